What follows belongs to an exercise in optimizing a design on an open flow for small area, a short achievable clock period and few clock cycles per item; a production flow would make more cautious choices. At most, simulation tests tie the RTL to the original design; equivalence was not proved. The runs stand in the order in which they began. Some may have run side by side, so a run need not build on the results above it, and the first need not be the original design. Not every run is shown, and edits may drop behaviour that the tests do not exercise. No functional check of the RTL was part of runs 2 to 8, 10, 12 to 14 and 17. Power figures rest on the tool's default switching activity, not on a simulated workload.

## design/flow/design.v

```verilog
package fft8_pkg;
    typedef struct packed {
        logic signed [12-1:0] re;
        logic signed [12-1:0] im;
    } sample_t;
    typedef struct packed {
        logic signed [16-1:0] re;
        logic signed [16-1:0] im;
    } bin_t;
    typedef logic [1:0] bin_idx_t;
endpackage
module fft8_sample_router
(
    input  logic              clk,
    input  logic              reset,
    input  logic              sample_valid_i,
    input  fft8_pkg::sample_t sample_i,
    input  logic              frame_sent_i,
    output logic              accept_o,
    output logic              even_take_o,
    output logic              odd_take_o,
    output fft8_pkg::sample_t route_sample_o
);
    localparam int CNT_W = $clog2(8);
    logic [CNT_W-1:0] sample_cnt;
    logic             accepted;
    logic             last_sample;
    assign accepted    = sample_valid_i & accept_o;
    assign last_sample = (sample_cnt == CNT_W'(8 - 1));
    assign even_take_o    = accepted & ~sample_cnt[0];
    assign odd_take_o     = accepted & sample_cnt[0];
    assign route_sample_o = sample_i;
    always_ff @(posedge clk)
    begin
        if (reset)
        begin
            sample_cnt <= '0;
            accept_o   <= 1'b1;
        end
        else
        begin
            if (accepted)
            begin
                sample_cnt <= sample_cnt + 1'b1;
                if (last_sample)
                    accept_o <= 1'b0;
            end
            if (frame_sent_i)
                accept_o <= 1'b1;
        end
    end
endmodule
module dft4_accumulator
(
    input  logic               clk,
    input  logic               reset,
    input  logic               take_i,
    input  fft8_pkg::sample_t  sample_i,
    input  logic               clear_i,
    input  fft8_pkg::bin_idx_t sel_i,
    output logic               done_o,
    output fft8_pkg::bin_t     bin_o
);
    logic signed [16-1:0] acc_re [4];
    logic signed [16-1:0] acc_im [4];
    logic signed [16-1:0] term_re [4];
    logic signed [16-1:0] term_im [4];
    fft8_pkg::bin_idx_t n_cnt;
    logic signed [16-1:0] xr;
    logic signed [16-1:0] xi;
    logic [1:0]                    p [4];
    assign xr = sample_i.re;
    assign xi = sample_i.im;
    always_comb
    begin
        for (int k = 0; k < 4; k++)
        begin
            p[k] = 2'(n_cnt * 2'(k));
            case (p[k])
                2'd0:
                begin
                    term_re[k] = xr;
                    term_im[k] = xi;
                end
                2'd1:
                begin
                    term_re[k] = xi;
                    term_im[k] = -xr;
                end
                2'd2:
                begin
                    term_re[k] = -xr;
                    term_im[k] = -xi;
                end
                default:
                begin
                    term_re[k] = -xi;
                    term_im[k] = xr;
                end
            endcase
        end
    end
    always_ff @(posedge clk)
    begin
        if (take_i)
        begin
            for (int k = 0; k < 4; k++)
            begin
                if (n_cnt == 2'd0)
                begin
                    acc_re[k] <= term_re[k];
                    acc_im[k] <= term_im[k];
                end
                else
                begin
                    acc_re[k] <= acc_re[k] + term_re[k];
                    acc_im[k] <= acc_im[k] + term_im[k];
                end
            end
        end
    end
    always_ff @(posedge clk)
    begin
        if (reset)
        begin
            n_cnt  <= '0;
            done_o <= 1'b0;
        end
        else
        begin
            if (clear_i)
                done_o <= 1'b0;
            if (take_i)
            begin
                n_cnt <= n_cnt + 1'b1;
                if (n_cnt == 2'd3)
                    done_o <= 1'b1;
            end
        end
    end
    assign bin_o = {acc_re[sel_i], acc_im[sel_i]};
endmodule
module radix2_combiner
(
    input  logic               clk,
    input  logic               reset,
    input  logic               even_done_i,
    input  logic               odd_done_i,
    input  fft8_pkg::bin_t     even_bin_i,
    input  fft8_pkg::bin_t     odd_bin_i,
    output fft8_pkg::bin_idx_t sel_o,
    output logic               clear_o,
    output logic               wr_en_o,
    output logic [2:0]         wr_idx_o,
    output fft8_pkg::bin_t     wr_lo_o,
    output fft8_pkg::bin_t     wr_hi_o,
    output logic               frame_done_o
);
    localparam logic signed [16:0] TW_C = 23170;
    localparam int PROD_W = 2 * 16 + 2;
    logic               busy;
    fft8_pkg::bin_idx_t k_cnt;
    logic               start;
    logic               issue;
    logic signed [16:0] o_sum;
    logic signed [16:0] o_diff;
    logic signed [PROD_W-1:0]    p_sum;
    logic signed [PROD_W-1:0]    p_nsum;
    logic signed [PROD_W-1:0]    p_diff;
    fft8_pkg::bin_t              twid;
    logic               mul_vld;
    fft8_pkg::bin_idx_t mul_k;
    fft8_pkg::bin_t     even_r;
    fft8_pkg::bin_t     twid_r;
    assign start = even_done_i & odd_done_i & ~busy & ~clear_o;
    assign issue = start | busy;
    assign sel_o = k_cnt;
    always_ff @(posedge clk)
    begin
        if (reset)
        begin
            busy    <= 1'b0;
            k_cnt   <= '0;
            clear_o <= 1'b0;
        end
        else
        begin
            clear_o <= issue & (k_cnt == 2'd3);
            if (issue)
            begin
                k_cnt <= k_cnt + 1'b1;
                busy  <= (k_cnt != 2'd3);
            end
        end
    end
    always_comb
    begin
        o_sum  = odd_bin_i.re + odd_bin_i.im;
        o_diff = odd_bin_i.im - odd_bin_i.re;
        p_sum  = (o_sum * TW_C) >>> 15;
        p_nsum = (-(o_sum * TW_C)) >>> 15;
        p_diff = (o_diff * TW_C) >>> 15;
        case (k_cnt)
            2'd0:
                twid = odd_bin_i;
            2'd1:
            begin
                twid.re = p_sum[16-1:0];
                twid.im = p_diff[16-1:0];
            end
            2'd2:
            begin
                twid.re = odd_bin_i.im;
                twid.im = -odd_bin_i.re;
            end
            default:
            begin
                twid.re = p_diff[16-1:0];
                twid.im = p_nsum[16-1:0];
            end
        endcase
    end
    always_ff @(posedge clk)
    begin
        if (reset)
        begin
            mul_vld      <= 1'b0;
            mul_k        <= '0;
            frame_done_o <= 1'b0;
        end
        else
        begin
            mul_vld      <= issue;
            mul_k        <= k_cnt;
            frame_done_o <= mul_vld & (mul_k == 2'd3);
        end
    end
    always_ff @(posedge clk)
    begin
        if (issue)
        begin
            even_r <= even_bin_i;
            twid_r <= twid;
        end
    end
    always_comb
    begin
        wr_lo_o.re = even_r.re + twid_r.re;
        wr_lo_o.im = even_r.im + twid_r.im;
        wr_hi_o.re = even_r.re - twid_r.re;
        wr_hi_o.im = even_r.im - twid_r.im;
    end
    assign wr_en_o  = mul_vld;
    assign wr_idx_o = {1'b0, mul_k};
endmodule
module fft8_result_streamer
(
    input  logic           clk,
    input  logic           reset,
    input  logic           wr_en_i,
    input  logic [2:0]     wr_idx_i,
    input  fft8_pkg::bin_t wr_lo_i,
    input  fft8_pkg::bin_t wr_hi_i,
    input  logic           frame_done_i,
    input  logic           out_ready_i,
    output logic           out_valid_o,
    output logic           complete_o,
    output fft8_pkg::bin_t bin_o,
    output logic           frame_sent_o
);
    localparam int IDX_W = $clog2(8);
    localparam logic [IDX_W-1:0] HALF = IDX_W'(8 / 2);
    localparam logic [IDX_W-1:0] LAST = IDX_W'(8 - 1);
    logic [2*16-1:0] bin_buf [8];
    logic [IDX_W-1:0] send_cnt;
    logic [IDX_W-1:0] next_idx;
    logic             consume;
    assign consume  = out_valid_o & out_ready_i;
    assign next_idx = send_cnt + 1'b1;
    always_ff @(posedge clk)
    begin
        if (wr_en_i)
        begin
            bin_buf[wr_idx_i]        <= wr_lo_i;
            bin_buf[wr_idx_i + HALF] <= wr_hi_i;
        end
    end
    always_ff @(posedge clk)
    begin
        if (frame_done_i)
            bin_o <= bin_buf[0];
        else if (consume)
            bin_o <= bin_buf[next_idx];
    end
    always_ff @(posedge clk)
    begin
        if (reset)
        begin
            out_valid_o  <= 1'b0;
            complete_o   <= 1'b0;
            frame_sent_o <= 1'b0;
            send_cnt     <= '0;
        end
        else
        begin
            frame_sent_o <= consume & (send_cnt == LAST);
            if (wr_en_i)
                complete_o <= 1'b1;
            if (frame_done_i)
            begin
                out_valid_o <= 1'b1;
                send_cnt    <= '0;
            end
            else if (consume)
            begin
                send_cnt <= next_idx;
                if (send_cnt == LAST)
                begin
                    out_valid_o <= 1'b0;
                    complete_o  <= 1'b0;
                end
            end
        end
    end
endmodule
module fft8_top
(
    input  logic              clk,
    input  logic              reset,
    input  logic              sample_valid_i,
    input  logic [23:0]       sample_i,
    output logic              accept_o,
    input  logic              out_ready_i,
    output logic              out_valid_o,
    output logic [31:0]       bin_o,
    output logic              complete_o
);
    fft8_pkg::sample_t  sample_s;
    fft8_pkg::bin_t     bin_s;
    assign sample_s = sample_i;
    assign bin_o    = bin_s;
    logic               even_take;
    logic               odd_take;
    fft8_pkg::sample_t  route_sample;
    logic               even_done;
    logic               odd_done;
    fft8_pkg::bin_t     even_bin;
    fft8_pkg::bin_t     odd_bin;
    fft8_pkg::bin_idx_t kern_sel;
    logic               kern_clear;
    logic               wr_en;
    logic [2:0]         wr_idx;
    fft8_pkg::bin_t     wr_lo;
    fft8_pkg::bin_t     wr_hi;
    logic               frame_done;
    logic               frame_sent;
    fft8_sample_router router_i
    (
        .clk            (clk),
        .reset          (reset),
        .sample_valid_i (sample_valid_i),
        .sample_i       (sample_s),
        .frame_sent_i   (frame_sent),
        .accept_o       (accept_o),
        .even_take_o    (even_take),
        .odd_take_o     (odd_take),
        .route_sample_o (route_sample)
    );
    dft4_accumulator even_dft_i
    (
        .clk      (clk),
        .reset    (reset),
        .take_i   (even_take),
        .sample_i (route_sample),
        .clear_i  (kern_clear),
        .sel_i    (kern_sel),
        .done_o   (even_done),
        .bin_o    (even_bin)
    );
    dft4_accumulator odd_dft_i
    (
        .clk      (clk),
        .reset    (reset),
        .take_i   (odd_take),
        .sample_i (route_sample),
        .clear_i  (kern_clear),
        .sel_i    (kern_sel),
        .done_o   (odd_done),
        .bin_o    (odd_bin)
    );
    radix2_combiner combiner_i
    (
        .clk          (clk),
        .reset        (reset),
        .even_done_i  (even_done),
        .odd_done_i   (odd_done),
        .even_bin_i   (even_bin),
        .odd_bin_i    (odd_bin),
        .sel_o        (kern_sel),
        .clear_o      (kern_clear),
        .wr_en_o      (wr_en),
        .wr_idx_o     (wr_idx),
        .wr_lo_o      (wr_lo),
        .wr_hi_o      (wr_hi),
        .frame_done_o (frame_done)
    );
    fft8_result_streamer streamer_i
    (
        .clk          (clk),
        .reset        (reset),
        .wr_en_i      (wr_en),
        .wr_idx_i     (wr_idx),
        .wr_lo_i      (wr_lo),
        .wr_hi_i      (wr_hi),
        .frame_done_i (frame_done),
        .out_ready_i  (out_ready_i),
        .out_valid_o  (out_valid_o),
        .complete_o   (complete_o),
        .bin_o        (bin_s),
        .frame_sent_o (frame_sent)
    );
endmodule
```

## design/flow/run.sh

```bash
#!/bin/bash
# synth_recipe.tcl (not shown) runs the flow's synth.tcl, then flattens the netlist and writes it again
# the make line also repeats each setting of config.mk as NAME=value (left out here)
make -C /OpenROAD-flow-scripts/flow DESIGN_CONFIG=/design/flow/config.mk WORK_HOME=/design/flow/orfs CLKGATE_MAP_FILE= SYNTH_SCRIPT=/design/flow/synth_recipe.tcl finish
```

## design/flow/config.mk

```make
export PLATFORM = sky130hd
export DESIGN_NAME = fft8_top
export DESIGN_NICKNAME = fft8_top
export VERILOG_FILES = /design/flow/design.v
export SDC_FILE = /design/flow/constraint.sdc
export NUM_CORES = 4
export LEC_CHECK = 0
export CAP_MARGIN = 20
export CORE_MARGIN = 2
export CORE_UTILIZATION = 40
export SLEW_MARGIN = 20
```

## design/flow/constraint.sdc

```tcl
create_clock -name core_clock -period 9.5 [get_ports {clk}]
set_input_delay 1.9000 -clock core_clock [delete_from_list [all_inputs] [get_ports {clk}]]
set_output_delay 1.9000 -clock core_clock [all_outputs]
set_load 0.01 [all_outputs]
```

==> results of run 1 <==
[how the worst min path moves through the flow]
stage          slack (ps)                          startpoint                             end  cells after the start
3_5_place_dp          400  streamer_i.frame_sent_o$_SDFF_PP0_  router_i.accept_o$_SDFFE_PP1P_                      1
5_1_grt               460  streamer_i.frame_sent_o$_SDFF_PP0_  router_i.accept_o$_SDFFE_PP1P_                      1
6_report              440  streamer_i.frame_sent_o$_SDFF_PP0_  router_i.accept_o$_SDFFE_PP1P_                      1
3_3_place_gp          410  streamer_i.frame_sent_o$_SDFF_PP0_  router_i.accept_o$_SDFFE_PP1P_                      1
4_1_cts               440  streamer_i.frame_sent_o$_SDFF_PP0_  router_i.accept_o$_SDFFE_PP1P_                      1
2_1_floorplan         390  streamer_i.frame_sent_o$_SDFF_PP0_  router_i.accept_o$_SDFFE_PP1P_                      1
[through the flow]
stage / setup WS, ps / util / std cells / hold WS [ps]
after detailed placement: 105.6 / 0.4268 / 6952 / 404.5
after global routing: 12.75 / 0.4446 / 7074 / 463.8
after floorplan: 41.09 / - / 5245 / 390.1
final: 464.6 / 0.4446 / 7074 / 435.6
after global placement: 245.9 / 0.4268 / 6952 / 409.1
after CTS: 48.68 / 0.4437 / 7071 / 440.2
[registers in the layout (all words and copies together) (netlist names), 3 cells and up]
register	count
combiner_i.twid_r	32
router_i.sample_cnt	3
streamer_i.bin_buf	248
even_dft_i.acc_im	64
odd_dft_i.acc_re	64
streamer_i.bin_o	32
odd_dft_i.acc_im	64
streamer_i.send_cnt	3
even_dft_i.acc_re	64
combiner_i.even_r	32
[synth_stat cells (40+ instances only)]
master | instances | share of area
a21o_1 | 98 | 0.014
a21oi_1 | 479 | 0.046
a222oi_1 | 103 | 0.020
clkbuf_1 | 208 | 0.015
edfxtp_1 | 600 | 0.35
fa_1 | 147 | 0.057
ha_1 | 603 | 0.15
inv_1 | 375 | 0.027
mux2_2 | 40 | 0.0087
mux2i_1 | 59 | 0.011
mux4_2 | 44 | 0.019
nand2_1 | 423 | 0.031
nand3_1 | 55 | 0.0053
nor2_1 | 356 | 0.026
nor2b_1 | 50 | 0.0060
nor3_1 | 103 | 0.0099
o21a_1 | 52 | 0.0075
o21ai_0 | 347 | 0.033
o21bai_1 | 64 | 0.0092
o22ai_1 | 47 | 0.0057
or3_1 | 44 | 0.0053
xnor2_1 | 282 | 0.048
xor2_1 | 136 | 0.023
[per-layer routing]
layer / share of wire / global-route usage
met5: 0.000071 / 0
met4: 0.032 / 0.06409
met3: 0.079 / 0.03614
met2: 0.44 / 0.3554
met1: 0.45 / 0.3323
[worst reg2reg max path: cells and delay by family (launching register included)]
family,cells,cell delay [ps]
compound gates,8,1690
fa+ha+maj,9,3230
flops,1,310
buf+inv,5,600
mux,1,360
simple gates,5,1510
xor+xnor,2,1120
[kinds of logic after synthesis]
| family | count (synthesis) | share of synthesized area |
|---|---|---|
| compound gates | 1500 | 0.1847 |
| fa+ha+maj | 750 | 0.2019 |
| mux | 143 | 0.03911 |
| flops | 624 | 0.3560 |
| xor+xnor | 419 | 0.07078 |
| simple gates | 1170 | 0.1010 |
| buf+inv | 639 | 0.04653 |
[cell type report]
class                      count  area share
tap                         1742     0.03796
clock buffer                  75     0.03026
clock inverter                44    0.007888
inverter                     385     0.02521
multi-input combinational   3982      0.5437
timing repair buffer         222     0.03273
sequential                   624      0.3222
[what timing repair did]
item | CTS | global route
hold buffers | 0 | 0
gates resized for setup | 0 | 20
setup buffers | 0 | 3
setup endpoints to repair | 0 | 18
==> flow_metrics.py, run 1 <==
metrics = {
    "floorplan": {
        "start_util": 0.4023,
        "die_h_um": 364.4,
        "die_width_um": 364.4,
        "ios": 63,
        "rows": 132,
        "coreArea_mm2": 0.1292,
        "dieArea_mm2": 0.1328,
    },
    "critical_path": {
        "path_delay_family": "adder cells",
        "slowest_stage": "or4b_2",
        "reg2regPathDepth": 30,
        "r2r-end": "combiner_i.twid_r[2]$_DFFE_PP_",
        "crit_fanout": 35,
        "r2r_start": "combiner_i.k_cnt[0]$_SDFFE_PP0P_",
        "arrival_ps": 9430,
        "crit_path_end_kind": "flip-flop",
        "rrSetupSlack_ps": 460,
        "cp-endpoint": "combiner_i.twid_r[2]$_DFFE_PP_",
        "cp_num_cells": 30,
        "cp_common_cell": "ha_1",
        "crit_type": "reg -> reg",
        "worst_path_largest_cell_delay_ps": 740,
        "worstPathRequired_ps": 9890,
        "path_buf_inv": 5,
        "crit_path_start": "combiner_i.k_cnt[0]$_SDFFE_PP0P_",
        "critPathLaunchType": "flip-flop",
    },
    "cts": {
        "cts_htree_levels": 3,
        "cts-root-buf": "clkbuf_16",
        "cts_buffers": 68,
        "cts_tree": "done",
        "cts_num_sinks": 624,
        "clk_pin_slew_worst_paths_ps": 60,
        "clock_latency_ps": 640,
        "clock_path_buffers": 3,
    },
    "run_status": {
        "status": "timing/DRC/antenna clean",
    },
    "synth": {
        "synth-edff-count": 600,
        "syn-num-nets": 6023,
        "avgSynthCellArea_um2": 9.905,
        "yosys_warnings": 9,
        "synth.yosys.seq_area_share": 0.3560,
        "synth_flop_cell": "edfxtp_1",
        "synthCells": 5245,
        "syn_area_mm2": 0.05195,
        "ys_ff_latch": 624,
        "synth_async_sr_flop_share": 0,
        "synth_cell_type_count": 81,
    },
    "placed_design": {
        "place_area_mm2": 0.05512,
        "numPortBuffers": 62,
        "dpl.hpwl_mm": 114.9,
        "gp_congestion": 0.9533,
    },
    "sta": {
        "fmax_mhz": 110.7,
        "fin_skew_ps": 17.83,
        "finalSetupViolations": 0,
        "period_minus_slack_ps": 9035,
        "relSlewSlack": 0.2355,
        "fin_tns_setup_ps": 0,
        "rsz0062_at_grt": "no",
        "worst_slew_pin_slew_ps": 1147,
        "fin_crit_sh": 0.9511,
        "final-max-slew-violation-count": 0,
        "hold_viol_final": 0,
    },
    "cells_and_area": {
        "diodes": 0,
        "final-seq-area_mm2": 0.01850,
        "mostFrequentLayoutCell": "edfxtp_1",
        "multiInputGateArea_mm2": 0.03122,
        "syn_to_final_growth_pct": 10.53,
        "final_cell_area_mm2": 0.05742,
        "layout_common_cells": "edfxtp_1 (600), ha_1 (591), a21oi_1 (473), nand2_1 (423), inv_1 (371)",
        "fillCellCount": 12400,
        "fin_nets": 6061,
        "layout-drive-gt1-share": 0.07933,
    },
    "min_path": {
        "hp-class": "reg -> reg",
    },
    "drt": {
        "wl_per_cell_um": 21.87,
        "routed_wl_mm": 154.7,
        "ant_nets": 0,
        "drtIter0Drc": 4631,
        "drtPass1Iterations": 9,
        "vias": 40760,
        "vias_per_cell": 5.762,
        "drc_errors": 0,
    },
    "global_route": {
        "grt-ovfl-total": 0,
        "grt_pass1_vias": 38380,
        "antenna_found_initial": 13,
        "grt_pass1_wl_mm": 235.7,
        "grt_util_all_layers": 0.2299,
        "grt_max_degree": 141,
    },
    "job": {
        "max-cap-violations": 0,
    },
}
Testbench counts, summed over its fixed seeds: cycles 8,824, frames 384.
Power of run 1 is not shown: the default activity estimate is doubtful for this run.
==> run 2, diff against run 1 <==
==> design/flow/design.v (replaced) <==
module fft8_top
(
    input  logic              clk,
    input  logic              reset,
    input  logic              sample_valid_i,
    input  logic [23:0]       sample_i,
    output logic              accept_o,
    input  logic              out_ready_i,
    output logic              out_valid_o,
    output logic [31:0]       bin_o,
    output logic              complete_o
);
    localparam int AW = 14;
    localparam logic signed [15:0] TW_C = 16'sd23170;
    logic              iv;
    logic [2:0]        in_n;
    logic signed [11:0] ixr;
    logic signed [11:0] ixi;
    logic [2:0]        tcnt;
    logic              take;
    logic              proc;
    logic              h_free;
    assign proc     = iv & ((in_n != 3'd7) | h_free);
    assign accept_o = ~iv | proc;
    assign take     = sample_valid_i & accept_o;
    always_ff @(posedge clk)
    begin
        if (reset)
        begin
            iv   <= 1'b0;
            tcnt <= '0;
        end
        else
        begin
            if (take)
            begin
                iv   <= 1'b1;
                tcnt <= tcnt + 1'b1;
            end
            else if (proc)
                iv <= 1'b0;
        end
    end
    always_ff @(posedge clk)
    begin
        if (take)
        begin
            in_n <= tcnt;
            ixr  <= sample_i[23:12];
            ixi  <= sample_i[11:0];
        end
    end
    logic signed [AW-1:0] p_re [4];
    logic signed [AW-1:0] p_im [4];
    logic signed [AW-1:0] q_re [4];
    logic signed [AW-1:0] q_im [4];
    logic signed [AW-1:0] s_re [4];
    logic signed [AW-1:0] s_im [4];
    logic [1:0]           m;
    logic signed [AW-1:0] xr;
    logic signed [AW-1:0] xi;
    assign m  = in_n[2:1];
    assign xr = AW'(ixr);
    assign xi = AW'(ixi);
    always_comb
    begin
        for (int k = 0; k < 4; k++)
        begin
            logic signed [AW-1:0] tr;
            logic signed [AW-1:0] ti;
            logic signed [AW-1:0] br;
            logic signed [AW-1:0] bi;
            case (2'(m * 2'(k)))
                2'd0: begin tr = xr;  ti = xi;  end
                2'd1: begin tr = xi;  ti = -xr; end
                2'd2: begin tr = -xr; ti = -xi; end
                default: begin tr = -xi; ti = xr; end
            endcase
            br = (m == 2'd0) ? '0 : q_re[k];
            bi = (m == 2'd0) ? '0 : q_im[k];
            s_re[k] = br + tr;
            s_im[k] = bi + ti;
        end
    end
    always_ff @(posedge clk)
    begin
        if (proc)
        begin
            for (int k = 0; k < 4; k++)
            begin
                p_re[k] <= s_re[k];
                p_im[k] <= s_im[k];
                q_re[k] <= p_re[k];
                q_im[k] <= p_im[k];
            end
        end
    end
    logic signed [AW-1:0] he_re [4];
    logic signed [AW-1:0] he_im [4];
    logic signed [AW-1:0] ho_re [4];
    logic signed [AW-1:0] ho_im [4];
    logic                 hv;
    logic [2:0]           c;
    logic                 rdy;
    logic                 iss;
    logic                 load;
    assign iss    = hv & rdy;
    assign h_free = ~hv | (iss & (c == 3'd7));
    assign load   = proc & (in_n == 3'd7);
    always_ff @(posedge clk)
    begin
        if (load)
        begin
            for (int k = 0; k < 4; k++)
            begin
                he_re[k] <= p_re[k];
                he_im[k] <= p_im[k];
                ho_re[k] <= s_re[k];
                ho_im[k] <= s_im[k];
            end
        end
    end
    always_ff @(posedge clk)
    begin
        if (reset)
        begin
            hv <= 1'b0;
            c  <= '0;
        end
        else if (load)
        begin
            hv <= 1'b1;
            c  <= '0;
        end
        else if (iss)
        begin
            c <= c + 1'b1;
            if (c == 3'd7)
                hv <= 1'b0;
        end
    end
    logic                 v1;
    logic [1:0]           k1;
    logic                 h1;
    logic signed [AW-1:0] e1_re;
    logic signed [AW-1:0] e1_im;
    logic signed [14:0]   a1;
    logic signed [14:0]   b1;
    always_ff @(posedge clk)
    begin
        if (reset)
            v1 <= 1'b0;
        else if (rdy)
            v1 <= iss;
    end
    always_ff @(posedge clk)
    begin
        if (rdy)
        begin
            k1    <= c[1:0];
            h1    <= c[2];
            e1_re <= he_re[c[1:0]];
            e1_im <= he_im[c[1:0]];
            if (c[0])
            begin
                a1 <= 15'(ho_re[c[1:0]]) + 15'(ho_im[c[1:0]]);
                b1 <= 15'(ho_im[c[1:0]]) - 15'(ho_re[c[1:0]]);
            end
            else
            begin
                a1 <= 15'(ho_re[c[1:0]]);
                b1 <= 15'(ho_im[c[1:0]]);
            end
        end
    end
    logic                 v2;
    logic signed [AW-1:0] e2_re;
    logic signed [AW-1:0] e2_im;
    logic [15:0]          a2;
    logic [15:0]          b2;
    logic                 cr2;
    logic                 ci2;
    logic signed [30:0]   ps;
    logic signed [30:0]   pd;
    logic signed [15:0]   psh;
    logic signed [15:0]   pdh;
    logic                 nz;
    logic [15:0]          ta;
    logic [15:0]          tb;
    logic                 inv_r;
    logic                 inv_i;
    logic                 cin_i;
    always_comb
    begin
        ps  = 31'(a1) * 31'(TW_C);
        pd  = 31'(b1) * 31'(TW_C);
        psh = 16'(ps >>> 15);
        pdh = 16'(pd >>> 15);
        nz  = |ps[14:0];
        inv_r = h1;
        inv_i = h1;
        cin_i = h1;
        case (k1)
            2'd0:
            begin
                ta = 16'(a1);
                tb = 16'(b1);
            end
            2'd1:
            begin
                ta = psh;
                tb = pdh;
            end
            2'd2:
            begin
                ta = 16'(b1);
                tb = 16'(a1);
                inv_i = ~h1;
                cin_i = ~h1;
            end
            default:
            begin
                ta = pdh;
                tb = psh;
                inv_i = ~h1;
                cin_i = h1 ? nz : ~nz;
            end
        endcase
    end
    always_ff @(posedge clk)
    begin
        if (reset)
            v2 <= 1'b0;
        else if (rdy)
            v2 <= v1;
    end
    always_ff @(posedge clk)
    begin
        if (rdy)
        begin
            e2_re <= e1_re;
            e2_im <= e1_im;
            a2    <= ta ^ {16{inv_r}};
            b2    <= tb ^ {16{inv_i}};
            cr2   <= inv_r;
            ci2   <= cin_i;
        end
    end
    logic [15:0] x_re;
    logic [15:0] x_im;
    logic        send;
    logic        fire;
    logic        sk_v;
    logic [31:0] sk_d;
    assign x_re = 16'(e2_re) + a2 + 16'(cr2);
    assign x_im = 16'(e2_im) + b2 + 16'(ci2);
    assign rdy  = ~sk_v;
    assign send = rdy & v2;
    assign fire = out_valid_o & out_ready_i;
    always_ff @(posedge clk)
    begin
        if (reset)
        begin
            out_valid_o <= 1'b0;
            sk_v        <= 1'b0;
        end
        else if (~out_valid_o | fire)
        begin
            out_valid_o <= sk_v | send;
            sk_v        <= 1'b0;
        end
        else if (send)
            sk_v <= 1'b1;
    end
    always_ff @(posedge clk)
    begin
        if (~out_valid_o | fire)
            bin_o <= sk_v ? sk_d : {x_re, x_im};
        if (send & out_valid_o & ~out_ready_i)
            sk_d <= {x_re, x_im};
    end
    logic [2:0] ocnt;
    logic [1:0] fcnt;
    logic [1:0] fcnt_n;
    logic       f_in;
    logic       f_out;
    assign f_in   = take & (tcnt == 3'd7);
    assign f_out  = fire & (ocnt == 3'd7);
    assign fcnt_n = fcnt + 2'(f_in) - 2'(f_out);
    always_ff @(posedge clk)
    begin
        if (reset)
        begin
            ocnt       <= '0;
            fcnt       <= '0;
            complete_o <= 1'b0;
        end
        else
        begin
            if (fire)
                ocnt <= ocnt + 1'b1;
            fcnt       <= fcnt_n;
            complete_o <= (fcnt_n != 2'd0);
        end
    end
endmodule
==> flow_metrics.py, run 2 <==
metrics = {
    "cells_and_area": {
        "mostFrequentLayoutCell": "edfxtp_1",
        "layout-drive-gt1-share": 0.06882,
        "layout_common_cells": "edfxtp_1 (662), ha_1 (401), nor2_1 (255), inv_1 (251), a21oi_1 (221)",
        "fin_nets": 3992,
        "syn_to_final_growth_pct": 11.78,
    },
    "min_path": {
        "hold_depth": 0,
        "hp-class": "reg -> reg",
    },
    "synth": {
        "yosysTopAreaCell": "edfxtp_1",
        "synth_top_area_share": 0.4912,
        "synth_common_cells": "edfxtp_1 (662), ha_1 (404), nor2_1 (255), inv_1 (252), a21oi_1 (221)",
        "synth_cell_type_count": 79,
        "synth.area.top_cells": "edfxtp_1 (49%), ha_1 (12%), fa_1 (6.1%)",
        "synth_async_sr_flop_share": 0,
        "yosys_warnings": 11,
        "synth-edff-count": 662,
        "syn_area_mm2": 0.04047,
        "avgSynthCellArea_um2": 11.92,
        "synth_flop_cell": "edfxtp_1",
        "synth.yosys.seq_area_share": 0.5001,
        "synth_most_common_cell": "edfxtp_1",
        "syn-num-nets": 3950,
        "ys_ff_latch": 680,
        "synthCells": 3395,
    },
    "global_route": {
        "grt-ovfl-total": 0,
        "grt_util_all_layers": 0.1909,
        "grt_pass1_vias": 25550,
        "grt_pass1_wl_mm": 151.5,
        "grt_max_degree": 148,
        "antenna_found_initial": 10,
    },
    "floorplan": {
        "dieArea_mm2": 0.1037,
        "rows": 116,
        "coreArea_mm2": 0.1001,
        "start_util": 0.4041,
        "die_h_um": 322.1,
        "die_width_um": 322.1,
        "ios": 63,
    },
    "sta": {
        "fin_skew_ps": 25.51,
        "setup_slack_ps": 3201,
        "final-max-slew-violation-count": 0,
        "relSlewSlack": 0.3050,
        "worst_slew_pin_slew_ps": 1043,
        "period_minus_slack_ps": 6299,
        "fmax_mhz": 158.8,
        "rsz0062_at_grt": "no",
        "hold_viol_final": 0,
        "fin_tns_setup_ps": 0,
        "finalSetupViolations": 0,
        "fin_crit_sh": 0.6630,
    },
    "cts": {
        "clk_pin_slew_worst_paths_ps": 60,
        "cts_htree_levels": 3,
        "clock_latency_ps": 640,
        "clock_path_buffers": 3,
        "cts_buffers": 79,
        "cts-root-buf": "clkbuf_16",
        "postCtsResizedCells": 0,
        "cts_num_sinks": 680,
        "hold_buffers": 0,
        "cts_tree": "done",
        "post_cts_buffers": 0,
    },
    "power": {
        "power.leakage_nw": 17.81,
        "vdd_drop_max_mv": 0.1529,
        "power_density_mw_per_mm2": 204.0,
    },
    "critical_path": {
        "arrival_ps": 6670,
        "crit_type": "reg -> reg",
        "worstPathRequired_ps": 9870,
        "critPathLaunchType": "flip-flop",
        "crit_path_end_kind": "flip-flop",
        "reg2regPathDepth": 17,
        "crit_fanout": 21,
    },
    "drt": {
        "ant_nets": 0,
        "routed_wl_mm": 98.07,
        "drc_errors": 0,
        "wl_per_cell_um": 20.43,
        "drtPass1Iterations": 10,
        "vias": 25810,
        "drtIter0Drc": 2335,
        "vias_per_cell": 5.376,
    },
    "job": {
        "max-cap-violations": 0,
    },
    "placed_design": {
        "dpl.hpwl_mm": 70.69,
        "numPortBuffers": 62,
        "preCtsSetupSlack_ps": 3208,
        "gp_congestion": 0.8870,
    },
    "run_status": {
        "status": "timing/DRC/antenna clean",
    },
}
## run 2: layout make-up
cell class / count / area (um2)
inverters: 256 / 967.2
clock inverters: 58 / 673.1
fillers: 9151 / 54910
flip-flops and latches: 680 / 20240
multi-input cells: 2326 / 18790
well taps: 1298 / 1624
diodes: 1 / 2.502
clock buffers: 88 / 2053
repair buffers: 94 / 877.1
## run 2: metrics by stage
step	area, um2	util	power [mW]	cells	hold WS (ps)
after global placement	42500	0.4244	6.087	4654	402.7
after detailed placement	42500	0.4244	6.104	4654	404.5
after global routing	45230	0.4516	9.751	4800	422.1
after CTS	45230	0.4516	9.317	4800	419.2
final	45230	0.4517	9.227	4801	417.3
after floorplan	40470	-	5.478	3395	400.3
## run 2: routing by layer
metal | part of all wire | global-route usage
met2 | 0.47 | 0.3141
met3 | 0.048 | 0.02924
met1 | 0.46 | 0.2632
met4 | 0.023 | 0.04933
met5 | 0 | 0
## run 2: path summary, 6_finish.rpt
check                                   startpoint                  to  slack [ps]
worst max-delay path              a1[14]$_DFFE_PN_    b2[12]$_DFFE_PN_        3200
worst min-delay path            e1_im[5]$_DFFE_PN_  e2_im[5]$_DFFE_PN_         420
worst max register to register    a1[14]$_DFFE_PN_    b2[12]$_DFFE_PN_        3200
worst min register to register  e1_im[5]$_DFFE_PN_  e2_im[5]$_DFFE_PN_         420
## run 2: kinds of logic after synthesis
kind of cell,count (synthesis),synth area share
buffers and inverters,389,0.03639
muxes,68,0.01939
adders and majority gates,527,0.1858
DFF,680,0.5001
xor gates and xnor gates,238,0.05151
and+or+nand+nor,832,0.09823
AOI/OAI and AO/OA,661,0.1086
## run 2: where the power goes
| group | switching [mW] | leakage [nW] | total, mW | internal (mW) |
|---|---|---|---|---|
| sequential | 0.0925 | 6.47 | 3.63 | 3.54 |
| combinational | 1.41 | 10.0 | 2.43 | 1.02 |
| clock | 1.27 | 1.32 | 3.17 | 1.90 |
## run 2: worst max-delay path, stage by stage, from the launching register on
cell and delay [ps]:
edfxtp_1 890, ha_1 370, inv_1 70, fa_1 420
inv_1 80, fa_1 430, fa_1 520, fa_1 500
ha_1 310, ha_1 350, a21o_1 180, a21oi_1 210
or4b_4 510, a41oi_2 280, o21bai_1 140, xor2_1 160
mux4_2 470, xnor2_1 140
==> run 3, diff against run 2 <==
==> design/flow/design.v (replaced) <==
module fft8_top
(
    input  logic              clk,
    input  logic              reset,
    input  logic              sample_valid_i,
    input  logic [23:0]       sample_i,
    output logic              accept_o,
    input  logic              out_ready_i,
    output logic              out_valid_o,
    output logic [31:0]       bin_o,
    output logic              complete_o
);
    localparam int AW = 14;
    localparam logic [15:0] TW_C = 16'd23170;
    localparam logic [15:0] RND  = 16'd32767;
    logic [1:0] r;
    always_ff @(posedge clk)
    begin
        if (reset)
            r <= 2'd3;
        else
            r <= r + 1'b1;
    end
    logic               iv;
    logic [2:0]         in_n;
    logic signed [11:0] ixr;
    logic signed [11:0] ixi;
    logic [2:0]         tcnt;
    logic               take;
    logic               proc;
    logic               h_free;
    assign proc     = iv & (in_n[0] == r[0])
                    & ((in_n != 3'd7) | (h_free & (r == 2'd3)));
    assign accept_o = ~iv | proc;
    assign take     = sample_valid_i & accept_o;
    always_ff @(posedge clk)
    begin
        if (reset)
        begin
            iv   <= 1'b0;
            tcnt <= '0;
        end
        else
        begin
            if (take)
            begin
                iv   <= 1'b1;
                tcnt <= tcnt + 1'b1;
            end
            else if (proc)
                iv <= 1'b0;
        end
    end
    always_ff @(posedge clk)
    begin
        if (take)
        begin
            in_n <= tcnt;
            ixr  <= sample_i[23:12];
            ixi  <= sample_i[11:0];
        end
    end
    logic signed [AW-1:0] p_re [4];
    logic signed [AW-1:0] p_im [4];
    logic signed [AW-1:0] q_re [4];
    logic signed [AW-1:0] q_im [4];
    logic signed [AW-1:0] s_re [4];
    logic signed [AW-1:0] s_im [4];
    logic [1:0]           m;
    logic                 clr;
    logic signed [AW-1:0] xr;
    logic signed [AW-1:0] xi;
    assign m   = in_n[2:1];
    assign clr = proc & (m == 2'd0);
    assign xr  = proc ? AW'(ixr) : '0;
    assign xi  = proc ? AW'(ixi) : '0;
    always_comb
    begin
        for (int k = 0; k < 4; k++)
        begin
            logic signed [AW-1:0] tr;
            logic signed [AW-1:0] ti;
            logic signed [AW-1:0] br;
            logic signed [AW-1:0] bi;
            case (2'(m * 2'(k)))
                2'd0: begin tr = xr;  ti = xi;  end
                2'd1: begin tr = xi;  ti = -xr; end
                2'd2: begin tr = -xr; ti = -xi; end
                default: begin tr = -xi; ti = xr; end
            endcase
            br = clr ? '0 : q_re[k];
            bi = clr ? '0 : q_im[k];
            s_re[k] = br + tr;
            s_im[k] = bi + ti;
        end
    end
    always_ff @(posedge clk)
    begin
        for (int k = 0; k < 4; k++)
        begin
            p_re[k] <= s_re[k];
            p_im[k] <= s_im[k];
            q_re[k] <= p_re[k];
            q_im[k] <= p_im[k];
        end
    end
    logic signed [AW-1:0] he_re [4];
    logic signed [AW-1:0] he_im [4];
    logic signed [AW-1:0] ho_re [4];
    logic signed [AW-1:0] ho_im [4];
    logic                 hv;
    logic [2:0]           c;
    logic                 rdy;
    logic                 iss;
    logic                 load;
    assign iss    = hv & rdy & (c[1:0] == r);
    assign h_free = ~hv | (iss & (c == 3'd7));
    assign load   = proc & (in_n == 3'd7);
    always_ff @(posedge clk)
    begin
        for (int i = 0; i < 4; i++)
        begin
            if (load)
            begin
                he_re[i] <= p_re[i];
                he_im[i] <= p_im[i];
                ho_re[i] <= s_re[i];
                ho_im[i] <= s_im[i];
            end
            else
            begin
                he_re[i] <= he_re[(i + 1) % 4];
                he_im[i] <= he_im[(i + 1) % 4];
                ho_re[i] <= ho_re[(i + 1) % 4];
                ho_im[i] <= ho_im[(i + 1) % 4];
            end
        end
    end
    always_ff @(posedge clk)
    begin
        if (reset)
        begin
            hv <= 1'b0;
            c  <= '0;
        end
        else if (load)
        begin
            hv <= 1'b1;
            c  <= '0;
        end
        else if (iss)
        begin
            c <= c + 1'b1;
            if (c == 3'd7)
                hv <= 1'b0;
        end
    end
    logic [1:0]         k;
    logic               h;
    logic signed [15:0] er;
    logic signed [15:0] ei;
    logic signed [15:0] orr;
    logic signed [15:0] oi;
    logic signed [15:0] ar;
    logic signed [15:0] br;
    logic signed [15:0] ai;
    logic signed [15:0] bi;
    logic               sub_r;
    logic               sub_i;
    logic signed [15:0] vr;
    logic signed [15:0] vi;
    logic               sg_r;
    logic               sg_i;
    assign k   = r;
    assign h   = c[2];
    assign er  = 16'(he_re[0]);
    assign ei  = 16'(he_im[0]);
    assign orr = 16'(ho_re[0]);
    assign oi  = 16'(ho_im[0]);
    always_comb
    begin
        ar = k[0] ? oi : er;
        br = (k == 2'd2) ? oi : orr;
        ai = k[0] ? oi : ei;
        bi = (k == 2'd0) ? oi : orr;
        case (k)
            2'd0: begin sub_r = h;    sub_i = h;    end
            2'd1: begin sub_r = 1'b0; sub_i = 1'b1; end
            2'd2: begin sub_r = h;    sub_i = ~h;   end
            default: begin sub_r = 1'b1; sub_i = 1'b0; end
        endcase
        vr = sub_r ? ar - br : ar + br;
        vi = sub_i ? ai - bi : ai + bi;
        sg_r = h;
        sg_i = (k == 2'd3) ? ~h : h;
    end
    logic               v1;
    logic signed [15:0] e1r;
    logic signed [15:0] e1i;
    logic signed [15:0] u1r;
    logic signed [15:0] u1i;
    logic [15:0]        k1r;
    logic [15:0]        k1i;
    always_ff @(posedge clk)
    begin
        if (reset)
            v1 <= 1'b0;
        else if (rdy)
            v1 <= iss;
    end
    always_ff @(posedge clk)
    begin
        if (rdy)
        begin
            if (k[0])
            begin
                e1r <= er;
                e1i <= ei;
                u1r <= vr ^ {16{sg_r}};
                u1i <= vi ^ {16{sg_i}};
                k1r <= (h ? RND : 16'd0) + (sg_r ? TW_C : 16'd0);
                k1i <= (h ? RND : 16'd0) + (sg_i ? TW_C : 16'd0);
            end
            else
            begin
                e1r <= vr;
                e1i <= vi;
                u1r <= '0;
                u1i <= '0;
                k1r <= '0;
                k1i <= '0;
            end
        end
    end
    logic signed [33:0] t_re;
    logic signed [33:0] t_im;
    logic [15:0]        x_re;
    logic [15:0]        x_im;
    assign t_re = (34'(e1r) <<< 15) + 34'(u1r) * 34'(TW_C) + 34'(k1r);
    assign t_im = (34'(e1i) <<< 15) + 34'(u1i) * 34'(TW_C) + 34'(k1i);
    assign x_re = t_re[30:15];
    assign x_im = t_im[30:15];
    logic        send;
    logic        fire;
    logic        sk_v;
    logic [31:0] sk_d;
    assign rdy  = ~sk_v;
    assign send = rdy & v1;
    assign fire = out_valid_o & out_ready_i;
    always_ff @(posedge clk)
    begin
        if (reset)
        begin
            out_valid_o <= 1'b0;
            sk_v        <= 1'b0;
        end
        else if (~out_valid_o | fire)
        begin
            out_valid_o <= sk_v | send;
            sk_v        <= 1'b0;
        end
        else if (send)
            sk_v <= 1'b1;
    end
    always_ff @(posedge clk)
    begin
        if (~out_valid_o | fire)
            bin_o <= sk_v ? sk_d : {x_re, x_im};
        if (send & out_valid_o & ~out_ready_i)
            sk_d <= {x_re, x_im};
    end
    logic [2:0] ocnt;
    logic [1:0] fcnt;
    logic [1:0] fcnt_n;
    logic       f_in;
    logic       f_out;
    assign f_in   = take & (tcnt == 3'd7);
    assign f_out  = fire & (ocnt == 3'd7);
    assign fcnt_n = fcnt + 2'(f_in) - 2'(f_out);
    always_ff @(posedge clk)
    begin
        if (reset)
        begin
            ocnt       <= '0;
            fcnt       <= '0;
            complete_o <= 1'b0;
        end
        else
        begin
            if (fire)
                ocnt <= ocnt + 1'b1;
            fcnt       <= fcnt_n;
            complete_o <= (fcnt_n != 2'd0);
        end
    end
endmodule
==> flow_metrics.py, run 3 <==
metrics = {
    "synth": {
        "synth_async_sr_flop_share": 0,
        "yosys_warnings": 11,
        "synth-edff-count": 160,
        "synthXorXnorAreaFrac": 0.06880,
        "synth_compound_area_frac": 0.1095,
        "yosys.area_share.simple": 0.1602,
        "synth_common_cells": "nand2_1 (745), dfxtp_1 (467), ha_1 (425), inv_1 (388), o21ai_0 (219)",
        "synth_flop_cell": "dfxtp_1",
        "syn-num-nets": 4724,
        "synth.yosys.seq_area_share": 0.3717,
        "synthMuxAreaShare": 0.02855,
        "synth_most_common_cell": "nand2_1",
        "synthCells": 4141,
        "ys_ff_latch": 627,
        "yosysTopAreaCell": "dfxtp_1",
        "synth_cell_type_count": 82,
        "syn_area_mm2": 0.03808,
        "synthAdderAreaFrac": 0.2080,
        "avgSynthCellArea_um2": 9.196,
        "synth_top_area_share": 0.2455,
        "synth.area.top_cells": "dfxtp_1 (25%), ha_1 (14%), edfxtp_1 (13%)",
        "synth_comb_area_leader": "adder cells",
    },
    "sta": {
        "fin_skew_ps": 32.34,
        "fin_crit_sh": 0.8213,
        "worst_slew_pin_slew_ps": 1062,
        "rsz0062_at_grt": "no",
        "final-max-slew-violation-count": 0,
        "hold_viol_final": 0,
        "holdWs_ps": 337.2,
        "fin_tns_setup_ps": 0,
        "fmax_mhz": 128.2,
        "period_minus_slack_ps": 7802,
        "finalSetupViolations": 0,
        "relSlewSlack": 0.2922,
    },
    "cts": {
        "clock_path_buffers": 3,
        "hold_buffers": 0,
        "clk_pin_slew_worst_paths_ps": 60,
        "cts_tree": "done",
        "postCtsResizedCells": 0,
        "post_cts_buffers": 0,
        "cts_buffers": 70,
        "cts-root-buf": "clkbuf_16",
        "cts_num_sinks": 627,
        "cts_htree_levels": 3,
        "clock_latency_ps": 640,
    },
    "critical_path": {
        "crit_path_end_kind": "flip-flop",
        "r2r-end": "bin_o[15]$_DFFE_PP_",
        "arrival_ps": 8160,
        "rrSetupSlack_ps": 1700,
        "slowest_stage": "o41ai_1",
        "worstPathRequired_ps": 9860,
        "cp_common_cell": "ha_1",
        "crit_type": "reg -> reg",
        "reg2regPathDepth": 28,
        "critPathLaunchType": "flip-flop",
        "crit_fanout": 5,
        "worst_path_largest_cell_delay_ps": 660,
        "r2r_start": "u1i[4]$_SDFFCE_PN0N_",
    },
    "cells_and_area": {
        "final_cell_area_mm2": 0.04226,
        "diodes": 0,
        "syn_to_final_growth_pct": 10.96,
        "finish.utilization": 0.4461,
        "mostFrequentLayoutCell": "nand2_1",
        "layout-drive-gt1-share": 0.05478,
        "layout_common_cells": "nand2_1 (745), dfxtp_1 (466), ha_1 (425), inv_1 (386), o21ai_0 (219)",
        "fin_nets": 4746,
    },
    "drt": {
        "vias": 27540,
        "drc_errors": 0,
        "routed_wl_mm": 93.48,
        "routed.top_layer": "met4",
        "wl_per_cell_um": 17.05,
        "drt-met1-wl_mm": 45.37,
        "met2_length_mm": 41.98,
        "vias_per_cell": 5.024,
        "drtIter0Drc": 2071,
        "drtPass1Iterations": 5,
        "ant_nets": 0,
        "wl_met3_mm": 4.009,
    },
    "floorplan": {
        "rows": 113,
        "die_width_um": 312.5,
        "coreArea_mm2": 0.09473,
        "ios": 63,
        "die_h_um": 312.5,
        "dieArea_mm2": 0.09768,
        "start_util": 0.4020,
    },
    "placed_design": {
        "place_area_mm2": 0.03996,
        "gp_congestion": 0.8871,
        "numPortBuffers": 62,
        "dpl.hpwl_mm": 72.29,
    },
    "global_route": {
        "grt_max_degree": 193,
        "grt_util_all_layers": 0.1906,
        "grt-ovfl-total": 0,
        "grt_pass1_wl_mm": 148.1,
        "grt_pass1_vias": 27020,
        "antenna_found_initial": 3,
    },
    "job": {
        "max-cap-violations": 0,
    },
    "min_path": {
        "worstHoldStart": "p_re[0][11]$_DFF_P_",
        "hold_depth": 0,
        "hp-class": "reg -> reg",
        "hold_end": "q_re[0][11]$_DFF_P_",
    },
    "run_status": {
        "status": "timing/DRC/antenna clean",
    },
}
run 3: cell types whose count changed after synthesis, moves of 57 or more:
cell,delta
o21ai_0,+108
nand2_1,+545
a21oi_1,-57
inv_1,+136
dfxtp_1,+449
edfxtp_1,-502
run 3: worst max-delay path by stage:
stage | slack (ps) | endpoint | from | cells after the start
2_1_floorplan | 2410 | bin_o[15]$_DFFE_PP_ | u1i[2]$_SDFFCE_PN0N_ | 28
3_3_place_gp | 1780 | bin_o[15]$_DFFE_PP_ | u1i[2]$_SDFFCE_PN0N_ | 28
3_5_place_dp | 1710 | bin_o[15]$_DFFE_PP_ | u1i[2]$_SDFFCE_PN0N_ | 28
4_1_cts | 1660 | bin_o[15]$_DFFE_PP_ | u1i[2]$_SDFFCE_PN0N_ | 28
5_1_grt | 1130 | bin_o[15]$_DFFE_PP_ | u1i[2]$_SDFFCE_PN0N_ | 28
6_report | 1700 | bin_o[15]$_DFFE_PP_ | u1i[4]$_SDFFCE_PN0N_ | 28
run 3: critical path: cells and delay by family, from the launching register on:
family | cells | cell delay (ps)
AO/OA/AOI/OAI | 10 | 2450
adder cells (fa/ha/maj) | 9 | 3430
buffers and inverters | 4 | 190
multiplexers | 1 | 260
AND/OR/NAND/NOR | 2 | 430
XOR/XNOR | 2 | 310
flip-flops | 1 | 460
run 3: metal layers:
layer / up-vias / global-route usage
li1: 13920 / -
met1: 12930 / 0.2699
met2: 558 / 0.3080
met3: 130 / 0.02382
met4: 0 / 0.04915
met5: - / 0
run 3: layout make-up:
type / count / area (um2)
timing repair buffer: 87 / 820.8
clock inverter: 28 / 297.8
fill: 9233 / 52470
clock buffer: 98 / 1991
tap: 1265 / 1583
sequential: 627 / 14160
multi-input combinational: 2985 / 21930
inverter: 392 / 1474
run 3: cell families after synthesis:
group | after synthesis
adder cells (fa/ha/maj) | 555
flip-flops | 627
multiplexers | 101
AO/OA/AOI/OAI | 666
buffers and inverters | 529
XOR/XNOR | 292
AND/OR/NAND/NOR | 1371
run 3: metrics by stage:
stage,std cells,worst slack (ps)
after detailed placement,5356,1710
after CTS,5482,1656
after floorplan,4141,2409
after global placement,5356,1781
final,5482,1698
after global routing,5482,1125
Power of run 3 is left out: the tool's default activity adds up to more than one toggle a clock period on the data nets, which glitch-free logic cannot reach.
==> run 4, diff against run 3 <==
--- a/design/flow/config.mk
+++ b/design/flow/config.mk
@@ -5,7 +5,9 @@
 export SDC_FILE = /design/flow/constraint.sdc
 export NUM_CORES = 4
 export LEC_CHECK = 0
+export ABC_CLOCK_PERIOD_IN_PS = 4000
 export CAP_MARGIN = 20
 export CORE_MARGIN = 2
 export CORE_UTILIZATION = 40
+export SETUP_SLACK_MARGIN = 5
 export SLEW_MARGIN = 20
==> flow_metrics.py, run 4 <==
metrics = {
    "run_status": {
        "status": "timing/DRC/antenna clean",
    },
    "floorplan": {
        "ios": 63,
        "die_h_um": 312.5,
        "dieArea_mm2": 0.09768,
        "start_util": 0.4020,
        "coreArea_mm2": 0.09473,
        "rows": 113,
        "die_width_um": 312.5,
    },
    "global_route": {
        "grt_max_degree": 199,
        "grt_util_all_layers": 0.2083,
        "grt_pass1_vias": 29140,
        "grt_pass1_wl_mm": 160.9,
        "grt-ovfl-total": 0,
        "antenna_found_initial": 3,
    },
    "synth": {
        "synth_flop_cell": "dfxtp_1",
        "synth_most_common_cell": "nand2_1",
        "syn_area_mm2": 0.03808,
        "ys_ff_latch": 627,
        "synth_top_area_share": 0.2455,
        "synthXorXnorAreaFrac": 0.06880,
        "syn-num-nets": 4724,
        "synth.area.top_cells": "dfxtp_1 (25%), ha_1 (14%), edfxtp_1 (13%)",
        "yosys_warnings": 11,
        "yosys.area_share.simple": 0.1602,
        "synth_compound_area_frac": 0.1095,
        "synth_common_cells": "nand2_1 (745), dfxtp_1 (467), ha_1 (425), inv_1 (388), o21ai_0 (219)",
        "avgSynthCellArea_um2": 9.196,
        "synthAdderAreaFrac": 0.2080,
        "synth_async_sr_flop_share": 0,
        "synthCells": 4141,
        "synth_cell_type_count": 82,
        "yosysTopAreaCell": "dfxtp_1",
        "synth-edff-count": 160,
        "synth_comb_area_leader": "adder cells",
        "synth.yosys.seq_area_share": 0.3717,
        "synthMuxAreaShare": 0.02855,
    },
    "cts": {
        "clock_latency_ps": 640,
        "clk_pin_slew_worst_paths_ps": 70,
        "cts_buffers": 68,
        "cts-root-buf": "clkbuf_16",
        "cts_tree": "done",
        "clock_path_buffers": 3,
        "cts_num_sinks": 627,
        "cts_htree_levels": 3,
    },
    "sta": {
        "worst_slew_pin_slew_ps": 989.2,
        "final-max-slew-violation-count": 0,
        "finalSetupViolations": 0,
        "relSlewSlack": 0.3313,
        "hold_viol_final": 0,
        "fin_skew_ps": 32.66,
        "setup_slack_ps": 2588,
        "fmax_mhz": 144.7,
        "fin_tns_setup_ps": 0,
        "fin_crit_sh": 0.7276,
        "period_minus_slack_ps": 6912,
        "rsz0062_at_grt": "yes",
    },
    "cells_and_area": {
        "finish.utilization": 0.5160,
        "multiInputGateArea_mm2": 0.02544,
        "diodes": 0,
        "mostFrequentLayoutCell": "nand2_1",
        "layout-drive-gt1-share": 0.2254,
        "fin_nets": 5038,
        "final_cell_area_mm2": 0.04888,
        "fillCellCount": 8440,
        "layout_common_cells": "nand2_1 (721), dfxtp_1 (462), inv_1 (360), ha_1 (338), buf_4 (221)",
        "syn_to_final_growth_pct": 28.37,
        "final-seq-area_mm2": 0.01417,
    },
    "drt": {
        "vias_per_cell": 5.142,
        "wl_per_cell_um": 18.29,
        "drtIter0Drc": 2028,
        "drc_errors": 0,
        "drtPass1Iterations": 7,
        "routed_wl_mm": 105.6,
        "ant_nets": 0,
        "vias": 29680,
    },
    "critical_path": {
        "worstPathRequired_ps": 9870,
        "r2r_start": "u1i[3]$_SDFFCE_PN0N_",
        "crit_path_end_kind": "flip-flop",
        "crit_fanout": 4,
        "slowest_stage": "fa_1",
        "crit_path_start": "u1i[3]$_SDFFCE_PN0N_",
        "critPathLaunchType": "flip-flop",
        "crit_type": "reg -> reg",
        "worst_path_largest_cell_delay_ps": 520,
        "arrival_ps": 7280,
    },
    "job": {
        "max-cap-violations": 0,
    },
    "placed_design": {
        "numPortBuffers": 62,
        "place_area_mm2": 0.04046,
        "preCtsSetupSlack_ps": 2286,
        "gp_congestion": 0.8875,
        "dpl.hpwl_mm": 73.45,
    },
    "min_path": {
        "hp-class": "reg -> reg",
        "worstHoldStart": "p_re[3][2]$_DFF_P_",
    },
}
## run 4: cell types whose count changed in the layout (fill, tap and decap cells not counted), moves of 49 or more
cell     change
a21oi_2     +49
ha_1        -87
a21oi_1     -68
buf_4      +197
buf_6       +67
ha_4        +66
o21ai_0     -70
## run 4: routing by layer
layer | routed length (um) | share of wire | global-route usage
met5 | 13 | 0.00012 | 0
met3 | 5283 | 0.050 | 0.02767
met2 | 49040 | 0.46 | 0.3457
met1 | 47120 | 0.45 | 0.2783
met4 | 4123 | 0.039 | 0.07416
## run 4: per-stage QoR
stage	hold slack (ps)	instances
2_1_floorplan	330.6	4141
3_3_place_gp	332.1	5356
3_5_place_dp	335.9	5356
4_1_cts	336.1	5678
5_1_grt	348.7	5773
6_report	334.4	5773
## run 4: kinds of logic (layout without fill, tap and decap cells)
| kind of cell | after synthesis | in the layout |
|---|---|---|
| AO/OA/AOI/OAI | 666 | 666 |
| buffers and inverters | 529 | 896 |
| flip-flops | 627 | 627 |
| AND/OR/NAND/NOR | 1371 | 1371 |
| adder cells (fa/ha/maj) | 555 | 555 |
| XOR/XNOR | 292 | 292 |
| multiplexers | 101 | 101 |
## run 4: worst paths after layout
check	cells past startpoint	to	slack, ps
worst min-delay path	0	q_re[3][2]$_DFF_P_	330
worst max-delay path	31	bin_o[13]$_DFFE_PP_	2590
worst max register to register	31	bin_o[13]$_DFFE_PP_	2590
worst min register to register	0	q_re[3][2]$_DFF_P_	330
## run 4: what timing repair did
item,CTS,global route
gates cloned,8,3
setup buffers,191,91
hold endpoints to repair,0,0
resized for setup,448,303
pin swaps,211,215
hold buffers,0,0
endpoints found under the setup margin,275,177
## run 4: cell type report
cell class | instances | share of cell area
Clock inverter | 30 | 0.009752
Timing Repair Buffer | 378 | 0.07497
Tap cell | 1265 | 0.03238
Multi-Input combinational cell | 2985 | 0.5204
Clock buffer | 93 | 0.04070
Timing Repair inverter | 3 | 0.0005119
Sequential cell | 627 | 0.2899
Inverter | 392 | 0.03146
## run 4: worst max-delay path, delay by kind of cell, from the launching register on
family	cells	cell delay, ps
buffers and inverters	8	640
AND/OR/NAND/NOR	3	360
multiplexers	1	250
adder cells (fa/ha/maj)	9	3150
XOR/XNOR	2	260
flip-flops	1	490
AO/OA/AOI/OAI	8	1510
Power of run 4 is left out for the same reason.
==> run 5, diff against run 4 <==
==> design/flow/design.v (replaced) <==
module fft8_top
(
    input  logic              clk,
    input  logic              reset,
    input  logic              sample_valid_i,
    input  logic [23:0]       sample_i,
    output logic              accept_o,
    input  logic              out_ready_i,
    output logic              out_valid_o,
    output logic [31:0]       bin_o,
    output logic              complete_o
);
    localparam int AW = 14;
    localparam logic [32:0] TW_C = 33'd23170;
    localparam logic [32:0] RND  = 33'd32767;
    logic [1:0] r;
    always_ff @(posedge clk)
    begin
        if (reset)
            r <= 2'd3;
        else
            r <= r + 1'b1;
    end
    logic               iv;
    logic [2:0]         in_n;
    logic signed [11:0] ixr;
    logic signed [11:0] ixi;
    logic [2:0]         tcnt;
    logic               take;
    logic               proc;
    logic               rf;
    assign proc     = iv & (in_n[0] == r[0])
                    & ((in_n != 3'd7) | (r == 2'd3))
                    & ((in_n != 3'd0) | ~rf);
    assign accept_o = ~iv | proc;
    assign take     = sample_valid_i & accept_o;
    always_ff @(posedge clk)
    begin
        if (reset)
        begin
            iv   <= 1'b0;
            tcnt <= '0;
        end
        else
        begin
            if (take)
            begin
                iv   <= 1'b1;
                tcnt <= tcnt + 1'b1;
            end
            else if (proc)
                iv <= 1'b0;
        end
    end
    always_ff @(posedge clk)
    begin
        if (take)
        begin
            in_n <= tcnt;
            ixr  <= sample_i[23:12];
            ixi  <= sample_i[11:0];
        end
    end
    logic signed [AW-1:0] p_re [4];
    logic signed [AW-1:0] p_im [4];
    logic signed [AW-1:0] q_re [4];
    logic signed [AW-1:0] q_im [4];
    logic signed [AW-1:0] s_re [4];
    logic signed [AW-1:0] s_im [4];
    logic [1:0]           m;
    logic                 clr;
    logic signed [AW-1:0] xr;
    logic signed [AW-1:0] xi;
    assign m   = in_n[2:1];
    assign clr = proc & (m == 2'd0);
    assign xr  = proc ? AW'(ixr) : '0;
    assign xi  = proc ? AW'(ixi) : '0;
    always_comb
    begin
        for (int k = 0; k < 4; k++)
        begin
            logic signed [AW-1:0] tr;
            logic signed [AW-1:0] ti;
            logic signed [AW-1:0] br;
            logic signed [AW-1:0] bi;
            logic [1:0]           p;
            logic                 nr;
            logic                 ni;
            p  = 2'(m * 2'(k));
            nr = proc & p[1];
            ni = proc & (p[0] ^ p[1]);
            tr = (p[0] ? xi : xr) ^ {AW{nr}};
            ti = (p[0] ? xr : xi) ^ {AW{ni}};
            br = clr ? '0 : q_re[k];
            bi = clr ? '0 : q_im[k];
            s_re[k] = br + tr + AW'(nr);
            s_im[k] = bi + ti + AW'(ni);
        end
    end
    always_ff @(posedge clk)
    begin
        for (int k = 0; k < 4; k++)
        begin
            p_re[k] <= s_re[k];
            p_im[k] <= s_im[k];
            q_re[k] <= p_re[k];
            q_im[k] <= p_im[k];
        end
    end
    logic signed [AW-1:0] he_re [4];
    logic signed [AW-1:0] he_im [4];
    logic signed [AW-1:0] ho_re [4];
    logic signed [AW-1:0] ho_im [4];
    logic                 hv;
    logic [2:0]           c;
    logic                 rdy;
    logic                 iss;
    logic                 h_free;
    logic                 load;
    assign rdy    = ~out_valid_o | out_ready_i;
    assign iss    = hv & rdy & (c[1:0] == r);
    assign h_free = ~hv | (iss & (c == 3'd7));
    assign load   = (r == 2'd3) & h_free & (rf | (proc & (in_n == 3'd7)));
    always_ff @(posedge clk)
    begin
        for (int i = 0; i < 4; i++)
        begin
            if (load)
            begin
                he_re[i] <= p_re[i];
                he_im[i] <= p_im[i];
                ho_re[i] <= s_re[i];
                ho_im[i] <= s_im[i];
            end
            else
            begin
                he_re[i] <= he_re[(i + 1) % 4];
                he_im[i] <= he_im[(i + 1) % 4];
                ho_re[i] <= ho_re[(i + 1) % 4];
                ho_im[i] <= ho_im[(i + 1) % 4];
            end
        end
    end
    always_ff @(posedge clk)
    begin
        if (reset)
        begin
            hv <= 1'b0;
            c  <= '0;
            rf <= 1'b0;
        end
        else
        begin
            if (load)
                rf <= 1'b0;
            else if (proc & (in_n == 3'd7))
                rf <= 1'b1;
            if (load)
            begin
                hv <= 1'b1;
                c  <= '0;
            end
            else if (iss)
            begin
                c <= c + 1'b1;
                if (c == 3'd7)
                    hv <= 1'b0;
            end
        end
    end
    logic [1:0]         k;
    logic               h;
    logic signed [15:0] er;
    logic signed [15:0] ei;
    logic signed [15:0] orr;
    logic signed [15:0] oi;
    logic signed [15:0] br;
    logic signed [15:0] bi;
    logic signed [15:0] wr;
    logic signed [15:0] wi;
    logic signed [15:0] oa;
    logic signed [15:0] ob;
    logic signed [15:0] te;
    logic signed [15:0] u;
    logic signed [18:0] f;
    logic [18:0]        oa_x;
    logic               sub_u;
    logic               sg;
    assign k   = r;
    assign h   = c[2];
    assign er  = 16'(he_re[0]);
    assign ei  = 16'(he_im[0]);
    assign orr = 16'(ho_re[0]);
    assign oi  = 16'(ho_im[0]);
    always_comb
    begin
        br = k[1] ? oi : orr;
        bi = k[1] ? orr : oi;
        wr = h ? er - br : er + br;
        wi = (h ^ k[1]) ? ei - bi : ei + bi;
        if (k[0])
        begin
            oa = orr;
            ob = oi;
            te = ei;
        end
        else
        begin
            oa = 16'(ho_re[1]);
            ob = 16'(ho_im[1]);
            te = 16'(he_re[1]);
        end
        sub_u = k[0] ^ k[1];
        oa_x  = 19'(oa) ^ {19{sub_u}};
        u     = 16'(19'(ob) + oa_x + 19'(sub_u));
        f     = (19'(ob) << 2) + 19'(ob) + (oa_x << 2) + oa_x + (sub_u ? 19'd5 : 19'd0);
        sg = (k == 2'd3) ? ~h : h;
    end
    logic               v1;
    logic               odd1;
    logic signed [15:0] w1r;
    logic signed [15:0] w1i;
    logic signed [15:0] e1;
    logic signed [15:0] u1;
    logic signed [18:0] f1;
    logic               rho1;
    logic               sg1;
    always_ff @(posedge clk)
    begin
        if (reset)
            v1 <= 1'b0;
        else if (rdy)
            v1 <= iss;
    end
    always_ff @(posedge clk)
    begin
        if (rdy)
        begin
            odd1 <= k[0];
            w1r  <= wr;
            w1i  <= wi;
            e1   <= te;
            u1   <= u ^ {16{sg}};
            f1   <= f ^ {19{sg}};
            rho1 <= h;
            sg1  <= sg;
        end
    end
    logic [32:0] kk;
    logic [32:0] t;
    logic [15:0] tx;
    logic [15:0] hold_re;
    assign kk = (rho1 ? RND : 33'd0) + (sg1 ? 33'd4738 : 33'd0);
    assign t  = (33'(e1) << 15) + (33'(f1) << 12) + (33'(f1) << 9)
              + (33'(u1) << 7) + (33'(u1) << 1) + kk;
    assign tx = t[30:15];
    always_ff @(posedge clk)
    begin
        if (rdy & v1 & ~odd1)
            hold_re <= tx;
    end
    always_ff @(posedge clk)
    begin
        if (reset)
            out_valid_o <= 1'b0;
        else if (rdy)
            out_valid_o <= v1;
    end
    always_ff @(posedge clk)
    begin
        if (rdy)
            bin_o <= odd1 ? {hold_re, tx} : {w1r, w1i};
    end
    logic [2:0] ocnt;
    logic [1:0] fcnt;
    logic [1:0] fcnt_n;
    logic       f_in;
    logic       f_out;
    logic       fire;
    assign fire   = out_valid_o & out_ready_i;
    assign f_in   = take & (tcnt == 3'd7);
    assign f_out  = fire & (ocnt == 3'd7);
    assign fcnt_n = fcnt + 2'(f_in) - 2'(f_out);
    always_ff @(posedge clk)
    begin
        if (reset)
        begin
            ocnt       <= '0;
            fcnt       <= '0;
            complete_o <= 1'b0;
        end
        else
        begin
            if (fire)
                ocnt <= ocnt + 1'b1;
            fcnt       <= fcnt_n;
            complete_o <= (fcnt_n != 2'd0);
        end
    end
endmodule
==> design/flow/config.mk (replaced) <==
export PLATFORM = sky130hd
export DESIGN_NAME = fft8_top
export DESIGN_NICKNAME = fft8_top
export VERILOG_FILES = /design/flow/design.v
export SDC_FILE = /design/flow/constraint.sdc
export NUM_CORES = 4
export LEC_CHECK = 0
export CAP_MARGIN = 20
export CORE_MARGIN = 2
export CORE_UTILIZATION = 40
export SLEW_MARGIN = 20
==> flow_metrics.py, run 5 <==
metrics = {
    "cells_and_area": {
        "diodes": 0,
        "layout_common_cells": "nand2_1 (665), dfxtp_1 (465), ha_1 (244), inv_1 (206), nor2_1 (185)",
        "mostFrequentLayoutCell": "nand2_1",
        "fillCellCount": 7734,
        "multiInputGateArea_mm2": 0.01738,
        "finish.utilization": 0.4553,
        "layout-drive-gt1-share": 0.07628,
        "fin_nets": 3775,
        "syn_to_final_growth_pct": 12.44,
        "final-seq-area_mm2": 0.01407,
    },
    "cts": {
        "hold_buffers": 0,
        "cts_buffers": 67,
        "cts-root-buf": "clkbuf_16",
        "cts_htree_levels": 3,
        "clock_path_buffers": 3,
        "clock_latency_ps": 630,
        "clk_pin_slew_worst_paths_ps": 60,
        "cts_tree": "done",
        "postCtsResizedCells": 0,
        "cts_num_sinks": 624,
        "post_cts_buffers": 0,
    },
    "critical_path": {
        "arrival_ps": 6180,
        "crit_type": "reg -> reg",
        "crit_fanout": 65,
        "crit_path_end_kind": "flip-flop",
        "critPathLaunchType": "flip-flop",
        "worstPathRequired_ps": 10020,
    },
    "synth": {
        "synth_top_area_share": 0.2862,
        "synth_compound_area_frac": 0.08404,
        "synth_async_sr_flop_share": 0,
        "syn-num-nets": 3752,
        "synthXorXnorAreaFrac": 0.08017,
        "avgSynthCellArea_um2": 9.656,
        "synth_most_common_cell": "nand2_1",
        "yosys_warnings": 11,
        "synth-edff-count": 157,
        "synth_common_cells": "nand2_1 (666), dfxtp_1 (467), ha_1 (245), inv_1 (208), nor2_1 (185)",
        "synth_comb_area_leader": "simple AND/OR/NAND/NOR gates",
        "synthCells": 3383,
        "synth_flop_cell": "dfxtp_1",
        "synth.area.top_cells": "dfxtp_1 (29%), edfxtp_1 (14%), ha_1 (9.4%)",
        "yosysTopAreaCell": "dfxtp_1",
        "yosys.area_share.simple": 0.1602,
        "ys_ff_latch": 624,
        "synthMuxAreaShare": 0.05313,
        "syn_area_mm2": 0.03267,
        "synth.yosys.seq_area_share": 0.4305,
        "synthAdderAreaFrac": 0.1527,
        "synth_cell_type_count": 73,
    },
    "placed_design": {
        "numPortBuffers": 62,
        "gp_congestion": 0.8647,
        "dpl.hpwl_mm": 61.66,
    },
    "sta": {
        "final-max-slew-violation-count": 0,
        "fin_crit_sh": 0.5956,
        "fin_tns_setup_ps": 0,
        "finalSetupViolations": 0,
        "fmax_mhz": 176.7,
        "fin_skew_ps": 25.85,
        "rsz0062_at_grt": "no",
        "hold_viol_final": 0,
        "relSlewSlack": 0.2536,
        "worst_slew_pin_slew_ps": 1116,
        "period_minus_slack_ps": 5658,
    },
    "job": {
        "max-cap-violations": 0,
    },
    "floorplan": {
        "die_width_um": 289.8,
        "ios": 63,
        "rows": 104,
        "coreArea_mm2": 0.08068,
        "dieArea_mm2": 0.08397,
        "start_util": 0.4049,
        "die_h_um": 289.8,
    },
    "drt": {
        "ant_nets": 0,
        "vias_per_cell": 4.971,
        "drtIter0Drc": 1447,
        "routed_wl_mm": 81.78,
        "wl_per_cell_um": 18.09,
        "vias": 22470,
        "drc_errors": 0,
        "drtPass1Iterations": 5,
    },
    "global_route": {
        "grt_pass1_wl_mm": 126.5,
        "grt-ovfl-total": 0,
        "grt_pass1_vias": 22060,
        "antenna_found_initial": 2,
        "grt_util_all_layers": 0.1968,
        "grt_max_degree": 171,
    },
    "min_path": {
        "hp-class": "reg -> reg",
    },
    "run_status": {
        "status": "timing/DRC/antenna clean",
    },
}
[run 5: cell count changes in the layout (fill, tap and decap cells not counted), sizes merged, moves of 19 or more]
| cell | delta |
|---|---|
| mux2 | +41 |
| nor3 | -27 |
| inv | -178 |
| fa | -34 |
| ha | -180 |
| and3 | -19 |
| mux2i | +19 |
| buf | -290 |
| nor2 | -26 |
| nand2 | -80 |
| or3 | -20 |
| o21ai | -153 |
[run 5: kinds of logic (layout without fill, tap and decap cells)]
family                   count (synthesis)  in the layout
buffers and inverters                  336            414
AND/OR/NAND/NOR                       1183           1183
multiplexers                           161            161
flip-flops                             624            624
adder cells (fa/ha/maj)                341            341
AO/OA/AOI/OAI                          439            439
XOR/XNOR                               299            299
[run 5: routing by layer]
metal	up-vias	GRT usage	wire, um
met2	432	0.3165	36980
li1	11290	-	-
met5	-	0	0
met1	10640	0.2826	40410
met4	0	0.04821	1584
met3	116	0.02237	2807
[run 5: worst paths after layout]
path	from	end	slack [ps]	cells after the start
setup reg to reg	in_n[1]$_DFFE_PP_	ho_re[2][12]$_DFF_P_	3840	14
hold / removal	p_im[3][1]$_DFF_P_	q_im[3][1]$_DFF_P_	340	0
hold reg to reg	p_im[3][1]$_DFF_P_	q_im[3][1]$_DFF_P_	340	0
setup / recovery	in_n[1]$_DFFE_PP_	ho_re[2][12]$_DFF_P_	3840	14
[run 5: layout make-up]
class,count,share of cell area
Multi-Input combinational cell,2423,0.4732
Sequential cell,624,0.3830
Clock buffer,82,0.05025
Tap cell,1060,0.03611
Inverter,210,0.02153
Timing Repair Buffer,80,0.02092
Clock inverter,42,0.01499
[run 5: critical path, stage by stage (launching register included)]
cell and delay (ps):
edfxtp_1 820, or4b_1 730, and4_4 560, nand2_4 460, and2_1 360, ha_1 340
nor2b_1 150, o21ai_0 250, a21boi_0 170, o21a_1 210, o21a_1 240, o21a_1 220
o311ai_0 280, or3b_2 480, mux2_2 270
[run 5: stage by stage]
| step | instance area (um2) | hold WS [ps] | std cells | setup WS, ps |
|---|---|---|---|---|
| after global routing | 36730 | 345.3 | 4521 | 3485 |
| after CTS | 36730 | 339.1 | 4521 | 3773 |
| final | 36730 | 337.3 | 4521 | 3842 |
| after global placement | 34330 | 331.7 | 4397 | 3888 |
| after detailed placement | 34330 | 334.9 | 4397 | 3837 |
| after floorplan | 32670 | 330.6 | 3383 | 3107 |
Power of run 5 is not shown: the default activity estimate is doubtful for this run.
==> run 6, diff against run 5 <==
--- a/design/flow/design.v
+++ b/design/flow/design.v
@@ -13,13 +13,17 @@
     localparam int AW = 14;
     localparam logic [32:0] TW_C = 33'd23170;
     localparam logic [32:0] RND  = 33'd32767;
+    logic [2:0] r8;
     logic [1:0] r;
+    logic [2:0] r8_n;
+    assign r    = r8[1:0];
+    assign r8_n = r8 + 1'b1;
     always_ff @(posedge clk)
     begin
         if (reset)
-            r <= 2'd3;
+            r8 <= 3'd7;
         else
-            r <= r + 1'b1;
+            r8 <= r8_n;
     end
     logic               iv;
     logic [2:0]         in_n;
@@ -28,28 +32,37 @@
     logic [2:0]         tcnt;
     logic               take;
     logic               proc;
+    logic               clr;
+    logic               neg2;
     logic               rf;
-    assign proc     = iv & (in_n[0] == r[0])
-                    & ((in_n != 3'd7) | (r == 2'd3))
-                    & ((in_n != 3'd0) | ~rf);
+    logic               rf_n;
+    logic               iv_n;
+    logic [2:0]         in_n_n;
+    logic               proc_n;
+    logic               load;
     assign accept_o = ~iv | proc;
     assign take     = sample_valid_i & accept_o;
+    assign iv_n     = take | (iv & ~proc);
+    assign in_n_n   = take ? tcnt : in_n;
+    assign proc_n   = iv_n & (in_n_n == r8_n) & ((in_n_n != 3'd0) | ~rf_n);
     always_ff @(posedge clk)
     begin
         if (reset)
         begin
             iv   <= 1'b0;
             tcnt <= '0;
+            proc <= 1'b0;
+            clr  <= 1'b0;
+            neg2 <= 1'b0;
         end
         else
         begin
+            iv   <= iv_n;
             if (take)
-            begin
-                iv   <= 1'b1;
                 tcnt <= tcnt + 1'b1;
-            end
-            else if (proc)
-                iv <= 1'b0;
+            proc <= proc_n;
+            clr  <= proc_n & (in_n_n[2:1] == 2'd0);
+            neg2 <= proc_n & in_n_n[1];
         end
     end
     always_ff @(posedge clk)
@@ -67,35 +80,27 @@
     logic signed [AW-1:0] q_im [4];
     logic signed [AW-1:0] s_re [4];
     logic signed [AW-1:0] s_im [4];
-    logic [1:0]           m;
-    logic                 clr;
     logic signed [AW-1:0] xr;
     logic signed [AW-1:0] xi;
-    assign m   = in_n[2:1];
-    assign clr = proc & (m == 2'd0);
-    assign xr  = proc ? AW'(ixr) : '0;
-    assign xi  = proc ? AW'(ixi) : '0;
+    logic signed [AW-1:0] qb_re [4];
+    logic signed [AW-1:0] qb_im [4];
+    assign xr = proc ? AW'(ixr) : '0;
+    assign xi = proc ? AW'(ixi) : '0;
     always_comb
     begin
         for (int k = 0; k < 4; k++)
         begin
-            logic signed [AW-1:0] tr;
-            logic signed [AW-1:0] ti;
-            logic signed [AW-1:0] br;
-            logic signed [AW-1:0] bi;
-            logic [1:0]           p;
-            logic                 nr;
-            logic                 ni;
-            p  = 2'(m * 2'(k));
-            nr = proc & p[1];
-            ni = proc & (p[0] ^ p[1]);
-            tr = (p[0] ? xi : xr) ^ {AW{nr}};
-            ti = (p[0] ? xr : xi) ^ {AW{ni}};
-            br = clr ? '0 : q_re[k];
-            bi = clr ? '0 : q_im[k];
-            s_re[k] = br + tr + AW'(nr);
-            s_im[k] = bi + ti + AW'(ni);
+            qb_re[k] = clr ? '0 : q_re[k];
+            qb_im[k] = clr ? '0 : q_im[k];
         end
+        s_re[0] = xr + qb_re[0];
+        s_im[0] = xi + qb_im[0];
+        s_re[1] = xr - qb_im[1];
+        s_im[1] = xi + qb_re[1];
+        s_re[2] = (xr ^ {AW{neg2}}) + qb_re[2] + AW'(neg2);
+        s_im[2] = (xi ^ {AW{neg2}}) + qb_im[2] + AW'(neg2);
+        s_re[3] = xr + qb_im[3];
+        s_im[3] = xi - qb_re[3];
     end
     always_ff @(posedge clk)
     begin
@@ -116,11 +121,11 @@
     logic                 rdy;
     logic                 iss;
     logic                 h_free;
-    logic                 load;
     assign rdy    = ~out_valid_o | out_ready_i;
     assign iss    = hv & rdy & (c[1:0] == r);
     assign h_free = ~hv | (iss & (c == 3'd7));
-    assign load   = (r == 2'd3) & h_free & (rf | (proc & (in_n == 3'd7)));
+    assign load   = (r8 == 3'd7) & h_free & (rf | proc);
+    assign rf_n   = ~load & (rf | (proc & (in_n == 3'd7)));
     always_ff @(posedge clk)
     begin
         for (int i = 0; i < 4; i++)
@@ -151,10 +156,7 @@
         end
         else
         begin
-            if (load)
-                rf <= 1'b0;
-            else if (proc & (in_n == 3'd7))
-                rf <= 1'b1;
+            rf <= rf_n;
             if (load)
             begin
                 hv <= 1'b1;
@@ -185,8 +187,18 @@
     logic signed [18:0] f;
     logic [18:0]        oa_x;
     logic               sub_u;
+    logic               ng;
     logic               sg;
-    assign k   = r;
+    logic [1:0] kq;
+    logic       subq;
+    logic       is2q;
+    always_ff @(posedge clk)
+    begin
+        kq   <= r8_n[1:0];
+        subq <= ~(r8_n[0] ^ r8_n[1]);
+        is2q <= (r8_n[1:0] == 2'd2);
+    end
+    assign k   = kq;
     assign h   = c[2];
     assign er  = 16'(he_re[0]);
     assign ei  = 16'(he_im[0]);
@@ -200,21 +212,22 @@
         wi = (h ^ k[1]) ? ei - bi : ei + bi;
         if (k[0])
         begin
-            oa = orr;
-            ob = oi;
-            te = ei;
+            oa = oi;
+            ob = orr;
+            te = er;
         end
         else
         begin
-            oa = 16'(ho_re[1]);
-            ob = 16'(ho_im[1]);
-            te = 16'(he_re[1]);
+            oa = 16'(ho_im[1]);
+            ob = 16'(ho_re[1]);
+            te = 16'(he_im[1]);
         end
-        sub_u = k[0] ^ k[1];
+        sub_u = subq;
         oa_x  = 19'(oa) ^ {19{sub_u}};
         u     = 16'(19'(ob) + oa_x + 19'(sub_u));
         f     = (19'(ob) << 2) + 19'(ob) + (oa_x << 2) + oa_x + (sub_u ? 19'd5 : 19'd0);
-        sg = (k == 2'd3) ? ~h : h;
+        ng = sub_u;
+        sg = is2q ^ h;
     end
     logic               v1;
     logic               odd1;
@@ -225,6 +238,7 @@
     logic signed [18:0] f1;
     logic               rho1;
     logic               sg1;
+    logic               ng1;
     always_ff @(posedge clk)
     begin
         if (reset)
@@ -239,18 +253,20 @@
             odd1 <= k[0];
             w1r  <= wr;
             w1i  <= wi;
-            e1   <= te;
+            e1   <= te ^ {16{ng}};
             u1   <= u ^ {16{sg}};
             f1   <= f ^ {19{sg}};
             rho1 <= h;
             sg1  <= sg;
+            ng1  <= ng;
         end
     end
     logic [32:0] kk;
     logic [32:0] t;
     logic [15:0] tx;
     logic [15:0] hold_re;
-    assign kk = (rho1 ? RND : 33'd0) + (sg1 ? 33'd4738 : 33'd0);
+    assign kk = (rho1 ? RND : 33'd0) + (sg1 ? 33'd4738 : 33'd0)
+              + (ng1 ? 33'd32768 : 33'd0);
     assign t  = (33'(e1) << 15) + (33'(f1) << 12) + (33'(f1) << 9)
               + (33'(u1) << 7) + (33'(u1) << 1) + kk;
     assign tx = t[30:15];
==> flow_metrics.py, run 6 <==
metrics = {
    "synth": {
        "synth_top_area_share": 0.2923,
        "syn_area_mm2": 0.03274,
        "avgSynthCellArea_um2": 9.876,
        "synth_async_sr_flop_share": 0,
        "synth_most_common_cell": "nand2_1",
        "synth_common_cells": "nand2_1 (591), dfxtp_1 (478), ha_1 (249), inv_1 (226), xnor2_1 (207)",
        "syn-num-nets": 3689,
        "synthCells": 3315,
        "synth_flop_cell": "dfxtp_1",
        "yosys_warnings": 13,
        "synth.yosys.seq_area_share": 0.4345,
        "synth_cell_type_count": 83,
        "ys_ff_latch": 633,
        "synth.area.top_cells": "dfxtp_1 (29%), edfxtp_1 (14%), ha_1 (9.5%)",
        "yosysTopAreaCell": "dfxtp_1",
        "synth-edff-count": 155,
    },
    "cts": {
        "cts_num_sinks": 633,
        "clk_pin_slew_worst_paths_ps": 60,
        "hold_buffers": 0,
        "clock_latency_ps": 630,
        "cts_tree": "done",
        "cts_htree_levels": 3,
        "post_cts_buffers": 0,
        "cts-root-buf": "clkbuf_16",
        "postCtsResizedCells": 0,
        "clock_path_buffers": 3,
        "cts_buffers": 69,
    },
    "floorplan": {
        "dieArea_mm2": 0.08415,
        "rows": 104,
        "die_width_um": 290.1,
        "coreArea_mm2": 0.08081,
        "die_h_um": 290.1,
        "ios": 63,
        "start_util": 0.4051,
    },
    "sta": {
        "relSlewSlack": 0.3749,
        "period_minus_slack_ps": 5262,
        "fin_skew_ps": 28.83,
        "hold_viol_final": 0,
        "fin_tns_setup_ps": 0,
        "worst_slew_pin_slew_ps": 937.6,
        "finalSetupViolations": 0,
        "fmax_mhz": 190.1,
        "rsz0062_at_grt": "no",
        "fin_crit_sh": 0.5539,
        "final-max-slew-violation-count": 0,
    },
    "cells_and_area": {
        "layout_common_cells": "nand2_1 (591), dfxtp_1 (474), ha_1 (249), inv_1 (225), xnor2_1 (207)",
        "syn_to_final_growth_pct": 11.77,
        "layout-drive-gt1-share": 0.07258,
        "final_cell_area_mm2": 0.03659,
        "fillCellCount": 7656,
        "fin_nets": 3721,
        "mostFrequentLayoutCell": "nand2_1",
    },
    "drt": {
        "ant_nets": 0,
        "routed_wl_mm": 82.05,
        "routed.top_layer": "met4",
        "drt-met1-wl_mm": 40.08,
        "vias": 22400,
        "drc_errors": 0,
        "drtPass1Iterations": 5,
        "drtIter0Drc": 1411,
        "met2_length_mm": 35.89,
        "wl_met3_mm": 3.927,
        "vias_per_cell": 5.017,
        "wl_per_cell_um": 18.38,
    },
    "critical_path": {
        "rrSetupSlack_ps": 4240,
        "arrival_ps": 5620,
        "crit_path_start": "kq[0]$_DFF_P_",
        "crit_fanout": 47,
        "crit_path_end_kind": "flip-flop",
        "r2r-end": "f1[17]$_DFFE_PN_",
        "r2r_start": "kq[0]$_DFF_P_",
        "crit_type": "reg -> reg",
        "worstPathRequired_ps": 9860,
        "reg2regPathDepth": 16,
        "critPathLaunchType": "flip-flop",
        "cp-endpoint": "f1[17]$_DFFE_PN_",
    },
    "min_path": {
        "worstHoldStart": "p_re[3][5]$_DFF_P_",
        "hold_depth": 0,
        "hp-class": "reg -> reg",
    },
    "placed_design": {
        "place_area_mm2": 0.03432,
        "gp_congestion": 0.8597,
        "numPortBuffers": 62,
        "dpl.hpwl_mm": 62.33,
    },
    "global_route": {
        "grt_util_all_layers": 0.1949,
        "grt-ovfl-total": 0,
        "grt_pass1_wl_mm": 127.9,
        "grt_max_degree": 193,
        "antenna_found_initial": 3,
        "grt_pass1_vias": 22170,
    },
    "run_status": {
        "status": "timing/DRC/antenna clean",
    },
    "job": {
        "max-cap-violations": 0,
    },
}
## run 6: per-layer routing
| metal | vias to the layer above | track usage |
|---|---|---|
| li1 | 11200 | - |
| met1 | 10630 | 0.2804 |
| met2 | 455 | 0.3039 |
| met3 | 117 | 0.02543 |
| met4 | 0 | 0.06072 |
| met5 | - | 0 |
## run 6: kinds of logic (layout without fill, tap and decap cells)
family / Yosys count / count (layout) / synth area share
AOI/OAI and AO/OA: 480 / 480 / 0.09512
xor gates and xnor gates: 288 / 288 / 0.07728
buffers and inverters: 345 / 433 / 0.04189
adders and majority gates: 346 / 346 / 0.1545
DFF: 633 / 633 / 0.4345
muxes: 140 / 140 / 0.04624
and+or+nand+nor: 1083 / 1083 / 0.1505
other: 0 / 2 / 0
## run 6: cell type report
| cell class | count | area (um2) | area share |
|---|---|---|---|
| multi-input combinational | 2337 | 17150 | 0.4688 |
| sequential | 633 | 14230 | 0.3889 |
| clock buffer | 102 | 2013 | 0.05501 |
| tap | 1060 | 1326 | 0.03624 |
| inverter | 228 | 858.3 | 0.02346 |
| timing repair buffer | 78 | 753.2 | 0.02058 |
| clock inverter | 25 | 252.7 | 0.006907 |
| antenna | 2 | 5.005 | 0.0001368 |
## run 6: critical path: stages, from the launching register on
cell	delay, ps
dfxtp_2	310
buf_4	570
mux2_2	470
fa_1	550
inv_1	50
fa_1	490
inv_1	40
ha_1	280
ha_1	250
fa_1	420
a21o_1	170
a21oi_1	270
nor2b_1	120
o2111ai_1	320
a21oi_1	150
o41ai_1	360
xnor2_1	120
## run 6: worst min path at each step
stage                              end  slack [ps]
finish              q_re[3][5]$_DFF_P_         340
global route        q_re[3][1]$_DFF_P_         350
CTS                 q_re[3][5]$_DFF_P_         330
detailed placement  q_im[3][0]$_DFF_P_         330
global placement    q_im[0][9]$_DFF_P_         330
floorplan           q_im[0][0]$_DFF_P_         330
## run 6: metrics by stage
stage	hold slack [ps]	std cells	worst slack [ps]	utilization
2_1_floorplan	330.6	3315	3706	-
3_5_place_dp	334.6	4336	3832	0.4247
5_1_grt	349.4	4463	3964	0.4528
3_3_place_gp	332.8	4336	3884	0.4247
6_report	337.6	4465	4238	0.4529
4_1_cts	328.7	4463	4255	0.4528
Power of run 6 is left out: the tool's default activity adds up to more than one toggle a clock period on the data nets, which glitch-free logic cannot reach.
==> run 7, diff against run 6 <==
--- a/design/flow/design.v
+++ b/design/flow/design.v
@@ -118,10 +118,11 @@
     logic signed [AW-1:0] ho_im [4];
     logic                 hv;
     logic [2:0]           c;
+    logic                 sk_v;
     logic                 rdy;
     logic                 iss;
     logic                 h_free;
-    assign rdy    = ~out_valid_o | out_ready_i;
+    assign rdy    = ~sk_v;
     assign iss    = hv & rdy & (c[1:0] == r);
     assign h_free = ~hv | (iss & (c == 3'd7));
     assign load   = (r8 == 3'd7) & h_free & (rf | proc);
@@ -208,8 +209,8 @@
     begin
         br = k[1] ? oi : orr;
         bi = k[1] ? orr : oi;
-        wr = h ? er - br : er + br;
-        wi = (h ^ k[1]) ? ei - bi : ei + bi;
+        wr = er + (br ^ {16{h}}) + 16'(h);
+        wi = ei + (bi ^ {16{h ^ k[1]}}) + 16'(h ^ k[1]);
         if (k[0])
         begin
             oa = oi;
@@ -275,25 +276,40 @@
         if (rdy & v1 & ~odd1)
             hold_re <= tx;
     end
+    logic [31:0] x;
+    logic        send;
+    logic        fire;
+    logic [31:0] sk_d;
+    assign x    = odd1 ? {hold_re, tx} : {w1r, w1i};
+    assign send = rdy & v1;
+    assign fire = out_valid_o & out_ready_i;
     always_ff @(posedge clk)
     begin
         if (reset)
+        begin
             out_valid_o <= 1'b0;
-        else if (rdy)
-            out_valid_o <= v1;
+            sk_v        <= 1'b0;
+        end
+        else if (~out_valid_o | fire)
+        begin
+            out_valid_o <= sk_v | send;
+            sk_v        <= 1'b0;
+        end
+        else if (send)
+            sk_v <= 1'b1;
     end
     always_ff @(posedge clk)
     begin
-        if (rdy)
-            bin_o <= odd1 ? {hold_re, tx} : {w1r, w1i};
+        if (~out_valid_o | fire)
+            bin_o <= sk_v ? sk_d : x;
+        if (send & out_valid_o)
+            sk_d <= x;
     end
     logic [2:0] ocnt;
     logic [1:0] fcnt;
     logic [1:0] fcnt_n;
     logic       f_in;
     logic       f_out;
-    logic       fire;
-    assign fire   = out_valid_o & out_ready_i;
     assign f_in   = take & (tcnt == 3'd7);
     assign f_out  = fire & (ocnt == 3'd7);
     assign fcnt_n = fcnt + 2'(f_in) - 2'(f_out);
==> flow_metrics.py, run 7 <==
metrics = {
    "cts": {
        "clock_path_buffers": 3,
        "cts_tree": "done",
        "clock_latency_ps": 630,
        "cts-root-buf": "clkbuf_16",
        "postCtsResizedCells": 0,
        "cts_num_sinks": 666,
        "clk_pin_slew_worst_paths_ps": 60,
        "cts_htree_levels": 3,
        "cts_buffers": 76,
        "post_cts_buffers": 0,
        "hold_buffers": 0,
    },
    "global_route": {
        "grt-ovfl-total": 0,
        "antenna_found_initial": 2,
        "grt_util_all_layers": 0.1893,
        "grt_pass1_vias": 22900,
        "grt_pass1_wl_mm": 127.9,
        "grt_max_degree": 141,
    },
    "cells_and_area": {
        "layout-drive-gt1-share": 0.08338,
        "fin_nets": 3775,
        "mostFrequentLayoutCell": "nand2_1",
        "finalNonFillerCells": 4601,
        "layout_common_cells": "nand2_1 (558), dfxtp_1 (475), ha_1 (243), inv_1 (219), xnor2_1 (192)",
        "syn_to_final_growth_pct": 13.03,
    },
    "drt": {
        "drtIter0Drc": 1411,
        "wl_met3_mm": 3.164,
        "routed.top_layer": "met4",
        "vias_per_cell": 4.947,
        "wl_per_cell_um": 17.64,
        "ant_nets": 0,
        "routed_wl_mm": 81.14,
        "vias": 22760,
        "drt-met1-wl_mm": 40.00,
        "drc_errors": 0,
        "drtPass1Iterations": 6,
        "met2_length_mm": 35.93,
    },
    "critical_path": {
        "slowest_stage": "buf_4",
        "worst_path_largest_cell_delay_ps": 540,
        "crit_fanout": 46,
        "worstPathRequired_ps": 9880,
        "crit_type": "reg -> reg",
        "crit_path_end_kind": "flip-flop",
        "critPathLaunchType": "flip-flop",
        "arrival_ps": 5580,
        "cp_cell_sequence": "buf_4 -> mux2i_1 -> xnor2_1 -> fa_1 -> fa_1 -> ha_1 -> ha_1 -> nor2b_1 -> o31a_1 -> o41ai_1 -> o21ai_1 -> o41ai_1 -> o211ai_1 -> and3_1",
        "reg2regPathDepth": 14,
    },
    "synth": {
        "synth.area.top_cells": "dfxtp_1 (28%), edfxtp_1 (17%), ha_1 (9.0%)",
        "synth-edff-count": 187,
        "avgSynthCellArea_um2": 10.11,
        "synth_common_cells": "nand2_1 (558), dfxtp_1 (479), ha_1 (243), inv_1 (220), xnor2_1 (192)",
        "yosys_warnings": 13,
        "synth.yosys.seq_area_share": 0.4489,
        "synth_most_common_cell": "nand2_1",
        "syn-num-nets": 3718,
        "synth_top_area_share": 0.2831,
        "yosysTopAreaCell": "dfxtp_1",
        "synth_flop_cell": "dfxtp_1",
        "synth_async_sr_flop_share": 0,
        "ys_ff_latch": 666,
        "synthCells": 3350,
        "synth_cell_type_count": 79,
        "syn_area_mm2": 0.03387,
    },
    "placed_design": {
        "placed_cells": 4463,
        "numPortBuffers": 62,
        "dpl.hpwl_mm": 60.53,
        "gp_congestion": 0.8765,
    },
    "floorplan": {
        "die_width_um": 295.0,
        "rows": 106,
        "coreArea_mm2": 0.08369,
        "ios": 63,
        "start_util": 0.4047,
        "dieArea_mm2": 0.08701,
        "die_h_um": 295.0,
    },
    "sta": {
        "fin_tns_setup_ps": 0,
        "rsz0062_at_grt": "no",
        "fmax_mhz": 192.6,
        "period_minus_slack_ps": 5192,
        "worst_slew_pin_slew_ps": 960.9,
        "hold_viol_final": 0,
        "final-max-slew-violation-count": 0,
        "fin_crit_sh": 0.5465,
        "fin_skew_ps": 30.47,
        "relSlewSlack": 0.3504,
        "finalSetupViolations": 0,
    },
    "run_status": {
        "status": "timing/DRC/antenna clean",
    },
    "job": {
        "max-cap-violations": 0,
    },
    "min_path": {
        "hp-class": "reg -> reg",
        "hold_depth": 0,
    },
}
run 7: changes by cell type in the layout (fill, tap and decap cells not counted), moves of 13 or more:
cell / delta
nand2_1: -33
edfxtp_1: +32
nor3_1: +20
and3_1: +17
mux2i_1: +17
o211ai_1: +17
o31ai_1: -17
a21oi_1: -16
mux2_2: +16
xnor2_1: -15
or3_1: +13
run 7: worst max-delay path: cells and delay by family, from the launching register on:
kind            cells  cell delay, ps
fa+ha+maj           4            1630
compound gates      5            1420
buf+inv             1             540
flops               1             310
mux                 1             210
simple gates        2             340
xor+xnor            1             440
run 7: metrics by stage:
| step | util | setup slack [ps] | cell area [um2] | hold slack [ps] |
|---|---|---|---|---|
| floorplan | - | 4668 | 33870 | 330.6 |
| detailed placement | 0.4263 | 4291 | 35680 | 336.2 |
| global route | 0.4574 | 3862 | 38280 | 349.9 |
| finish | 0.4574 | 4308 | 38280 | 344.4 |
| CTS | 0.4574 | 4258 | 38280 | 339.4 |
| global placement | 0.4263 | 4352 | 35680 | 334.1 |
run 7: area by class of cell:
type / count / area, um2
clock buffers: 91 / 2051
multi-input cells: 2358 / 17420
fillers: 7882 / 45410
clock inverters: 46 / 549.3
diodes: 1 / 2.502
inverters: 222 / 835.8
flip-flops and latches: 666 / 15210
repair buffers: 83 / 790.8
well taps: 1134 / 1419
run 7: kinds of logic (layout without fill, tap and decap cells):
logic type      count (synthesis)  after routing  synth area share
flops                         666            666            0.4489
xor+xnor                      274            274           0.07086
simple gates                 1115           1115            0.1522
mux                           174            174           0.05549
fa+ha+maj                     340            340            0.1471
other cells                     0              1                 0
compound gates                455            455           0.08789
buf+inv                       326            442           0.03750
run 7: routing by layer:
layer  GRT usage  vias up
met5           0        -
li1            -    11490
met3     0.02451      126
met4     0.05438        0
met2      0.3003      402
met1      0.2701    10740
run 7: worst paths after layout:
kind,start,slack [ps],end
max reg2reg,kq[0]$_DFF_P_,4310,f1[17]$_DFFE_PN_
min,p_im[0][1]$_DFF_P_,340,q_im[0][1]$_DFF_P_
max,kq[0]$_DFF_P_,4310,f1[17]$_DFFE_PN_
min reg2reg,p_im[0][1]$_DFF_P_,340,q_im[0][1]$_DFF_P_
Power of run 7 is left out for the same reason.
==> run 8, diff against run 7 <==
--- a/design/flow/design.v
+++ b/design/flow/design.v
@@ -40,11 +40,12 @@
     logic [2:0]         in_n_n;
     logic               proc_n;
     logic               load;
+    logic               hf_n;
     assign accept_o = ~iv | proc;
     assign take     = sample_valid_i & accept_o;
     assign iv_n     = take | (iv & ~proc);
     assign in_n_n   = take ? tcnt : in_n;
-    assign proc_n   = iv_n & (in_n_n == r8_n) & ((in_n_n != 3'd0) | ~rf_n);
+    assign proc_n   = iv_n & (in_n_n == r8_n) & ((in_n_n != 3'd0) | ~rf_n | hf_n);
     always_ff @(posedge clk)
     begin
         if (reset)
@@ -121,22 +122,33 @@
     logic                 sk_v;
     logic                 rdy;
     logic                 iss;
-    logic                 h_free;
+    logic                 hv_n;
+    logic [2:0]           c_n;
+    logic                 sk_v_n;
+    logic [1:0]           k;
     assign rdy    = ~sk_v;
-    assign iss    = hv & rdy & (c[1:0] == r);
-    assign h_free = ~hv | (iss & (c == 3'd7));
-    assign load   = (r8 == 3'd7) & h_free & (rf | proc);
-    assign rf_n   = ~load & (rf | (proc & (in_n == 3'd7)));
+    assign iss    = hv & rdy & (c[1:0] == k);
+    assign hv_n   = load | (hv & ~(iss & (c == 3'd7)));
+    assign c_n    = load ? 3'd0 : (iss ? c + 1'b1 : c);
+    assign hf_n   = ~hv_n | (~sk_v_n & (c_n == 3'd7));
+    assign rf_n   = rf ? ~load : (proc & (in_n == 3'd7));
+    always_ff @(posedge clk)
+    begin
+        if (reset)
+            load <= 1'b0;
+        else
+            load <= (r8_n == 3'd0) & rf_n & hf_n;
+    end
     always_ff @(posedge clk)
     begin
         for (int i = 0; i < 4; i++)
         begin
             if (load)
             begin
-                he_re[i] <= p_re[i];
-                he_im[i] <= p_im[i];
-                ho_re[i] <= s_re[i];
-                ho_im[i] <= s_im[i];
+                he_re[i] <= q_re[i];
+                he_im[i] <= q_im[i];
+                ho_re[i] <= p_re[i];
+                ho_im[i] <= p_im[i];
             end
             else
             begin
@@ -158,20 +170,10 @@
         else
         begin
             rf <= rf_n;
-            if (load)
-            begin
-                hv <= 1'b1;
-                c  <= '0;
-            end
-            else if (iss)
-            begin
-                c <= c + 1'b1;
-                if (c == 3'd7)
-                    hv <= 1'b0;
-            end
+            hv <= hv_n;
+            c  <= c_n;
         end
     end
-    logic [1:0]         k;
     logic               h;
     logic signed [15:0] er;
     logic signed [15:0] ei;
@@ -185,8 +187,6 @@
     logic signed [15:0] ob;
     logic signed [15:0] te;
     logic signed [15:0] u;
-    logic signed [18:0] f;
-    logic [18:0]        oa_x;
     logic               sub_u;
     logic               ng;
     logic               sg;
@@ -195,9 +195,9 @@
     logic       is2q;
     always_ff @(posedge clk)
     begin
-        kq   <= r8_n[1:0];
-        subq <= ~(r8_n[0] ^ r8_n[1]);
-        is2q <= (r8_n[1:0] == 2'd2);
+        kq   <= r8[1:0];
+        subq <= ~(r8[0] ^ r8[1]);
+        is2q <= (r8[1:0] == 2'd2);
     end
     assign k   = kq;
     assign h   = c[2];
@@ -224,9 +224,7 @@
             te = 16'(he_im[1]);
         end
         sub_u = subq;
-        oa_x  = 19'(oa) ^ {19{sub_u}};
-        u     = 16'(19'(ob) + oa_x + 19'(sub_u));
-        f     = (19'(ob) << 2) + 19'(ob) + (oa_x << 2) + oa_x + (sub_u ? 19'd5 : 19'd0);
+        u     = ob + (oa ^ {16{sub_u}}) + 16'(sub_u);
         ng = sub_u;
         sg = is2q ^ h;
     end
@@ -236,7 +234,6 @@
     logic signed [15:0] w1i;
     logic signed [15:0] e1;
     logic signed [15:0] u1;
-    logic signed [18:0] f1;
     logic               rho1;
     logic               sg1;
     logic               ng1;
@@ -256,33 +253,92 @@
             w1i  <= wi;
             e1   <= te ^ {16{ng}};
             u1   <= u ^ {16{sg}};
-            f1   <= f ^ {19{sg}};
             rho1 <= h;
             sg1  <= sg;
             ng1  <= ng;
         end
     end
-    logic [32:0] kk;
-    logic [32:0] t;
+    localparam int TW = 33;
+    logic [TW-1:0] kk;
+    logic [TW-1:0] op [8];
+    logic [TW-1:0] l1 [6];
+    logic [TW-1:0] l2 [4];
+    logic [TW-1:0] l3 [3];
+    logic [TW-1:0] l4 [2];
+    logic [15:0]   lo_sum;
+    logic          lo_c;
+    function automatic void csa(input logic [TW-1:0] a, input logic [TW-1:0] b,
+                                input logic [TW-1:0] c, output logic [TW-1:0] s,
+                                output logic [TW-1:0] y);
+        s = a ^ b ^ c;
+        y = ((a & b) | (a & c) | (b & c)) << 1;
+    endfunction
+    assign kk = (rho1 ? TW'(RND) : '0) + (sg1 ? TW'(TW_C) : '0)
+              + (ng1 ? TW'(33'd32768) : '0);
+    always_comb
+    begin
+        op[0] = TW'(e1) << 15;
+        op[1] = TW'(u1) << 14;
+        op[2] = TW'(u1) << 12;
+        op[3] = TW'(u1) << 11;
+        op[4] = TW'(u1) << 9;
+        op[5] = TW'(u1) << 7;
+        op[6] = TW'(u1) << 1;
+        op[7] = kk;
+        csa(op[0], op[1], op[2], l1[0], l1[1]);
+        csa(op[3], op[4], op[5], l1[2], l1[3]);
+        l1[4] = op[6];
+        l1[5] = op[7];
+        csa(l1[0], l1[1], l1[2], l2[0], l2[1]);
+        csa(l1[3], l1[4], l1[5], l2[2], l2[3]);
+        csa(l2[0], l2[1], l2[2], l3[0], l3[1]);
+        l3[2] = l2[3];
+        csa(l3[0], l3[1], l3[2], l4[0], l4[1]);
+        lo_sum = 16'(l4[0][14:0]) + 16'(l4[1][14:0]);
+        lo_c   = lo_sum[15];
+    end
+    logic        vt;
+    logic        oddt;
+    logic [15:0] tra;
+    logic [15:0] trb;
+    logic        trc;
+    logic [15:0] wtr;
+    logic [15:0] wti;
+    always_ff @(posedge clk)
+    begin
+        if (reset)
+            vt <= 1'b0;
+        else if (rdy)
+            vt <= v1;
+    end
+    always_ff @(posedge clk)
+    begin
+        if (rdy)
+        begin
+            oddt <= odd1;
+            tra  <= l4[0][30:15];
+            trb  <= l4[1][30:15];
+            trc  <= lo_c;
+            wtr  <= w1r;
+            wti  <= w1i;
+        end
+    end
     logic [15:0] tx;
     logic [15:0] hold_re;
-    assign kk = (rho1 ? RND : 33'd0) + (sg1 ? 33'd4738 : 33'd0)
-              + (ng1 ? 33'd32768 : 33'd0);
-    assign t  = (33'(e1) << 15) + (33'(f1) << 12) + (33'(f1) << 9)
-              + (33'(u1) << 7) + (33'(u1) << 1) + kk;
-    assign tx = t[30:15];
+    assign tx = tra + trb + 16'(trc);
     always_ff @(posedge clk)
     begin
-        if (rdy & v1 & ~odd1)
+        if (rdy & vt & ~oddt)
             hold_re <= tx;
     end
     logic [31:0] x;
     logic        send;
     logic        fire;
     logic [31:0] sk_d;
-    assign x    = odd1 ? {hold_re, tx} : {w1r, w1i};
-    assign send = rdy & v1;
+    assign x    = oddt ? {hold_re, tx} : {wtr, wti};
+    assign send = rdy & vt;
     assign fire = out_valid_o & out_ready_i;
+    assign sk_v_n = (~out_valid_o | fire) ? 1'b0 : (sk_v | send);
     always_ff @(posedge clk)
     begin
         if (reset)
@@ -290,13 +346,12 @@
             out_valid_o <= 1'b0;
             sk_v        <= 1'b0;
         end
-        else if (~out_valid_o | fire)
+        else
         begin
-            out_valid_o <= sk_v | send;
-            sk_v        <= 1'b0;
+            if (~out_valid_o | fire)
+                out_valid_o <= sk_v | send;
+            sk_v <= sk_v_n;
         end
-        else if (send)
-            sk_v <= 1'b1;
     end
     always_ff @(posedge clk)
     begin
@@ -326,7 +381,7 @@
             if (fire)
                 ocnt <= ocnt + 1'b1;
             fcnt       <= fcnt_n;
-            complete_o <= (fcnt_n != 2'd0);
+            complete_o <= f_in | fcnt[1] | (fcnt[0] & ~f_out);
         end
     end
 endmodule
==> flow_metrics.py, run 8 <==
metrics = {
    "synth": {
        "synth_cell_type_count": 66,
        "synth_top_area_share": 0.2926,
        "avgSynthCellArea_um2": 12.38,
        "synth_most_common_cell": "dfxtp_1",
        "syn-num-nets": 3005,
        "synth-edff-count": 236,
        "synthCells": 2659,
        "syn_area_mm2": 0.03291,
        "synth.area.top_cells": "dfxtp_1 (29%), edfxtp_1 (22%), mux2_2 (9.8%)",
        "yosys_warnings": 18,
        "ys_ff_latch": 717,
        "synth_common_cells": "dfxtp_1 (481), mux2_2 (285), edfxtp_1 (236), ha_1 (222), xnor2_1 (186)",
        "synth.yosys.seq_area_share": 0.5080,
        "synth_flop_cell": "dfxtp_1",
        "yosysTopAreaCell": "dfxtp_1",
        "synth_async_sr_flop_share": 0,
    },
    "cts": {
        "cts_buffers": 78,
        "cts_tree": "done",
        "cts-root-buf": "clkbuf_16",
        "cts_htree_levels": 3,
        "cts_num_sinks": 717,
        "postCtsResizedCells": 0,
        "post_cts_buffers": 0,
        "clock_path_buffers": 3,
        "clock_latency_ps": 630,
        "hold_buffers": 0,
        "clk_pin_slew_worst_paths_ps": 60,
    },
    "power": {
        "power_density_mw_per_mm2": 332.2,
        "p_sw_mw": 4.144,
        "vdd_drop_max_mv": 0.1507,
        "power.leakage_nw": 16.38,
        "clkPwrFrac": 0.253,
        "power.share.sequential": 0.384,
        "internal_power_mw": 8.287,
        "p_sw_frac": 0.3333,
        "pwr-share-comb": 0.363,
    },
    "sta": {
        "holdWs_ps": 341.4,
        "period_minus_slack_ps": 4121,
        "final-max-slew-violation-count": 0,
        "fmax_mhz": 242.7,
        "relSlewSlack": 0.3315,
        "hold_viol_final": 0,
        "finalSetupViolations": 0,
        "fin_skew_ps": 17.15,
        "fin_tns_setup_ps": 0,
        "worst_slew_pin_slew_ps": 1003,
        "fin_crit_sh": 0.4338,
        "rsz0062_at_grt": "no",
    },
    "min_path": {
        "hp-class": "reg -> reg",
        "hold_end": "q_re[1][5]$_DFF_P_",
        "hold_depth": 0,
        "worstHoldStart": "p_re[1][5]$_DFF_P_",
    },
    "floorplan": {
        "die_width_um": 290.8,
        "die_h_um": 290.8,
        "coreArea_mm2": 0.08172,
        "dieArea_mm2": 0.08458,
        "ios": 63,
        "rows": 105,
        "start_util": 0.4027,
    },
    "placed_design": {
        "dpl.hpwl_mm": 52.48,
        "place_area_mm2": 0.03473,
        "gp_congestion": 0.8902,
        "numPortBuffers": 62,
    },
    "cells_and_area": {
        "mostFrequentLayoutCell": "dfxtp_1",
        "multiInputGateArea_mm2": 0.01525,
        "fillCellCount": 7412,
        "final-seq-area_mm2": 0.01673,
        "syn_to_final_growth_pct": 13.73,
        "layout-drive-gt1-share": 0.1613,
        "fin_nets": 3086,
        "final_cell_area_mm2": 0.03742,
        "layout_common_cells": "dfxtp_1 (475), mux2_2 (285), edfxtp_1 (236), ha_1 (222), xnor2_1 (186)",
    },
    "critical_path": {
        "r2r-end": "w1r[12]$_DFFE_PN_",
        "crit_fanout": 31,
        "r2r_start": "kq[1]$_DFF_P_",
        "cp_cell_sequence": "mux2i_1 -> mux2_4 -> fa_1 -> a21o_1 -> a21o_1 -> a21oi_1 -> o21ai_1 -> a311oi_1 -> o21bai_1 -> a21oi_1 -> xnor2_1",
        "arrival_ps": 4490,
        "rrSetupSlack_ps": 5380,
        "crit_path_end_kind": "flip-flop",
        "reg2regPathDepth": 11,
        "path_delay_family": "compound AO/OA/AOI/OAI gates",
        "path_buf_inv": 0,
        "worstPathRequired_ps": 9870,
        "worst_path_largest_cell_delay_ps": 940,
        "critPathLaunchType": "flip-flop",
        "slowest_stage": "dfxtp_2",
        "crit_type": "reg -> reg",
    },
    "global_route": {
        "grt_pass1_vias": 19780,
        "grt_pass1_wl_mm": 110.7,
        "grt_max_degree": 76,
        "grt_util_all_layers": 0.1668,
        "grt-ovfl-total": 0,
        "antenna_found_initial": 1,
    },
    "drt": {
        "drc_errors": 0,
        "ant_nets": 0,
        "drtIter0Drc": 1054,
        "vias_per_cell": 4.915,
        "routed_wl_mm": 70.50,
        "drtPass1Iterations": 5,
        "vias": 19040,
        "wl_per_cell_um": 18.20,
    },
    "run_status": {
        "status": "timing/DRC/antenna clean",
    },
    "job": {
        "max-cap-violations": 0,
    },
}
==> run 8: cell types whose count changed after synthesis, sizes merged, moves of 21 or more <==
cell	before	now
a211oi	29	3
a21oi	128	106
and3	35	13
buf	51	16
edfxtp	187	236
ha	243	222
inv	221	174
mux2	104	286
nand2	558	85
nand3	39	18
nor2	147	75
nor3	64	35
o211ai	29	6
o21ai	91	58
==> run 8: per-layer routing <==
| metal | share of wire | up-vias | global-route usage |
|---|---|---|---|
| li1 | - | 9404 | - |
| met1 | 0.49 | 9185 | 0.2334 |
| met2 | 0.45 | 330 | 0.2649 |
| met3 | 0.034 | 118 | 0.02271 |
| met4 | 0.027 | 0 | 0.05876 |
| met5 | 0 | - | 0 |
==> run 8: area by class of cell <==
| cell class | instances | area share |
|---|---|---|
| multi-input combinational | 1690 | 0.4076 |
| tap | 1070 | 0.03577 |
| timing repair buffer | 79 | 0.01999 |
| sequential | 717 | 0.4470 |
| antenna | 1 | 0.00006687 |
| clock inverter | 34 | 0.01143 |
| inverter | 174 | 0.01759 |
| clock buffer | 108 | 0.06058 |
==> run 8: logic make-up after synthesis <==
| family | after synthesis | share of synthesized area |
|---|---|---|
| AOI/OAI and AO/OA | 323 | 0.06377 |
| DFF | 717 | 0.5080 |
| adders and majority gates | 318 | 0.1428 |
| buffers and inverters | 252 | 0.02897 |
| xor gates and xnor gates | 258 | 0.06867 |
| and+or+nand+nor | 438 | 0.06943 |
| muxes | 353 | 0.1184 |
==> run 8: power groups by stage <==
stage          clock network (mW)  logic, mW  registers [mW]
6_report                     3.14       4.52            4.77
3_5_place_dp                    0       4.57            4.83
5_1_grt                      3.35       5.27            4.85
3_3_place_gp                    0       4.43            4.81
4_1_cts                      3.22       4.60            4.77
2_1_floorplan                   0       3.54            4.62
==> run 8: stage by stage <==
step                  util  setup slack [ps]  power, mW  cells
floorplan                -              3587      8.156   2659
global placement    0.4250              5191      9.238   3730
detailed placement  0.4250              5251      9.399   3730
CTS                 0.4579              5338      12.60   3872
global route        0.4579              5103      13.47   3872
finish              0.4580              5379      12.43   3873
==> run 8: how the worst max path moves through the flow <==
stage	start	end	slack (ps)	cells after the start
after floorplan	sk_v$_SDFF_PP0_	sk_d[0]$_DFFE_PP_	3590	3
after global placement	sample_valid_i	fcnt[1]$_SDFF_PP0_	5190	11
after detailed placement	sample_valid_i	fcnt[1]$_SDFF_PP0_	5250	11
after CTS	kq[1]$_DFF_P_	w1r[12]$_DFFE_PN_	5340	11
after global routing	kq[1]$_DFF_P_	w1r[12]$_DFFE_PN_	5100	11
final	kq[1]$_DFF_P_	w1r[12]$_DFFE_PN_	5380	11
==> run 9, diff against run 8 <==
--- a/design/flow/design.v
+++ b/design/flow/design.v
@@ -40,12 +40,11 @@
     logic [2:0]         in_n_n;
     logic               proc_n;
     logic               load;
-    logic               hf_n;
     assign accept_o = ~iv | proc;
     assign take     = sample_valid_i & accept_o;
     assign iv_n     = take | (iv & ~proc);
     assign in_n_n   = take ? tcnt : in_n;
-    assign proc_n   = iv_n & (in_n_n == r8_n) & ((in_n_n != 3'd0) | ~rf_n | hf_n);
+    assign proc_n   = iv_n & (in_n_n == r8_n) & ((in_n_n != 3'd0) | ~rf_n);
     always_ff @(posedge clk)
     begin
         if (reset)
@@ -122,33 +121,22 @@
     logic                 sk_v;
     logic                 rdy;
     logic                 iss;
-    logic                 hv_n;
-    logic [2:0]           c_n;
-    logic                 sk_v_n;
-    logic [1:0]           k;
+    logic                 h_free;
     assign rdy    = ~sk_v;
-    assign iss    = hv & rdy & (c[1:0] == k);
-    assign hv_n   = load | (hv & ~(iss & (c == 3'd7)));
-    assign c_n    = load ? 3'd0 : (iss ? c + 1'b1 : c);
-    assign hf_n   = ~hv_n | (~sk_v_n & (c_n == 3'd7));
-    assign rf_n   = rf ? ~load : (proc & (in_n == 3'd7));
-    always_ff @(posedge clk)
-    begin
-        if (reset)
-            load <= 1'b0;
-        else
-            load <= (r8_n == 3'd0) & rf_n & hf_n;
-    end
+    assign iss    = hv & rdy & (c[1:0] == r);
+    assign h_free = ~hv | (iss & (c == 3'd7));
+    assign load   = (r8 == 3'd7) & h_free & (rf | proc);
+    assign rf_n   = ~load & (rf | (proc & (in_n == 3'd7)));
     always_ff @(posedge clk)
     begin
         for (int i = 0; i < 4; i++)
         begin
             if (load)
             begin
-                he_re[i] <= q_re[i];
-                he_im[i] <= q_im[i];
-                ho_re[i] <= p_re[i];
-                ho_im[i] <= p_im[i];
+                he_re[i] <= p_re[i];
+                he_im[i] <= p_im[i];
+                ho_re[i] <= s_re[i];
+                ho_im[i] <= s_im[i];
             end
             else
             begin
@@ -170,10 +158,20 @@
         else
         begin
             rf <= rf_n;
-            hv <= hv_n;
-            c  <= c_n;
+            if (load)
+            begin
+                hv <= 1'b1;
+                c  <= '0;
+            end
+            else if (iss)
+            begin
+                c <= c + 1'b1;
+                if (c == 3'd7)
+                    hv <= 1'b0;
+            end
         end
     end
+    logic [1:0]         k;
     logic               h;
     logic signed [15:0] er;
     logic signed [15:0] ei;
@@ -195,9 +193,9 @@
     logic       is2q;
     always_ff @(posedge clk)
     begin
-        kq   <= r8[1:0];
-        subq <= ~(r8[0] ^ r8[1]);
-        is2q <= (r8[1:0] == 2'd2);
+        kq   <= r8_n[1:0];
+        subq <= ~(r8_n[0] ^ r8_n[1]);
+        is2q <= (r8_n[1:0] == 2'd2);
     end
     assign k   = kq;
     assign h   = c[2];
@@ -338,7 +336,6 @@
     assign x    = oddt ? {hold_re, tx} : {wtr, wti};
     assign send = rdy & vt;
     assign fire = out_valid_o & out_ready_i;
-    assign sk_v_n = (~out_valid_o | fire) ? 1'b0 : (sk_v | send);
     always_ff @(posedge clk)
     begin
         if (reset)
@@ -346,12 +343,13 @@
             out_valid_o <= 1'b0;
             sk_v        <= 1'b0;
         end
-        else
+        else if (~out_valid_o | fire)
         begin
-            if (~out_valid_o | fire)
-                out_valid_o <= sk_v | send;
-            sk_v <= sk_v_n;
+            out_valid_o <= sk_v | send;
+            sk_v        <= 1'b0;
         end
+        else if (send)
+            sk_v <= 1'b1;
     end
     always_ff @(posedge clk)
     begin
@@ -381,7 +379,7 @@
             if (fire)
                 ocnt <= ocnt + 1'b1;
             fcnt       <= fcnt_n;
-            complete_o <= f_in | fcnt[1] | (fcnt[0] & ~f_out);
+            complete_o <= (fcnt_n != 2'd0);
         end
     end
 endmodule
==> flow_metrics.py, run 9 <==
metrics = {
    "run_status": {
        "status": "timing/DRC/antenna clean",
    },
    "sta": {
        "fin_crit_sh": 0.4307,
        "final-max-slew-violation-count": 0,
        "rsz0062_at_grt": "no",
        "period_minus_slack_ps": 4092,
        "worst_slew_pin_slew_ps": 888.5,
        "fin_skew_ps": 24.71,
        "hold_viol_final": 0,
        "relSlewSlack": 0.4037,
        "finalSetupViolations": 0,
        "fin_tns_setup_ps": 0,
        "fmax_mhz": 244.4,
    },
    "critical_path": {
        "r2r-end": "ho_im[0][13]$_DFF_P_",
        "worstPathRequired_ps": 10010,
        "reg2regPathDepth": 10,
        "crit_path_end_kind": "flip-flop",
        "crit_fanout": 69,
        "rrSetupSlack_ps": 5410,
        "path_delay_family": "compound AO/OA/AOI/OAI gates",
        "critPathLaunchType": "flip-flop",
        "worst_path_largest_cell_delay_ps": 750,
        "crit_path_start": "clr$_SDFF_PP0_",
        "cp-endpoint": "ho_im[0][13]$_DFF_P_",
        "arrival_ps": 4600,
        "crit_type": "reg -> reg",
        "r2r_start": "clr$_SDFF_PP0_",
        "path_buf_inv": 1,
        "cp_num_cells": 10,
        "slowest_stage": "o311ai_0",
        "cp_cell_sequence": "buf_4 -> nor2b_1 -> ha_1 -> a21oi_1 -> o21ai_0 -> nand3_1 -> o311ai_0 -> o31ai_1 -> xnor2_1 -> mux2_2",
    },
    "global_route": {
        "grt_pass1_vias": 20330,
        "grt_util_all_layers": 0.1680,
        "grt-ovfl-total": 0,
        "antenna_found_initial": 2,
        "grt_pass1_wl_mm": 112.5,
        "grt_max_degree": 123,
    },
    "synth": {
        "synth_flop_cell": "dfxtp_1",
        "synth_common_cells": "nand2_1 (585), dfxtp_1 (480), edfxtp_1 (236), ha_1 (222), xnor2_1 (195)",
        "yosys_warnings": 18,
        "ys_ff_latch": 716,
        "avgSynthCellArea_um2": 10.88,
        "synth_top_area_share": 0.2903,
        "synth_async_sr_flop_share": 0,
        "synthCells": 3041,
        "syn_area_mm2": 0.03310,
        "synth_most_common_cell": "nand2_1",
        "syn-num-nets": 3387,
        "synth.area.top_cells": "dfxtp_1 (29%), edfxtp_1 (21%), ha_1 (8.4%)",
        "yosysTopAreaCell": "dfxtp_1",
        "synth_cell_type_count": 65,
        "synth.yosys.seq_area_share": 0.5045,
        "synth-edff-count": 236,
    },
    "drt": {
        "met2_length_mm": 30.45,
        "drt-met1-wl_mm": 35.88,
        "vias_per_cell": 4.797,
        "drc_errors": 0,
        "ant_nets": 0,
        "wl_per_cell_um": 16.70,
        "routed_wl_mm": 70.74,
        "drtPass1Iterations": 5,
        "wl_met3_mm": 2.858,
        "drtIter0Drc": 1289,
        "routed.top_layer": "met4",
        "vias": 20320,
    },
    "cts": {
        "clk_pin_slew_worst_paths_ps": 60,
        "clock_path_buffers": 3,
        "postCtsResizedCells": 0,
        "cts-root-buf": "clkbuf_16",
        "cts_buffers": 77,
        "hold_buffers": 0,
        "post_cts_buffers": 0,
        "cts_num_sinks": 716,
        "cts_tree": "done",
        "cts_htree_levels": 3,
        "clock_latency_ps": 620,
    },
    "cells_and_area": {
        "final_cell_area_mm2": 0.03741,
        "layout-drive-gt1-share": 0.08560,
        "fin_nets": 3449,
        "layout_common_cells": "nand2_1 (585), dfxtp_1 (475), edfxtp_1 (236), ha_1 (222), xnor2_1 (195)",
        "finish.utilization": 0.4563,
        "syn_to_final_growth_pct": 13.03,
        "diodes": 0,
        "mostFrequentLayoutCell": "nand2_1",
    },
    "placed_design": {
        "numPortBuffers": 62,
        "gp_congestion": 0.8690,
        "place_area_mm2": 0.03485,
        "dpl.hpwl_mm": 51.41,
    },
    "floorplan": {
        "rows": 105,
        "start_util": 0.4037,
        "ios": 63,
        "die_h_um": 291.6,
        "die_width_um": 291.6,
        "dieArea_mm2": 0.08506,
        "coreArea_mm2": 0.08198,
    },
    "min_path": {
        "hp-class": "reg -> reg",
        "worstHoldStart": "p_re[0][2]$_DFF_P_",
    },
    "job": {
        "max-cap-violations": 0,
    },
}
## run 9: changes by cell type after synthesis, moves of 11 or more
| cell | change |
|---|---|
| nand2_1 | +500 |
| mux2_2 | -181 |
| a21o_1 | +27 |
| o21ai_0 | +25 |
| nor2_1 | +24 |
| nor3_1 | -19 |
| buf_2 | +12 |
| o21ai_1 | -11 |
| o21bai_1 | -11 |
## run 9: worst min path at each step
stage	end	slack [ps]	cells after the start
floorplan	q_im[0][0]$_DFF_P_	330	0
global placement	q_im[2][10]$_DFF_P_	330	0
detailed placement	q_re[3][0]$_DFF_P_	340	0
CTS	q_im[2][7]$_DFF_P_	350	0
global route	q_im[2][3]$_DFF_P_	350	0
finish	q_re[0][2]$_DFF_P_	350	0
## run 9: logic make-up (layout without fill, tap and decap cells)
group,Yosys count,after routing,synth area share
and+or+nand+nor,952,952,0.1276
DFF,716,716,0.5045
AOI/OAI and AO/OA,359,359,0.07021
adders and majority gates,318,318,0.1420
buffers and inverters,264,389,0.03074
xor gates and xnor gates,261,261,0.06907
muxes,171,171,0.05595
## run 9: final cells by class
cell class | instances | area [um2]
Inverter | 167 | 631.9
Tap cell | 1070 | 1339
Fill cell | 7631 | 44570
Sequential cell | 716 | 16700
Timing Repair Buffer | 80 | 768.2
Clock buffer | 112 | 2263
Clock inverter | 30 | 292.8
Multi-Input combinational cell | 2061 | 15410
## run 9: per-layer routing
layer | track usage | vias to the layer above
met5 | 0 | -
met4 | 0.04941 | 0
met3 | 0.02261 | 92
met2 | 0.2562 | 338
met1 | 0.2478 | 9552
li1 | - | 10340
## run 9: metrics by stage
step	hold slack (ps)	setup WS [ps]	cells
final	347.7	5408	4236
after global routing	349.2	5130	4236
after detailed placement	335.3	5157	4094
after CTS	348.5	5364	4236
after global placement	334.3	5156	4094
after floorplan	330.6	3242	3041
## run 9: worst reg2reg max path, stage by stage (launching register included)
cell	delay, ps
dfxtp_4	680
buf_4	700
nor2b_1	140
ha_1	360
a21oi_1	110
o21ai_0	420
nand3_1	200
o311ai_0	750
o31ai_1	180
xnor2_1	180
mux2_2	270
Testbench counts for the RTL of run 9, summed over its fixed seeds: cycles 3,168, frames 384.
Power of run 9 is not shown: the default activity estimate is doubtful for this run.
==> run 10, diff against run 9 <==
--- a/design/flow/design.v
+++ b/design/flow/design.v
@@ -40,11 +40,13 @@
     logic [2:0]         in_n_n;
     logic               proc_n;
     logic               load;
-    assign accept_o = ~iv | proc;
+    logic               hf_n;
+    logic               acc_q;
+    assign accept_o = acc_q;
     assign take     = sample_valid_i & accept_o;
     assign iv_n     = take | (iv & ~proc);
     assign in_n_n   = take ? tcnt : in_n;
-    assign proc_n   = iv_n & (in_n_n == r8_n) & ((in_n_n != 3'd0) | ~rf_n);
+    assign proc_n   = iv_n & (in_n_n == r8_n) & ((in_n_n != 3'd0) | ~rf_n | hf_n);
     always_ff @(posedge clk)
     begin
         if (reset)
@@ -52,6 +54,7 @@
             iv   <= 1'b0;
             tcnt <= '0;
             proc <= 1'b0;
+            acc_q <= 1'b1;
             clr  <= 1'b0;
             neg2 <= 1'b0;
         end
@@ -61,6 +64,7 @@
             if (take)
                 tcnt <= tcnt + 1'b1;
             proc <= proc_n;
+            acc_q <= ~iv_n | proc_n;
             clr  <= proc_n & (in_n_n[2:1] == 2'd0);
             neg2 <= proc_n & in_n_n[1];
         end
@@ -121,22 +125,33 @@
     logic                 sk_v;
     logic                 rdy;
     logic                 iss;
-    logic                 h_free;
+    logic                 hv_n;
+    logic [2:0]           c_n;
+    logic                 sk_v_n;
+    logic [1:0]           k;
     assign rdy    = ~sk_v;
-    assign iss    = hv & rdy & (c[1:0] == r);
-    assign h_free = ~hv | (iss & (c == 3'd7));
-    assign load   = (r8 == 3'd7) & h_free & (rf | proc);
-    assign rf_n   = ~load & (rf | (proc & (in_n == 3'd7)));
+    assign iss    = hv & rdy & (c[1:0] == k);
+    assign hv_n   = load | (hv & ~(iss & (c == 3'd7)));
+    assign c_n    = load ? 3'd0 : (iss ? c + 1'b1 : c);
+    assign hf_n   = ~hv_n | (~sk_v_n & (c_n == 3'd7));
+    assign rf_n   = rf ? ~load : (proc & (in_n == 3'd7));
+    always_ff @(posedge clk)
+    begin
+        if (reset)
+            load <= 1'b0;
+        else
+            load <= (r8_n == 3'd0) & rf_n & hf_n;
+    end
     always_ff @(posedge clk)
     begin
         for (int i = 0; i < 4; i++)
         begin
             if (load)
             begin
-                he_re[i] <= p_re[i];
-                he_im[i] <= p_im[i];
-                ho_re[i] <= s_re[i];
-                ho_im[i] <= s_im[i];
+                he_re[i] <= q_re[i];
+                he_im[i] <= q_im[i];
+                ho_re[i] <= (i == 2) ? p_im[i] : p_re[i];
+                ho_im[i] <= (i == 2) ? p_re[i] : p_im[i];
             end
             else
             begin
@@ -158,27 +173,15 @@
         else
         begin
             rf <= rf_n;
-            if (load)
-            begin
-                hv <= 1'b1;
-                c  <= '0;
-            end
-            else if (iss)
-            begin
-                c <= c + 1'b1;
-                if (c == 3'd7)
-                    hv <= 1'b0;
-            end
+            hv <= hv_n;
+            c  <= c_n;
         end
     end
-    logic [1:0]         k;
     logic               h;
     logic signed [15:0] er;
     logic signed [15:0] ei;
     logic signed [15:0] orr;
     logic signed [15:0] oi;
-    logic signed [15:0] br;
-    logic signed [15:0] bi;
     logic signed [15:0] wr;
     logic signed [15:0] wi;
     logic signed [15:0] oa;
@@ -193,9 +196,9 @@
     logic       is2q;
     always_ff @(posedge clk)
     begin
-        kq   <= r8_n[1:0];
-        subq <= ~(r8_n[0] ^ r8_n[1]);
-        is2q <= (r8_n[1:0] == 2'd2);
+        kq   <= r8[1:0];
+        subq <= ~(r8[0] ^ r8[1]);
+        is2q <= (r8[1:0] == 2'd2);
     end
     assign k   = kq;
     assign h   = c[2];
@@ -205,10 +208,8 @@
     assign oi  = 16'(ho_im[0]);
     always_comb
     begin
-        br = k[1] ? oi : orr;
-        bi = k[1] ? orr : oi;
-        wr = er + (br ^ {16{h}}) + 16'(h);
-        wi = ei + (bi ^ {16{h ^ k[1]}}) + 16'(h ^ k[1]);
+        wr = er + (orr ^ {16{h}}) + 16'(h);
+        wi = ei + (oi ^ {16{h ^ k[1]}}) + 16'(h ^ k[1]);
         if (k[0])
         begin
             oa = oi;
@@ -256,7 +257,7 @@
             ng1  <= ng;
         end
     end
-    localparam int TW = 33;
+    localparam int TW = 31;
     logic [TW-1:0] kk;
     logic [TW-1:0] op [8];
     logic [TW-1:0] l1 [6];
@@ -271,17 +272,24 @@
         s = a ^ b ^ c;
         y = ((a & b) | (a & c) | (b & c)) << 1;
     endfunction
+    localparam logic [TW-1:0] SX = TW'((64'd1 << 30) + (64'd1 << 29) + (64'd1 << 27)
+                                     + (64'd1 << 26) + (64'd1 << 24) + (64'd1 << 22)
+                                     + (64'd1 << 16));
+    logic [15:0] ue;
+    logic [15:0] ee;
     assign kk = (rho1 ? TW'(RND) : '0) + (sg1 ? TW'(TW_C) : '0)
-              + (ng1 ? TW'(33'd32768) : '0);
+              + (ng1 ? TW'(33'd32768) : '0) - SX;
+    assign ue = {~u1[15], u1[14:0]};
+    assign ee = {~e1[15], e1[14:0]};
     always_comb
     begin
-        op[0] = TW'(e1) << 15;
-        op[1] = TW'(u1) << 14;
-        op[2] = TW'(u1) << 12;
-        op[3] = TW'(u1) << 11;
-        op[4] = TW'(u1) << 9;
-        op[5] = TW'(u1) << 7;
-        op[6] = TW'(u1) << 1;
+        op[0] = TW'(ee) << 15;
+        op[1] = TW'(ue) << 14;
+        op[2] = TW'(ue) << 12;
+        op[3] = TW'(ue) << 11;
+        op[4] = TW'(ue) << 9;
+        op[5] = TW'(ue) << 7;
+        op[6] = TW'(ue) << 1;
         op[7] = kk;
         csa(op[0], op[1], op[2], l1[0], l1[1]);
         csa(op[3], op[4], op[5], l1[2], l1[3]);
@@ -336,6 +344,7 @@
     assign x    = oddt ? {hold_re, tx} : {wtr, wti};
     assign send = rdy & vt;
     assign fire = out_valid_o & out_ready_i;
+    assign sk_v_n = (~out_valid_o | fire) ? 1'b0 : (sk_v | send);
     always_ff @(posedge clk)
     begin
         if (reset)
@@ -343,13 +352,12 @@
             out_valid_o <= 1'b0;
             sk_v        <= 1'b0;
         end
-        else if (~out_valid_o | fire)
+        else
         begin
-            out_valid_o <= sk_v | send;
-            sk_v        <= 1'b0;
+            if (~out_valid_o | fire)
+                out_valid_o <= sk_v | send;
+            sk_v <= sk_v_n;
         end
-        else if (send)
-            sk_v <= 1'b1;
     end
     always_ff @(posedge clk)
     begin
@@ -379,7 +387,7 @@
             if (fire)
                 ocnt <= ocnt + 1'b1;
             fcnt       <= fcnt_n;
-            complete_o <= (fcnt_n != 2'd0);
+            complete_o <= f_in | fcnt[1] | (fcnt[0] & ~f_out);
         end
     end
 endmodule
==> flow_metrics.py, run 10 <==
metrics = {
    "run_status": {
        "status": "timing/DRC/antenna clean",
    },
    "synth": {
        "yosys_warnings": 18,
        "synthAdderAreaFrac": 0.1416,
        "synth_comb_area_leader": "adder cells",
        "synth_compound_area_frac": 0.06525,
        "syn_area_mm2": 0.03250,
        "ys_ff_latch": 718,
        "avgSynthCellArea_um2": 12.48,
        "synth-edff-count": 236,
        "yosysTopAreaCell": "dfxtp_1",
        "synth_common_cells": "dfxtp_1 (482), mux2_2 (295), edfxtp_1 (236), ha_1 (227), xnor2_1 (170)",
        "synth.yosys.seq_area_share": 0.5149,
        "synth.area.top_cells": "dfxtp_1 (30%), edfxtp_1 (22%), mux2_2 (10%)",
        "yosys.area_share.simple": 0.06767,
        "synth_flop_cell": "dfxtp_1",
        "synth_cell_type_count": 67,
        "synth_async_sr_flop_share": 0,
        "synthMuxAreaShare": 0.1136,
        "synth_most_common_cell": "dfxtp_1",
        "syn-num-nets": 2948,
        "synth_top_area_share": 0.2969,
        "synthCells": 2605,
        "synthXorXnorAreaFrac": 0.06898,
    },
    "cells_and_area": {
        "fin_nets": 3034,
        "final-seq-area_mm2": 0.01675,
        "syn_to_final_growth_pct": 13.83,
        "multiInputGateArea_mm2": 0.01488,
        "mostFrequentLayoutCell": "dfxtp_1",
        "layout-drive-gt1-share": 0.1668,
        "fillCellCount": 7188,
        "final_cell_area_mm2": 0.03700,
        "layout_common_cells": "dfxtp_1 (478), mux2_2 (295), edfxtp_1 (236), ha_1 (227), xnor2_1 (169)",
    },
    "critical_path": {
        "cp_common_cell": "nand4_1",
        "cp_cell_sequence": "clkdlybuf4s50_1 -> nand2b_2 -> or2_2 -> nand4_1 -> o211a_1 -> o2111ai_1 -> nand4_1 -> a211o_1 -> nor2b_1",
        "crit_fanout": 35,
        "slowest_stage": "nand2b_2",
        "worst_path_largest_cell_delay_ps": 720,
        "crit_type": "in -> reg",
        "worstPathRequired_ps": 10030,
        "arrival_ps": 4580,
        "reg2regPathDepth": 12,
        "critPathLaunchType": "input pin",
        "crit_path_end_kind": "flip-flop",
    },
    "sta": {
        "final-max-slew-violation-count": 0,
        "fin_tns_setup_ps": 0,
        "fmax_mhz": 246.8,
        "rsz0062_at_grt": "no",
        "worst_slew_pin_slew_ps": 1288,
        "relSlewSlack": 0.1416,
        "finalSetupViolations": 0,
        "fin_skew_ps": 24.45,
        "period_minus_slack_ps": 4051,
        "hold_viol_final": 0,
        "fin_crit_sh": 0.4265,
    },
    "global_route": {
        "antenna_found_initial": 3,
        "grt_util_all_layers": 0.1708,
        "grt_pass1_vias": 19570,
        "grt_max_degree": 183,
        "grt_pass1_wl_mm": 109.6,
        "grt-ovfl-total": 0,
    },
    "drt": {
        "vias": 18920,
        "routed_wl_mm": 70.97,
        "drtIter0Drc": 1055,
        "drtPass1Iterations": 5,
        "ant_nets": 0,
        "vias_per_cell": 4.953,
        "drc_errors": 0,
        "wl_per_cell_um": 18.58,
    },
    "cts": {
        "clock_path_buffers": 3,
        "postCtsResizedCells": 0,
        "cts_buffers": 79,
        "hold_buffers": 0,
        "clock_latency_ps": 620,
        "cts-root-buf": "clkbuf_16",
        "cts_num_sinks": 718,
        "clk_pin_slew_worst_paths_ps": 60,
        "post_cts_buffers": 0,
        "cts_tree": "done",
        "cts_htree_levels": 3,
    },
    "placed_design": {
        "place_area_mm2": 0.03433,
        "dpl.hpwl_mm": 52.76,
        "numPortBuffers": 62,
        "gp_congestion": 0.8874,
    },
    "floorplan": {
        "start_util": 0.4035,
        "die_h_um": 289.1,
        "coreArea_mm2": 0.08055,
        "rows": 104,
        "ios": 63,
        "die_width_um": 289.1,
        "dieArea_mm2": 0.08356,
    },
    "min_path": {
        "hold_depth": 0,
        "hp-class": "reg -> reg",
    },
    "power": {
        "power.leakage_nw": 16.22,
        "vdd_drop_max_mv": 0.1464,
        "power_density_mw_per_mm2": 306.7,
    },
    "job": {
        "max-cap-violations": 0,
    },
}
[run 10: path summary, 6_finish.rpt]
path,start,to,slack (ps)
worst max register to register,clr$_SDFF_PP0_,p_im[3][12]$_DFF_P_,5540
worst min register to register,p_im[3][6]$_DFF_P_,q_im[3][6]$_DFF_P_,350
worst max-delay path,out_ready_i,clr$_SDFF_PP0_,5450
worst min-delay path,p_im[3][6]$_DFF_P_,q_im[3][6]$_DFF_P_,350
[run 10: logic make-up (layout without fill, tap and decap cells)]
kind of cell | after synthesis | count (layout)
buffers and inverters | 240 | 393
adders and majority gates | 315 | 315
DFF | 718 | 718
xor gates and xnor gates | 256 | 256
muxes | 332 | 332
AOI/OAI and AO/OA | 328 | 328
and+or+nand+nor | 416 | 416
other | 0 | 1
[run 10: area by class of cell]
class	instances	area share
flip-flops and latches	718	0.4526
multi-input cells	1647	0.4022
clock buffers	118	0.06425
well taps	1060	0.03585
clock inverters	30	0.007711
inverters	168	0.01718
repair buffers	77	0.02016
diodes	1	0.00006764
[run 10: per-stage QoR]
| stage | hold slack [ps] | setup slack [ps] | std cells | power, mW | util |
|---|---|---|---|---|---|
| final | 347.1 | 5449 | 3819 | 11.35 | 0.4593 |
| after global routing | 353.1 | 5225 | 3818 | 12.21 | 0.4593 |
| after CTS | 346.4 | 5374 | 3818 | 11.50 | 0.4593 |
| after detailed placement | 333.8 | 4744 | 3670 | 8.353 | 0.4262 |
| after global placement | 329.4 | 4735 | 3670 | 8.223 | 0.4262 |
| after floorplan | 325.7 | 3242 | 2605 | 7.222 | - |
[run 10: critical path, delay by kind of cell]
family	cells	cell delay, ps
simple gates	5	1350
compound gates	3	790
buf+inv	1	540
[run 10: report_power, final]
group	internal (mW)	switching [mW]
registers	4.14	0.468
logic	1.70	1.96
clock network	1.83	1.25
total	7.66	3.68
[run 10: metal layers]
metal	part of all wire	global-route usage	vias to the layer above
li1	-	-	9243
met4	0.022	0.05219	0
met2	0.45	0.2702	366
met1	0.49	0.2430	9205
met3	0.041	0.02386	102
met5	0	0	-
==> run 11, diff against run 10 <==
--- a/design/flow/design.v
+++ b/design/flow/design.v
@@ -33,6 +33,7 @@
     logic               take;
     logic               proc;
     logic               clr;
+    logic               clr_n;
     logic               neg2;
     logic               rf;
     logic               rf_n;
@@ -56,6 +57,7 @@
             proc <= 1'b0;
             acc_q <= 1'b1;
             clr  <= 1'b0;
+            clr_n <= 1'b1;
             neg2 <= 1'b0;
         end
         else
@@ -66,6 +68,7 @@
             proc <= proc_n;
             acc_q <= ~iv_n | proc_n;
             clr  <= proc_n & (in_n_n[2:1] == 2'd0);
+            clr_n <= ~(proc_n & (in_n_n[2:1] == 2'd0));
             neg2 <= proc_n & in_n_n[1];
         end
     end
@@ -94,8 +97,16 @@
     begin
         for (int k = 0; k < 4; k++)
         begin
-            qb_re[k] = clr ? '0 : q_re[k];
-            qb_im[k] = clr ? '0 : q_im[k];
+            if (k < 2)
+            begin
+                qb_re[k] = clr ? '0 : q_re[k];
+                qb_im[k] = clr ? '0 : q_im[k];
+            end
+            else
+            begin
+                qb_re[k] = clr_n ? q_re[k] : '0;
+                qb_im[k] = clr_n ? q_im[k] : '0;
+            end
         end
         s_re[0] = xr + qb_re[0];
         s_im[0] = xi + qb_im[0];
@@ -194,11 +205,15 @@
     logic [1:0] kq;
     logic       subq;
     logic       is2q;
+    logic       swi;
+    logic       sgq;
     always_ff @(posedge clk)
     begin
         kq   <= r8[1:0];
         subq <= ~(r8[0] ^ r8[1]);
         is2q <= (r8[1:0] == 2'd2);
+        swi  <= c_n[2] ^ r8[1];
+        sgq  <= c_n[2] ^ (r8[1:0] == 2'd2);
     end
     assign k   = kq;
     assign h   = c[2];
@@ -209,7 +224,7 @@
     always_comb
     begin
         wr = er + (orr ^ {16{h}}) + 16'(h);
-        wi = ei + (oi ^ {16{h ^ k[1]}}) + 16'(h ^ k[1]);
+        wi = ei + (oi ^ {16{swi}}) + 16'(swi);
         if (k[0])
         begin
             oa = oi;
@@ -225,7 +240,7 @@
         sub_u = subq;
         u     = ob + (oa ^ {16{sub_u}}) + 16'(sub_u);
         ng = sub_u;
-        sg = is2q ^ h;
+        sg = sgq;
     end
     logic               v1;
     logic               odd1;
==> flow_metrics.py, run 11 <==
metrics = {
    "placed_design": {
        "dpl.hpwl_mm": 52.60,
        "gp_congestion": 0.8831,
        "numPortBuffers": 62,
        "place_area_mm2": 0.03440,
    },
    "cells_and_area": {
        "fin_nets": 3038,
        "fillCellCount": 7306,
        "syn_to_final_growth_pct": 13.41,
        "final_cell_area_mm2": 0.03700,
        "multiInputGateArea_mm2": 0.01490,
        "mostFrequentLayoutCell": "dfxtp_1",
        "layout_common_cells": "dfxtp_1 (479), mux2_2 (295), edfxtp_1 (236), ha_1 (227), inv_1 (167)",
        "layout-drive-gt1-share": 0.1696,
        "final-seq-area_mm2": 0.01678,
    },
    "synth": {
        "synth_compound_area_frac": 0.06239,
        "synthCells": 2609,
        "syn-num-nets": 2952,
        "synth.yosys.seq_area_share": 0.5142,
        "synth.area.top_cells": "dfxtp_1 (30%), edfxtp_1 (22%), mux2_2 (10%)",
        "synth_comb_area_leader": "adder cells",
        "yosys_warnings": 18,
        "synth_most_common_cell": "dfxtp_1",
        "yosysTopAreaCell": "dfxtp_1",
        "syn_area_mm2": 0.03263,
        "synth_cell_type_count": 76,
        "ys_ff_latch": 720,
        "yosys.area_share.simple": 0.06937,
        "synthMuxAreaShare": 0.1167,
        "avgSynthCellArea_um2": 12.51,
        "synth-edff-count": 236,
        "synth_common_cells": "dfxtp_1 (484), mux2_2 (295), edfxtp_1 (236), ha_1 (227), inv_1 (167)",
        "synth_top_area_share": 0.2970,
        "synth_flop_cell": "dfxtp_1",
        "synthAdderAreaFrac": 0.1410,
        "synthXorXnorAreaFrac": 0.06684,
        "synth_async_sr_flop_share": 0,
    },
    "cts": {
        "clock_latency_ps": 640,
        "post_cts_buffers": 0,
        "cts-root-buf": "clkbuf_16",
        "cts_buffers": 78,
        "postCtsResizedCells": 0,
        "clk_pin_slew_worst_paths_ps": 70,
        "cts_num_sinks": 720,
        "hold_buffers": 0,
        "cts_tree": "done",
        "cts_htree_levels": 3,
        "clock_path_buffers": 3,
    },
    "drt": {
        "vias_per_cell": 4.897,
        "routed.top_layer": "met4",
        "wl_per_cell_um": 18.48,
        "wl_met3_mm": 3.122,
        "drc_errors": 0,
        "drtIter0Drc": 1032,
        "routed_wl_mm": 70.64,
        "ant_nets": 0,
        "met2_length_mm": 31.48,
        "vias": 18720,
        "drt-met1-wl_mm": 33.97,
        "drtPass1Iterations": 4,
    },
    "critical_path": {
        "crit_type": "reg -> reg",
        "crit_fanout": 23,
        "cp_cell_sequence": "buf_4 -> nand2_1 -> xnor2_1 -> fa_1 -> a21o_1 -> a21o_1 -> a21oi_1 -> o21ai_0 -> a221o_1 -> a211oi_1 -> o21bai_1 -> xor2_1",
        "slowest_stage": "dfxtp_1",
        "r2r_start": "proc$_SDFF_PP0_",
        "path_buf_inv": 1,
        "cp_common_cell": "a21o_1",
        "critPathLaunchType": "flip-flop",
        "rrSetupSlack_ps": 5650,
        "worst_path_largest_cell_delay_ps": 630,
        "worstPathRequired_ps": 10010,
        "crit_path_start": "proc$_SDFF_PP0_",
        "arrival_ps": 4360,
        "crit_path_end_kind": "flip-flop",
        "path_delay_family": "compound AO/OA/AOI/OAI gates",
    },
    "floorplan": {
        "coreArea_mm2": 0.08068,
        "die_width_um": 289.6,
        "die_h_um": 289.6,
        "dieArea_mm2": 0.08387,
        "ios": 63,
        "start_util": 0.4044,
        "rows": 104,
    },
    "global_route": {
        "grt-ovfl-total": 0,
        "grt_pass1_wl_mm": 111.1,
        "grt_util_all_layers": 0.1719,
        "grt_pass1_vias": 19910,
        "antenna_found_initial": 0,
        "grt_max_degree": 176,
    },
    "sta": {
        "hold_viol_final": 0,
        "final-max-slew-violation-count": 0,
        "relSlewSlack": 0.3017,
        "fin_skew_ps": 32.54,
        "rsz0062_at_grt": "no",
        "fin_tns_setup_ps": 0,
        "fmax_mhz": 259.5,
        "finalSetupViolations": 0,
        "fin_crit_sh": 0.4056,
        "period_minus_slack_ps": 3853,
        "worst_slew_pin_slew_ps": 1047,
    },
    "power": {
        "power_density_mw_per_mm2": 312.9,
        "power.leakage_nw": 16.23,
        "vdd_drop_max_mv": 0.1419,
    },
    "job": {
        "max-cap-violations": 0,
    },
    "min_path": {
        "worstHoldStart": "p_re[3][3]$_DFF_P_",
        "hp-class": "reg -> reg",
    },
    "run_status": {
        "status": "timing/DRC/antenna clean",
    },
}
## run 11: path summary, 6_finish.rpt
path / endpoint / cells after the start
worst max-delay path: p_im[2][12]$_DFF_P_ / 12
worst min-delay path: q_re[3][3]$_DFF_P_ / 0
worst max register to register: p_im[2][12]$_DFF_P_ / 12
worst min register to register: q_re[3][3]$_DFF_P_ / 0
## run 11: where the power goes
group	leakage [nW]	switching [mW]	total, mW	internal (mW)
Clock	1.29	1.27	3.06	1.78
Sequential	6.43	0.452	4.65	4.20
Combinational	8.51	2.05	3.87	1.82
## run 11: cell families after synthesis
logic type / Yosys count
DFF: 720
muxes: 342
and+or+nand+nor: 434
AOI/OAI and AO/OA: 309
xor gates and xnor gates: 249
buffers and inverters: 240
adders and majority gates: 315
## run 11: metal layers
| metal | global-route usage | vias up |
|---|---|---|
| li1 | - | 9239 |
| met1 | 0.2407 | 9030 |
| met2 | 0.2729 | 329 |
| met3 | 0.02331 | 123 |
| met4 | 0.06103 | 0 |
| met5 | 0 | - |
## run 11: final cells by class
type | count | share of cell area
tap | 1060 | 0.03584
sequential | 720 | 0.4536
multi-input combinational | 1649 | 0.4028
inverter | 170 | 0.01738
timing repair buffer | 76 | 0.01995
antenna | 3 | 0.0002029
clock buffer | 98 | 0.05677
clock inverter | 47 | 0.01349
## run 11: through the flow
stage	util	cells	hold WS, ps	total power, mW	setup slack [ps]
floorplan	-	2609	325.7	7.502	3432
global placement	0.4263	3675	328.1	8.462	5062
detailed placement	0.4263	3675	332.0	8.619	5015
CTS	0.4586	3820	321.0	11.72	5549
global route	0.4586	3820	328.9	12.50	5382
finish	0.4587	3823	329.9	11.58	5647
Testbench counts for the RTL of run 11, summed over its fixed seeds: cycles 3,176, frames 384.
==> run 12, diff against run 11 <==
--- a/design/flow/design.v
+++ b/design/flow/design.v
@@ -43,10 +43,12 @@
     logic               load;
     logic               hf_n;
     logic               acc_q;
+    logic               acc_qn;
+    logic               pg_n;
     assign accept_o = acc_q;
-    assign take     = sample_valid_i & accept_o;
+    assign take     = sample_valid_i & ~acc_qn;
     assign iv_n     = take | (iv & ~proc);
-    assign in_n_n   = take ? tcnt : in_n;
+    assign in_n_n   = acc_qn ? in_n : tcnt;
     assign proc_n   = iv_n & (in_n_n == r8_n) & ((in_n_n != 3'd0) | ~rf_n | hf_n);
     always_ff @(posedge clk)
     begin
@@ -55,7 +57,9 @@
             iv   <= 1'b0;
             tcnt <= '0;
             proc <= 1'b0;
+            pg_n <= 1'b1;
             acc_q <= 1'b1;
+            acc_qn <= 1'b0;
             clr  <= 1'b0;
             clr_n <= 1'b1;
             neg2 <= 1'b0;
@@ -66,7 +70,9 @@
             if (take)
                 tcnt <= tcnt + 1'b1;
             proc <= proc_n;
+            pg_n <= ~proc_n;
             acc_q <= ~iv_n | proc_n;
+            acc_qn <= ~(~iv_n | proc_n);
             clr  <= proc_n & (in_n_n[2:1] == 2'd0);
             clr_n <= ~(proc_n & (in_n_n[2:1] == 2'd0));
             neg2 <= proc_n & in_n_n[1];
@@ -74,7 +80,7 @@
     end
     always_ff @(posedge clk)
     begin
-        if (take)
+        if (~acc_qn)
         begin
             in_n <= tcnt;
             ixr  <= sample_i[23:12];
@@ -91,8 +97,8 @@
     logic signed [AW-1:0] xi;
     logic signed [AW-1:0] qb_re [4];
     logic signed [AW-1:0] qb_im [4];
-    assign xr = proc ? AW'(ixr) : '0;
-    assign xi = proc ? AW'(ixi) : '0;
+    assign xr = pg_n ? '0 : AW'(ixr);
+    assign xi = pg_n ? '0 : AW'(ixi);
     always_comb
     begin
         for (int k = 0; k < 4; k++)
@@ -292,8 +298,22 @@
                                      + (64'd1 << 16));
     logic [15:0] ue;
     logic [15:0] ee;
-    assign kk = (rho1 ? TW'(RND) : '0) + (sg1 ? TW'(TW_C) : '0)
-              + (ng1 ? TW'(33'd32768) : '0) - SX;
+    localparam logic [TW-1:0] KN = TW'(33'd32768);
+    localparam logic [TW-1:0] KR = TW'(RND);
+    localparam logic [TW-1:0] KC = TW'(TW_C);
+    always_comb
+    begin
+        case ({rho1, sg1, ng1})
+            3'b000: kk = TW'(0) - SX;
+            3'b001: kk = KN - SX;
+            3'b010: kk = KC - SX;
+            3'b011: kk = KC + KN - SX;
+            3'b100: kk = KR - SX;
+            3'b101: kk = KR + KN - SX;
+            3'b110: kk = KR + KC - SX;
+            default: kk = KR + KC + KN - SX;
+        endcase
+    end
     assign ue = {~u1[15], u1[14:0]};
     assign ee = {~e1[15], e1[14:0]};
     always_comb
@@ -358,27 +378,34 @@
     logic [31:0] sk_d;
     assign x    = oddt ? {hold_re, tx} : {wtr, wti};
     assign send = rdy & vt;
-    assign fire = out_valid_o & out_ready_i;
-    assign sk_v_n = (~out_valid_o | fire) ? 1'b0 : (sk_v | send);
+    logic        ovn;
+    logic        ov;
+    assign ov   = ~ovn;
+    assign fire = ov & out_ready_i;
+    assign sk_v_n = (ovn | fire) ? 1'b0 : (sk_v | send);
     always_ff @(posedge clk)
     begin
         if (reset)
         begin
             out_valid_o <= 1'b0;
+            ovn         <= 1'b1;
             sk_v        <= 1'b0;
         end
         else
         begin
-            if (~out_valid_o | fire)
+            if (ovn | fire)
+            begin
                 out_valid_o <= sk_v | send;
+                ovn         <= ~(sk_v | send);
+            end
             sk_v <= sk_v_n;
         end
     end
     always_ff @(posedge clk)
     begin
-        if (~out_valid_o | fire)
+        if (ovn | fire)
             bin_o <= sk_v ? sk_d : x;
-        if (send & out_valid_o)
+        if (send & ov)
             sk_d <= x;
     end
     logic [2:0] ocnt;
==> flow_metrics.py, run 12 <==
metrics = {
    "run_status": {
        "status": "timing/DRC/antenna clean",
    },
    "cts": {
        "cts_buffers": 79,
        "clock_path_buffers": 3,
        "cts-root-buf": "clkbuf_16",
        "clock_latency_ps": 630,
        "cts_htree_levels": 3,
        "postCtsResizedCells": 0,
        "cts_num_sinks": 723,
        "clk_pin_slew_worst_paths_ps": 60,
        "post_cts_buffers": 0,
        "hold_buffers": 0,
        "cts_tree": "done",
    },
    "sta": {
        "finalSetupViolations": 0,
        "fin_skew_ps": 17.29,
        "period_minus_slack_ps": 3914,
        "relSlewSlack": 0.2961,
        "final-max-slew-violation-count": 0,
        "fin_tns_setup_ps": 0,
        "rsz0062_at_grt": "no",
        "hold_viol_final": 0,
        "holdWs_ps": 335.0,
        "fmax_mhz": 255.5,
        "worst_slew_pin_slew_ps": 1056,
        "fin_crit_sh": 0.4120,
    },
    "job": {
        "max-cap-violations": 0,
    },
    "cells_and_area": {
        "finish.utilization": 0.4577,
        "syn_to_final_growth_pct": 13.50,
        "fillCellCount": 7502,
        "layout_common_cells": "dfxtp_1 (483), mux2_2 (297), edfxtp_1 (236), ha_1 (223), inv_1 (165)",
        "finalNonFillerCells": 3924,
        "fin_nets": 3129,
        "layout-drive-gt1-share": 0.1630,
        "mostFrequentLayoutCell": "dfxtp_1",
    },
    "critical_path": {
        "crit_type": "reg -> reg",
        "r2r_start": "pg_n$_SDFF_PP1_",
        "cp_cell_sequence": "nor2b_1 -> mux2_2 -> fa_1 -> a21o_1 -> a21oi_2 -> nor2b_1 -> or4_1 -> a41o_1 -> o41ai_2 -> xnor2_1",
        "rrSetupSlack_ps": 5590,
        "slowest_stage": "dfxtp_1",
        "worstPathRequired_ps": 10050,
        "cp_common_cell": "nor2b_1",
        "crit_path_end_kind": "flip-flop",
        "worst_path_largest_cell_delay_ps": 990,
        "r2r-end": "p_re[2][12]$_DFF_P_",
        "arrival_ps": 4460,
        "critPathLaunchType": "flip-flop",
        "crit_fanout": 24,
        "reg2regPathDepth": 10,
    },
    "synth": {
        "syn_area_mm2": 0.03306,
        "synth_flop_cell": "dfxtp_1",
        "synth.yosys.seq_area_share": 0.5092,
        "synth_cell_type_count": 69,
        "synth_most_common_cell": "dfxtp_1",
        "synth_common_cells": "dfxtp_1 (487), mux2_2 (297), edfxtp_1 (236), ha_1 (223), inv_1 (166)",
        "synth.area.top_cells": "dfxtp_1 (29%), edfxtp_1 (21%), mux2_2 (10%)",
        "synth_compound_area_frac": 0.06297,
        "synthCells": 2708,
        "synth-edff-count": 236,
        "syn-num-nets": 3045,
        "ys_ff_latch": 723,
        "synthMuxAreaShare": 0.1178,
        "synth_comb_area_leader": "adder cells",
        "yosysTopAreaCell": "dfxtp_1",
        "synthXorXnorAreaFrac": 0.06407,
        "synthAdderAreaFrac": 0.1365,
        "avgSynthCellArea_um2": 12.21,
        "synth_top_area_share": 0.2949,
        "synth_async_sr_flop_share": 0,
        "yosys_warnings": 18,
        "yosys.area_share.simple": 0.08178,
    },
    "power": {
        "vdd_drop_max_mv": 0.1741,
        "power.leakage_nw": 16.42,
        "power_density_mw_per_mm2": 306.8,
    },
    "drt": {
        "drtPass1Iterations": 7,
        "vias_per_cell": 5.008,
        "ant_nets": 0,
        "drc_errors": 0,
        "routed_wl_mm": 72.35,
        "drtIter0Drc": 993,
        "vias": 19650,
        "wl_per_cell_um": 18.44,
    },
    "floorplan": {
        "die_width_um": 291.5,
        "ios": 63,
        "rows": 105,
        "coreArea_mm2": 0.08198,
        "start_util": 0.4033,
        "die_h_um": 291.5,
        "dieArea_mm2": 0.08497,
    },
    "placed_design": {
        "placed_cells": 3780,
        "numPortBuffers": 62,
        "gp_congestion": 0.8908,
        "dpl.hpwl_mm": 54.50,
    },
    "global_route": {
        "grt-ovfl-total": 0,
        "grt_util_all_layers": 0.1711,
        "grt_max_degree": 91,
        "grt_pass1_wl_mm": 113.9,
        "grt_pass1_vias": 20470,
        "antenna_found_initial": 2,
    },
    "min_path": {
        "hp-class": "reg -> reg",
        "worstHoldStart": "p_im[2][0]$_DFF_P_",
        "hold_end": "q_im[2][0]$_DFF_P_",
        "hold_depth": 0,
    },
}
==> run 12: final cells by class <==
type	instances	area (um2)	share of cell area
Tap cell	1070	1339	0.03568
Inverter	166	628.1	0.01674
Multi-Input combinational cell	1743	15320	0.4082
Antenna cell	1	2.502	0.00006669
Timing Repair Buffer	79	760.7	0.02027
Sequential cell	723	16840	0.4489
Clock inverter	32	331.6	0.008836
Clock buffer	110	2300	0.06129
==> run 12: per-stage QoR <==
step	total power, mW	area (um2)	setup slack [ps]
floorplan	7.421	33060	2868
global placement	8.399	34870	5126
detailed placement	8.527	34870	5104
CTS	11.64	37500	5515
global route	12.40	37520	5369
finish	11.51	37520	5586
==> run 12: kinds of logic (layout without fill, tap and decap cells) <==
logic type | Yosys count | count (layout)
AO/OA/AOI/OAI | 319 | 319
flip-flops | 723 | 723
buffers and inverters | 242 | 387
other | 0 | 1
XOR/XNOR | 241 | 241
AND/OR/NAND/NOR | 524 | 524
adder cells (fa/ha/maj) | 309 | 309
multiplexers | 350 | 350
==> run 12: worst max-delay path by stage <==
stage	endpoint	slack (ps)	startpoint
5_1_grt	p_re[0][13]$_DFF_P_	5370	pg_n$_SDFF_PP1_
6_report	p_re[2][12]$_DFF_P_	5590	pg_n$_SDFF_PP1_
2_1_floorplan	sk_d[0]$_DFFE_PP_	2870	sk_v$_SDFF_PP0_
3_3_place_gp	clr$_SDFF_PP0_	5130	out_ready_i
4_1_cts	p_re[2][12]$_DFF_P_	5520	pg_n$_SDFF_PP1_
3_5_place_dp	neg2$_SDFF_PP0_	5100	out_ready_i
==> run 12: per-layer routing <==
metal	vias to the layer above	GRT usage	part of all wire	wire length, um
li1	9616	-	-	-
met1	9545	0.2432	0.49	35380
met2	389	0.2725	0.45	32480
met3	101	0.02665	0.042	3072
met4	0	0.04300	0.020	1417
met5	-	0	0	0
==> run 12: critical path, delay by kind of cell (launching register included) <==
family / cells / cell delay, ps
XOR/XNOR: 1 / 160
AO/OA/AOI/OAI: 4 / 970
flip-flops: 1 / 990
multiplexers: 1 / 400
AND/OR/NAND/NOR: 3 / 860
adder cells (fa/ha/maj): 1 / 460
==> run 12: report_power, final <==
part	internal (mW)	switching [mW]	leakage [nW]
sequential	4.16	0.436	6.47
clock	1.81	1.25	1.30
combinational	1.79	2.06	8.65
total	7.77	3.74	16.4
==> run 13, diff against run 12 <==
--- a/design/flow/design.v
+++ b/design/flow/design.v
@@ -34,7 +34,10 @@
     logic               proc;
     logic               clr;
     logic               clr_n;
+    logic               clr2;
+    logic               clr2_n;
     logic               neg2;
+    logic               neg2_n;
     logic               rf;
     logic               rf_n;
     logic               iv_n;
@@ -62,7 +65,10 @@
             acc_qn <= 1'b0;
             clr  <= 1'b0;
             clr_n <= 1'b1;
+            clr2 <= 1'b0;
+            clr2_n <= 1'b1;
             neg2 <= 1'b0;
+            neg2_n <= 1'b1;
         end
         else
         begin
@@ -76,6 +82,9 @@
             clr  <= proc_n & (in_n_n[2:1] == 2'd0);
             clr_n <= ~(proc_n & (in_n_n[2:1] == 2'd0));
             neg2 <= proc_n & in_n_n[1];
+            neg2_n <= ~(proc_n & in_n_n[1]);
+            clr2 <= proc_n & (r8_n[2:1] == 2'd0);
+            clr2_n <= ~(proc_n & (r8_n[2:1] == 2'd0));
         end
     end
     always_ff @(posedge clk)
@@ -94,11 +103,13 @@
     logic signed [AW-1:0] s_re [4];
     logic signed [AW-1:0] s_im [4];
     logic signed [AW-1:0] xr;
+    logic                 neg2i;
     logic signed [AW-1:0] xi;
     logic signed [AW-1:0] qb_re [4];
     logic signed [AW-1:0] qb_im [4];
+    assign neg2i = ~neg2_n;
     assign xr = pg_n ? '0 : AW'(ixr);
-    assign xi = pg_n ? '0 : AW'(ixi);
+    assign xi = proc ? AW'(ixi) : '0;
     always_comb
     begin
         for (int k = 0; k < 4; k++)
@@ -106,12 +117,12 @@
             if (k < 2)
             begin
                 qb_re[k] = clr ? '0 : q_re[k];
-                qb_im[k] = clr ? '0 : q_im[k];
+                qb_im[k] = clr2 ? '0 : q_im[k];
             end
             else
             begin
                 qb_re[k] = clr_n ? q_re[k] : '0;
-                qb_im[k] = clr_n ? q_im[k] : '0;
+                qb_im[k] = clr2_n ? q_im[k] : '0;
             end
         end
         s_re[0] = xr + qb_re[0];
@@ -119,7 +130,7 @@
         s_re[1] = xr - qb_im[1];
         s_im[1] = xi + qb_re[1];
         s_re[2] = (xr ^ {AW{neg2}}) + qb_re[2] + AW'(neg2);
-        s_im[2] = (xi ^ {AW{neg2}}) + qb_im[2] + AW'(neg2);
+        s_im[2] = (xi ^ {AW{neg2i}}) + qb_im[2] + AW'(neg2i);
         s_re[3] = xr + qb_im[3];
         s_im[3] = xi - qb_re[3];
     end
--- a/design/flow/config.mk
+++ b/design/flow/config.mk
@@ -7,5 +7,6 @@
 export LEC_CHECK = 0
 export CAP_MARGIN = 20
 export CORE_MARGIN = 2
-export CORE_UTILIZATION = 40
+export CORE_UTILIZATION = 65
+export PLACE_DENSITY = 0.75
 export SLEW_MARGIN = 20
==> flow_metrics.py, run 13 <==
metrics = {
    "sta": {
        "final-max-slew-violation-count": 0,
        "fin_tns_setup_ps": 0,
        "fmax_mhz": 266.2,
        "fin_crit_sh": 0.3955,
        "hold_viol_final": 0,
        "relSlewSlack": 0.2771,
        "period_minus_slack_ps": 3757,
        "fin_skew_ps": 24.80,
        "rsz0062_at_grt": "no",
        "worst_slew_pin_slew_ps": 1084,
        "finalSetupViolations": 0,
    },
    "global_route": {
        "antenna_found_initial": 2,
        "grt_max_degree": 192,
        "grt_pass1_vias": 20470,
        "grt-ovfl-total": 0,
        "grt_util_all_layers": 0.2777,
        "grt_pass1_wl_mm": 111.7,
    },
    "critical_path": {
        "cp_cell_sequence": "nor2b_1 -> inv_1 -> fa_1 -> inv_1 -> ha_1 -> inv_1 -> fa_1 -> inv_1 -> ha_1 -> o21ai_0 -> a21oi_1 -> nor3_1 -> nor2_1 -> or3_1",
        "crit_path_start": "sg1$_DFFE_PN_",
        "crit_type": "reg -> reg",
        "crit_fanout": 8,
        "cp_common_cell": "inv_1",
        "worstPathRequired_ps": 9850,
        "path_buf_inv": 4,
        "arrival_ps": 4110,
        "slowest_stage": "nor2b_1",
        "worst_path_largest_cell_delay_ps": 530,
        "rrSetupSlack_ps": 5740,
        "r2r_start": "sg1$_DFFE_PN_",
        "critPathLaunchType": "flip-flop",
        "path_delay_family": "adder cells",
        "r2r-end": "trc$_DFFE_PN_",
        "crit_path_end_kind": "flip-flop",
        "reg2regPathDepth": 14,
        "cp_num_cells": 14,
        "cp-endpoint": "trc$_DFFE_PN_",
    },
    "synth": {
        "syn-num-nets": 2984,
        "synthCells": 2647,
        "synth_common_cells": "dfxtp_1 (490), mux2_2 (294), edfxtp_1 (236), ha_1 (223), xnor2_1 (168)",
        "ys_ff_latch": 726,
        "synth_async_sr_flop_share": 0,
        "avgSynthCellArea_um2": 12.41,
        "synth.area.top_cells": "dfxtp_1 (30%), edfxtp_1 (22%), mux2_2 (10%)",
        "yosysTopAreaCell": "dfxtp_1",
        "synth_cell_type_count": 73,
        "syn_area_mm2": 0.03285,
        "synth_most_common_cell": "dfxtp_1",
        "synth_flop_cell": "dfxtp_1",
        "synth-edff-count": 236,
        "yosys_warnings": 18,
        "synth_top_area_share": 0.2986,
        "synth.yosys.seq_area_share": 0.5143,
    },
    "drt": {
        "drtPass1Iterations": 5,
        "vias_per_cell": 5.639,
        "drtIter0Drc": 1115,
        "drc_errors": 0,
        "routed_wl_mm": 71.44,
        "vias": 19510,
        "ant_nets": 0,
        "wl_per_cell_um": 20.65,
    },
    "cts": {
        "clock_path_buffers": 3,
        "cts_buffers": 73,
        "clk_pin_slew_worst_paths_ps": 60,
        "cts_num_sinks": 726,
        "cts_tree": "done",
        "hold_buffers": 0,
        "cts_htree_levels": 3,
        "post_cts_buffers": 0,
        "clock_latency_ps": 620,
        "postCtsResizedCells": 0,
        "cts-root-buf": "clkbuf_16",
    },
    "cells_and_area": {
        "layout_common_cells": "dfxtp_1 (486), mux2_2 (294), edfxtp_1 (236), ha_1 (223), xnor2_1 (168)",
        "syn_to_final_growth_pct": 11.54,
        "fin_nets": 3064,
        "finalNonFillerCells": 3460,
        "layout-drive-gt1-share": 0.1657,
        "mostFrequentLayoutCell": "dfxtp_1",
        "diodes": 0,
    },
    "min_path": {
        "hp-class": "reg -> reg",
    },
    "power": {
        "finalPower_mw": 11.48,
        "vdd_drop_max_mv": 0.1856,
        "power_density_mw_per_mm2": 313.2,
        "power.leakage_nw": 16.08,
    },
    "placed_design": {
        "numPortBuffers": 62,
        "placed_cells": 3324,
        "dpl.hpwl_mm": 53.66,
        "gp_congestion": 0.9157,
    },
    "floorplan": {
        "die_h_um": 228.8,
        "rows": 82,
        "ios": 63,
        "die_width_um": 228.8,
        "dieArea_mm2": 0.05236,
        "start_util": 0.6562,
        "coreArea_mm2": 0.05007,
    },
    "job": {
        "max-cap-violations": 0,
    },
    "run_status": {
        "status": "timing/DRC/antenna clean",
    },
}
## run 13: changes by cell type after synthesis, moves of 9 or more
cell | previous run | this run
xnor2_1 | 143 | 168
a31oi_1 | 29 | 6
xor2_1 | 97 | 76
a211oi_1 | 3 | 21
inv_1 | 166 | 151
and3_1 | 18 | 6
nor2b_1 | 99 | 88
nor3_1 | 35 | 24
o21bai_1 | 10 | 21
or2_2 | 11 | 2
## run 13: layout make-up
type | instances | area, um2
timing repair buffer | 75 | 730.7
clock buffer | 111 | 2205
inverter | 152 | 575.6
tap | 672 | 840.8
multi-input combinational | 1699 | 15100
fill | 3452 | 13430
clock inverter | 25 | 286.5
sequential | 726 | 16900
## run 13: stage by stage
| step | utilization | area (um2) | hold WS [ps] | setup slack (ps) |
|---|---|---|---|---|
| 2_1_floorplan | - | 32850 | 325.7 | 3011 |
| 3_3_place_gp | 0.6821 | 34150 | 328.8 | 5385 |
| 3_5_place_dp | 0.6821 | 34150 | 330.9 | 5280 |
| 4_1_cts | 0.7319 | 36640 | 325.7 | 5725 |
| 5_1_grt | 0.7319 | 36640 | 334.3 | 5522 |
| 6_report | 0.7319 | 36640 | 337.4 | 5743 |
## run 13: worst reg2reg max path, cell delays in order, from the launching register on
cell and delay, ps:
edfxtp_1 440, nor2b_1 530, inv_1 170, fa_1 510, inv_1 40, ha_1 260, inv_1 50, fa_1 470
inv_1 40, ha_1 290, o21ai_0 80, a21oi_1 90, nor3_1 140, nor2_1 60, or3_1 330
## run 13: worst min-delay path by stage
stage	start	end	slack (ps)	cells past startpoint
after floorplan	p_im[0][0]$_DFF_P_	q_im[0][0]$_DFF_P_	330	0
after detailed placement	p_im[1][1]$_DFF_P_	q_im[1][1]$_DFF_P_	330	0
final	p_im[3][2]$_DFF_P_	q_im[3][2]$_DFF_P_	340	0
after CTS	p_im[3][2]$_DFF_P_	q_im[3][2]$_DFF_P_	330	0
after global placement	p_im[1][9]$_DFF_P_	q_im[1][9]$_DFF_P_	330	0
after global routing	p_im[3][2]$_DFF_P_	q_im[3][2]$_DFF_P_	330	0
## run 13: cells by family (layout without fill, tap and decap cells)
kind of cell             after synthesis  count (layout)  synth area share
XOR/XNOR                             245             245           0.06554
multiplexers                         339             339            0.1151
AND/OR/NAND/NOR                      474             474           0.07381
AO/OA/AOI/OAI                        332             332           0.06775
adder cells (fa/ha/maj)              309             309            0.1373
flip-flops                           726             726            0.5143
buffers and inverters                222             363           0.02620
## run 13: per-layer routing
metal | up-vias | wire length, um | track usage
met3 | 132 | 3318 | 0.03905
met5 | - | 0 | 0
met1 | 9528 | 31450 | 0.3638
met2 | 449 | 34280 | 0.4700
li1 | 9402 | - | -
met4 | 0 | 2397 | 0.1063
## run 13: power breakdown
part           internal, mW  switching [mW]
Sequential             4.20           0.466
Clock                  1.72            1.20
Combinational          1.78            2.11
==> run 14, diff against run 13 <==
--- a/design/flow/design.v
+++ b/design/flow/design.v
@@ -220,6 +220,7 @@
     logic               ng;
     logic               sg;
     logic [1:0] kq;
+    logic       kq0_n;
     logic       subq;
     logic       is2q;
     logic       swi;
@@ -227,6 +228,7 @@
     always_ff @(posedge clk)
     begin
         kq   <= r8[1:0];
+        kq0_n <= ~r8[0];
         subq <= ~(r8[0] ^ r8[1]);
         is2q <= (r8[1:0] == 2'd2);
         swi  <= c_n[2] ^ r8[1];
@@ -246,14 +248,13 @@
         begin
             oa = oi;
             ob = orr;
-            te = er;
         end
         else
         begin
             oa = 16'(ho_im[1]);
             ob = 16'(ho_re[1]);
-            te = 16'(he_im[1]);
         end
+        te = kq0_n ? 16'(he_im[1]) : er;
         sub_u = subq;
         u     = ob + (oa ^ {16{sub_u}}) + 16'(sub_u);
         ng = sub_u;
--- a/design/flow/config.mk
+++ b/design/flow/config.mk
@@ -7,6 +7,6 @@
 export LEC_CHECK = 0
 export CAP_MARGIN = 20
 export CORE_MARGIN = 2
-export CORE_UTILIZATION = 65
-export PLACE_DENSITY = 0.75
+export CORE_UTILIZATION = 70
+export PLACE_DENSITY = 0.8
 export SLEW_MARGIN = 20
==> flow_metrics.py, run 14 <==
metrics = {
    "run_status": {
        "status": "timing/DRC/antenna clean",
    },
    "synth": {
        "synthCells": 2644,
        "synth_flop_cell": "dfxtp_1",
        "syn_area_mm2": 0.03284,
        "yosysTopAreaCell": "dfxtp_1",
        "avgSynthCellArea_um2": 12.42,
        "synth-edff-count": 236,
        "synth_top_area_share": 0.2993,
        "synth.area.top_cells": "dfxtp_1 (30%), edfxtp_1 (22%), mux2_2 (10%)",
        "synth_cell_type_count": 70,
        "synth.yosys.seq_area_share": 0.5151,
        "yosys_warnings": 18,
        "syn-num-nets": 2981,
        "synth_most_common_cell": "dfxtp_1",
        "synth_common_cells": "dfxtp_1 (491), mux2_2 (298), edfxtp_1 (236), ha_1 (223), xnor2_1 (166)",
        "ys_ff_latch": 727,
        "synth_async_sr_flop_share": 0,
    },
    "global_route": {
        "grt_pass1_vias": 20370,
        "grt_util_all_layers": 0.3021,
        "grt_max_degree": 88,
        "grt-ovfl-total": 0,
        "antenna_found_initial": 1,
        "grt_pass1_wl_mm": 110.6,
    },
    "cells_and_area": {
        "mostFrequentLayoutCell": "dfxtp_1",
        "layout-drive-gt1-share": 0.1542,
        "final_cell_area_mm2": 0.03637,
        "finalNonFillerCells": 3383,
        "layout_common_cells": "dfxtp_1 (489), mux2_2 (298), edfxtp_1 (236), ha_1 (223), xnor2_1 (166)",
        "diodes": 0,
        "syn_to_final_growth_pct": 10.76,
        "fin_nets": 3058,
    },
    "cts": {
        "cts_tree": "done",
        "cts-root-buf": "clkbuf_16",
        "clock_latency_ps": 630,
        "cts_htree_levels": 3,
        "cts_buffers": 72,
        "post_cts_buffers": 0,
        "postCtsResizedCells": 0,
        "clk_pin_slew_worst_paths_ps": 60,
        "clock_path_buffers": 3,
        "cts_num_sinks": 727,
        "hold_buffers": 0,
    },
    "power": {
        "power.leakage_nw": 15.88,
        "power_density_mw_per_mm2": 313.3,
        "finalPower_mw": 11.40,
        "vdd_drop_max_mv": 0.2187,
    },
    "placed_design": {
        "placed_cells": 3254,
        "place_area_mm2": 0.03405,
        "gp_congestion": 0.9142,
        "preCtsSetupSlack_ps": 5055,
        "dpl.hpwl_mm": 53.24,
        "numPortBuffers": 62,
    },
    "floorplan": {
        "die_h_um": 220.6,
        "coreArea_mm2": 0.04646,
        "die_width_um": 220.6,
        "ios": 63,
        "start_util": 0.7069,
        "rows": 79,
        "dieArea_mm2": 0.04866,
    },
    "drt": {
        "ant_nets": 0,
        "wl_per_cell_um": 21.30,
        "drtIter0Drc": 1220,
        "vias_per_cell": 5.804,
        "drc_errors": 0,
        "drtPass1Iterations": 5,
        "routed_wl_mm": 72.05,
        "vias": 19640,
    },
    "sta": {
        "hold_viol_final": 0,
        "period_minus_slack_ps": 3817,
        "rsz0062_at_grt": "no",
        "fin_tns_setup_ps": 0,
        "worst_slew_pin_slew_ps": 1137,
        "fin_crit_sh": 0.4018,
        "final-max-slew-violation-count": 0,
        "fmax_mhz": 262.0,
        "finalSetupViolations": 0,
        "fin_skew_ps": 35.68,
        "relSlewSlack": 0.2413,
        "setup_slack_ps": 5683,
    },
    "critical_path": {
        "crit_type": "in -> reg",
        "crit_fanout": 36,
        "crit_path_end_kind": "flip-flop",
        "cp-endpoint": "clr$_SDFF_PP0_",
        "critPathLaunchType": "input pin",
        "crit_path_start": "out_ready_i",
        "r2r-end": "trc$_DFFE_PN_",
        "r2r_start": "u1[1]$_DFFE_PN_",
        "worstPathRequired_ps": 10040,
        "arrival_ps": 4360,
        "rrSetupSlack_ps": 5790,
        "reg2regPathDepth": 11,
    },
    "job": {
        "max-cap-violations": 0,
    },
    "min_path": {
        "hp-class": "reg -> reg",
    },
}
==> run 14: changes by cell type after synthesis, moves of 9 or more <==
| cell | change |
|---|---|
| o21ai_1 | +12 |
| nand2b_1 | +18 |
| nand3_1 | -11 |
| nor2b_1 | -15 |
| o2111ai_1 | +9 |
| a211oi_1 | -12 |
| inv_1 | +14 |
| o21ai_0 | -10 |
| xor2_1 | +10 |
| nor2_1 | -11 |
==> run 14: area by class of cell <==
type / instances / area [um2]
Sequential cell: 727 / 16920
Multi-Input combinational cell: 1680 / 15030
Fill cell: 2873 / 10080
Tap cell: 607 / 759.5
Inverter: 166 / 628.1
Clock inverter: 22 / 205.2
Clock buffer: 107 / 2118
Timing Repair Buffer: 74 / 710.7
==> run 14: worst min-delay path by stage <==
| stage | start | endpoint | slack [ps] | cells past startpoint |
|---|---|---|---|---|
| 3_3_place_gp | p_im[3][10]$_DFF_P_ | q_im[3][10]$_DFF_P_ | 330 | 0 |
| 3_5_place_dp | p_im[0][5]$_DFF_P_ | q_im[0][5]$_DFF_P_ | 330 | 0 |
| 6_report | p_im[0][3]$_DFF_P_ | q_im[0][3]$_DFF_P_ | 340 | 0 |
| 2_1_floorplan | p_im[0][0]$_DFF_P_ | q_im[0][0]$_DFF_P_ | 330 | 0 |
| 4_1_cts | p_im[0][3]$_DFF_P_ | q_im[0][3]$_DFF_P_ | 340 | 0 |
| 5_1_grt | p_im[0][3]$_DFF_P_ | q_im[0][3]$_DFF_P_ | 350 | 0 |
==> run 14: critical path: stages <==
cell and delay (ps):
clkdlybuf4s50_1 470, or2_2 650, nor2_1 160, o31ai_1 370, o21ai_1 170, nor2_1 310, inv_2 100, nor3b_1 230
==> run 14: cell families after synthesis <==
kind of cell | share of synthesized area
AOI/OAI and AO/OA | 0.06786
buffers and inverters | 0.02736
DFF | 0.5151
and+or+nand+nor | 0.06904
adders and majority gates | 0.1374
muxes | 0.1161
xor gates and xnor gates | 0.06721
==> run 14: per-layer routing <==
layer,part of all wire,global-route usage,up-vias
met5,0,0,-
met4,0.030,0.1051,0
met3,0.049,0.04440,132
met2,0.48,0.5156,519
met1,0.44,0.3955,9613
li1,-,-,9372
==> run 14: power by group <==
part | total [mW] | internal (mW) | switching (mW) | leakage [nW]
Clock | 2.78 | 1.59 | 1.19 | 1.14
Sequential | 4.67 | 4.20 | 0.471 | 6.50
Combinational | 3.94 | 1.78 | 2.16 | 8.24
Total | 11.4 | 7.57 | 3.82 | 15.9
==> run 14: through the flow <==
| step | util | hold slack [ps] |
|---|---|---|
| 6_report | 0.7830 | 340.5 |
| 2_1_floorplan | - | 325.7 |
| 4_1_cts | 0.7830 | 340.5 |
| 3_5_place_dp | 0.7329 | 332.0 |
| 5_1_grt | 0.7830 | 348.5 |
| 3_3_place_gp | 0.7329 | 327.2 |
==> run 15, diff against run 14 <==
==> design/flow/design.v: back to that of run 11 <==
--- a/design/flow/config.mk
+++ b/design/flow/config.mk
@@ -7,6 +7,6 @@
 export LEC_CHECK = 0
 export CAP_MARGIN = 20
 export CORE_MARGIN = 2
-export CORE_UTILIZATION = 70
-export PLACE_DENSITY = 0.8
+export CORE_UTILIZATION = 80
+export PLACE_DENSITY = 0.9
 export SLEW_MARGIN = 20
==> flow_metrics.py, run 15 <==
metrics = {
    "synth": {
        "synth_top_area_share": 0.2970,
        "synth_compound_area_frac": 0.06239,
        "synthCells": 2609,
        "synthMuxAreaShare": 0.1167,
        "synth_cell_type_count": 76,
        "ys_ff_latch": 720,
        "synth_comb_area_leader": "adder cells",
        "synth.area.top_cells": "dfxtp_1 (30%), edfxtp_1 (22%), mux2_2 (10%)",
        "avgSynthCellArea_um2": 12.51,
        "synth-edff-count": 236,
        "yosys.area_share.simple": 0.06937,
        "synth_most_common_cell": "dfxtp_1",
        "synth_flop_cell": "dfxtp_1",
        "synth_async_sr_flop_share": 0,
        "syn-num-nets": 2952,
        "synthXorXnorAreaFrac": 0.06684,
        "synthAdderAreaFrac": 0.1410,
        "synth.yosys.seq_area_share": 0.5142,
        "synth_common_cells": "dfxtp_1 (484), mux2_2 (295), edfxtp_1 (236), ha_1 (227), inv_1 (167)",
        "yosys_warnings": 18,
        "yosysTopAreaCell": "dfxtp_1",
        "syn_area_mm2": 0.03263,
    },
    "placed_design": {
        "dpl.hpwl_mm": 54.13,
        "gp_congestion": 0.8766,
        "preCtsSetupSlack_ps": 5305,
        "numPortBuffers": 62,
    },
    "cts": {
        "post_cts_buffers": 0,
        "cts_htree_levels": 3,
        "clock_path_buffers": 3,
        "cts_tree": "done",
        "cts-root-buf": "clkbuf_16",
        "clk_pin_slew_worst_paths_ps": 60,
        "cts_num_sinks": 720,
        "hold_buffers": 0,
        "clock_latency_ps": 610,
        "postCtsResizedCells": 0,
        "cts_buffers": 69,
    },
    "critical_path": {
        "cp_common_cell": "a21oi_1",
        "path_buf_inv": 0,
        "crit_type": "reg -> reg",
        "cp_cell_sequence": "xor2_1 -> fa_1 -> a21o_1 -> a21oi_1 -> o211ai_1 -> a41oi_1 -> o21bai_1 -> a21oi_1 -> nor2b_1 -> o31ai_1",
        "worstPathRequired_ps": 9900,
        "path_delay_family": "compound AO/OA/AOI/OAI gates",
        "critPathLaunchType": "flip-flop",
        "slowest_stage": "dfxtp_1",
        "worst_path_largest_cell_delay_ps": 1060,
        "crit_path_end_kind": "flip-flop",
        "crit_fanout": 18,
        "arrival_ps": 4340,
    },
    "power": {
        "power.leakage_nw": 16.03,
        "power_density_mw_per_mm2": 335.2,
        "vdd_drop_max_mv": 0.2185,
    },
    "cells_and_area": {
        "fin_nets": 3029,
        "mostFrequentLayoutCell": "dfxtp_1",
        "layout_common_cells": "dfxtp_1 (480), mux2_2 (295), edfxtp_1 (236), ha_1 (227), inv_1 (167)",
        "diodes": 0,
        "multiInputGateArea_mm2": 0.01489,
        "layout-drive-gt1-share": 0.1615,
        "fillCellCount": 1605,
        "final-seq-area_mm2": 0.01678,
        "syn_to_final_growth_pct": 10.07,
    },
    "floorplan": {
        "rows": 73,
        "ios": 63,
        "start_util": 0.8155,
        "die_width_um": 205.9,
        "dieArea_mm2": 0.04241,
        "coreArea_mm2": 0.04001,
        "die_h_um": 205.9,
    },
    "drt": {
        "vias_per_cell": 6.429,
        "vias": 20970,
        "wl_per_cell_um": 25.15,
        "drc_errors": 0,
        "ant_nets": 0,
        "drtPass1Iterations": 5,
        "routed_wl_mm": 82.04,
        "drtIter0Drc": 1774,
    },
    "min_path": {
        "hp-class": "reg -> reg",
    },
    "sta": {
        "relSlewSlack": 0.2469,
        "final-max-slew-violation-count": 0,
        "period_minus_slack_ps": 3937,
        "fin_tns_setup_ps": 0,
        "worst_slew_pin_slew_ps": 1128,
        "finalSetupViolations": 0,
        "setup_slack_ps": 5563,
        "hold_viol_final": 0,
        "rsz0062_at_grt": "no",
        "fmax_mhz": 254.0,
        "fin_crit_sh": 0.4144,
        "fin_skew_ps": 20.48,
    },
    "job": {
        "max-cap-violations": 0,
    },
    "global_route": {
        "grt_pass1_vias": 21990,
        "grt_pass1_wl_mm": 126.0,
        "grt-ovfl-total": 0,
        "grt_util_all_layers": 0.3969,
        "grt_max_degree": 185,
        "antenna_found_initial": 1,
    },
    "run_status": {
        "status": "timing/DRC/antenna clean",
    },
}
run 15: cell types whose count changed after synthesis, moves of 6 or more:
cell	previous run	this run
nor2_1	105	78
dfxtp_1	491	484
o31a_1	8	1
and2_1	51	65
or3_1	3	11
nand2b_1	55	38
o21a_1	32	11
nor3_1	18	35
a211oi_1	9	3
a21oi_1	91	105
a21o_1	26	40
o2111ai_1	9	1
o21ai_1	17	8
clkbuf_1	58	45
run 15: cell type report:
type,instances,area share
sequential,720,0.4673
multi-input combinational,1649,0.4147
clock buffer,97,0.05505
timing repair buffer,76,0.02056
tap,525,0.01829
inverter,170,0.01791
clock inverter,25,0.006132
run 15: cell families (layout without fill, tap and decap cells):
family                   after synthesis  in the layout
flip-flops                           720            720
multiplexers                         342            342
AO/OA/AOI/OAI                        309            309
adder cells (fa/ha/maj)              315            315
AND/OR/NAND/NOR                      434            434
buffers and inverters                240            368
XOR/XNOR                             249            249
run 15: path summary, 6_finish.rpt:
check	slack, ps	start	depth (start not counted)	end
setup / recovery	5560	c[2]$_SDFF_PP0_	10	w1r[14]$_DFFE_PN_
hold / removal	350	p_im[1][1]$_DFF_P_	0	q_im[1][1]$_DFF_P_
setup reg to reg	5560	c[2]$_SDFF_PP0_	10	w1r[14]$_DFFE_PN_
hold reg to reg	350	p_im[1][1]$_DFF_P_	0	q_im[1][1]$_DFF_P_
run 15: stage by stage:
| step | power (mW) | instance area [um2] | utilization | hold WS [ps] | cells |
|---|---|---|---|---|---|
| 2_1_floorplan | 7.502 | 32630 | - | 325.7 | 2609 |
| 3_3_place_gp | 8.357 | 33720 | 0.8428 | 328.7 | 3140 |
| 3_5_place_dp | 8.897 | 33720 | 0.8428 | 332.5 | 3140 |
| 4_1_cts | 11.91 | 35910 | 0.8977 | 348.0 | 3262 |
| 5_1_grt | 12.59 | 35910 | 0.8977 | 352.7 | 3262 |
| 6_report | 12.04 | 35910 | 0.8977 | 346.9 | 3262 |
run 15: per-layer routing:
metal / up-vias / part of all wire / global-route usage
met3: 251 / 0.084 / 0.06859
met2: 1147 / 0.48 / 0.6704
met5: - / 0.00015 / 0
met1: 10350 / 0.39 / 0.5013
met4: 2 / 0.045 / 0.1832
li1: 9227 / - / -
run 15: report_power, final:
part	total [mW]	internal, mW	switching [mW]
clock	2.73	1.54	1.19
combinational	4.60	1.97	2.62
sequential	4.71	4.20	0.511
Testbench counts for the RTL of run 15, summed over its fixed seeds: cycles 3,176, frames 384.
==> run 16, diff against run 15 <==
--- a/design/flow/config.mk
+++ b/design/flow/config.mk
@@ -7,6 +7,6 @@
 export LEC_CHECK = 0
 export CAP_MARGIN = 20
 export CORE_MARGIN = 2
-export CORE_UTILIZATION = 80
-export PLACE_DENSITY = 0.9
+export CORE_UTILIZATION = 65
+export PLACE_DENSITY = 0.75
 export SLEW_MARGIN = 20
==> flow_metrics.py, run 16 <==
metrics = {
    "critical_path": {
        "critPathLaunchType": "flip-flop",
        "worstPathRequired_ps": 9850,
        "crit_path_end_kind": "flip-flop",
        "crit_fanout": 44,
        "crit_type": "reg -> reg",
        "arrival_ps": 4130,
    },
    "synth": {
        "yosysTopAreaCell": "dfxtp_1",
        "syn_area_mm2": 0.03263,
        "synth_common_cells": "dfxtp_1 (484), mux2_2 (295), edfxtp_1 (236), ha_1 (227), inv_1 (167)",
        "synthMuxAreaShare": 0.1167,
        "synth_comb_area_leader": "adder cells",
        "synth.area.top_cells": "dfxtp_1 (30%), edfxtp_1 (22%), mux2_2 (10%)",
        "ys_ff_latch": 720,
        "syn-num-nets": 2952,
        "synthXorXnorAreaFrac": 0.06684,
        "synth_most_common_cell": "dfxtp_1",
        "synth_top_area_share": 0.2970,
        "yosys_warnings": 18,
        "avgSynthCellArea_um2": 12.51,
        "synth_compound_area_frac": 0.06239,
        "synthCells": 2609,
        "synth.yosys.seq_area_share": 0.5142,
        "yosys.area_share.simple": 0.06937,
        "synthAdderAreaFrac": 0.1410,
        "synth_cell_type_count": 76,
        "synth-edff-count": 236,
        "synth_flop_cell": "dfxtp_1",
        "synth_async_sr_flop_share": 0,
    },
    "cells_and_area": {
        "finalNonFillerCells": 3417,
        "layout-drive-gt1-share": 0.1640,
        "mostFrequentLayoutCell": "dfxtp_1",
        "finish.utilization": 0.7259,
        "fillCellCount": 3454,
        "fin_nets": 3031,
        "syn_to_final_growth_pct": 10.93,
        "layout_common_cells": "dfxtp_1 (479), mux2_2 (295), edfxtp_1 (236), ha_1 (227), inv_1 (167)",
        "final_cell_area_mm2": 0.03619,
    },
    "sta": {
        "fin_crit_sh": 0.3973,
        "fin_tns_setup_ps": 0,
        "worst_slew_pin_slew_ps": 1105,
        "rsz0062_at_grt": "no",
        "setup_slack_ps": 5726,
        "fin_skew_ps": 18.60,
        "hold_viol_final": 0,
        "relSlewSlack": 0.2635,
        "final-max-slew-violation-count": 0,
        "fmax_mhz": 264.9,
        "finalSetupViolations": 0,
        "period_minus_slack_ps": 3774,
    },
    "power": {
        "power.leakage_nw": 16.06,
        "vdd_drop_max_mv": 0.1969,
        "power_density_mw_per_mm2": 314.9,
    },
    "global_route": {
        "antenna_found_initial": 1,
        "grt_max_degree": 182,
        "grt-ovfl-total": 0,
        "grt_pass1_vias": 19800,
        "grt_util_all_layers": 0.2673,
        "grt_pass1_wl_mm": 107.8,
    },
    "placed_design": {
        "numPortBuffers": 62,
        "dpl.hpwl_mm": 49.82,
        "place_area_mm2": 0.03390,
        "gp_congestion": 0.8878,
        "preCtsSetupSlack_ps": 5126,
        "placed_cells": 3287,
    },
    "job": {
        "max-cap-violations": 0,
    },
    "cts": {
        "postCtsResizedCells": 0,
        "clock_latency_ps": 610,
        "cts-root-buf": "clkbuf_16",
        "cts_tree": "done",
        "cts_num_sinks": 720,
        "hold_buffers": 0,
        "post_cts_buffers": 0,
        "clk_pin_slew_worst_paths_ps": 60,
        "cts_buffers": 71,
        "clock_path_buffers": 3,
        "cts_htree_levels": 3,
    },
    "min_path": {
        "hp-class": "reg -> reg",
    },
    "drt": {
        "drtPass1Iterations": 5,
        "wl_per_cell_um": 19.97,
        "drtIter0Drc": 1209,
        "vias_per_cell": 5.583,
        "drc_errors": 0,
        "vias": 19080,
        "ant_nets": 0,
        "routed_wl_mm": 68.23,
    },
    "floorplan": {
        "die_width_um": 228.0,
        "ios": 63,
        "coreArea_mm2": 0.04986,
        "die_h_um": 228.0,
        "dieArea_mm2": 0.05200,
        "start_util": 0.6543,
        "rows": 82,
    },
    "run_status": {
        "status": "timing/DRC/antenna clean",
    },
}
[run 16: changes by cell type in the layout (fill, tap and decap cells not counted), sizes merged]
| cell | previous run | this run |
|---|---|---|
| clkinvlp | 0 | 2 |
| clkinv | 18 | 21 |
| diode | 0 | 1 |
| clkbuf | 97 | 100 |
| inv | 174 | 173 |
[run 16: worst max-delay path, cell delays in order (launching register included)]
cell and delay [ps]:
dfxtp_2 330, buf_4 550, mux2_2 420, ha_1 230, or3_1 370, a211oi_1 510, o21bai_1 230, a221oi_2 370
a22oi_1 180, a21oi_1 210, xnor2_1 80
[run 16: metrics by stage]
step / total power, mW / hold WS (ps)
finish: 11.40 / 345.2
global route: 12.20 / 352.3
CTS: 11.46 / 344.9
detailed placement: 8.650 / 330.6
global placement: 8.410 / 327.7
floorplan: 7.502 / 325.7
[run 16: metal layers]
layer  global-route usage  vias up  share of wire
met5                    0        -        0.00019
met4              0.08190        2          0.023
met3              0.04838      100          0.055
met2               0.4400      451           0.47
met1               0.3626     9289           0.45
li1                     -     9236              -
[run 16: logic make-up after synthesis]
family | count (synthesis)
simple gates | 434
xor+xnor | 249
mux | 342
flops | 720
compound gates | 309
buf+inv | 240
fa+ha+maj | 315
[run 16: power breakdown]
group / switching, mW / internal, mW
combinational: 2.13 / 1.85
clock: 1.18 / 1.57
sequential: 0.468 / 4.20
total: 3.78 / 7.62
[run 16: layout make-up]
| cell class | instances | area [um2] | area share |
|---|---|---|---|
| diodes | 1 | 2.502 | 0.00006914 |
| clock buffers | 100 | 2007 | 0.05545 |
| clock inverters | 29 | 280.3 | 0.007744 |
| inverters | 170 | 643.1 | 0.01777 |
| multi-input cells | 1649 | 14900 | 0.4116 |
| flip-flops and latches | 720 | 16780 | 0.4638 |
| well taps | 672 | 840.8 | 0.02323 |
| repair buffers | 76 | 738.2 | 0.02040 |
[run 16: worst paths after layout]
check	slack (ps)	endpoint	start	depth (start not counted)
setup / recovery	5730	u1[13]$_DFFE_PN_	kq[0]$_DFF_P_	10
hold / removal	350	q_im[1][1]$_DFF_P_	p_im[1][1]$_DFF_P_	0
setup reg to reg	5730	u1[13]$_DFFE_PN_	kq[0]$_DFF_P_	10
hold reg to reg	350	q_im[1][1]$_DFF_P_	p_im[1][1]$_DFF_P_	0
==> run 17, diff against run 16 <==
--- a/design/flow/design.v
+++ b/design/flow/design.v
@@ -34,7 +34,12 @@
     logic               proc;
     logic               clr;
     logic               clr_n;
+    logic               clr2;
+    logic               clr2_n;
     logic               neg2;
+    logic               neg2_n;
+    logic               neg2i;
+    logic               pg_n;
     logic               rf;
     logic               rf_n;
     logic               iv_n;
@@ -58,7 +63,11 @@
             acc_q <= 1'b1;
             clr  <= 1'b0;
             clr_n <= 1'b1;
+            clr2 <= 1'b0;
+            clr2_n <= 1'b1;
             neg2 <= 1'b0;
+            neg2_n <= 1'b1;
+            pg_n <= 1'b1;
         end
         else
         begin
@@ -70,6 +79,10 @@
             clr  <= proc_n & (in_n_n[2:1] == 2'd0);
             clr_n <= ~(proc_n & (in_n_n[2:1] == 2'd0));
             neg2 <= proc_n & in_n_n[1];
+            neg2_n <= ~(proc_n & in_n_n[1]);
+            pg_n <= ~proc_n;
+            clr2 <= proc_n & (r8_n[2:1] == 2'd0);
+            clr2_n <= ~(proc_n & (r8_n[2:1] == 2'd0));
         end
     end
     always_ff @(posedge clk)
@@ -91,8 +104,9 @@
     logic signed [AW-1:0] xi;
     logic signed [AW-1:0] qb_re [4];
     logic signed [AW-1:0] qb_im [4];
-    assign xr = proc ? AW'(ixr) : '0;
+    assign xr = pg_n ? '0 : AW'(ixr);
     assign xi = proc ? AW'(ixi) : '0;
+    assign neg2i = ~neg2_n;
     always_comb
     begin
         for (int k = 0; k < 4; k++)
@@ -100,12 +114,12 @@
             if (k < 2)
             begin
                 qb_re[k] = clr ? '0 : q_re[k];
-                qb_im[k] = clr ? '0 : q_im[k];
+                qb_im[k] = clr2 ? '0 : q_im[k];
             end
             else
             begin
                 qb_re[k] = clr_n ? q_re[k] : '0;
-                qb_im[k] = clr_n ? q_im[k] : '0;
+                qb_im[k] = clr2_n ? q_im[k] : '0;
             end
         end
         s_re[0] = xr + qb_re[0];
@@ -113,7 +127,7 @@
         s_re[1] = xr - qb_im[1];
         s_im[1] = xi + qb_re[1];
         s_re[2] = (xr ^ {AW{neg2}}) + qb_re[2] + AW'(neg2);
-        s_im[2] = (xi ^ {AW{neg2}}) + qb_im[2] + AW'(neg2);
+        s_im[2] = (xi ^ {AW{neg2i}}) + qb_im[2] + AW'(neg2i);
         s_re[3] = xr + qb_im[3];
         s_im[3] = xi - qb_re[3];
     end
@@ -203,6 +217,7 @@
     logic               ng;
     logic               sg;
     logic [1:0] kq;
+    logic       kq0_n;
     logic       subq;
     logic       is2q;
     logic       swi;
@@ -210,6 +225,7 @@
     always_ff @(posedge clk)
     begin
         kq   <= r8[1:0];
+        kq0_n <= ~r8[0];
         subq <= ~(r8[0] ^ r8[1]);
         is2q <= (r8[1:0] == 2'd2);
         swi  <= c_n[2] ^ r8[1];
@@ -229,14 +245,13 @@
         begin
             oa = oi;
             ob = orr;
-            te = er;
         end
         else
         begin
             oa = 16'(ho_im[1]);
             ob = 16'(ho_re[1]);
-            te = 16'(he_im[1]);
         end
+        te = kq0_n ? 16'(he_im[1]) : er;
         sub_u = subq;
         u     = ob + (oa ^ {16{sub_u}}) + 16'(sub_u);
         ng = sub_u;
@@ -279,8 +294,11 @@
     logic [TW-1:0] l2 [4];
     logic [TW-1:0] l3 [3];
     logic [TW-1:0] l4 [2];
-    logic [15:0]   lo_sum;
-    logic          lo_c;
+    logic [5:0]    lo0;
+    logic [5:0]    lo1;
+    logic [5:0]    lo2;
+    logic          gp1;
+    logic          gp2;
     function automatic void csa(input logic [TW-1:0] a, input logic [TW-1:0] b,
                                 input logic [TW-1:0] c, output logic [TW-1:0] s,
                                 output logic [TW-1:0] y);
@@ -292,8 +310,22 @@
                                      + (64'd1 << 16));
     logic [15:0] ue;
     logic [15:0] ee;
-    assign kk = (rho1 ? TW'(RND) : '0) + (sg1 ? TW'(TW_C) : '0)
-              + (ng1 ? TW'(33'd32768) : '0) - SX;
+    localparam logic [TW-1:0] KN = TW'(33'd32768);
+    localparam logic [TW-1:0] KR = TW'(RND);
+    localparam logic [TW-1:0] KC = TW'(TW_C);
+    always_comb
+    begin
+        case ({rho1, sg1, ng1})
+            3'b000: kk = TW'(0) - SX;
+            3'b001: kk = KN - SX;
+            3'b010: kk = KC - SX;
+            3'b011: kk = KC + KN - SX;
+            3'b100: kk = KR - SX;
+            3'b101: kk = KR + KN - SX;
+            3'b110: kk = KR + KC - SX;
+            default: kk = KR + KC + KN - SX;
+        endcase
+    end
     assign ue = {~u1[15], u1[14:0]};
     assign ee = {~e1[15], e1[14:0]};
     always_comb
@@ -315,13 +347,21 @@
         csa(l2[0], l2[1], l2[2], l3[0], l3[1]);
         l3[2] = l2[3];
         csa(l3[0], l3[1], l3[2], l4[0], l4[1]);
-        lo_sum = 16'(l4[0][14:0]) + 16'(l4[1][14:0]);
-        lo_c   = lo_sum[15];
+        lo0 = 6'(l4[0][4:0]) + 6'(l4[1][4:0]);
+        lo1 = 6'(l4[0][9:5]) + 6'(l4[1][9:5]);
+        lo2 = 6'(l4[0][14:10]) + 6'(l4[1][14:10]);
+        gp1 = &(l4[0][9:5] ^ l4[1][9:5]);
+        gp2 = &(l4[0][14:10] ^ l4[1][14:10]);
     end
     logic        vt;
     logic        oddt;
     logic [15:0] tra;
     logic [15:0] trb;
+    logic        tc0;
+    logic        tg1;
+    logic        tp1;
+    logic        tg2;
+    logic        tp2;
     logic        trc;
     logic [15:0] wtr;
     logic [15:0] wti;
@@ -339,14 +379,19 @@
             oddt <= odd1;
             tra  <= l4[0][30:15];
             trb  <= l4[1][30:15];
-            trc  <= lo_c;
+            tc0  <= lo0[5];
+            tg1  <= lo1[5];
+            tp1  <= gp1;
+            tg2  <= lo2[5];
+            tp2  <= gp2;
             wtr  <= w1r;
             wti  <= w1i;
         end
     end
     logic [15:0] tx;
     logic [15:0] hold_re;
-    assign tx = tra + trb + 16'(trc);
+    assign trc = tg2 | (tp2 & (tg1 | (tp1 & tc0)));
+    assign tx  = tra + trb + 16'(trc);
     always_ff @(posedge clk)
     begin
         if (rdy & vt & ~oddt)
@@ -358,27 +403,32 @@
     logic [31:0] sk_d;
     assign x    = oddt ? {hold_re, tx} : {wtr, wti};
     assign send = rdy & vt;
-    assign fire = out_valid_o & out_ready_i;
-    assign sk_v_n = (~out_valid_o | fire) ? 1'b0 : (sk_v | send);
+    logic        ovn;
+    assign fire = ~ovn & out_ready_i;
+    assign sk_v_n = (ovn | fire) ? 1'b0 : (sk_v | send);
     always_ff @(posedge clk)
     begin
         if (reset)
         begin
             out_valid_o <= 1'b0;
+            ovn         <= 1'b1;
             sk_v        <= 1'b0;
         end
         else
         begin
-            if (~out_valid_o | fire)
+            if (ovn | fire)
+            begin
                 out_valid_o <= sk_v | send;
+                ovn         <= ~(sk_v | send);
+            end
             sk_v <= sk_v_n;
         end
     end
     always_ff @(posedge clk)
     begin
-        if (~out_valid_o | fire)
+        if (ovn | fire)
             bin_o <= sk_v ? sk_d : x;
-        if (send & out_valid_o)
+        if (send & ~ovn)
             sk_d <= x;
     end
     logic [2:0] ocnt;
==> flow_metrics.py, run 17 <==
metrics = {
    "placed_design": {
        "dpl.hpwl_mm": 55.75,
        "place_area_mm2": 0.03486,
        "gp_congestion": 0.8685,
        "placed_cells": 3439,
        "numPortBuffers": 62,
        "preCtsSetupSlack_ps": 4862,
    },
    "synth": {
        "yosysTopAreaCell": "dfxtp_1",
        "synth.area.top_cells": "dfxtp_1 (29%), edfxtp_1 (21%), mux2_2 (10%)",
        "synth-edff-count": 240,
        "yosys_warnings": 18,
        "synth_flop_cell": "dfxtp_1",
        "synth_async_sr_flop_share": 0,
        "synth_most_common_cell": "dfxtp_1",
        "syn_area_mm2": 0.03358,
        "synth_cell_type_count": 83,
        "avgSynthCellArea_um2": 12.16,
        "synth_common_cells": "dfxtp_1 (490), mux2_2 (299), edfxtp_1 (240), ha_1 (224), inv_1 (181)",
        "synthCells": 2761,
        "synth.yosys.seq_area_share": 0.5067,
        "synth_top_area_share": 0.2921,
        "syn-num-nets": 3098,
        "ys_ff_latch": 730,
    },
    "critical_path": {
        "worstPathRequired_ps": 10000,
        "cp_cell_sequence": "clkdlybuf4s50_1 -> nand2_2 -> inv_2 -> mux2_1 -> xor2_1 -> nor3_2 -> o21ai_2 -> or2_4 -> or3b_1",
        "slowest_stage": "inv_2",
        "worst_path_largest_cell_delay_ps": 590,
        "reg2regPathDepth": 10,
        "crit_fanout": 33,
        "path_buf_inv": 2,
        "cp_num_cells": 9,
        "arrival_ps": 4500,
        "critPathLaunchType": "input pin",
        "path_delay_family": "buffers and inverters",
        "crit_type": "in -> reg",
        "crit_path_end_kind": "flip-flop",
    },
    "cts": {
        "post_cts_buffers": 0,
        "cts_buffers": 75,
        "cts-root-buf": "clkbuf_16",
        "clock_path_buffers": 3,
        "postCtsResizedCells": 0,
        "cts_num_sinks": 730,
        "cts_htree_levels": 3,
        "clock_latency_ps": 620,
        "cts_tree": "done",
        "hold_buffers": 0,
        "clk_pin_slew_worst_paths_ps": 60,
    },
    "power": {
        "power.share.sequential": 0.399,
        "vdd_drop_max_mv": 0.1748,
        "power.leakage_nw": 16.63,
        "clkPwrFrac": 0.264,
        "p_sw_frac": 0.3278,
        "pwr-share-comb": 0.337,
        "power_density_mw_per_mm2": 309.8,
        "p_sw_mw": 3.807,
        "internal_power_mw": 7.806,
    },
    "drt": {
        "drc_errors": 0,
        "vias": 20290,
        "vias_per_cell": 5.676,
        "drtPass1Iterations": 5,
        "routed_wl_mm": 73.86,
        "wl_per_cell_um": 20.66,
        "drtIter0Drc": 1319,
        "ant_nets": 0,
    },
    "sta": {
        "fmax_mhz": 249.6,
        "relSlewSlack": 0.2349,
        "setup_slack_ps": 5494,
        "fin_skew_ps": 18.14,
        "finalSetupViolations": 0,
        "fin_tns_setup_ps": 0,
        "fin_crit_sh": 0.4217,
        "final-max-slew-violation-count": 0,
        "worst_slew_pin_slew_ps": 1145,
        "rsz0062_at_grt": "no",
        "hold_viol_final": 0,
        "period_minus_slack_ps": 4006,
    },
    "floorplan": {
        "rows": 83,
        "start_util": 0.6559,
        "ios": 63,
        "dieArea_mm2": 0.05350,
        "coreArea_mm2": 0.05120,
        "die_h_um": 231.3,
        "die_width_um": 231.3,
    },
    "min_path": {
        "hold_depth": 0,
        "hp-class": "reg -> reg",
    },
    "run_status": {
        "status": "timing/DRC/antenna clean",
    },
    "global_route": {
        "grt_pass1_wl_mm": 114.2,
        "grt-ovfl-total": 0,
        "grt_pass1_vias": 20680,
        "grt_max_degree": 185,
        "antenna_found_initial": 1,
        "grt_util_all_layers": 0.2816,
    },
    "cells_and_area": {
        "final_cell_area_mm2": 0.03748,
        "fin_nets": 3173,
        "layout_common_cells": "dfxtp_1 (486), mux2_2 (299), edfxtp_1 (240), ha_1 (224), inv_1 (181)",
        "mostFrequentLayoutCell": "dfxtp_1",
        "syn_to_final_growth_pct": 11.61,
        "finalNonFillerCells": 3575,
        "layout-drive-gt1-share": 0.1617,
        "diodes": 0,
    },
    "job": {
        "max-cap-violations": 0,
    },
}
## run 17: changes by cell type after synthesis, sizes merged, moves of 11 or more
cell and delta:
a21oi -11, and2 -11, a21o +14, nor3 +11, nand3 +20, nor2 +29
nand2b +11, inv +13, o21ai +17, o211ai +12, xnor2 -18
## run 17: through the flow
step	utilization	hold WS (ps)	power [mW]
after CTS	0.7321	343.3	11.68
after global placement	0.6809	329.0	8.386
after global routing	0.7321	343.8	12.43
final	0.7321	337.3	11.61
after floorplan	-	325.7	7.395
after detailed placement	0.6810	330.6	8.568
## run 17: layout make-up
cell class,instances,area [um2]
inverter,182,688.2
clock buffer,102,2195
tap,680,850.8
multi-input combinational,1776,15600
clock inverter,34,421.7
timing repair buffer,71,700.7
fill,3451,13720
sequential,730,17020
## run 17: worst paths after layout
check | slack, ps | end | from
min | 340 | q_im[1][9]$_DFF_P_ | p_im[1][9]$_DFF_P_
max reg2reg | 5700 | p_re[1][13]$_DFF_P_ | pg_n$_SDFF_PP1_
max | 5490 | clr2_n$_SDFF_PP1_ | sample_valid_i
min reg2reg | 340 | q_im[1][9]$_DFF_P_ | p_im[1][9]$_DFF_P_
## run 17: cell families (layout without fill, tap and decap cells)
logic type | Yosys count | in the layout | share of synthesized area
flops | 730 | 730 | 0.5067
fa+ha+maj | 309 | 309 | 0.1341
compound gates | 355 | 355 | 0.07262
buf+inv | 255 | 389 | 0.02902
mux | 339 | 339 | 0.1122
xor+xnor | 238 | 238 | 0.06207
simple gates | 535 | 535 | 0.08323
## run 17: power by group through the flow
| stage | clock network (mW) | logic [mW] | registers (mW) |
|---|---|---|---|
| floorplan | 0 | 2.90 | 4.49 |
| global placement | 0 | 3.72 | 4.66 |
| detailed placement | 0 | 3.88 | 4.69 |
| CTS | 3.12 | 3.94 | 4.63 |
| global route | 3.24 | 4.49 | 4.70 |
| finish | 3.07 | 3.91 | 4.63 |
## run 17: per-layer routing
layer,part of all wire,routed length (um),track usage
met5,0,0,0
met4,0.034,2535,0.1119
met3,0.050,3684,0.04048
met2,0.48,35250,0.4706
met1,0.44,32390,0.3707
==> run 18, diff against run 17 <==
==> design/flow/design.v: back to that of run 11 <==
--- a/design/flow/config.mk
+++ b/design/flow/config.mk
@@ -7,6 +7,6 @@
 export LEC_CHECK = 0
 export CAP_MARGIN = 20
 export CORE_MARGIN = 2
-export CORE_UTILIZATION = 65
-export PLACE_DENSITY = 0.75
+export CORE_UTILIZATION = 60
+export PLACE_DENSITY = 0.7
 export SLEW_MARGIN = 20
==> flow_metrics.py, run 18 <==
metrics = {
    "placed_design": {
        "dpl.hpwl_mm": 50.70,
        "preCtsSetupSlack_ps": 5107,
        "numPortBuffers": 62,
        "gp_congestion": 0.8938,
    },
    "run_status": {
        "status": "timing/DRC/antenna clean",
    },
    "critical_path": {
        "reg2regPathDepth": 15,
        "cp-endpoint": "trc$_DFFE_PN_",
        "crit_path_start": "sg1$_DFFE_PN_",
        "crit_path_end_kind": "flip-flop",
        "r2r-end": "trc$_DFFE_PN_",
        "cp_cell_sequence": "inv_1 -> ha_1 -> inv_1 -> fa_1 -> inv_1 -> ha_1 -> inv_1 -> fa_1 -> inv_1 -> ha_1 -> a2111oi_0 -> o21ai_0 -> o2111ai_1 -> a21oi_1 -> a211o_1",
        "crit_fanout": 8,
        "arrival_ps": 4230,
        "worstPathRequired_ps": 9850,
        "crit_type": "reg -> reg",
        "rrSetupSlack_ps": 5620,
        "slowest_stage": "fa_1",
        "critPathLaunchType": "flip-flop",
        "cp_common_cell": "inv_1",
        "r2r_start": "sg1$_DFFE_PN_",
        "worst_path_largest_cell_delay_ps": 480,
    },
    "global_route": {
        "grt_max_degree": 177,
        "antenna_found_initial": 1,
        "grt-ovfl-total": 0,
        "grt_pass1_wl_mm": 107.5,
        "grt_pass1_vias": 19500,
        "grt_util_all_layers": 0.2481,
    },
    "synth": {
        "yosysTopAreaCell": "dfxtp_1",
        "synthCells": 2609,
        "synth-edff-count": 236,
        "syn_area_mm2": 0.03263,
        "synth_flop_cell": "dfxtp_1",
        "synth.yosys.seq_area_share": 0.5142,
        "syn-num-nets": 2952,
        "synth_async_sr_flop_share": 0,
        "synth.area.top_cells": "dfxtp_1 (30%), edfxtp_1 (22%), mux2_2 (10%)",
        "yosys_warnings": 18,
        "synth_most_common_cell": "dfxtp_1",
        "synth_cell_type_count": 76,
        "ys_ff_latch": 720,
        "synth_top_area_share": 0.2970,
        "synth_common_cells": "dfxtp_1 (484), mux2_2 (295), edfxtp_1 (236), ha_1 (227), inv_1 (167)",
        "avgSynthCellArea_um2": 12.51,
    },
    "floorplan": {
        "dieArea_mm2": 0.05626,
        "ios": 63,
        "die_width_um": 237.2,
        "coreArea_mm2": 0.05381,
        "die_h_um": 237.2,
        "start_util": 0.6063,
        "rows": 85,
    },
    "sta": {
        "period_minus_slack_ps": 3881,
        "fmax_mhz": 257.7,
        "relSlewSlack": 0.2949,
        "setup_slack_ps": 5619,
        "fin_tns_setup_ps": 0,
        "finalSetupViolations": 0,
        "fin_skew_ps": 20.59,
        "fin_crit_sh": 0.4085,
        "worst_slew_pin_slew_ps": 1058,
        "final-max-slew-violation-count": 0,
        "rsz0062_at_grt": "no",
        "hold_viol_final": 0,
    },
    "cells_and_area": {
        "diodes": 0,
        "layout-drive-gt1-share": 0.1699,
        "layout_common_cells": "dfxtp_1 (479), mux2_2 (295), edfxtp_1 (236), ha_1 (227), inv_1 (167)",
        "syn_to_final_growth_pct": 11.93,
        "mostFrequentLayoutCell": "dfxtp_1",
        "fin_nets": 3036,
    },
    "drt": {
        "drc_errors": 0,
        "vias_per_cell": 5.459,
        "routed_wl_mm": 68.50,
        "vias": 18840,
        "drtIter0Drc": 1059,
        "ant_nets": 0,
        "drtPass1Iterations": 5,
        "wl_per_cell_um": 19.86,
    },
    "power": {
        "power.leakage_nw": 16.22,
        "clkPwrFrac": 0.260,
        "internal_power_mw": 7.838,
        "pwr-share-comb": 0.337,
        "power_density_mw_per_mm2": 316.8,
        "vdd_drop_max_mv": 0.1667,
        "p_sw_frac": 0.3224,
        "p_sw_mw": 3.729,
        "power.share.sequential": 0.402,
    },
    "cts": {
        "cts_htree_levels": 3,
        "clock_latency_ps": 610,
        "postCtsResizedCells": 0,
        "cts_num_sinks": 720,
        "post_cts_buffers": 0,
        "cts_tree": "done",
        "cts_buffers": 75,
        "clock_path_buffers": 3,
        "clk_pin_slew_worst_paths_ps": 60,
        "cts-root-buf": "clkbuf_16",
        "hold_buffers": 0,
    },
    "min_path": {
        "hp-class": "reg -> reg",
    },
    "job": {
        "max-cap-violations": 0,
    },
}
## run 18: cell types whose count changed after synthesis, sizes merged, moves of 12 or more
cell,change
a21o,-14
inv,-13
nand3,-20
nor2,-29
o211ai,-12
o21ai,-17
xnor2,+18
## run 18: worst min path at each step
| stage | start | endpoint | slack [ps] | cells after the start |
|---|---|---|---|---|
| 2_1_floorplan | p_im[0][0]$_DFF_P_ | q_im[0][0]$_DFF_P_ | 330 | 0 |
| 3_3_place_gp | p_im[3][9]$_DFF_P_ | q_im[3][9]$_DFF_P_ | 330 | 0 |
| 3_5_place_dp | p_im[1][9]$_DFF_P_ | q_im[1][9]$_DFF_P_ | 330 | 0 |
| 4_1_cts | p_im[1][9]$_DFF_P_ | q_im[1][9]$_DFF_P_ | 340 | 0 |
| 5_1_grt | p_re[2][9]$_DFF_P_ | q_re[2][9]$_DFF_P_ | 350 | 0 |
| 6_report | p_re[2][9]$_DFF_P_ | q_re[2][9]$_DFF_P_ | 340 | 0 |
## run 18: through the flow
stage,hold slack (ps),instances,total power [mW],instance area [um2],util
4_1_cts,338.8,3450,11.67,36520,0.6786
2_1_floorplan,325.7,2609,7.502,32630,-
3_3_place_gp,326.7,3312,8.443,33940,0.6307
6_report,338.7,3450,11.57,36520,0.6786
5_1_grt,349.2,3450,12.40,36520,0.6786
3_5_place_dp,330.6,3312,8.630,33940,0.6307
## run 18: logic make-up (layout without fill, tap and decap cells)
kind of cell             after synthesis  count (layout)  synth area share
AND/OR/NAND/NOR                      434             434           0.06937
flip-flops                           720             720            0.5142
XOR/XNOR                             249             249           0.06684
adder cells (fa/ha/maj)              315             315            0.1410
multiplexers                         342             342            0.1167
AO/OA/AOI/OAI                        309             309           0.06240
buffers and inverters                240             385           0.02945
## run 18: worst max-delay path, delay by kind of cell, from the launching register on
family,cells,cell delay (ps)
adders and majority gates,5,1800
buffers and inverters,5,340
DFF,1,410
AOI/OAI and AO/OA,5,1080
## run 18: power by group through the flow
| stage | combinational, mW | clock (mW) | sequential (mW) |
|---|---|---|---|
| 6_report | 3.90 | 3.01 | 4.65 |
| 5_1_grt | 4.49 | 3.19 | 4.73 |
| 4_1_cts | 3.96 | 3.07 | 4.65 |
| 3_5_place_dp | 3.93 | 0 | 4.70 |
| 3_3_place_gp | 3.75 | 0 | 4.70 |
| 2_1_floorplan | 3.00 | 0 | 4.51 |
## run 18: layout make-up
type,count,area [um2]
multi-input cells,1649,14900
flip-flops and latches,720,16780
fillers,3907,17300
repair buffers,77,745.7
inverters,170,643.1
well taps,696,870.8
clock buffers,105,2197
clock inverters,33,380.4
## run 18: routing by layer
layer	vias to the layer above	track usage	share of wire
met2	321	0.4117	0.47
met1	9183	0.3446	0.47
li1	9244	-	-
met3	87	0.03217	0.039
met5	-	0	0
met4	0	0.06994	0.019
Testbench counts for the RTL of run 18, summed over its fixed seeds: cycles 3,176, frames 384.
==> run 19, diff against run 18 <==
==> design/flow/config.mk (replaced) <==
export PLATFORM = sky130hd
export DESIGN_NAME = fft8_top
export DESIGN_NICKNAME = fft8_top
export VERILOG_FILES = /design/flow/design.v
export SDC_FILE = /design/flow/constraint.sdc
export NUM_CORES = 4
export LEC_CHECK = 0
export CAP_MARGIN = 0
export CORE_MARGIN = 2
export CORE_UTILIZATION = 65
export PLACE_DENSITY = 0.75
export SLEW_MARGIN = 0
==> flow_metrics.py, run 19 <==
metrics = {
    "cts": {
        "cts_htree_levels": 3,
        "cts-root-buf": "clkbuf_16",
        "cts_buffers": 71,
        "clock_path_buffers": 3,
        "clock_latency_ps": 610,
        "hold_buffers": 0,
        "post_cts_buffers": 0,
        "cts_num_sinks": 720,
        "clk_pin_slew_worst_paths_ps": 60,
        "cts_tree": "done",
        "postCtsResizedCells": 0,
    },
    "sta": {
        "fin_crit_sh": 0.3973,
        "rsz0062_at_grt": "no",
        "fin_skew_ps": 18.60,
        "setup_slack_ps": 5726,
        "worst_slew_pin_slew_ps": 1105,
        "finalSetupViolations": 0,
        "fmax_mhz": 264.9,
        "relSlewSlack": 0.2635,
        "final-max-slew-violation-count": 0,
        "period_minus_slack_ps": 3774,
        "fin_tns_setup_ps": 0,
        "hold_viol_final": 0,
    },
    "power": {
        "p_sw_mw": 3.775,
        "power.share.sequential": 0.409,
        "vdd_drop_max_mv": 0.1969,
        "power_density_mw_per_mm2": 314.9,
        "pwr-share-comb": 0.349,
        "clkPwrFrac": 0.241,
        "internal_power_mw": 7.621,
        "p_sw_frac": 0.3313,
        "power.leakage_nw": 16.06,
    },
    "cells_and_area": {
        "fin_nets": 3031,
        "finish.utilization": 0.7259,
        "layout-drive-gt1-share": 0.1640,
        "final-seq-area_mm2": 0.01678,
        "mostFrequentLayoutCell": "dfxtp_1",
        "fillCellCount": 3454,
        "final_cell_area_mm2": 0.03619,
        "multiInputGateArea_mm2": 0.01490,
        "syn_to_final_growth_pct": 10.93,
        "layout_common_cells": "dfxtp_1 (479), mux2_2 (295), edfxtp_1 (236), ha_1 (227), inv_1 (167)",
    },
    "synth": {
        "synth.area.top_cells": "dfxtp_1 (30%), edfxtp_1 (22%), mux2_2 (10%)",
        "syn_area_mm2": 0.03263,
        "synth_top_area_share": 0.2970,
        "avgSynthCellArea_um2": 12.51,
        "synth_flop_cell": "dfxtp_1",
        "synth_async_sr_flop_share": 0,
        "ys_ff_latch": 720,
        "synth_common_cells": "dfxtp_1 (484), mux2_2 (295), edfxtp_1 (236), ha_1 (227), inv_1 (167)",
        "yosys_warnings": 18,
        "synth_cell_type_count": 76,
        "yosysTopAreaCell": "dfxtp_1",
        "synth-edff-count": 236,
        "synth_most_common_cell": "dfxtp_1",
        "synth.yosys.seq_area_share": 0.5142,
        "syn-num-nets": 2952,
        "synthCells": 2609,
    },
    "drt": {
        "ant_nets": 0,
        "routed_wl_mm": 68.23,
        "vias_per_cell": 5.583,
        "vias": 19080,
        "drc_errors": 0,
        "wl_per_cell_um": 19.97,
        "drtIter0Drc": 1209,
        "drtPass1Iterations": 5,
    },
    "critical_path": {
        "arrival_ps": 4130,
        "reg2regPathDepth": 10,
        "slowest_stage": "buf_4",
        "crit_path_start": "kq[0]$_DFF_P_",
        "worstPathRequired_ps": 9850,
        "r2r_start": "kq[0]$_DFF_P_",
        "cp-endpoint": "u1[13]$_DFFE_PN_",
        "critPathLaunchType": "flip-flop",
        "path_delay_family": "compound AO/OA/AOI/OAI gates",
        "rrSetupSlack_ps": 5730,
        "path_buf_inv": 1,
        "crit_type": "reg -> reg",
        "worst_path_largest_cell_delay_ps": 550,
        "crit_fanout": 44,
        "cp_cell_sequence": "buf_4 -> mux2_2 -> ha_1 -> or3_1 -> a211oi_1 -> o21bai_1 -> a221oi_2 -> a22oi_1 -> a21oi_1 -> xnor2_1",
        "cp_num_cells": 10,
        "r2r-end": "u1[13]$_DFFE_PN_",
        "crit_path_end_kind": "flip-flop",
    },
    "placed_design": {
        "gp_congestion": 0.8878,
        "numPortBuffers": 62,
        "place_area_mm2": 0.03390,
        "dpl.hpwl_mm": 49.82,
        "preCtsSetupSlack_ps": 5126,
    },
    "floorplan": {
        "dieArea_mm2": 0.05200,
        "die_width_um": 228.0,
        "ios": 63,
        "die_h_um": 228.0,
        "start_util": 0.6543,
        "rows": 82,
        "coreArea_mm2": 0.04986,
    },
    "min_path": {
        "hp-class": "reg -> reg",
    },
    "global_route": {
        "grt_max_degree": 182,
        "grt_util_all_layers": 0.2673,
        "antenna_found_initial": 1,
        "grt_pass1_wl_mm": 107.8,
        "grt_pass1_vias": 19800,
        "grt-ovfl-total": 0,
    },
    "run_status": {
        "status": "timing/DRC/antenna clean",
    },
    "job": {
        "max-cap-violations": 0,
    },
}
==> run 19: cell counts after synthesis <==
No cell type changed its count.
==> run 19: routing by layer <==
metal,GRT usage,vias up,part of all wire
met5,0,-,0.00019
met4,0.08190,2,0.023
met3,0.04838,100,0.055
met2,0.4400,451,0.47
met1,0.3626,9289,0.45
li1,-,9236,-
==> run 19: worst min-delay path by stage <==
stage | from | end | slack (ps) | depth (start not counted)
2_1_floorplan | p_im[0][0]$_DFF_P_ | q_im[0][0]$_DFF_P_ | 330 | 0
3_3_place_gp | p_im[3][10]$_DFF_P_ | q_im[3][10]$_DFF_P_ | 330 | 0
3_5_place_dp | p_im[1][0]$_DFF_P_ | q_im[1][0]$_DFF_P_ | 330 | 0
4_1_cts | p_im[1][0]$_DFF_P_ | q_im[1][0]$_DFF_P_ | 340 | 0
5_1_grt | p_im[1][0]$_DFF_P_ | q_im[1][0]$_DFF_P_ | 350 | 0
6_report | p_im[1][1]$_DFF_P_ | q_im[1][1]$_DFF_P_ | 350 | 0
==> run 19: area by class of cell <==
class	count	share of cell area
Clock buffer	100	0.05545
Tap cell	672	0.02323
Timing Repair Buffer	76	0.02040
Sequential cell	720	0.4638
Clock inverter	29	0.007744
Multi-Input combinational cell	1649	0.4116
Antenna cell	1	0.00006914
Inverter	170	0.01777
==> run 19: logic make-up (layout without fill, tap and decap cells) <==
family	after synthesis	in the layout	synth area share
xor gates and xnor gates	249	249	0.06684
other	0	1	0
and+or+nand+nor	434	434	0.06937
adders and majority gates	315	315	0.1410
AOI/OAI and AO/OA	309	309	0.06240
buffers and inverters	240	375	0.02945
muxes	342	342	0.1167
DFF	720	720	0.5142
==> run 19: power by group through the flow <==
stage / clock network (mW) / logic [mW] / registers [mW]
floorplan: 0 / 3.00 / 4.51
global route: 2.93 / 4.54 / 4.73
global placement: 0 / 3.72 / 4.69
CTS: 2.80 / 4.01 / 4.65
finish: 2.75 / 3.98 / 4.67
detailed placement: 0 / 3.94 / 4.71
==> run 19: through the flow <==
step / power [mW] / hold slack, ps / instances
after global placement: 8.410 / 327.7 / 3287
after global routing: 12.20 / 352.3 / 3416
final: 11.40 / 345.2 / 3417
after floorplan: 7.502 / 325.7 / 2609
after detailed placement: 8.650 / 330.6 / 3287
after CTS: 11.46 / 344.9 / 3416

[separate check: timing with driven ports]
Ports are ideal in the flow. The routed layouts listed here were re-timed in OpenROAD.
Step 1: set_driving_cell puts a clkbuf_16 on clk and a buf_2 on each other input, an assumption about the parent block.
Step 2 also shifts input and output timing later by t, the mid clock arrival at the registers, as if the neighbouring blocks saw the same clock.
a / b / c = ideal ports / drivers / drivers and shift; a / b = the first two.
| run | t (ns) | slack for setup (ns) | worst setup path at the end | worst data-port slew with drivers (ns) |
|---|---|---|---|---|
| run 1 | 0.707 | 0.465 / 0.465 / 0.465 | register to register | 0.07 |
| run 2 | 0.699 | 3.201 / 3.201 / 3.201 | register to register | 0.09 |
| run 3 | 0.686 | 1.698 / 1.698 / 1.698 | register to register | 0.06 |
| run 4 | 0.686 | 2.588 / 2.588 / 2.588 | register to register | 0.06 |
| run 5 | 0.681 | 3.842 / 3.842 / 3.842 | register to register | 0.06 |
| run 6 | 0.679 | 4.238 / 4.238 / 3.878 | input to register | 0.06 |
| run 7 | 0.680 | 4.308 / 4.308 / 4.308 | register to register | 0.05 |
| run 8 | 0.680 | 5.379 / 5.379 / 5.245 | input to register | 0.04 |
| run 9 | 0.673 | 5.408 / 5.408 / 5.192 | input to register | 0.06 |
| run 10 | 0.667 | 5.449 / 5.480 / 4.813 | input to register | 0.04 |
| run 11 | 0.688 | 5.647 / 5.647 / 5.092 | input to register | 0.04 |
| run 12 | 0.679 | 5.586 / 5.586 / 5.172 | input to register | 0.04 |
| run 13 | 0.671 | 5.743 / 5.743 / 5.290 | input to register | 0.05 |
| run 14 | 0.672 | 5.683 / 5.721 / 5.049 | input to register | 0.04 |
| run 15 | 0.651 | 5.563 / 5.563 / 5.201 | input to register | 0.06 |
| run 16 | 0.667 | 5.726 / 5.726 / 5.124 | input to register | 0.03 |
| run 17 | 0.665 | 5.494 / 5.529 / 4.865 | input to register | 0.04 |
| run 18 | 0.665 | 5.619 / 5.619 / 5.125 | input to register | 0.03 |
| run 19 | 0.667 | 5.726 / 5.726 / 5.124 | input to register | 0.03 |
After both steps every run listed still meets setup and hold. For run 10, which loses most, drivers alone change the setup slack by +0.031 ns; drivers and shift together by -0.636 ns.
